Context: an optimization exercise on an open-source flow, tuned for small area, a short achievable clock period and few clock cycles. The choices shown serve that exercise and are no tape-out recipe. Where RTL was checked, it was by simulation tests only, not by an equivalence proof against the original. Order is by start time. A run may have started before the one above it ended, and the first run may already hold edits. Not every run is shown, and edits may drop behaviour that the tests do not exercise. The RTL of runs 2, 5, 8, 9, 12, 13 and 17 was laid out without a check of its function.

==> flow/design.v <==
package acc_drain_requant_pkg;
    localparam int ACC_WIDTH   = 32;    
    localparam int ACT_WIDTH   = 8;     
    localparam int REQ_SCALE_W = 16;    
    localparam int REQ_SHIFT_W = 5;     
    localparam int SAT_IN_W = 64;
    localparam int ACT_MAX = (2 ** (ACT_WIDTH - 1)) - 1;
    localparam int ACT_MIN = -(2 ** (ACT_WIDTH - 1));
    localparam logic signed [SAT_IN_W-1:0] SAT_MAX = SAT_IN_W'(ACT_MAX);
    localparam logic signed [SAT_IN_W-1:0] SAT_MIN = SAT_IN_W'(ACT_MIN);
    typedef enum logic [1:0] {
        IDLE  = 2'd0,
        DRAIN = 2'd1,
        FLUSH = 2'd2
    } drain_state_e;
    typedef struct packed {
        logic                 sat;
        logic [ACT_WIDTH-1:0] data;
    } act_sat_t;
    function automatic logic [ACT_WIDTH:0] sat_to_act(input logic signed [SAT_IN_W-1:0] v);
        if (v > SAT_MAX) begin
            sat_to_act = {1'b1, ACT_WIDTH'(ACT_MAX)};
        end else if (v < SAT_MIN) begin
            sat_to_act = {1'b1, ACT_WIDTH'(ACT_MIN)};
        end else begin
            sat_to_act = {1'b0, v[ACT_WIDTH-1:0]};
        end
    endfunction
endpackage
import acc_drain_requant_pkg::*;
module acc_drain_requant_requant_stage
#(
    parameter int SCALE_W = REQ_SCALE_W,
    parameter int SHIFT_W = REQ_SHIFT_W
) (
    input  logic                        clk,
    input  logic                        rst_n,
    input  logic                        en_i,
    input  logic                        in_vld_i,
    input  logic [ACC_WIDTH-1:0]        acc_i,
    input  logic                        ovf_i,
    input  logic                        last_i,
    input  logic [SCALE_W-1:0]          scale_i,
    input  logic [SHIFT_W-1:0]          shift_i,
    output logic signed [ACT_WIDTH-1:0] out_data_o,
    output logic                        out_valid_o,
    output logic                        out_last_o,
    output logic                        out_sat_o
);
    localparam int PROD_W = ACC_WIDTH + SCALE_W + 1;
    logic signed [PROD_W-1:0] acc_x;
    logic signed [PROD_W-1:0] scl_x;
    logic signed [PROD_W-1:0] prod_d;
    logic                     s1_vld_q;
    logic signed [PROD_W-1:0] s1_prod_q;
    logic                     s1_ovf_q;
    logic                     s1_neg_q;
    logic                     s1_last_q;
    logic signed [PROD_W-1:0]   rnd;
    logic signed [PROD_W-1:0]   sum;
    logic signed [PROD_W-1:0]   q;
    logic signed [SAT_IN_W-1:0] q_ext;
    acc_drain_requant_pkg::act_sat_t r;
    logic [ACT_WIDTH-1:0]       s2_data_d;
    logic                       s2_sat_d;
    always_comb begin
        acc_x  = {{(PROD_W-ACC_WIDTH){acc_i[ACC_WIDTH-1]}}, acc_i};
        scl_x  = {{(PROD_W-SCALE_W){1'b0}}, scale_i};
        prod_d = acc_x * scl_x;
    end
    always_comb begin
        if (shift_i == '0) begin
            rnd = '0;
        end else begin
            rnd = PROD_W'(1) << (shift_i - SHIFT_W'(1));
        end
        sum   = s1_prod_q + rnd;
        q     = sum >>> shift_i;
        q_ext = SAT_IN_W'(q);
        r         = acc_drain_requant_pkg::sat_to_act(q_ext);
        s2_data_d = r.data;
        s2_sat_d  = r.sat;
        if (s1_ovf_q) begin
            s2_data_d = s1_neg_q ? ACT_WIDTH'(ACT_MIN) : ACT_WIDTH'(ACT_MAX);
            s2_sat_d  = 1'b1;
        end
    end
    always_ff @(posedge clk or negedge rst_n) begin
        if (!rst_n) begin
            s1_vld_q    <= 1'b0;
            s1_prod_q   <= '0;
            s1_ovf_q    <= 1'b0;
            s1_neg_q    <= 1'b0;
            s1_last_q   <= 1'b0;
            out_valid_o <= 1'b0;
            out_data_o  <= '0;
            out_last_o  <= 1'b0;
            out_sat_o   <= 1'b0;
        end else if (en_i) begin
            s1_vld_q    <= in_vld_i;
            s1_prod_q   <= prod_d;
            s1_ovf_q    <= ovf_i;
            s1_neg_q    <= acc_i[ACC_WIDTH-1];
            s1_last_q   <= last_i;
            out_valid_o <= s1_vld_q;
            out_data_o  <= s2_data_d;
            out_last_o  <= s1_last_q;
            out_sat_o   <= s2_sat_d;
        end
    end
endmodule
import acc_drain_requant_pkg::*;
module acc_drain_requant
#(
    parameter int ROWS    = 4,
    parameter int COLS    = 4,
    parameter int SCALE_W = REQ_SCALE_W,
    parameter int SHIFT_W = REQ_SHIFT_W
) (
    input  logic                            clk,
    input  logic                            rst_n,
    input  logic                            start,
    input  logic [ROWS*COLS*ACC_WIDTH-1:0]  acc_in,
    input  logic [ROWS*COLS-1:0]            ovf_in,
    input  logic [SCALE_W-1:0]              scale,
    input  logic [SHIFT_W-1:0]              shift,
    output logic                            clear_acc,
    output logic                            busy,
    output logic                            done,
    output logic signed [ACT_WIDTH-1:0]     out_data,
    output logic                            out_valid,
    input  logic                            out_ready,
    output logic                            out_last,
    output logic                            out_sat
);
    localparam int N     = ROWS * COLS;
    localparam int IDX_W = (N > 1) ? $clog2(N) : 1;
    localparam logic [IDX_W-1:0] LAST_IDX = IDX_W'(N - 1);
    acc_drain_requant_pkg::drain_state_e state_q, state_d;
    logic [IDX_W-1:0]     idx_q, idx_d;
    logic [ACC_WIDTH-1:0] acc_q [N];
    logic [N-1:0]         ovf_q;
    logic [SCALE_W-1:0]   scale_q;
    logic [SHIFT_W-1:0]   shift_q;
    logic                 clear_q, clear_d;
    logic                 done_q, done_d;
    logic                 snap;
    logic                 adv;
    logic                 iss_vld;
    logic [ACC_WIDTH-1:0] iss_acc;
    logic                 iss_ovf;
    logic                 iss_last;
    logic [SCALE_W-1:0]   iss_scale;
    assign adv       = out_ready || !out_valid;
    assign busy      = (state_q != IDLE);
    assign clear_acc = clear_q;
    assign done      = done_q;
    always_comb begin
        state_d   = state_q;
        idx_d     = idx_q;
        clear_d   = 1'b0;
        done_d    = 1'b0;
        snap      = 1'b0;
        iss_vld   = 1'b0;
        iss_acc   = acc_q[idx_q];
        iss_ovf   = ovf_q[idx_q];
        iss_scale = scale_q;
        iss_last  = (idx_q == LAST_IDX);
        case (state_q)
            IDLE: begin
                if (start) begin
                    snap      = 1'b1;
                    clear_d   = 1'b1;
                    iss_vld   = 1'b1;
                    iss_acc   = acc_in[ACC_WIDTH-1:0];
                    iss_ovf   = ovf_in[0];
                    iss_scale = scale;
                    iss_last  = (N == 1);
                    idx_d     = (N == 1) ? '0 : IDX_W'(1);
                    state_d   = (N == 1) ? FLUSH : DRAIN;
                end
            end
            DRAIN: begin
                iss_vld = 1'b1;
                if (adv) begin
                    if (idx_q == LAST_IDX) begin
                        state_d = FLUSH;
                    end else begin
                        idx_d = idx_q + 1'b1;
                    end
                end
            end
            FLUSH: begin
                if (out_valid && out_ready && out_last) begin
                    state_d = IDLE;
                    done_d  = 1'b1;
                end
            end
            default: state_d = IDLE;
        endcase
    end
    always_ff @(posedge clk or negedge rst_n) begin
        if (!rst_n) begin
            state_q <= IDLE;
            idx_q   <= '0;
            clear_q <= 1'b0;
            done_q  <= 1'b0;
        end else begin
            state_q <= state_d;
            idx_q   <= idx_d;
            clear_q <= clear_d;
            done_q  <= done_d;
        end
    end
    always_ff @(posedge clk or negedge rst_n) begin
        if (!rst_n) begin
            for (int i = 0; i < N; i++) begin
                acc_q[i] <= '0;
            end
            ovf_q   <= '0;
            scale_q <= '0;
            shift_q <= '0;
        end else if (snap) begin
            for (int i = 0; i < N; i++) begin
                acc_q[i] <= acc_in[i*ACC_WIDTH +: ACC_WIDTH];
            end
            ovf_q   <= ovf_in;
            scale_q <= scale;
            shift_q <= shift;
        end
    end
    acc_drain_requant_requant_stage #(
        .SCALE_W (SCALE_W),
        .SHIFT_W (SHIFT_W)
    ) u_stage (
        .clk         (clk),
        .rst_n       (rst_n),
        .en_i        (adv),
        .in_vld_i    (iss_vld),
        .acc_i       (iss_acc),
        .ovf_i       (iss_ovf),
        .last_i      (iss_last),
        .scale_i     (iss_scale),
        .shift_i     (shift_q),
        .out_data_o  (out_data),
        .out_valid_o (out_valid),
        .out_last_o  (out_last),
        .out_sat_o   (out_sat)
    );
endmodule
==> flow/run.sh <==
#!/bin/bash
# synth_recipe.tcl (not shown) runs the flow's synth.tcl, then flattens the netlist and writes it again
# the make line also repeats each setting of config.mk as NAME=value (left out here)
make -C /OpenROAD-flow-scripts/flow DESIGN_CONFIG=/design/flow/config.mk WORK_HOME=/design/flow/orfs CLKGATE_MAP_FILE= SYNTH_SCRIPT=/design/flow/synth_recipe.tcl finish
==> flow/config.mk <==
export PLATFORM = sky130hd
export DESIGN_NAME = acc_drain_requant
export DESIGN_NICKNAME = acc_drain_requant
export VERILOG_FILES = /design/flow/design.v
export SDC_FILE = /design/flow/constraint.sdc
export NUM_CORES = 4
export LEC_CHECK = 0
export CAP_MARGIN = 20
export CORE_MARGIN = 2
export CORE_UTILIZATION = 40
export SLEW_MARGIN = 20
==> flow/constraint.sdc <==
create_clock -name core_clock -period 10.0 [get_ports {clk}]
set_input_delay 2.0000 -clock core_clock [delete_from_list [all_inputs] [get_ports {clk}]]
set_output_delay 2.0000 -clock core_clock [all_outputs]
set_load 0.01 [all_outputs]
==> summary.txt, run 1 <==
clk root buf=clkbuf_16; internal reg-to-reg setup slack=500 ps; Hold Path Class=flip-flop to flip-flop; clk_skew=around 80 ps; largest net degree at the start of global routing=224; initial antenna violation count=26; Critical Path RT=about 10000 ps; sequential area share after synthesis=~30%; most frequent cells in the layout=2115 x nand2_1, 649 x inv_1, 618 x dfrtp_1; Setup violations, final=0; die width=362.2 um; global placement routability congestion=slightly below 1; register area=15540 sq um; Initial DRC Count=approximately 4800; clock sink total=621; syn nets=about 7500; Worst setup EP type=flip-flop; slowest CP cell=a21boi_0; Tightest Pin Transition=between 1000 and 1500 ps; grt ovf=0; area of the multi-input gates=~32000 sq um; CTS H-tree lvls=3; grt met1 use=around two fifths; number of port buffers=566; post-route insts no fill=about 8700; cts hold-fix bufs=0; Fmax=104.5 MHz; die height=around 360 um; RSZ-0062 raised after global routing=no; EDFF count, synth=0; first-pass GRT wire length=around 320000 um; CP Max Fanout=24; Seq cells post-synth=between 600 and 700; nature of the critical path startpoint=primary input; Inst Count DP=around 8500; Final Hold Viols=0; die footprint=131200 sq um; met2 GRT Util=about 52%; largest buffer count on any clock path=3; core footprint=around 130000 sq um; status=no timing/DRC/antenna violations; post-synth cell types=just under 100; Syn Inst Count=approximately 6300; row count=roughly 130; NumNets Final=between 8000 and 9000; Synth async-reset ratio=between 90% and 100%; Max-Cap Viols=0; routed wire length=about 210000 um; All-Layer GR Usage=32.33%; commonest non-fill, non-tap cell in the layout=nand2_1; Vias/cell=around 5.5; Setup CP Type=primary input to flip-flop; TritonCTS clock tree=built; WL/cell=24.56 um; final core occ=between 40% and 50%; most numerous cell on the critical path=fa_1; Crit path arrival time=~10000 ps; layout cell share with drive strength beyond 1=approximately 8%; DR DRC count=0; Final ANT Viol Nets=0; Post-DP Area=a little over 60000 sq um; CTS buffer count=74; Synth Warn #=3; FILL cells=12350; DRT Pass-1 Iters=6; clk latency of the worst-skew pair=about 700 ps; I/O pin cnt=approximately 570; Max Slew Vio Count=0; GRT met3 Usage=between 4 and 5%; Hold Path Stages=2; starting density of the core=between 40 and 50%; Min Clock Period, post-route=9574 ps; design area=approximately 63000 sq um; worst r2r path cells=32; Reg clk slew, reported paths=60 ps; routed via count=roughly 48000; period utilization=around 96%; slowest stage delay, CP=630 ps; vias in the first global route=about 49000; DP HPWL=around 170000 um; Synth Flop Type=dfrtp_1; Post-Syn Area=51330 sq um; Area Overhead vs Synth=23.14%; busiest grt layer=met2; Avg Cell Area, Syn=8.161 sq um; Rel. slew slack=around 26%
==> metrics by stage <==
stage,worst slack (ps),hold WS [ps],setup TNS [ps]
2_1_floorplan,213.5,434.6,0
3_3_place_gp,-78.68,443.5,-211.5
3_5_place_dp,-177.9,457.3,-668.6
4_1_cts,346.5,469.3,0
5_1_grt,1.691,492.6,0
6_report,426.3,467.2,0
==> path summary, 6_finish.rpt <==
path | start | to
max in group asynchronous | rst_n | acc_q[10][6]
worst min-delay path | acc_q[0][5] | acc_q[0][5]
worst max-delay path | start | u_stage.s1_prod_q[48]
min in group asynchronous | rst_n | acc_q[6][9]
worst max register to register | idx_q[1] | u_stage.s1_prod_q[48]
worst min register to register | acc_q[0][5] | acc_q[0][5]
==> flip-flops by register name (all words and copies together), names as in the netlist <==
name and flops:
u_stage.out_last_o 1, state_q 2, u_stage.out_sat_o 1, ovf_q 16
u_stage.s1_vld_q 1, clear_q 1, acc_q 512, shift_q 5
u_stage.s1_last_q 1, u_stage.s1_ovf_q 1, u_stage.out_data_o 8, u_stage.s1_neg_q 1
idx_q 4, u_stage.s1_prod_q 49, done_q 1, scale_q 16
u_stage.out_valid_o 1
==> worst max-delay path, delay by kind of cell <==
kind,cells,cell delay (ps)
AO/OA/AOI/OAI,12,2740
AND/OR/NAND/NOR,3,410
buffers and inverters,9,1510
adder cells (fa/ha/maj),7,3240
XOR/XNOR,1,130
==> synthesized netlist by cell type (21+ instances only) <==
cell / instances / area (sq um)
o221ai_1: 25 / 219.0
inv_1: 650 / 2440
o211ai_1: 33 / 247.7
nand3_1: 52 / 260.3
a22o_1: 74 / 648.1
a21o_1: 47 / 352.8
a221oi_1: 90 / 788.3
o21ai_0: 135 / 675.7
xor2_1: 39 / 341.6
a211oi_1: 40 / 300.3
buf_1: 33 / 123.9
nand2b_1: 37 / 231.5
nor2_1: 475 / 1783
mux2_2: 21 / 236.5
and3_1: 25 / 156.4
nand4_1: 68 / 425.4
a21oi_1: 135 / 675.7
ha_1: 153 / 1914
xnor2_1: 46 / 402.9
a22oi_1: 80 / 600.6
mux2i_1: 57 / 570.6
fa_1: 490 / 9809
nand2_1: 2117 / 7946
and2_1: 22 / 137.6
dfrtp_1: 621 / 15540
clkbuf_1: 317 / 1190
nor2b_1: 22 / 137.6
nor3_1: 60 / 300.3
==> repair_timing <==
item | in CTS | in global routing
resized for setup | 0 | 2
setup endpoints to repair | 0 | 4
setup buffers | 0 | 4
==> logic make-up (layout without fill, tap and decap cells) <==
group,after synthesis,after routing,share of synthesized area (%)
AND/OR/NAND/NOR,2951,2951,23.24
buffers and inverters,1013,1698,7.442
AO/OA/AOI/OAI,883,883,12.51
adder cells (fa/ha/maj),643,643,22.84
flip-flops,621,621,30.27
multiplexers,93,93,2.230
XOR/XNOR,85,85,1.450
other,1,18,0.007305
==> metal layers <==
metal	vias up	wire, um
li1	21610	-
met5	-	120
met1	23760	87200
met3	465	14340
met2	2036	98160
met4	20	12740
==> cell type report <==
class,instances,area share [%]
antenna,17,0.06730
clock buffer,108,3.321
clock inverter,24,0.5839
inverter,654,3.895
multi-input combinational,4656,50.78
sequential,621,24.59
tap,1662,3.290
timing repair buffer,912,13.47
Testbench counts, summed over its fixed seeds: cycles 18,440.
Power of run 1 is not shown: default switching activity piles up to over one toggle a cycle in this logic, so the estimate is an artifact.
==> run 2, diff against run 1 <==
==> flow/design.v (replaced) <==
package acc_drain_requant_pkg;
    localparam int ACC_WIDTH   = 32;    
    localparam int ACT_WIDTH   = 8;     
    localparam int REQ_SCALE_W = 16;    
    localparam int REQ_SHIFT_W = 5;     
    localparam int PROD_W      = ACC_WIDTH + REQ_SCALE_W;   
endpackage
import acc_drain_requant_pkg::*;
module acc_drain_requant_requant_stage (
    input  logic                 clk,
    input  logic [ACC_WIDTH-1:0] acc_i,
    input  logic                 ovf_i,
    input  logic [REQ_SCALE_W-1:0] scale_i,    
    input  logic [REQ_SHIFT_W-1:0] shift_i,    
    output logic [ACT_WIDTH-1:0] data_o,
    output logic                 sat_o
);
    localparam int W = PROD_W;
    logic [17:0]  sx;
    logic [33:0]  ax;
    logic [8:0]   b_one, b_two, b_neg;
    logic [33:0]  r [9];
    logic [W-1:0] pp [9];
    always_comb begin
        sx = {2'b00, scale_i};
        ax = {{2{acc_i[31]}}, acc_i};
        for (int j = 0; j < 9; j++) begin
            logic lo;
            lo = (j == 0) ? 1'b0 : sx[2*j-1];
            b_neg[j] = sx[2*j+1];
            b_one[j] = sx[2*j] ^ lo;
            b_two[j] = (sx[2*j+1] & ~sx[2*j] & ~lo) | (~sx[2*j+1] & sx[2*j] & lo);
            for (int i = 0; i < 34; i++) begin
                r[j][i] = ((b_one[j] & ax[i]) | (b_two[j] & ((i == 0) ? 1'b0 : ax[i-1]))) ^ b_neg[j];
            end
        end
        pp[0] = '0;
        pp[0][32:0] = r[0][32:0];
        pp[0][33] = r[0][33];
        pp[0][34] = r[0][33];
        pp[0][35] = ~r[0][33];
        for (int i = 36; i < W; i += 2) pp[0][i] = 1'b1;
        for (int j = 1; j < 9; j++) begin
            pp[j] = '0;
            for (int i = 0; i < 33; i++) if (2*j + i < W) pp[j][2*j+i] = r[j][i];
            if (2*j + 33 < W) pp[j][2*j+33] = ~r[j][33];
            pp[j][2*j-2] = b_neg[j-1];
        end
    end
    function automatic logic [2*W-1:0] csa(input logic [W-1:0] x, input logic [W-1:0] y,
                                           input logic [W-1:0] z);
        logic [W-1:0] s, c;
        s = x ^ y ^ z;
        c = ((x & y) | (x & z) | (y & z)) << 1;
        csa = {c, s};
    endfunction
    logic [W-1:0] l1 [6];
    logic [W-1:0] l2 [4];
    logic [W-1:0] l3 [3];
    logic [W-1:0] l4 [2];
    always_comb begin
        for (int g = 0; g < 3; g++) {l1[2*g+1], l1[2*g]} = csa(pp[3*g], pp[3*g+1], pp[3*g+2]);
        for (int g = 0; g < 2; g++) {l2[2*g+1], l2[2*g]} = csa(l1[3*g], l1[3*g+1], l1[3*g+2]);
        {l3[1], l3[0]} = csa(l2[0], l2[1], l2[2]);
        l3[2] = l2[3];
        {l4[1], l4[0]} = csa(l3[0], l3[1], l3[2]);
    end
    logic [W-1:0] a_s_q, a_c_q;
    logic         a_ovf_q, a_neg_q;
    always_ff @(posedge clk) begin
        a_s_q   <= l4[0];
        a_c_q   <= l4[1];
        a_ovf_q <= ovf_i;
        a_neg_q <= acc_i[ACC_WIDTH-1];
    end
    logic [W-1:0] b_p_q;
    logic         b_ovf_q, b_neg_q;
    always_ff @(posedge clk) begin
        b_p_q   <= a_s_q + a_c_q;
        b_ovf_q <= a_ovf_q;
        b_neg_q <= a_neg_q;
    end
    logic signed [W:0]   v;
    logic signed [W:0]   u;
    logic [9:0]          w;
    logic [10:0]         qq;
    logic [9:0]          q;
    logic [W-1:0]        mask;
    logic                ext_ok, in_rng, neg;
    always_comb begin
        v    = {b_p_q, 1'b0};
        u    = v >>> shift_i;
        w    = u[9:0];
        for (int j = 0; j < W; j++) mask[j] = (j >= 8) && (j - 8 >= int'(shift_i));
        neg    = b_p_q[W-1];
        ext_ok = ~|((b_p_q ^ {W{neg}}) & mask);
        qq     = {w[9], w} + 11'd1;
        q      = qq[10:1];
        in_rng = ext_ok && (q[9:7] == 3'b000 || q[9:7] == 3'b111);
        if (b_ovf_q) begin
            data_o = b_neg_q ? 8'h80 : 8'h7f;
            sat_o  = 1'b1;
        end else if (in_rng) begin
            data_o = q[7:0];
            sat_o  = 1'b0;
        end else begin
            data_o = neg ? 8'h80 : 8'h7f;
            sat_o  = 1'b1;
        end
    end
endmodule
import acc_drain_requant_pkg::*;
module acc_drain_requant (
    input  logic                   clk,
    input  logic                   rst_n,
    input  logic                   start,
    input  logic [16*ACC_WIDTH-1:0] acc_in,
    input  logic [15:0]            ovf_in,
    input  logic [REQ_SCALE_W-1:0] scale,
    input  logic [REQ_SHIFT_W-1:0] shift,
    output logic                   clear_acc,
    output logic                   busy,
    output logic                   done,
    output logic signed [ACT_WIDTH-1:0] out_data,
    output logic                   out_valid,
    input  logic                   out_ready,
    output logic                   out_last,
    output logic                   out_sat
);
    localparam int N = 16;
    logic                   busy_q, clear_q, done_q;
    logic [3:0]             head_q;
    logic [4:0]             nxt_q, want_q;
    logic                   v1_q, v2_q;
    logic [3:0]             i1_q, i2_q;
    logic [ACC_WIDTH:0]     ring_q [N];
    logic [REQ_SCALE_W-1:0] scale_q;
    logic [REQ_SHIFT_W-1:0] shift_q;
    logic accept, issue, out_free, arrive, load, drop, last_xfer;
    logic [ACT_WIDTH-1:0] res_data;
    logic                 res_sat;
    assign busy      = busy_q;
    assign clear_acc = clear_q;
    assign done      = done_q;
    assign accept    = start & ~busy_q;
    assign issue     = busy_q & ~nxt_q[4] & (head_q == nxt_q[3:0]);
    assign out_free  = ~out_valid | out_ready;
    assign arrive    = busy_q & v2_q & ({1'b0, i2_q} == want_q);
    assign load      = arrive & out_free;
    assign drop      = arrive & ~out_free;
    assign last_xfer = out_valid & out_ready & out_last;
    always_ff @(posedge clk) begin
        for (int i = 0; i < N; i++) begin
            ring_q[i] <= busy_q ? ring_q[(i + 1) % N] : {ovf_in[i], acc_in[i*ACC_WIDTH +: ACC_WIDTH]};
        end
        if (!busy_q) begin
            scale_q <= scale;
            shift_q <= shift;
        end
    end
    always_ff @(posedge clk or negedge rst_n) begin
        if (!rst_n) begin
            busy_q    <= 1'b0;
            clear_q   <= 1'b0;
            done_q    <= 1'b0;
            head_q    <= '0;
            nxt_q     <= '0;
            want_q    <= '0;
            v1_q      <= 1'b0;
            v2_q      <= 1'b0;
            out_valid <= 1'b0;
        end else begin
            clear_q <= accept;
            done_q  <= last_xfer;
            if (accept)         busy_q <= 1'b1;
            else if (last_xfer) busy_q <= 1'b0;
            head_q <= busy_q ? head_q + 4'd1 : 4'd0;
            if (!busy_q)     nxt_q <= '0;
            else if (drop)   nxt_q <= want_q;
            else if (issue)  nxt_q <= nxt_q + 5'd1;
            if (!busy_q)     want_q <= '0;
            else if (load)   want_q <= want_q + 5'd1;
            v1_q <= issue;
            v2_q <= v1_q;
            if (load)          out_valid <= 1'b1;
            else if (out_ready) out_valid <= 1'b0;
        end
    end
    always_ff @(posedge clk) begin
        i1_q <= nxt_q[3:0];
        i2_q <= i1_q;
        if (out_free) begin
            out_data <= res_data;
            out_sat  <= res_sat;
            out_last <= (i2_q == 4'd15);
        end
    end
    acc_drain_requant_requant_stage u_stage (
        .clk     (clk),
        .acc_i   (ring_q[0][ACC_WIDTH-1:0]),
        .ovf_i   (ring_q[0][ACC_WIDTH]),
        .scale_i (scale_q),
        .shift_i (shift_q),
        .data_o  (res_data),
        .sat_o   (res_sat)
    );
endmodule
==> run 2 against run 1 <==
Compared with the run above:
- sequential share of layout area rose by 5.2 points
- final cell count fell by 31%
- highest routed layer unchanged
- maximum frequency rose by 91%
- largest cell class unchanged
- utilization barely moved
- area after synthesis fell by 20%
- critical path type is now flip-flop to flip-flop
==> summary.txt, run 2 <==
nature of the critical path startpoint=flip-flop; WL/cell=roughly 22 um; Hold Path Class=flip-flop to flip-flop; CP top delay family=adder cells; syn nets=roughly 5000; clk latency of the worst-skew pair=around 670 ps; Reg clk slew, reported paths=approximately 60 ps; die width=around 320 um; commonest non-fill, non-tap cell in the layout=dfxtp_1; worst hold path endpoint=u_stage.b_neg_q; largest buffer count on any clock path=3; TritonCTS clock tree=built; core footprint=between 100000 and 150000 sq um; Setup violations, final=0; Rel. slew slack=around 22%; Avg Cell Area, Syn=9.827 sq um; post-synth top area cell=dfxtp_1; most instantiated library cell after synthesis=dfxtp_1; most frequent cells in the layout=679 x dfxtp_1, 566 x clkdlybuf4s50_1, 538 x mux2_2; Vias/cell=approximately 5.5; Largest register FFs=~530; Critical Path RT=10530 ps; Final ANT Viol Nets=0; dominant cells by area after synthesis=dfxtp_1 33%, mux2_2 15%, fa_1 10%; largest net degree at the start of global routing=a little over 200; number of post-CTS setup repair buffers=0; Setup TNS=0 ps; FILL cells=9402; Largest Register=ring_q; Area Overhead vs Synth=22.88%; Initial DRC Count=~2800; cts hold-fix bufs=0; Final Hold Viols=0; starting density of the core=40.31%; routed via count=approximately 32000; number of port buffers=around 570; most numerous cell on the critical path=fa_1; critical-path cell list=buf_4 > buf_4 > nand2_2 > o22ai_1 > nor2_1 > nor2_1 > a221oi_1 > fa_1 > inv_1 > fa_1 > fa_1 > inv_1 > fa_1; layout cell share with drive strength beyond 1=approximately 18%; routed wire length=between 100000 and 150000 um; FF-to-FF End=u_stage.a_s_q[33]; status=no timing/DRC/antenna violations; largest registers=ring_q (528), u_stage.a_s_q (48), u_stage.b_p_q (48); Tightest Pin Transition=1173 ps; internal reg-to-reg setup slack=~5000 ps; Hold Path Stages=0; DP HPWL=roughly 94000 um; grt ovf=0; period utilization=approximately half; sequential area share after synthesis=about 37%; WP buf/inv=4; clock sink total=between 700 and 800; first-pass GRT wire length=196300 um; Synth async-reset ratio=under 10%; DRT Pass-1 Iters=6; slowest stage delay, CP=approximately 660 ps; Max Slew Vio Count=0; worst r2r src=scale_q[13]; All-Layer GR Usage=about 25%; DR DRC count=0; worst r2r path cells=13; commonest cells in the netlist=679 x dfxtp_1, 538 x mux2_2, 328 x nor2_1; initial antenna violation count=35; top-area cell type share of the netlist area=between 30% and 40%; RSZ-0062 raised after global routing=no; CTS H-tree lvls=3; cts repair resizes=0; CP Max Fanout=56; Synth Flop Type=dfxtp_1; clk root buf=clkbuf_16; Min Clock Period, post-route=5009 ps; slowest CP cell=nand2_2; I/O pin cnt=approximately 570; row count=117; NumNets Final=5337; EDFF count, synth=31; global placement routability congestion=0.8999; hold path start=u_stage.a_neg_q; die footprint=~110000 sq um; post-synth cell types=roughly 80; Max-Cap Viols=0; Post-Syn Area=41010 sq um; vias in the first global route=31240; CTS buffer count=82; Synth Warn #=10; Fmax=199.6 MHz; clk_skew=between 20 and 25 ps; Setup CP Type=flip-flop to flip-flop; die height=between 300 and 400 um; Worst setup EP type=flip-flop; Crit path arrival time=between 5000 and 6000 ps; Syn Inst Count=4173; Seq cells post-synth=730
run 2: changes by cell type after synthesis, moves of 59 or more:
cell / previous run / this run
mux2_2: 21 / 538
a22o_1: 74 / 7
dfxtp_1: 0 / 679
buf_1: 33 / 92
inv_1: 650 / 249
fa_1: 490 / 214
nor2_1: 475 / 328
nand2_1: 2117 / 177
o22ai_1: 6 / 192
dfrtp_1: 621 / 20
a21oi_1: 135 / 292
ha_1: 153 / 83
run 2: routing by layer:
| metal | up-vias | track usage, % | share of wire (%) | routed length [um] |
|---|---|---|---|---|
| met5 | - | 0 | 0.14 | 181 |
| met4 | 30 | 8.333 | 3.4 | 4423 |
| met1 | 15540 | 31.00 | 41 | 53480 |
| li1 | 15260 | - | - | - |
| met3 | 249 | 5.996 | 7.9 | 10350 |
| met2 | 1262 | 41.04 | 48 | 63000 |
run 2: cell families after synthesis:
| family | Yosys count | share of synthesized area [%] |
|---|---|---|
| fa+ha+maj | 332 | 13.83 |
| mux | 615 | 17.68 |
| compound gates | 978 | 15.01 |
| buf+inv | 659 | 6.248 |
| xor+xnor | 102 | 2.178 |
| flops | 730 | 36.64 |
| simple gates | 757 | 8.406 |
run 2: layout make-up:
cell class	instances	area [sq um]	share of cell area [%]
tap	1368	1712	3.397
sequential	730	15030	29.82
multi-input combinational	2784	23460	46.56
timing repair buffer	640	6246	12.40
antenna	9	22.52	0.04469
inverter	249	934.6	1.855
clock inverter	35	505.5	1.003
clock buffer	117	2479	4.919
run 2: metrics by stage:
step	std cells	worst slack [ps]	area [sq um]	hold slack (ps)	utilization, %
finish	5932	4991	50390	325.4	49.53
global route	5931	4680	50390	332.5	49.53
CTS	5923	5088	50360	326.0	49.50
detailed placement	5771	5096	47380	312.1	46.57
global placement	5771	5132	47380	310.4	46.56
floorplan	4173	6046	41010	309.6	-
run 2: worst max path at each step:
| stage | from | to | slack (ps) | cells after the start |
|---|---|---|---|---|
| floorplan | scale_q[3] | u_stage.a_s_q[14] | 6050 | 13 |
| global placement | scale_q[13] | u_stage.a_s_q[30] | 5130 | 13 |
| detailed placement | scale_q[7] | u_stage.a_s_q[16] | 5100 | 11 |
| CTS | scale_q[7] | u_stage.a_s_q[29] | 5090 | 11 |
| global route | scale_q[13] | u_stage.a_s_q[20] | 4680 | 13 |
| finish | scale_q[13] | u_stage.a_s_q[33] | 4990 | 13 |
Power of run 2 is not shown: the default activity estimate is doubtful for this run.
==> run 3, diff against run 2 <==
--- a/flow/design.v
+++ b/flow/design.v
@@ -10,26 +10,25 @@
     input  logic                 clk,
     input  logic [ACC_WIDTH-1:0] acc_i,
     input  logic                 ovf_i,
-    input  logic [REQ_SCALE_W-1:0] scale_i,    
+    input  logic [8:0]           b_one_i,      
+    input  logic [8:0]           b_two_i,
+    input  logic [8:0]           b_neg_i,
     input  logic [REQ_SHIFT_W-1:0] shift_i,    
+    input  logic [38:8]          mask_i,       
     output logic [ACT_WIDTH-1:0] data_o,
     output logic                 sat_o
 );
     localparam int W = PROD_W;
-    logic [17:0]  sx;
     logic [33:0]  ax;
     logic [8:0]   b_one, b_two, b_neg;
     logic [33:0]  r [9];
     logic [W-1:0] pp [9];
     always_comb begin
-        sx = {2'b00, scale_i};
         ax = {{2{acc_i[31]}}, acc_i};
+        b_one = b_one_i;
+        b_two = b_two_i;
+        b_neg = b_neg_i;
         for (int j = 0; j < 9; j++) begin
-            logic lo;
-            lo = (j == 0) ? 1'b0 : sx[2*j-1];
-            b_neg[j] = sx[2*j+1];
-            b_one[j] = sx[2*j] ^ lo;
-            b_two[j] = (sx[2*j+1] & ~sx[2*j] & ~lo) | (~sx[2*j+1] & sx[2*j] & lo);
             for (int i = 0; i < 34; i++) begin
                 r[j][i] = ((b_one[j] & ax[i]) | (b_two[j] & ((i == 0) ? 1'b0 : ax[i-1]))) ^ b_neg[j];
             end
@@ -91,7 +90,9 @@
         v    = {b_p_q, 1'b0};
         u    = v >>> shift_i;
         w    = u[9:0];
-        for (int j = 0; j < W; j++) mask[j] = (j >= 8) && (j - 8 >= int'(shift_i));
+        mask = '0;
+        mask[38:8] = mask_i;
+        mask[W-1:39] = '1;
         neg    = b_p_q[W-1];
         ext_ok = ~|((b_p_q ^ {W{neg}}) & mask);
         qq     = {w[9], w} + 11'd1;
@@ -134,11 +135,14 @@
     logic                   v1_q, v2_q;
     logic [3:0]             i1_q, i2_q;
     logic [ACC_WIDTH:0]     ring_q [N];
-    logic [REQ_SCALE_W-1:0] scale_q;
+    logic [8:0]             b_one_q, b_two_q, b_neg_q;
     logic [REQ_SHIFT_W-1:0] shift_q;
+    logic [38:8]            mask_q;
+    logic [17:0]            sx;
     logic accept, issue, out_free, arrive, load, drop, last_xfer;
     logic [ACT_WIDTH-1:0] res_data;
     logic                 res_sat;
+    assign sx        = {2'b00, scale};
     assign busy      = busy_q;
     assign clear_acc = clear_q;
     assign done      = done_q;
@@ -154,8 +158,14 @@
             ring_q[i] <= busy_q ? ring_q[(i + 1) % N] : {ovf_in[i], acc_in[i*ACC_WIDTH +: ACC_WIDTH]};
         end
         if (!busy_q) begin
-            scale_q <= scale;
+            for (int j = 0; j < 9; j++) begin
+                b_neg_q[j] <= sx[2*j+1];
+                b_one_q[j] <= sx[2*j] ^ ((j == 0) ? 1'b0 : sx[2*j-1]);
+                b_two_q[j] <= (sx[2*j+1] & ~sx[2*j] & ~((j == 0) ? 1'b0 : sx[2*j-1])) |
+                              (~sx[2*j+1] & sx[2*j] & ((j == 0) ? 1'b0 : sx[2*j-1]));
+            end
             shift_q <= shift;
+            for (int j = 8; j <= 38; j++) mask_q[j] <= (j - 8 >= int'(shift));
         end
     end
     always_ff @(posedge clk or negedge rst_n) begin
@@ -199,8 +209,11 @@
         .clk     (clk),
         .acc_i   (ring_q[0][ACC_WIDTH-1:0]),
         .ovf_i   (ring_q[0][ACC_WIDTH]),
-        .scale_i (scale_q),
+        .b_one_i (b_one_q),
+        .b_two_i (b_two_q),
+        .b_neg_i (b_neg_q),
         .shift_i (shift_q),
+        .mask_i  (mask_q),
         .data_o  (res_data),
         .sat_o   (res_sat)
     );
==> flow/flow/run.sh (new file) <==
#!/bin/bash
# Own layout flow: the standard ORFS flow, with two changes to how the layout is made:
#  - ports are buffered with sky130_fd_sc_hd__buf_1 instead of the default port buffer cell
#  - repair_timing (post-CTS and post-global-route) aims for extra setup slack, so the
#    optimiser keeps improving the critical paths below the 10 ns clock period.
# Every make/tool output goes to logs in this folder (ORFS's own per-step logs stay under orfs/logs).
set -euo pipefail
MARGIN=$(cat flow/margin.txt 2>/dev/null || echo 6.5)
bash standard.sh "BUFFER_PORTS_ARGS=-buffer_cell sky130_fd_sc_hd__buf_1" \
    "SETUP_SLACK_MARGIN=${MARGIN}" finish > standard_make.log 2>&1
==> flow/flow/margin.txt (new file) <==
6.5
==> flow/standard.sh (new file) <==
#!/bin/bash
# synth_recipe.tcl (not shown) runs the flow's synth.tcl, then flattens the netlist and writes it again
# the make line also repeats each setting of config.mk as NAME=value (left out here)
make -C /OpenROAD-flow-scripts/flow DESIGN_CONFIG=/design/flow/config.mk WORK_HOME=/design/flow/orfs CLKGATE_MAP_FILE= SYNTH_SCRIPT=/design/flow/synth_recipe.tcl "${@:-finish}"
removed: flow/run.sh
==> run 3 against run 2 <==
Compared with the run above:
- first-iteration DRC count shrank 23%
- still clean
- setup slack improved by 1500 ps
- largest cell class unchanged
- count of clock-buffer cells in the layout up 5
- area after synthesis fell by 6.2%
- die area shrank 6.2%
- final cell count down 14%
- clock skew rose by 0.83 ps
- utilization shrank 2.1 points
- hold slack worse by 2.0 ps
==> summary.txt, run 3 <==
NumNets Final=around 4600; clk latency of the worst-skew pair=660 ps; post-synth cell types=73; Min Clock Period, post-route=3503 ps; Simple-Gate Fraction of Synth Area=under 10%; Syn Inst Count=3254; die width=between 300 and 400 um; vias in the first global route=around 27000; Hold Path Class=flip-flop to flip-flop; CTS buffer count=slightly above 80; worst hold path endpoint=i2_q[1]; DP HPWL=between 80000 and 90000 um; largest family of logic cells by synthesized area=multiplexers; Initial DRC Count=~2200; DRT Pass-1 Iters=6; Synth Warn #=10; Post-Syn Area=~38000 sq um; Vias/cell=about 5.2; layout cell share with drive strength beyond 1=between 20 and 25%; Final Hold Viols=0; core footprint=~95000 sq um; Rel. slew slack=28.49%; CP Max Fanout=7; first-pass GRT wire length=roughly 180000 um; FF-to-FF End=out_data[4]; Largest register FFs=about 530; Area Overhead vs Synth=17.25%; FILL cells=between 8000 and 9000; starting density of the core=40.41%; RSZ-0062 raised after global routing=yes; internal reg-to-reg setup slack=about 6500 ps; Critical Path RT=between 10000 and 15000 ps; post-synth top area cell=dfxtp_1; commonest cells in the netlist=679 x dfxtp_1, 540 x mux2_2, 260 x a22oi_1; Final ANT Viol Nets=0; area of the multi-input gates=between 20000 and 25000 sq um; Reg clk slew, reported paths=roughly 60 ps; period utilization=about a third; All-Layer GR Usage=around 24%; global placement routability congestion=around 0.9; register area=about 16000 sq um; largest buffer count on any clock path=3; grt ovf=0; worst r2r src=shift_q[0]; CTS H-tree lvls=3; most frequent cells in the layout=652 x dfxtp_1, 566 x buf_1, 539 x mux2_2; largest net degree at the start of global routing=189; Synth Flop Type=dfxtp_1; Avg Cell Area, Syn=11.82 sq um; status=no timing/DRC/antenna violations; Max Slew Vio Count=0; sequential area share after synthesis=between 40% and 50%; largest registers=ring_q (528), u_stage.a_s_q (48), u_stage.b_p_q (48); Tightest Pin Transition=1073 ps; Largest Register=ring_q; worst r2r path cells=14; hold path start=i1_q[1]; clk_skew=~26 ps; most instantiated library cell after synthesis=dfxtp_1; syn nets=between 4000 and 5000; XOR/XNOR Fraction of Synth Area=7.881%; dominant cells by area after synthesis=dfxtp_1 35%, mux2_2 16%, fa_1 11%; Seq cells post-synth=~770; commonest non-fill, non-tap cell in the layout=dfxtp_1; Crit path arrival time=3880 ps; Max-Cap Viols=0; nature of the critical path startpoint=flip-flop; Setup violations, final=0; number of port buffers=566; die height=314.0 um; EDFF count, synth=70; Synth async-reset ratio=approximately 2.6%; die footprint=around 100000 sq um; Fmax=about 290 MHz; post-synthesis mux area share=between 10% and 20%; Worst setup EP type=flip-flop; clock sink total=between 700 and 800; routed wire length=122500 um; TritonCTS clock tree=built; DR DRC count=0; row count=roughly 110; post-synthesis adder-cell area fraction=roughly 14%; Hold Path Stages=0; initial antenna violation count=23; I/O pin cnt=567; clk root buf=clkbuf_16; routed via count=approximately 27000; complex-gate fraction of the synthesized area=slightly above 9%; top-area cell type share of the netlist area=~35%; Setup CP Type=flip-flop to flip-flop; WL/cell=~24 um; Setup TNS=0 ps
## run 3: cell types whose count changed in the layout (fill, tap and decap cells not counted), moves of 120 or more
cell	before	now
buf_1	0	566
clkdlybuf4s50_1	566	0
nor2_1	322	57
a21oi_1	292	52
o22ai_1	192	10
a22oi_1	97	258
xnor2_1	57	184
o21ai_0	162	42
## run 3: worst max-delay path, stage by stage, from the launching register on
cell	delay, ps
edfxtp_1	400
buf_6	120
buf_12	120
buf_4	110
mux4_1	600
mux2_2	330
nor3_4	160
nor3_4	70
buf_4	140
and3b_1	230
a2111o_1	450
a31oi_4	200
buf_6	110
or3b_4	130
o21ai_1	70
## run 3: what timing repair did
action,in CTS,in global routing
hold buffers,0,0
gates cloned,3,1
resized for setup,57,59
endpoints found under the hold margin,0,0
endpoints found under the setup margin,81,26
pin swaps,11,14
setup buffers,28,13
## run 3: worst max-delay path by stage
stage                     cells after the start  slack [ps]           endpoint        from
after floorplan                               9        6500  u_stage.a_s_q[14]  b_neg_q[0]
after global placement                       12        5970        out_data[7]  shift_q[0]
after detailed placement                     12        5860        out_data[7]  shift_q[0]
after CTS                                    11        6440        out_data[7]  shift_q[0]
after global routing                         12        6400        out_data[7]  shift_q[0]
final                                        14        6500        out_data[4]  shift_q[0]
## run 3: stage by stage
| step | hold slack (ps) | instance area [sq um] | util, % | worst slack [ps] | std cells |
|---|---|---|---|---|---|
| 3_5_place_dp | 312.1 | 41460 | 43.57 | 5865 | 4871 |
| 5_1_grt | 324.4 | 45070 | 47.37 | 6400 | 5068 |
| 6_report | 323.4 | 45080 | 47.38 | 6497 | 5072 |
| 2_1_floorplan | 309.6 | 38460 | - | 6503 | 3254 |
| 3_3_place_gp | 310.9 | 41460 | 43.57 | 5974 | 4871 |
| 4_1_cts | 322.8 | 44720 | 47.00 | 6443 | 5051 |
## run 3: layout make-up
type / count / share of cell area (%)
Antenna cell: 7 / 0.03885
Inverter: 227 / 1.898
Sequential cell: 769 / 36.01
Timing Repair Buffer: 648 / 6.508
Tap cell: 1265 / 3.511
Clock inverter: 27 / 0.7882
Multi-Input combinational cell: 2007 / 45.76
Clock buffer: 122 / 5.492
## run 3: layer usage
metal	global-route usage [%]	part of all wire (%)
met1	30.46	40
met2	40.76	49
met3	5.995	7.4
met4	8.873	3.6
met5	0	0.091
## run 3: cell families after synthesis
logic type               after synthesis
AO/OA/AOI/OAI                        492
XOR/XNOR                             346
adder cells (fa/ha/maj)              301
buffers and inverters                479
flip-flops                           769
multiplexers                         596
AND/OR/NAND/NOR                      271
Testbench counts for the RTL of run 3, summed over its fixed seeds: cycles 20,488.
Power of run 3 is not shown: the default activity estimate is doubtful for this run.
==> run 4, diff against run 3 <==
==> flow/flow/margin.txt (replaced) <==
7.0
==> run 4 against run 3 <==
Compared with the run above:
- maximum frequency fell by 1.3%
- sequential share of layout area fell by 2.1 points
- utilization rose by 3.0 points
- critical path depth fell by 1
- design area rose by 6.3%
==> summary.txt, run 4 <==
CTS H-tree lvls=3; Crit path arrival time=between 3000 and 4000 ps; sequential area share after synthesis=between 40% and 50%; Setup violations, final=0; Reg clk slew, reported paths=~60 ps; top-area cell type share of the netlist area=35.35%; grt ovf=0; Hold Path Class=flip-flop to flip-flop; critical-path cell list=buf_6 > buf_12 > mux4_2 > mux4_2 > nand2_2 > o311ai_4 > ha_2 > o2111ai_4 > o311ai_4 > a31oi_4 > a31oi_4 > or3b_4 > o21a_1; Largest Register=ring_q; Rel. slew slack=between 20 and 30%; Worst Setup SP=shift_q[0]; NumNets Final=4662; clk_skew=32.47 ps; Max Slew Vio Count=0; Seq cells post-synth=769; XOR/XNOR Fraction of Synth Area=7.881%; RSZ-0062 raised after global routing=yes; Tightest Pin Transition=roughly 1100 ps; commonest non-fill, non-tap cell in the layout=dfxtp_1; clk root buf=clkbuf_16; first-pass GRT wire length=184100 um; Final Hold Viols=0; Vias/cell=~5.3; Simple-Gate Fraction of Synth Area=approximately 3.5%; slowest stage delay, CP=540 ps; register area=~16000 sq um; status=no timing/DRC/antenna violations; FILL cells=8505; All-Layer GR Usage=between 20% and 30%; row count=113; largest registers=ring_q (528), u_stage.a_s_q (48), u_stage.b_p_q (48); worst r2r src=shift_q[0]; DR DRC count=0; syn nets=about 4000; complex-gate fraction of the synthesized area=a little under a tenth; EDFF count, synth=70; Max-Cap Viols=0; nature of the critical path startpoint=flip-flop; die height=about 310 um; Synth Warn #=10; initial antenna violation count=25; Post-DP Area=42150 sq um; period utilization=between 30 and 40%; WL/cell=between 20 and 25 um; Synth Flop Type=dfxtp_1; CP Max Fanout=5; post-synth top area cell=dfxtp_1; design area=between 40000 and 50000 sq um; Final ANT Viol Nets=0; commonest cells in the netlist=679 x dfxtp_1, 540 x mux2_2, 260 x a22oi_1; slowest CP cell=mux4_2; Syn Inst Count=~3300; post-synthesis adder-cell area fraction=13.95%; Synth async-reset ratio=under 10%; Setup TNS=0 ps; Avg Cell Area, Syn=about 12 sq um; Min Clock Period, post-route=roughly 3500 ps; die footprint=98620 sq um; largest net degree at the start of global routing=86; pre-CTS setup slack=~6000 ps; Worst setup EP type=flip-flop; largest buffer count on any clock path=3; routed via count=between 20000 and 30000; die width=approximately 310 um; clk latency of the worst-skew pair=between 600 and 700 ps; global placement routability congestion=0.9021; clock sink total=a little under 800; DP HPWL=roughly 90000 um; I/O pin cnt=567; most frequent cells in the layout=660 x dfxtp_1, 554 x buf_1, 539 x mux2_2; DRT Pass-1 Iters=5; core footprint=between 90000 and 100000 sq um; post-synth cell types=73; Largest register FFs=approximately 530; Fmax=approximately 280 MHz; Critical Path RT=10400 ps; vias in the first global route=around 28000; layout cell share with drive strength beyond 1=32.72%; routed wire length=126200 um; most instantiated library cell after synthesis=dfxtp_1; number of port buffers=566; post-synthesis mux area share=between 10% and 20%; TritonCTS clock tree=built; area of the multi-input gates=between 20000 and 25000 sq um; Final WS setup=6452 ps; CTS buffer count=84; Initial DRC Count=slightly above 2000; Area Overhead vs Synth=24.65%; dominant cells by area after synthesis=dfxtp_1 35%, mux2_2 16%, fa_1 11%; largest family of logic cells by synthesized area=multiplexers; Setup CP Type=flip-flop to flip-flop; hold path start=u_stage.a_s_q[1]; starting density of the core=around two fifths; Post-Syn Area=~38000 sq um
==> run 4: cell counts after synthesis <==
No cell type changed its count.
==> run 4: worst paths after layout <==
| check | to | slack, ps | cells past startpoint |
|---|---|---|---|
| max | out_data[7] | 6450 | 13 |
| min | u_stage.b_p_q[1] | 330 | 0 |
| min in group asynchronous | v1_q | 1290 | 2 |
| min reg2reg | u_stage.b_p_q[1] | 330 | 0 |
| max reg2reg | out_data[7] | 6450 | 13 |
| max in group asynchronous | busy_q | 8470 | 2 |
==> run 4: kinds of logic (layout without fill, tap and decap cells) <==
family,Yosys count,count (layout)
compound gates,492,492
xor+xnor,346,346
fa+ha+maj,301,301
buf+inv,479,1102
flops,769,769
mux,596,596
other cells,0,14
simple gates,271,272
==> run 4: routing by layer <==
metal / global-route usage [%] / share of wire (%) / vias to the layer above / wire length, um
li1: - / - / 12400 / -
met2: 42.78 / 49 / 1141 / 61880
met1: 30.65 / 39 / 13470 / 49330
met3: 5.580 / 7.5 / 284 / 9501
met5: 0 / 0.072 / - / 91
met4: 10.50 / 4.3 / 14 / 5435
==> run 4: what timing repair did <==
item	CTS	global route
endpoints found under the setup margin	187	193
cloned	16	0
resized for setup	323	124
hold buffers	0	0
pin swaps	165	92
setup buffers	82	12
==> run 4: layout make-up <==
cell class	count	share of cell area [%]
clock buffers	115	5.072
flip-flops and latches	769	33.95
well taps	1265	3.302
inverters	227	1.793
multi-input cells	2007	46.05
diodes	14	0.07310
clock inverters	37	0.8354
repair buffers	723	8.928
==> run 4: stage by stage <==
step | util, % | hold WS [ps] | std cells
finish | 50.37 | 325.6 | 5157
global route | 50.35 | 333.9 | 5148
CTS | 49.73 | 326.4 | 5131
detailed placement | 44.29 | 312.1 | 4881
global placement | 44.26 | 310.0 | 4880
floorplan | - | 309.6 | 3254
==> run 4: worst max-delay path, delay by kind of cell, from the launching register on <==
family / cells / cell delay (ps)
multiplexers: 2 / 1060
flip-flops: 1 / 410
AND/OR/NAND/NOR: 2 / 530
adder cells (fa/ha/maj): 1 / 240
buffers and inverters: 2 / 250
AO/OA/AOI/OAI: 6 / 780
Power of run 4 is not shown: the default activity estimate is doubtful for this run.
==> run 5, diff against run 4 <==
--- a/flow/design.v
+++ b/flow/design.v
@@ -13,7 +13,8 @@
     input  logic [8:0]           b_one_i,      
     input  logic [8:0]           b_two_i,
     input  logic [8:0]           b_neg_i,
-    input  logic [REQ_SHIFT_W-1:0] shift_i,    
+    input  logic [3:0]           sh_hi_i,      
+    input  logic [7:0]           sh_lo_i,      
     input  logic [38:8]          mask_i,       
     output logic [ACT_WIDTH-1:0] data_o,
     output logic                 sat_o
@@ -56,40 +57,64 @@
     logic [W-1:0] l1 [6];
     logic [W-1:0] l2 [4];
     logic [W-1:0] l3 [3];
-    logic [W-1:0] l4 [2];
     always_comb begin
         for (int g = 0; g < 3; g++) {l1[2*g+1], l1[2*g]} = csa(pp[3*g], pp[3*g+1], pp[3*g+2]);
         for (int g = 0; g < 2; g++) {l2[2*g+1], l2[2*g]} = csa(l1[3*g], l1[3*g+1], l1[3*g+2]);
         {l3[1], l3[0]} = csa(l2[0], l2[1], l2[2]);
         l3[2] = l2[3];
-        {l4[1], l4[0]} = csa(l3[0], l3[1], l3[2]);
-    end
-    logic [W-1:0] a_s_q, a_c_q;
+    end
+    logic [W-1:0] a_r_q [3];
     logic         a_ovf_q, a_neg_q;
     always_ff @(posedge clk) begin
-        a_s_q   <= l4[0];
-        a_c_q   <= l4[1];
+        for (int k = 0; k < 3; k++) a_r_q[k] <= l3[k];
         a_ovf_q <= ovf_i;
         a_neg_q <= acc_i[ACC_WIDTH-1];
     end
+    logic [W-1:0] l4 [2];
     logic [W-1:0] b_p_q;
     logic         b_ovf_q, b_neg_q;
-    always_ff @(posedge clk) begin
-        b_p_q   <= a_s_q + a_c_q;
+    logic [W-1:0] pg_g [7];
+    logic [W-1:0] pg_p [7];
+    logic [W-1:0] sum_b;
+    always_comb begin
+        {l4[1], l4[0]} = csa(a_r_q[0], a_r_q[1], a_r_q[2]);
+        pg_g[0] = l4[0] & l4[1];
+        pg_p[0] = l4[0] ^ l4[1];
+        for (int lv = 0; lv < 6; lv++) begin
+            for (int i = 0; i < W; i++) begin
+                if ((i >> lv) & 1) begin
+                    pg_g[lv+1][i] = pg_g[lv][i] | (pg_p[lv][i] & pg_g[lv][((i >> lv) << lv) - 1]);
+                    pg_p[lv+1][i] = pg_p[lv][i] & pg_p[lv][((i >> lv) << lv) - 1];
+                end else begin
+                    pg_g[lv+1][i] = pg_g[lv][i];
+                    pg_p[lv+1][i] = pg_p[lv][i];
+                end
+            end
+        end
+        sum_b[0] = pg_p[0][0];
+        for (int i = 1; i < W; i++) sum_b[i] = pg_p[0][i] ^ pg_g[6][i-1];
+    end
+    always_ff @(posedge clk) begin
+        b_p_q   <= sum_b;
         b_ovf_q <= a_ovf_q;
         b_neg_q <= a_neg_q;
     end
-    logic signed [W:0]   v;
-    logic signed [W:0]   u;
+    logic [W:0]          v;
+    logic [16:0]         y;
     logic [9:0]          w;
     logic [10:0]         qq;
     logic [9:0]          q;
     logic [W-1:0]        mask;
     logic                ext_ok, in_rng, neg;
     always_comb begin
-        v    = {b_p_q, 1'b0};
-        u    = v >>> shift_i;
-        w    = u[9:0];
+        v = {b_p_q, 1'b0};
+        for (int j = 0; j < 17; j++) begin
+            y[j] = (sh_hi_i[0] & v[j]) | (sh_hi_i[1] & v[j+8]) |
+                   (sh_hi_i[2] & v[j+16]) | (sh_hi_i[3] & v[j+24]);
+        end
+        for (int i = 0; i < 10; i++) begin
+            w[i] = |(sh_lo_i & y[i +: 8]);
+        end
         mask = '0;
         mask[38:8] = mask_i;
         mask[W-1:39] = '1;
@@ -138,6 +163,9 @@
     logic [8:0]             b_one_q, b_two_q, b_neg_q;
     logic [REQ_SHIFT_W-1:0] shift_q;
     logic [38:8]            mask_q;
+    logic [3:0]             sh_hi_q;
+    logic [7:0]             sh_lo_q;
+    logic                   ld_q;
     logic [17:0]            sx;
     logic accept, issue, out_free, arrive, load, drop, last_xfer;
     logic [ACT_WIDTH-1:0] res_data;
@@ -155,7 +183,7 @@
     assign last_xfer = out_valid & out_ready & out_last;
     always_ff @(posedge clk) begin
         for (int i = 0; i < N; i++) begin
-            ring_q[i] <= busy_q ? ring_q[(i + 1) % N] : {ovf_in[i], acc_in[i*ACC_WIDTH +: ACC_WIDTH]};
+            ring_q[i] <= ld_q ? {ovf_in[i], acc_in[i*ACC_WIDTH +: ACC_WIDTH]} : ring_q[(i + 1) % N];
         end
         if (!busy_q) begin
             for (int j = 0; j < 9; j++) begin
@@ -165,12 +193,15 @@
                               (~sx[2*j+1] & sx[2*j] & ((j == 0) ? 1'b0 : sx[2*j-1]));
             end
             shift_q <= shift;
-            for (int j = 8; j <= 38; j++) mask_q[j] <= (j - 8 >= int'(shift));
-        end
+        end
+        for (int j = 8; j <= 38; j++) mask_q[j] <= (j - 8 >= int'(shift_q));
+        for (int j = 0; j < 4; j++) sh_hi_q[j] <= (shift_q[4:3] == 2'(j));
+        for (int j = 0; j < 8; j++) sh_lo_q[j] <= (shift_q[2:0] == 3'(j));
     end
     always_ff @(posedge clk or negedge rst_n) begin
         if (!rst_n) begin
             busy_q    <= 1'b0;
+            ld_q      <= 1'b1;
             clear_q   <= 1'b0;
             done_q    <= 1'b0;
             head_q    <= '0;
@@ -182,8 +213,13 @@
         end else begin
             clear_q <= accept;
             done_q  <= last_xfer;
-            if (accept)         busy_q <= 1'b1;
-            else if (last_xfer) busy_q <= 1'b0;
+            if (accept) begin
+                busy_q <= 1'b1;
+                ld_q   <= 1'b0;
+            end else if (last_xfer) begin
+                busy_q <= 1'b0;
+                ld_q   <= 1'b1;
+            end
             head_q <= busy_q ? head_q + 4'd1 : 4'd0;
             if (!busy_q)     nxt_q <= '0;
             else if (drop)   nxt_q <= want_q;
@@ -212,7 +248,8 @@
         .b_one_i (b_one_q),
         .b_two_i (b_two_q),
         .b_neg_i (b_neg_q),
-        .shift_i (shift_q),
+        .sh_hi_i (sh_hi_q),
+        .sh_lo_i (sh_lo_q),
         .mask_i  (mask_q),
         .data_o  (res_data),
         .sat_o   (res_sat)
==> flow/flow/run.sh (replaced) <==
#!/bin/bash
# Own layout flow: the standard ORFS flow (standard.sh), with these changes to how the
# layout is made:
#  - ports are buffered with sky130_fd_sc_hd__buf_1 instead of the default port buffer cell
#  - repair_timing (post-CTS and post-global-route) aims for extra setup slack (flow/margin.txt),
#    so the optimiser keeps improving the critical paths below the 10 ns clock period
#  - optional clock-tree-synthesis arguments (flow/cts_args.txt)
# Make's full output goes to standard_make.log here; ORFS's per-step logs stay under orfs/logs.
set -euo pipefail
MARGIN=$(cat flow/margin.txt 2>/dev/null || echo 6.5)
ARGS=("BUFFER_PORTS_ARGS=-buffer_cell sky130_fd_sc_hd__buf_1" "SETUP_SLACK_MARGIN=${MARGIN}")
if [[ -s flow/cts_args.txt ]]; then
  ARGS+=("CTS_ARGS=$(cat flow/cts_args.txt)")
fi
bash standard.sh "${ARGS[@]}" finish > standard_make.log 2>&1
==> run 5 against run 4 <==
Compared with the run above:
- largest cell class unchanged
- maximum frequency up 8.1%
- critical path depth shrank 12
- clock skew about the same
- first-iteration DRC count decreased by 2.0%
- die area decreased by 1.2%
- highest routed layer unchanged
- final cell count is 2.6% lower
- still clean
==> summary.txt, run 5 <==
status=no timing/DRC/antenna violations; Syn Inst Count=3196; Worst setup EP type=primary output; Max Slew Vio Count=0; top-area cell type share of the netlist area=39.94%; Final Hold Viols=0; DRT Pass-1 Iters=7; clock sink total=~820; Synth Warn #=13; clk_skew=32.35 ps; Post-Syn Area=37990 sq um; slowest stage delay, CP=~460 ps; Reg clk slew, reported paths=about 60 ps; most instantiated library cell after synthesis=dfxtp_1; global placement routability congestion=about 0.88; routed via count=25650; sequential area share after synthesis=approximately 44%; die height=roughly 310 um; WHS=324.9 ps; largest buffer count on any clock path=3; CTS H-tree lvls=3; grt ovf=0; DP HPWL=85570 um; NumNets Final=4540; post-route insts no fill=approximately 5000; largest registers=ring_q (528), u_stage.a_r_q (127), u_stage.b_p_q (48); Rel. slew slack=between 20 and 30%; layout cell share with drive strength beyond 1=a little under a quarter; critical-path cell list=buf_1; period utilization=about a third; Setup TNS=0 ps; CP Max Fanout=2; number of port buffers=between 500 and 600; core footprint=roughly 95000 sq um; EDFF count, synth=39; TritonCTS clock tree=built; nature of the critical path startpoint=flip-flop; Synth async-reset ratio=2.567%; Crit path arrival time=1280 ps; most frequent cells in the layout=712 x dfxtp_1, 554 x buf_1, 531 x mux2_2; clk root buf=clkbuf_16; Final ANT Viol Nets=0; WP buf/inv=1; routed wire length=about 120000 um; Avg Cell Area, Syn=11.89 sq um; Largest register FFs=between 500 and 600; Area Overhead vs Synth=18.40%; busiest grt layer=met2; Setup violations, final=0; syn nets=just over 4000; Seq cells post-synth=around 820; DR DRC count=0; dominant cells by area after synthesis=dfxtp_1 40%, mux2_2 16%, fa_1 12%; Inst Count DP=roughly 4800; Synth Flop Type=dfxtp_1; die width=312.2 um; Largest Register=ring_q; post-synth top area cell=dfxtp_1; Max-Cap Viols=0; post-synth cell types=66; RSZ-0062 raised after global routing=yes; grt met1 use=between 20% and 30%; Tightest Pin Transition=1045 ps; I/O pin cnt=about 570; die footprint=around 97000 sq um; WL/cell=23.00 um; commonest non-fill, non-tap cell in the layout=dfxtp_1; All-Layer GR Usage=between 20% and 30%; clk latency of the worst-skew pair=roughly 660 ps; Vias/cell=5.105; vias in the first global route=about 26000; Setup CP Type=flip-flop to primary output; cts hold-fix bufs=0; met2 GRT Util=39.27%; CP top delay family=flip-flops; Fmax=just over 300 MHz; CTS buffer count=between 80 and 90; row count=roughly 110; Initial DRC Count=2019; starting density of the core=approximately two fifths; Hold Path Class=flip-flop to flip-flop; Critical Path RT=roughly 8000 ps; commonest cells in the netlist=758 x dfxtp_1, 538 x mux2_2, 319 x a22oi_1; GRT met3 Usage=5.036%; largest net degree at the start of global routing=between 200 and 250; slowest CP cell=edfxtp_1; first-pass GRT wire length=about 170000 um; initial antenna violation count=30; Min Clock Period, post-route=3281 ps
==> run 5: cell count changes in the layout (fill, tap and decap cells not counted), sizes merged, moves of 27 or more <==
cell / delta
edfxtp: -31
xor2: -44
a22oi: +61
buf: -79
nand2: -29
dfxtp: +79
mux4: -37
a21oi: -27
==> run 5: worst register-to-register path: stages, from the launching register on <==
cell	delay, ps
dfxtp_2	320
inv_2	40
fa_1	540
inv_2	50
ha_4	210
a21o_1	150
a21o_1	180
a22oi_2	280
a31oi_4	160
o2111ai_4	240
and2_4	230
inv_2	50
fa_2	340
xor2_1	140
==> run 5: final cells by class <==
class / count / area [sq um]
antenna: 11 / 27.53
multi-input combinational: 1894 / 19690
inverter: 240 / 900.9
fill: 8700 / 49610
clock inverter: 34 / 451.7
clock buffer: 123 / 2484
sequential: 818 / 16950
tap: 1265 / 1583
timing repair buffer: 639 / 2888
==> run 5: kinds of logic (layout without fill, tap and decap cells) <==
kind of cell / Yosys count / after routing / synth area share (%)
XOR/XNOR: 327 / 327 / 7.539
flip-flops: 818 / 818 / 44.41
multiplexers: 542 / 542 / 16.05
AO/OA/AOI/OAI: 473 / 473 / 9.064
AND/OR/NAND/NOR: 245 / 245 / 3.478
buffers and inverters: 484 / 1036 / 4.917
other: 0 / 11 / 0
adder cells (fa/ha/maj): 307 / 307 / 14.54
==> run 5: what timing repair did <==
item,CTS,global route
setup buffers,12,23
pin swaps,17,47
cloned,0,1
endpoints found under the setup margin,125,267
resized for setup,80,127
==> run 5: path summary, 6_finish.rpt <==
path                                           start           endpoint  slack (ps)  cells after the start
min in group asynchronous                      rst_n            clear_q        1300                      2
worst max-delay path                        out_last           out_last        6720                      1
worst min register to register               i1_q[1]            i2_q[1]         320                      0
max in group asynchronous                      rst_n               ld_q        8400                      2
worst min-delay path                         i1_q[1]            i2_q[1]         320                      0
worst max register to register  u_stage.a_r_q[2][13]  u_stage.b_p_q[33]        6950                     13
==> run 5: routing by layer <==
metal,vias to the layer above,part of all wire [%]
li1,11890,-
met1,12550,41
met2,951,49
met3,236,6.6
met4,26,3.2
met5,-,0.14
==> run 5: stage by stage <==
| stage | utilization [%] | worst slack, ps | instance area (sq um) |
|---|---|---|---|
| after floorplan | - | 6967 | 38000 |
| after global placement | 43.40 | 6378 | 41050 |
| after detailed placement | 43.40 | 6349 | 41050 |
| after CTS | 46.85 | 6675 | 44320 |
| after global routing | 47.55 | 6679 | 44970 |
| final | 47.55 | 6719 | 44980 |
Power of run 5 is not shown: the default activity estimate is doubtful for this run.
==> run 6, diff against run 5 <==
--- a/flow/design.v
+++ b/flow/design.v
@@ -15,7 +15,7 @@
     input  logic [8:0]           b_neg_i,
     input  logic [3:0]           sh_hi_i,      
     input  logic [7:0]           sh_lo_i,      
-    input  logic [38:8]          mask_i,       
+    input  logic [REQ_SHIFT_W-1:0] shift_i,    
     output logic [ACT_WIDTH-1:0] data_o,
     output logic                 sat_o
 );
@@ -115,9 +115,7 @@
         for (int i = 0; i < 10; i++) begin
             w[i] = |(sh_lo_i & y[i +: 8]);
         end
-        mask = '0;
-        mask[38:8] = mask_i;
-        mask[W-1:39] = '1;
+        for (int j = 0; j < W; j++) mask[j] = (j >= 8) && (j - 8 >= int'(shift_i));
         neg    = b_p_q[W-1];
         ext_ok = ~|((b_p_q ^ {W{neg}}) & mask);
         qq     = {w[9], w} + 11'd1;
@@ -162,10 +160,10 @@
     logic [ACC_WIDTH:0]     ring_q [N];
     logic [8:0]             b_one_q, b_two_q, b_neg_q;
     logic [REQ_SHIFT_W-1:0] shift_q;
-    logic [38:8]            mask_q;
     logic [3:0]             sh_hi_q;
     logic [7:0]             sh_lo_q;
     logic                   ld_q;
+    logic                   ov_n_q;      
     logic [17:0]            sx;
     logic accept, issue, out_free, arrive, load, drop, last_xfer;
     logic [ACT_WIDTH-1:0] res_data;
@@ -176,11 +174,11 @@
     assign done      = done_q;
     assign accept    = start & ~busy_q;
     assign issue     = busy_q & ~nxt_q[4] & (head_q == nxt_q[3:0]);
-    assign out_free  = ~out_valid | out_ready;
+    assign out_free  = ov_n_q | out_ready;
     assign arrive    = busy_q & v2_q & ({1'b0, i2_q} == want_q);
     assign load      = arrive & out_free;
     assign drop      = arrive & ~out_free;
-    assign last_xfer = out_valid & out_ready & out_last;
+    assign last_xfer = ~ov_n_q & out_ready & want_q[4];
     always_ff @(posedge clk) begin
         for (int i = 0; i < N; i++) begin
             ring_q[i] <= ld_q ? {ovf_in[i], acc_in[i*ACC_WIDTH +: ACC_WIDTH]} : ring_q[(i + 1) % N];
@@ -194,7 +192,6 @@
             end
             shift_q <= shift;
         end
-        for (int j = 8; j <= 38; j++) mask_q[j] <= (j - 8 >= int'(shift_q));
         for (int j = 0; j < 4; j++) sh_hi_q[j] <= (shift_q[4:3] == 2'(j));
         for (int j = 0; j < 8; j++) sh_lo_q[j] <= (shift_q[2:0] == 3'(j));
     end
@@ -210,6 +207,7 @@
             v1_q      <= 1'b0;
             v2_q      <= 1'b0;
             out_valid <= 1'b0;
+            ov_n_q    <= 1'b1;
         end else begin
             clear_q <= accept;
             done_q  <= last_xfer;
@@ -228,8 +226,13 @@
             else if (load)   want_q <= want_q + 5'd1;
             v1_q <= issue;
             v2_q <= v1_q;
-            if (load)          out_valid <= 1'b1;
-            else if (out_ready) out_valid <= 1'b0;
+            if (load) begin
+                out_valid <= 1'b1;
+                ov_n_q    <= 1'b0;
+            end else if (out_ready) begin
+                out_valid <= 1'b0;
+                ov_n_q    <= 1'b1;
+            end
         end
     end
     always_ff @(posedge clk) begin
@@ -250,7 +253,7 @@
         .b_neg_i (b_neg_q),
         .sh_hi_i (sh_hi_q),
         .sh_lo_i (sh_lo_q),
-        .mask_i  (mask_q),
+        .shift_i (shift_q),
         .data_o  (res_data),
         .sat_o   (res_sat)
     );
==> run 6 against run 5 <==
Compared with the run above:
- final cell count decreased by 1.5%
- utilization is essentially flat
- first-iteration DRC count increased by 2.6%
- area after synthesis shrank 1.6%
- hold slack got worse by 0.61 ps
- register-to-register slack gained 30 ps
- synthesized cell count fell by 1.6%
- global-route usage grew 0.27 points
- design area fell by 1.7%
- maximum frequency up 3.0%
- routed wire length fell by 1.3%
- via count down 1.2%
- critical path type unchanged
- critical endpoint is now busy
==> summary.txt, run 6 <==
Final ANT Viol Nets=0; commonest non-fill, non-tap cell in the layout=dfxtp_1; number of port buffers=566; largest buffer count on any clock path=3; DP HPWL=83070 um; clk latency of the worst-skew pair=660 ps; clock sink total=around 790; vias in the first global route=25850; Avg Cell Area, Syn=~12 sq um; Seq cells post-synth=just under 800; row count=112; Reg clk slew, reported paths=approximately 60 ps; Simple-Gate Fraction of Synth Area=3.312%; Min Clock Period, post-route=~3200 ps; post-synth top area cell=dfxtp_1; Post-Syn Area=roughly 37000 sq um; die footprint=95960 sq um; top-area cell type share of the netlist area=about two fifths; critical-path cell list=buf_6; slowest CP cell=dfrtp_2; Rel. slew slack=between 30% and 40%; Final Hold Viols=0; dominant cells by area after synthesis=dfxtp_1 39%, mux2_2 16%, fa_1 12%; most frequent cells in the layout=691 x dfxtp_1, 553 x buf_1, 531 x mux2_2; period utilization=31.84%; initial antenna violation count=18; first-pass GRT wire length=167000 um; global placement routability congestion=a little under 0.9; CTS H-tree lvls=3; Syn Inst Count=3145; routed via count=roughly 25000; Largest register FFs=about 530; All-Layer GR Usage=a little under a quarter; largest net degree at the start of global routing=roughly 90; largest registers=ring_q (528), u_stage.a_r_q (127), u_stage.b_p_q (48); CP Max Fanout=2; nature of the critical path startpoint=flip-flop; slowest stage delay, CP=roughly 430 ps; grt ovf=0; Setup violations, final=0; DRT Pass-1 Iters=6; die width=between 300 and 400 um; I/O pin cnt=between 500 and 600; Critical Path RT=~8000 ps; post-synthesis mux area share=around 16%; largest family of logic cells by synthesized area=multiplexers; DR DRC count=0; XOR/XNOR Fraction of Synth Area=7.892%; layout cell share with drive strength beyond 1=23.34%; Max-Cap Viols=0; EDFF count, synth=39; Synth async-reset ratio=under 10%; cts hold-fix bufs=0; Hold Path Class=flip-flop to flip-flop; core footprint=between 90000 and 100000 sq um; commonest cells in the netlist=727 x dfxtp_1, 531 x mux2_2, 272 x a22oi_1; Synth Flop Type=dfxtp_1; complex-gate fraction of the synthesized area=a little under a tenth; Synth Warn #=13; NumNets Final=between 4000 and 5000; clk root buf=clkbuf_16; Crit path arrival time=around 1200 ps; post-synth cell types=70; WP buf/inv=1; internal reg-to-reg setup slack=~7000 ps; Vias/cell=approximately 5.1; RSZ-0062 raised after global routing=yes; Initial DRC Count=slightly above 2000; die height=a little over 300 um; sequential area share after synthesis=roughly 44%; post-synthesis adder-cell area fraction=~15%; TritonCTS clock tree=built; Area Overhead vs Synth=18.25%; Worst setup EP type=primary output; starting density of the core=between 40% and 50%; Fmax=314.1 MHz; CP top delay family=flip-flops; WL/cell=23.06 um; routed wire length=about 110000 um; Tightest Pin Transition=around 990 ps; clk_skew=about 34 ps; CTS buffer count=84; syn nets=around 4000; Setup CP Type=flip-flop to primary output; Max Slew Vio Count=0; Largest Register=ring_q; Setup TNS=0 ps; status=no timing/DRC/antenna violations; most instantiated library cell after synthesis=dfxtp_1
-- run 6: cell count changes in the layout (fill, tap and decap cells not counted), moves of 8 or more --
cell	before	now
a22oi_1	303	269
inv_1	236	208
a22o_1	2	25
dfxtp_1	712	691
dfxtp_2	39	21
o21ai_0	27	45
a22oi_2	18	3
a21boi_0	10	0
nand3_1	16	7
dfxtp_4	7	15
o22ai_1	11	3
-- run 6: repair_timing --
item                                    4_1_cts  5_1_grt
gates resized for setup                      83       96
setup buffers                                15       15
endpoints found under the hold margin         0        0
gates cloned                                  2        1
endpoints found under the setup margin      365      244
pin swaps                                    16       26
-- run 6: kinds of logic (layout without fill, tap and decap cells) --
logic type               count (synthesis)  count (layout)
AO/OA/AOI/OAI                          490             491
XOR/XNOR                               337             337
adder cells (fa/ha/maj)                307             307
buffers and inverters                  453             996
flip-flops                             788             788
multiplexers                           542             542
other                                    0               5
AND/OR/NAND/NOR                        228             228
-- run 6: final timing paths --
path                                 startpoint                end  cells past startpoint
max in group asynchronous                 rst_n             ov_n_q                      2
min in group asynchronous                 rst_n          head_q[2]                      2
setup / recovery                         busy_q               busy                      1
hold reg to reg             u_stage.a_r_q[0][2]   u_stage.b_p_q[2]                      0
hold / removal              u_stage.a_r_q[0][2]   u_stage.b_p_q[2]                      0
setup reg to reg           u_stage.a_r_q[2][21]  u_stage.b_p_q[47]                     11
-- run 6: stage by stage --
| step | utilization, % | instances | instance area [sq um] | hold slack (ps) | worst slack (ps) |
|---|---|---|---|---|---|
| global placement | 43.44 | 4757 | 40420 | 310.3 | 6548 |
| detailed placement | 43.44 | 4757 | 40420 | 312.1 | 6548 |
| CTS | 46.97 | 4927 | 43700 | 325.2 | 6757 |
| floorplan | - | 3145 | 37410 | 309.6 | 6985 |
| global route | 47.52 | 4945 | 44220 | 331.0 | 6758 |
| finish | 47.53 | 4948 | 44220 | 324.3 | 6817 |
-- run 6: worst register-to-register path: cells and delay by family, from the launching register on --
kind | cells | cell delay [ps]
adder cells (fa/ha/maj) | 2 | 780
flip-flops | 1 | 320
AO/OA/AOI/OAI | 7 | 1410
AND/OR/NAND/NOR | 1 | 320
XOR/XNOR | 1 | 130
-- run 6: area by class of cell --
cell class	instances	area, sq um
inverters	211	792.0
flip-flops and latches	788	16370
multi-input cells	1905	19840
repair buffers	632	2844
well taps	1254	1569
fillers	8634	48820
clock buffers	127	2537
diodes	5	12.51
clock inverters	26	260.3
-- run 6: layer usage --
| layer | up-vias | GRT usage, % | wire length, um |
|---|---|---|---|
| li1 | 11720 | - | - |
| met1 | 12390 | 28.10 | 44590 |
| met2 | 1014 | 40.22 | 56570 |
| met3 | 213 | 5.806 | 8707 |
| met4 | 6 | 8.763 | 4177 |
| met5 | - | 0 | 44 |
Testbench counts for the RTL of run 6, summed over its fixed seeds: cycles 20,488.
Power of run 6 is not shown: the default activity estimate is doubtful for this run.
==> run 7, diff against run 6 <==
==> flow/flow/cts_args.txt (new file) <==
-sink_clustering_enable -repair_clock_nets -sink_clustering_size 20 -sink_clustering_max_diameter 100 -buf_list sky130_fd_sc_hd__clkbuf_16 -dont_use_dummy_load
==> run 7 against run 6 <==
Compared with the run above:
- maximum frequency rose by 0.49%
- via count fell by 0.32%
- still clean
- count of clock-buffer cells in the layout fell by 79
- register-to-register slack got worse by 50 ps
- flip-flop and latch count did not move
- hold slack improved by 6.4 ps
- utilization fell by 1.2 points
- highest routed layer unchanged
- clock skew rose by 50 ps
- sequential share of layout area rose by 0.91 points
- area after synthesis did not move
- critical path depth did not move
==> summary.txt, run 7 <==
routed via count=25260; Avg Cell Area, Syn=11.89 sq um; RSZ-0062 raised after global routing=yes; initial antenna violation count=21; grt ovf=0; routed wire length=about 110000 um; most instantiated library cell after synthesis=dfxtp_1; syn nets=4005; die width=around 310 um; Synth Flop Type=dfxtp_1; WHS=between 300 and 400 ps; worst r2r src=b_one_q[0]; Syn Inst Count=3145; Initial DRC Count=approximately 2100; All-Layer GR Usage=roughly 23%; CTS H-tree lvls=2; I/O pin cnt=approximately 570; Fmax=about 320 MHz; vias in the first global route=25490; Worst setup EP type=primary output; dominant cells by area after synthesis=dfxtp_1 39%, mux2_2 16%, fa_1 12%; Rel. slew slack=between 30 and 40%; Crit path arrival time=between 1000 and 1500 ps; critical-path cell list=buf_6; Synth Warn #=13; global placement routability congestion=0.8678; Setup violations, final=0; core footprint=93050 sq um; largest registers=ring_q (528), u_stage.a_r_q (127), u_stage.b_p_q (48); Largest Register=ring_q; post-synth cell types=70; Tightest Pin Transition=just under 1000 ps; status=no timing/DRC/antenna violations; DP HPWL=roughly 83000 um; WL/cell=23.50 um; largest buffer count on any clock path=3; die height=slightly above 300 um; DRT Pass-1 Iters=6; period utilization=a little under a third; Final Hold Viols=0; layout cell share with drive strength beyond 1=24.07%; NumNets Final=between 4000 and 5000; commonest cells in the netlist=727 x dfxtp_1, 531 x mux2_2, 272 x a22oi_1; row count=approximately 110; internal reg-to-reg setup slack=6930 ps; FF-to-FF End=u_stage.a_r_q[0][28]; die footprint=roughly 96000 sq um; clk latency of the worst-skew pair=~640 ps; slowest stage delay, CP=around 440 ps; cts hold-fix bufs=0; Seq cells post-synth=approximately 790; Post-Syn Area=37400 sq um; Worst Setup EP=busy; starting density of the core=40.19%; final core occ=a little under half; post-synth top area cell=dfxtp_1; Final ANT Viol Nets=0; clock sink total=just under 800; WP buf/inv=1; Worst Setup SP=busy_q; TritonCTS clock tree=built; Final WS setup=about 7000 ps; clk_skew=83.68 ps; Setup TNS=0 ps; slowest CP cell=dfrtp_2; Synth async-reset ratio=about 2.8%; DR DRC count=0; EDFF count, synth=39; top-area cell type share of the netlist area=between 30 and 40%; sequential area share after synthesis=43.52%; nature of the critical path startpoint=flip-flop; cell count along the critical path=1; Setup CP Type=flip-flop to primary output; most frequent cells in the layout=691 x dfxtp_1, 553 x buf_1, 531 x mux2_2; Max-Cap Viols=0; Min Clock Period, post-route=around 3200 ps; CP Max Fanout=2; Area Overhead vs Synth=15.38%; pre-CTS setup slack=~6500 ps; Largest register FFs=528; CTS buffer count=48; Reg clk slew, reported paths=80 ps; Vias/cell=around 5.2; number of port buffers=~570; CP top delay family=flip-flops; Max Slew Vio Count=0; clk root buf=clkbuf_16; first-pass GRT wire length=around 170000 um; commonest non-fill, non-tap cell in the layout=dfxtp_1; Hold Path Class=flip-flop to flip-flop; worst r2r path cells=9; Critical Path RT=approximately 8000 ps; largest net degree at the start of global routing=92
-- run 7: what timing repair did --
| item | in CTS | in global routing |
|---|---|---|
| gates cloned | 2 | 4 |
| endpoints found under the setup margin | 367 | 257 |
| setup buffers | 18 | 31 |
| pin swaps | 23 | 111 |
| resized for setup | 90 | 167 |
-- run 7: cells by family after synthesis --
logic type / synth area share (%)
multiplexers: 16.38
flip-flops: 43.52
AND/OR/NAND/NOR: 3.312
XOR/XNOR: 7.892
adder cells (fa/ha/maj): 14.77
AO/OA/AOI/OAI: 9.471
buffers and inverters: 4.657
-- run 7: layer usage --
| metal | wire (um) | part of all wire, % | global-route usage [%] | vias to the layer above |
|---|---|---|---|---|
| met5 | 44 | 0.038 | 0 | - |
| met4 | 4269 | 3.7 | 8.067 | 6 |
| met3 | 8327 | 7.3 | 5.356 | 199 |
| met2 | 57100 | 50 | 40.06 | 980 |
| met1 | 44630 | 39 | 27.99 | 12430 |
| li1 | - | - | - | 11640 |
-- run 7: cell type report --
class,count,area (sq um)
clock buffers,48,1201
inverters,211,792.0
fillers,8733,49900
well taps,1254,1569
repair buffers,654,3068
diodes,7,17.52
flip-flops and latches,788,16360
multi-input cells,1905,20140
-- run 7: how the worst min path moves through the flow --
stage	startpoint	end	slack (ps)	depth (start not counted)
2_1_floorplan	i1_q[0]	i2_q[0]	310	0
3_3_place_gp	i1_q[0]	i2_q[0]	310	0
3_5_place_dp	u_stage.a_r_q[0][2]	u_stage.b_p_q[2]	310	0
4_1_cts	u_stage.a_r_q[0][2]	u_stage.b_p_q[2]	330	0
5_1_grt	u_stage.a_r_q[0][2]	u_stage.b_p_q[2]	340	0
6_report	u_stage.a_r_q[0][2]	u_stage.b_p_q[2]	330	0
-- run 7: metrics by stage --
stage | cell area (sq um) | std cells
finish | 43150 | 4867
global route | 43150 | 4864
CTS | 42130 | 4825
floorplan | 37410 | 3145
detailed placement | 40420 | 4757
global placement | 40420 | 4757
Power of run 7 is not shown: the default activity estimate is doubtful for this run.
==> run 8, diff against run 7 <==
--- a/flow/design.v
+++ b/flow/design.v
@@ -172,10 +172,10 @@
     assign busy      = busy_q;
     assign clear_acc = clear_q;
     assign done      = done_q;
-    assign accept    = start & ~busy_q;
-    assign issue     = busy_q & ~nxt_q[4] & (head_q == nxt_q[3:0]);
+    assign accept    = start & ld_q;
+    assign issue     = ~ld_q & ~nxt_q[4] & (head_q == nxt_q[3:0]);
     assign out_free  = ov_n_q | out_ready;
-    assign arrive    = busy_q & v2_q & ({1'b0, i2_q} == want_q);
+    assign arrive    = ~ld_q & v2_q & ({1'b0, i2_q} == want_q);
     assign load      = arrive & out_free;
     assign drop      = arrive & ~out_free;
     assign last_xfer = ~ov_n_q & out_ready & want_q[4];
@@ -183,7 +183,7 @@
         for (int i = 0; i < N; i++) begin
             ring_q[i] <= ld_q ? {ovf_in[i], acc_in[i*ACC_WIDTH +: ACC_WIDTH]} : ring_q[(i + 1) % N];
         end
-        if (!busy_q) begin
+        if (ld_q) begin
             for (int j = 0; j < 9; j++) begin
                 b_neg_q[j] <= sx[2*j+1];
                 b_one_q[j] <= sx[2*j] ^ ((j == 0) ? 1'b0 : sx[2*j-1]);
@@ -218,11 +218,11 @@
                 busy_q <= 1'b0;
                 ld_q   <= 1'b1;
             end
-            head_q <= busy_q ? head_q + 4'd1 : 4'd0;
-            if (!busy_q)     nxt_q <= '0;
+            head_q <= ld_q ? 4'd0 : head_q + 4'd1;
+            if (ld_q)         nxt_q <= '0;
             else if (drop)   nxt_q <= want_q;
             else if (issue)  nxt_q <= nxt_q + 5'd1;
-            if (!busy_q)     want_q <= '0;
+            if (ld_q)         want_q <= '0;
             else if (load)   want_q <= want_q + 5'd1;
             v1_q <= issue;
             v2_q <= v1_q;
==> run 8 against run 7 <==
Compared with the run above:
- flip-flop and latch count did not move
- still clean on timing, DRC and antenna
- critical path type is now flip-flop to flip-flop
- routed wire length rose by 1.6%
- die area rose by 0.51%
- count of clock-buffer cells in the layout fell by 1
- first-iteration DRC count fell by 23%
- global-route usage rose by 0.42 points
- via count fell by 0.75%
- register-to-register slack got worse by 210 ps
==> summary.txt, run 8 <==
Final ANT Viol Nets=0; post-synthesis mux area share=16.29%; slowest stage delay, CP=roughly 560 ps; EDFF count, synth=39; commonest non-fill, non-tap cell in the layout=dfxtp_1; Reg clk slew, reported paths=approximately 80 ps; sequential area share after synthesis=between 40 and 50%; die height=310.6 um; commonest cells in the netlist=727 x dfxtp_1, 531 x mux2_2, 274 x a22oi_1; layout cell share with drive strength beyond 1=23.46%; I/O pin cnt=567; XOR/XNOR Fraction of Synth Area=between 7 and 8%; largest buffer count on any clock path=3; DR DRC count=0; clk latency of the worst-skew pair=around 620 ps; Vias/cell=5.147; largest net degree at the start of global routing=154; worst r2r src=u_stage.a_r_q[2][21]; clock sink total=about 800; dominant cells by area after synthesis=dfxtp_1 39%, mux2_2 16%, fa_1 12%; CP Max Fanout=3; CP top delay family=simple AND/OR/NAND/NOR gates; Tightest Pin Transition=approximately 1000 ps; Synth Flop Type=dfxtp_1; period utilization=between 30% and 40%; DRT Pass-1 Iters=6; Largest Register=ring_q; Avg Cell Area, Syn=11.94 sq um; Critical Path RT=roughly 11000 ps; die width=between 300 and 400 um; Largest register FFs=~530; Simple-Gate Fraction of Synth Area=under 10%; Synth async-reset ratio=about 2.8%; largest registers=ring_q (528), u_stage.a_r_q (127), u_stage.b_p_q (48); Setup CP Type=flip-flop to flip-flop; Fmax=roughly 300 MHz; post-synth top area cell=dfxtp_1; row count=around 110; Area Overhead vs Synth=14.36%; number of port buffers=between 500 and 600; Hold Path Class=flip-flop to flip-flop; Min Clock Period, post-route=~3300 ps; top-area cell type share of the netlist area=38.72%; initial antenna violation count=13; WP buf/inv=1; Crit path arrival time=between 3000 and 4000 ps; cts hold-fix bufs=0; syn nets=approximately 4000; Rel. slew slack=between 20% and 30%; DP HPWL=about 86000 um; NumNets Final=4473; complex-gate fraction of the synthesized area=about a tenth; RSZ-0062 raised after global routing=yes; largest family of logic cells by synthesized area=multiplexers; Max-Cap Viols=0; core footprint=slightly above 90000 sq um; Initial DRC Count=between 1500 and 2000; most frequent cells in the layout=676 x dfxtp_1, 553 x buf_1, 531 x mux2_2; routed wire length=~120000 um; status=no timing/DRC/antenna violations; busiest grt layer=met2; clk root buf=clkbuf_16; met2 GRT Util=a little over two fifths; Worst Setup SP=u_stage.a_r_q[2][21]; Worst setup EP type=flip-flop; die footprint=96450 sq um; post-synthesis adder-cell area fraction=between 10 and 15%; critical-path cell list=fa_1 > ha_4 > nand3_2 > or4_4 > or2_4 > o21ba_4 > o31ai_4 > nand4_1 > buf_4 > o21bai_1 > xor2_1; most instantiated library cell after synthesis=dfxtp_1; hold path start=i1_q[0]; first-pass GRT wire length=approximately 170000 um; vias in the first global route=26030; FILL cells=8690; Syn Inst Count=3149; GRT met3 Usage=~4.5%; Final Hold Viols=0; TritonCTS clock tree=built; Post-Syn Area=37590 sq um; Setup TNS=0 ps; Synth Warn #=13; nature of the critical path startpoint=flip-flop; clk_skew=~52 ps; Setup violations, final=0; post-synth cell types=88; grt ovf=0; starting density of the core=around two fifths; WL/cell=23.85 um; grt met1 use=about 28%; Seq cells post-synth=788; Max Slew Vio Count=0; CTS buffer count=47; routed via count=25070; CTS H-tree lvls=2; global placement routability congestion=a little under 0.9; slowest CP cell=or4_4; All-Layer GR Usage=a little under a quarter
## run 8: per-layer routing
metal | wire (um) | up-vias | share of wire [%]
met1 | 45650 | 12370 | 39
li1 | - | 11640 | -
met3 | 7096 | 165 | 6.1
met5 | 58 | - | 0.050
met2 | 59620 | 884 | 51
met4 | 3761 | 8 | 3.2
## run 8: logic make-up after synthesis
logic type / Yosys count
adders and majority gates: 307
muxes: 542
AOI/OAI and AO/OA: 492
buffers and inverters: 457
xor gates and xnor gates: 338
DFF: 788
and+or+nand+nor: 225
## run 8: area by class of cell
cell class                 count  area, sq um  area share (%)
tap                         1254         1569           3.650
inverter                     212        795.8           1.851
timing repair buffer         659         2998           6.973
clock buffer                  47         1176           2.736
antenna                        6        15.01         0.03493
sequential                   788        16370           38.09
multi-input combinational   1905        20060           46.67
## run 8: worst paths after layout
| check | to | slack [ps] | cells past startpoint |
|---|---|---|---|
| max in group asynchronous | ov_n_q | 8400 | 2 |
| worst max-delay path | u_stage.b_p_q[45] | 6720 | 11 |
| worst max register to register | u_stage.b_p_q[45] | 6720 | 11 |
| min in group asynchronous | clear_q | 1330 | 2 |
| worst min-delay path | i2_q[0] | 330 | 0 |
| worst min register to register | i2_q[0] | 330 | 0 |
## run 8: timing repair
item                       in CTS  in global routing
gates cloned                    2                  0
setup buffers                  41                 20
setup endpoints to repair     433                104
gates resized for setup       105                 68
pin swaps                      48                 35
## run 8: metrics by stage
step                      instance area [sq um]  std cells  util [%]  hold WS, ps  worst slack, ps
after CTS                                 42570       4845     45.68        331.8             6648
after detailed placement                  40690       4755     43.67        312.1             6367
after global placement                    40690       4755     43.67        310.8             6451
after floorplan                           37730       3149         -        309.6             6958
final                                     42990       4871     46.13        331.6             6718
after global routing                      42980       4868     46.12        338.9             6612
Power of run 8 is not shown: the default activity estimate is doubtful for this run.
==> run 9, diff against run 8 <==
--- a/flow/config.mk
+++ b/flow/config.mk
@@ -7,5 +7,5 @@
 export LEC_CHECK = 0
 export CAP_MARGIN = 20
 export CORE_MARGIN = 2
-export CORE_UTILIZATION = 40
+export CORE_UTILIZATION = 60
 export SLEW_MARGIN = 20
==> run 9 against run 8 <==
Compared with the run above:
- final cell count down 7.9%
- non-clock buffer count up 15
- setup slack better by 41 ps
- synthesized cell count unchanged
- utilization up 24 points
- still clean on timing, DRC and antenna
- flip-flop and latch count unchanged
- design area up 0.14%
- die area down 33%
==> summary.txt, run 9 <==
cts hold-fix bufs=0; Setup TNS=0 ps; largest buffer count on any clock path=3; number of port buffers=between 500 and 600; final core occ=a little over two thirds; Min Clock Period, post-route=about 3200 ps; WL/cell=~26 um; Crit path arrival time=around 3800 ps; clk latency of the worst-skew pair=about 620 ps; Largest Register=ring_q; Fmax=just over 300 MHz; die footprint=roughly 65000 sq um; row count=91; post-synth cell types=88; EDFF count, synth=39; starting density of the core=about three fifths; layout cell share with drive strength beyond 1=around 25%; syn nets=about 4000; dominant cells by area after synthesis=dfxtp_1 39%, mux2_2 16%, fa_1 12%; Post-Syn Area=between 30000 and 40000 sq um; largest registers=ring_q (528), u_stage.a_r_q (127), u_stage.b_p_q (48); NumNets Final=approximately 4500; Initial DRC Count=2083; DP HPWL=~84000 um; grt ovf=0; most instantiated library cell after synthesis=dfxtp_1; design area=roughly 43000 sq um; Avg Cell Area, Syn=about 12 sq um; Post-DP Area=40150 sq um; Synth Flop Type=dfxtp_1; grt met1 use=a little over two fifths; Final ANT Viol Nets=0; initial antenna violation count=32; Setup violations, final=0; met2 GRT Util=about three fifths; clock sink total=a little under 800; Syn Inst Count=around 3100; busiest grt layer=met2; Area Overhead vs Synth=14.52%; All-Layer GR Usage=between 30% and 40%; Seq cells post-synth=788; CP Max Fanout=5; Hold Path Class=flip-flop to flip-flop; nature of the critical path startpoint=flip-flop; first-pass GRT wire length=between 150000 and 200000 um; Reg clk slew, reported paths=80 ps; die width=254.3 um; routed via count=26110; TritonCTS clock tree=built; post-synth top area cell=dfxtp_1; FILL cells=between 4000 and 5000; largest net degree at the start of global routing=between 200 and 250; core footprint=around 62000 sq um; DR DRC count=0; DRT Pass-1 Iters=6; Tightest Pin Transition=approximately 990 ps; Max-Cap Viols=0; RSZ-0062 raised after global routing=yes; die height=254.3 um; clk root buf=clkbuf_16; period utilization=between 30% and 40%; Critical Path RT=around 11000 ps; Vias/cell=a little under 6; CTS H-tree lvls=2; Worst setup EP type=flip-flop; Max Slew Vio Count=0; Largest register FFs=approximately 530; status=no timing/DRC/antenna violations; most frequent cells in the layout=680 x dfxtp_1, 551 x buf_1, 531 x mux2_2; Final Hold Viols=0; Rel. slew slack=roughly a third; Setup CP Type=flip-flop to flip-flop; vias in the first global route=27610; commonest non-fill, non-tap cell in the layout=dfxtp_1; I/O pin cnt=~570; top-area cell type share of the netlist area=between 30% and 40%; commonest cells in the netlist=727 x dfxtp_1, 531 x mux2_2, 274 x a22oi_1; sequential area share after synthesis=43.30%; CTS buffer count=47; Synth async-reset ratio=under 10%; routed wire length=about 120000 um; Synth Warn #=13; clk_skew=65.76 ps; global placement routability congestion=between 0.9 and 1; GRT met3 Usage=7.604%
run 9: cell type report:
type	instances	area, sq um	share of cell area, %
clock buffers	47	1176	2.732
inverters	212	798.3	1.854
multi-input cells	1905	20320	47.20
repair buffers	674	3253	7.556
flip-flops and latches	788	16400	38.10
well taps	837	1047	2.433
diodes	23	57.56	0.1337
run 9: timing repair:
item                                    CTS  global route
endpoints found under the hold margin     0             0
gates resized for setup                 122           135
pin swaps                                39            91
setup buffers                            40            35
endpoints found under the setup margin  320           203
cloned                                    2             2
run 9: worst paths after layout:
check	from	endpoint	slack, ps	cells past startpoint
min in group asynchronous	rst_n	busy_q	1360	1
worst min-delay path	i1_q[1]	i2_q[1]	330	0
worst max-delay path	u_stage.a_r_q[0][21]	u_stage.b_p_q[45]	6760	10
max in group asynchronous	rst_n	ov_n_q	8270	1
worst max register to register	u_stage.a_r_q[0][21]	u_stage.b_p_q[45]	6760	10
worst min register to register	i1_q[1]	i2_q[1]	330	0
run 9: per-layer routing:
layer  vias up  wire [um]
li1      11680          -
met1     12970      44530
met2      1159      56910
met3       298       8771
met4         4       5663
met5         -         27
run 9: through the flow:
step                std cells  hold WS (ps)  worst slack (ps)
CTS                      4426         331.3              6690
floorplan                3149         309.6              6958
global route             4478         339.0              6699
global placement         4337         310.9              6103
detailed placement       4337         312.1              6031
finish                   4486         331.8              6760
run 9: critical path: stages (launching register included):
cell and delay, ps:
dfxtp_2 330, fa_1 520, ha_4 320, nand3_2 80, or4_4 590, or2_4 260, o21ba_4 220, o31ai_4 210
nand4_1 210, o21bai_1 240, xor2_1 200
run 9: cells by family after synthesis:
logic type | share of synthesized area, %
AOI/OAI and AO/OA | 9.775
xor gates and xnor gates | 7.875
adders and majority gates | 14.69
buffers and inverters | 4.779
DFF | 43.30
muxes | 16.29
and+or+nand+nor | 3.285
Power of run 9 is not shown: the default activity estimate is doubtful for this run.
==> run 10, diff against run 9 <==
--- a/flow/design.v
+++ b/flow/design.v
@@ -163,6 +163,7 @@
     logic [3:0]             sh_hi_q;
     logic [7:0]             sh_lo_q;
     logic                   ld_q;
+    logic                   rot_q;       
     logic                   ov_n_q;      
     logic [17:0]            sx;
     logic accept, issue, out_free, arrive, load, drop, last_xfer;
@@ -181,7 +182,8 @@
     assign last_xfer = ~ov_n_q & out_ready & want_q[4];
     always_ff @(posedge clk) begin
         for (int i = 0; i < N; i++) begin
-            ring_q[i] <= ld_q ? {ovf_in[i], acc_in[i*ACC_WIDTH +: ACC_WIDTH]} : ring_q[(i + 1) % N];
+            ring_q[i] <= ({(ACC_WIDTH+1){ld_q}} & {ovf_in[i], acc_in[i*ACC_WIDTH +: ACC_WIDTH]}) |
+                         ({(ACC_WIDTH+1){rot_q}} & ring_q[(i + 1) % N]);
         end
         if (ld_q) begin
             for (int j = 0; j < 9; j++) begin
@@ -199,6 +201,7 @@
         if (!rst_n) begin
             busy_q    <= 1'b0;
             ld_q      <= 1'b1;
+            rot_q     <= 1'b0;
             clear_q   <= 1'b0;
             done_q    <= 1'b0;
             head_q    <= '0;
@@ -218,6 +221,7 @@
                 busy_q <= 1'b0;
                 ld_q   <= 1'b1;
             end
+            rot_q <= ~(ld_q ? ~start : last_xfer);
             head_q <= ld_q ? 4'd0 : head_q + 4'd1;
             if (ld_q)         nxt_q <= '0;
             else if (drop)   nxt_q <= want_q;
--- a/flow/config.mk
+++ b/flow/config.mk
@@ -7,5 +7,5 @@
 export LEC_CHECK = 0
 export CAP_MARGIN = 20
 export CORE_MARGIN = 2
-export CORE_UTILIZATION = 60
+export CORE_UTILIZATION = 40
 export SLEW_MARGIN = 20
==> run 10 against run 9 <==
Compared with the run above:
- still clean on timing, DRC and antenna
- final cell count rose by 8.0%
- design area fell by 2.5%
- utilization fell by 23 points
- via count rose by 3.3%
- flip-flop and latch count rose by 1
- critical path type unchanged
- count of clock-buffer cells in the layout rose by 1
- highest routed layer unchanged
==> summary.txt, run 10 <==
row count=110; die height=between 300 and 400 um; I/O pin cnt=about 570; All-Layer GR Usage=24.84%; Seq cells post-synth=between 700 and 800; cts hold-fix bufs=0; TritonCTS clock tree=built; clk root buf=clkbuf_16; Hold Path Class=flip-flop to flip-flop; top-area cell type share of the netlist area=between 30% and 40%; largest registers=ring_q (528), u_stage.a_r_q (127), u_stage.b_p_q (48); WL/cell=approximately 25 um; EDFF count, synth=39; global placement routability congestion=0.9103; Rel. slew slack=between 30 and 40%; post-synth top area cell=dfxtp_1; clk latency of the worst-skew pair=~640 ps; die width=roughly 310 um; Vias/cell=5.568; Area Overhead vs Synth=14.90%; Avg Cell Area, Syn=between 10 and 15 sq um; Setup TNS=0 ps; CTS H-tree lvls=2; first-pass GRT wire length=175600 um; Largest Register=ring_q; Synth async-reset ratio=between 2 and 3%; DP HPWL=between 80000 and 90000 um; Syn Inst Count=3250; routed via count=about 27000; Synth Flop Type=dfxtp_1; WHS=~330 ps; Reg clk slew, reported paths=approximately 80 ps; status=no timing/DRC/antenna violations; number of port buffers=about 570; Max-Cap Viols=0; Critical Path RT=10490 ps; Max Slew Vio Count=0; Tightest Pin Transition=about 950 ps; commonest non-fill, non-tap cell in the layout=dfxtp_1; clock sink total=789; largest buffer count on any clock path=3; Final Hold Viols=0; largest net degree at the start of global routing=approximately 220; starting density of the core=slightly above 40%; routed wire length=between 100000 and 150000 um; grt ovf=0; most frequent cells in the layout=701 x dfxtp_1, 556 x buf_1, 550 x a22o_1; RSZ-0062 raised after global routing=yes; vias in the first global route=approximately 27000; die footprint=around 94000 sq um; syn nets=around 4000; Largest register FFs=528; Post-Syn Area=36540 sq um; CTS buffer count=48; layout cell share with drive strength beyond 1=8.060%; Initial DRC Count=2392; dominant cells by area after synthesis=dfxtp_1 40%, a22o_1 13%, fa_1 12%; DRT Pass-1 Iters=6; Synth Warn #=13; Min Clock Period, post-route=between 3000 and 4000 ps; initial antenna violation count=16; nature of the critical path startpoint=flip-flop; core footprint=approximately 90000 sq um; Fmax=309.3 MHz; Worst setup EP type=flip-flop; clk_skew=slightly below 100 ps; CP Max Fanout=5; period utilization=between 30 and 40%; commonest cells in the netlist=727 x dfxtp_1, 554 x a22o_1, 278 x a22oi_1; NumNets Final=4522; Final ANT Viol Nets=0; most instantiated library cell after synthesis=dfxtp_1; DR DRC count=0; sequential area share after synthesis=between 40% and 50%; Setup CP Type=flip-flop to flip-flop; Crit path arrival time=around 3700 ps; Setup violations, final=0; post-synth cell types=between 70 and 80
run 10: cell types whose count changed in the layout (fill, tap and decap cells not counted), moves of 8 or more:
cell	previous run	this run
a21o_1	14	6
a21oi_1	31	23
a22o_1	17	550
a22oi_1	244	272
a22oi_2	33	6
dfxtp_1	680	701
dfxtp_2	23	6
diode_2	23	7
inv_1	203	217
mux2_2	531	4
o21a_1	10	20
xnor2_2	13	4
run 10: per-layer routing:
metal  GRT usage (%)  vias up  part of all wire, %
met5               0        -                0.055
met4           7.102       10                  2.8
met3           4.825      197                  7.4
met2           40.99     1095                   48
met1           33.14    13370                   42
li1                -    12300                    -
run 10: worst paths after layout:
kind / startpoint / endpoint / slack (ps) / cells after the start
max: u_stage.a_r_q[2][25] / u_stage.b_p_q[44] / 6770 / 11
min: u_stage.a_r_q[0][1] / u_stage.b_p_q[1] / 330 / 0
max reg2reg: u_stage.a_r_q[2][25] / u_stage.b_p_q[44] / 6770 / 11
min reg2reg: u_stage.a_r_q[0][1] / u_stage.b_p_q[1] / 330 / 0
max in group asynchronous: rst_n / ov_n_q / 8380 / 2
min in group asynchronous: rst_n / done_q / 1340 / 2
run 10: area by class of cell:
type                       instances  area, sq um
fill                            8476        48310
multi-input combinational       1931        18840
sequential                       789        16390
timing repair buffer             672         3234
tap                             1176         1471
clock buffer                      48         1201
inverter                         220        825.8
antenna                            7        17.52
run 10: cells by family after synthesis:
kind of cell               count (synthesis)  share of synthesized area (%)
AOI/OAI and AO/OA                       1015                          22.47
and+or+nand+nor                          260                          3.805
buffers and inverters                    530                          5.551
xor gates and xnor gates                 335                          8.030
DFF                                      789                          44.62
adders and majority gates                307                          15.12
muxes                                     14                         0.4109
run 10: what timing repair did:
action                                  CTS  global route
pin swaps                                21            44
gates resized for setup                 106           122
endpoints found under the setup margin  392           129
setup buffers                            28            28
cloned                                    0             2
run 10: metrics by stage:
step	worst slack, ps	instances	utilization, %	instance area (sq um)
after floorplan	7001	3250	-	36590
after global placement	6435	4730	43.63	39390
after detailed placement	6403	4730	43.64	39400
after CTS	6773	4806	45.64	41210
after global routing	6653	4843	46.50	41980
final	6767	4843	46.50	41980
run 10: worst max-delay path, stage by stage, from the launching register on:
cell	delay (ps)
dfxtp_1	310
fa_1	610
ha_4	240
a21o_1	170
a221o_1	350
nor4_4	190
o21bai_2	150
a221oi_4	350
a21oi_2	110
or3_4	380
a21oi_2	170
xnor2_1	120
Testbench counts for the RTL of run 10, summed over its fixed seeds: cycles 20,488.
Power of run 10 is not shown: the default activity estimate is doubtful for this run.
==> run 11, diff against run 10 <==
==> flow/flow/margin.txt (replaced) <==
7.3
==> run 11 against run 10 <==
Compared with the run above:
- setup slack got worse by 49 ps
- routed wire length rose by 8.4%
- still clean
- largest cell class unchanged
- design area rose by 6.5%
- final cell count rose by 2.3%
==> summary.txt, run 11 <==
status=no timing/DRC/antenna violations; Seq cells post-synth=around 790; most instantiated library cell after synthesis=dfxtp_1; routed wire length=between 100000 and 150000 um; I/O pin cnt=around 570; row count=110; initial antenna violation count=17; clock sink total=a little under 800; largest registers=ring_q (528), u_stage.a_r_q (127), u_stage.b_p_q (48); post-synth cell types=73; Max-Cap Viols=0; starting density of the core=around 40%; most frequent cells in the layout=691 x dfxtp_1, 553 x buf_1, 551 x a22o_1; Setup CP Type=flip-flop to flip-flop; CTS H-tree lvls=2; Rel. slew slack=around 34%; period utilization=approximately a third; nature of the critical path startpoint=flip-flop; grt ovf=0; NumNets Final=4627; CP Max Fanout=4; RSZ-0062 raised after global routing=yes; largest buffer count on any clock path=3; top-area cell type share of the netlist area=39.83%; post-synth top area cell=dfxtp_1; Setup TNS=0 ps; TritonCTS clock tree=built; Post-DP Area=just under 40000 sq um; Syn Inst Count=~3300; final core occ=between 40 and 50%; first-pass GRT wire length=about 190000 um; Worst setup EP type=flip-flop; clk latency of the worst-skew pair=630 ps; Tightest Pin Transition=between 900 and 1000 ps; Min Clock Period, post-route=between 3000 and 4000 ps; Synth Warn #=13; WL/cell=approximately 26 um; global placement routability congestion=between 0.8 and 0.9; Post-Syn Area=36540 sq um; design area=approximately 45000 sq um; Area Overhead vs Synth=22.35%; Largest register FFs=528; Max Slew Vio Count=0; Setup violations, final=0; Vias/cell=about 5.7; Reg clk slew, reported paths=approximately 80 ps; Initial DRC Count=2407; die height=approximately 310 um; core footprint=90290 sq um; Avg Cell Area, Syn=between 10 and 15 sq um; largest net degree at the start of global routing=a little under 200; die footprint=approximately 94000 sq um; Synth async-reset ratio=under 10%; dominant cells by area after synthesis=dfxtp_1 40%, a22o_1 13%, fa_1 12%; EDFF count, synth=39; Hold Path Class=flip-flop to flip-flop; syn nets=4110; Largest Register=ring_q; number of port buffers=between 500 and 600; Final Hold Viols=0; CTS buffer count=48; routed via count=28200; commonest cells in the netlist=727 x dfxtp_1, 554 x a22o_1, 278 x a22oi_1; sequential area share after synthesis=between 40% and 50%; vias in the first global route=~28000; layout cell share with drive strength beyond 1=17.66%; Final ANT Viol Nets=0; Crit path arrival time=~3800 ps; commonest non-fill, non-tap cell in the layout=dfxtp_1; Critical Path RT=10490 ps; DP HPWL=84840 um; DR DRC count=0; All-Layer GR Usage=26.81%; clk_skew=approximately 96 ps; Fmax=about 300 MHz; Synth Flop Type=dfxtp_1; die width=around 310 um; DRT Pass-1 Iters=6; clk root buf=clkbuf_16
run 11: changes by cell type in the layout (fill, tap and decap cells not counted), moves of 24 or more:
cell	previous run	this run
fa_1	223	182
inv_1	217	174
fa_2	1	42
a22oi_1	272	168
buf_6	30	54
a22oi_2	6	110
inv_2	3	45
buf_4	67	96
buf_12	5	33
run 11: worst max-delay path, cell delays in order (launching register included):
cell      delay, ps
dfxtp_1         320
fa_1            590
ha_4            230
a21o_1          170
a221o_1         380
nor4_4          190
o21bai_1        130
a221oi_2        260
buf_4           200
a21oi_4          60
or3_4           390
a21oi_2         150
xnor2_1         120
run 11: metal layers:
| metal | GRT usage, % | vias to the layer above | share of wire (%) |
|---|---|---|---|
| met1 | 34.71 | 14040 | 41 |
| met4 | 8.881 | 10 | 3.4 |
| met2 | 44.41 | 1376 | 48 |
| met5 | 0 | - | 0.053 |
| met3 | 5.903 | 271 | 8.4 |
| li1 | - | 12510 | - |
run 11: stage by stage:
stage	std cells	hold slack [ps]	worst slack, ps
4_1_cts	4899	329.3	6776
3_5_place_dp	4730	312.1	6335
3_3_place_gp	4730	311.5	6443
5_1_grt	4948	337.0	6583
2_1_floorplan	3250	309.6	7052
6_report	4953	331.3	6717
run 11: cells by family (layout without fill, tap and decap cells):
kind of cell               count (synthesis)  count (layout)  synth area share, %
other                                      0              12                    0
muxes                                     14              14               0.4109
buffers and inverters                    530            1045                5.551
AOI/OAI and AO/OA                       1015            1015                22.47
and+or+nand+nor                          260             260                3.805
xor gates and xnor gates                 335             335                8.030
adders and majority gates                307             307                15.12
DFF                                      789             789                44.62
run 11: final timing paths:
check / startpoint / endpoint / slack [ps] / cells after the start
worst max register to register: u_stage.a_r_q[1][25] / u_stage.b_p_q[44] / 6720 / 12
min in group asynchronous: rst_n / want_q[4] / 1350 / 2
worst min register to register: i1_q[3] / i2_q[3] / 330 / 0
worst min-delay path: i1_q[3] / i2_q[3] / 330 / 0
max in group asynchronous: rst_n / ld_q / 8360 / 2
worst max-delay path: u_stage.a_r_q[1][25] / u_stage.b_p_q[44] / 6720 / 12
run 11: layout make-up:
type | count | area (sq um)
antenna | 12 | 30.03
inverter | 220 | 828.3
sequential | 789 | 16420
tap | 1176 | 1471
timing repair buffer | 777 | 4787
multi-input combinational | 1931 | 19970
fill | 8230 | 45580
clock buffer | 48 | 1201
run 11: what timing repair did:
item | CTS | global route
setup endpoints to repair | 438 | 248
resized for setup | 397 | 194
hold buffers | 0 | 0
cloned | 14 | 1
setup buffers | 107 | 41
pin swaps | 135 | 140
Power of run 11 is not shown: the default activity estimate is doubtful for this run.
==> run 12, diff against run 11 <==
--- a/flow/design.v
+++ b/flow/design.v
@@ -95,7 +95,7 @@
         for (int i = 1; i < W; i++) sum_b[i] = pg_p[0][i] ^ pg_g[6][i-1];
     end
     always_ff @(posedge clk) begin
-        b_p_q   <= sum_b;
+        b_p_q   <= l4[0] + l4[1];
         b_ovf_q <= a_ovf_q;
         b_neg_q <= a_neg_q;
     end
==> flow/flow/margin.txt (replaced) <==
7.0
==> run 12 against run 11 <==
Compared with the run above:
- still clean
- highest routed layer unchanged
- critical endpoint is now out_last
- via count down 2.2%
- die area up 0.77%
- non-clock buffer count fell by 104
- largest cell class unchanged
==> summary.txt, run 12 <==
status=no timing/DRC/antenna violations; global placement routability congestion=just under 0.9; grt met1 use=a little under a third; Crit path arrival time=1270 ps; row count=~110; met2 GRT Util=between 40% and 50%; clk root buf=clkbuf_16; Synth Flop Type=dfxtp_1; CP Max Fanout=1; design area=about 42000 sq um; Largest register FFs=between 500 and 600; vias in the first global route=about 27000; Max-Cap Viols=0; CTS buffer count=47; Synth Warn #=13; largest buffer count on any clock path=3; Avg Cell Area, Syn=11.12 sq um; cts hold-fix bufs=0; first-pass GRT wire length=~180000 um; Setup violations, final=0; commonest cells in the netlist=727 x dfxtp_1, 562 x a22o_1, 268 x a22oi_1; WL/cell=around 25 um; CP top delay family=flip-flops; routed wire length=~120000 um; Seq cells post-synth=789; Tightest Pin Transition=between 900 and 1000 ps; core footprint=91390 sq um; largest registers=ring_q (528), u_stage.a_r_q (127), u_stage.b_p_q (48); Worst setup EP type=primary output; Setup TNS=0 ps; Post-DP Area=39660 sq um; die footprint=roughly 95000 sq um; critical-path cell list=buf_1; Syn Inst Count=3310; TritonCTS clock tree=built; Final WS setup=6726 ps; layout cell share with drive strength beyond 1=under 10%; Fmax=305.4 MHz; I/O pin cnt=~570; Max Slew Vio Count=0; dominant cells by area after synthesis=dfxtp_1 40%, a22o_1 13%, fa_1 12%; Final Hold Viols=0; post-synth top area cell=dfxtp_1; clk_skew=~62 ps; Area Overhead vs Synth=14.33%; Hold Path Class=flip-flop to flip-flop; NumNets Final=4578; top-area cell type share of the netlist area=just under 40%; Final ANT Viol Nets=0; RSZ-0062 raised after global routing=yes; commonest non-fill, non-tap cell in the layout=dfxtp_1; Reg clk slew, reported paths=80 ps; routed via count=around 28000; final core occ=between 40% and 50%; All-Layer GR Usage=24.81%; most instantiated library cell after synthesis=dfxtp_1; nature of the critical path startpoint=flip-flop; largest net degree at the start of global routing=just over 200; CTS H-tree lvls=2; clk latency of the worst-skew pair=~630 ps; slowest stage delay, CP=about 500 ps; initial antenna violation count=26; grt ovf=0; post-synth cell types=73; Min Clock Period, post-route=around 3300 ps; Post-Syn Area=approximately 37000 sq um; WP buf/inv=1; starting density of the core=about two fifths; busiest grt layer=met2; number of port buffers=around 570; clock sink total=roughly 800; pre-CTS setup slack=~6500 ps; syn nets=~4200; sequential area share after synthesis=approximately 44%; Initial DRC Count=2513; most frequent cells in the layout=689 x dfxtp_1, 558 x a22o_1, 553 x buf_1; DP HPWL=86680 um; DR DRC count=0; die width=a little over 300 um; Critical Path RT=8000 ps; period utilization=between 30 and 40%; GRT met3 Usage=roughly 4.5%; Largest Register=ring_q; Vias/cell=5.607; Synth async-reset ratio=roughly 2.9%; DRT Pass-1 Iters=7; Setup CP Type=flip-flop to primary output; Rel. slew slack=about two fifths; EDFF count, synth=39; die height=approximately 300 um; slowest CP cell=edfxtp_1
## run 12: cell count changes in the layout (fill, tap and decap cells not counted), sizes merged, moves of 15 or more
cell	before	now
a21oi	31	54
buf	766	666
inv	220	205
o21ai	49	85
## run 12: final cells by class
class	instances	area, sq um
sequential	789	16380
multi-input combinational	2006	19110
fill	8613	49290
inverter	205	769.5
antenna	14	35.03
timing repair buffer	673	3146
clock buffer	47	1176
tap	1186	1484
## run 12: through the flow
stage          hold WS [ps]  cells
3_3_place_gp          312.6   4795
6_report              324.5   4920
4_1_cts               325.1   4882
2_1_floorplan         309.6   3310
3_5_place_dp          312.1   4795
5_1_grt               335.6   4915
## run 12: kinds of logic (layout without fill, tap and decap cells)
logic type	Yosys count	in the layout	synth area share, %
xor+xnor	341	341	8.111
flops	789	789	44.27
fa+ha+maj	303	303	14.78
mux	7	7	0.2039
other cells	0	14	0
simple gates	273	274	3.989
compound gates	1081	1081	23.18
buf+inv	516	925	5.464
## run 12: layer usage
layer / wire (um) / vias to the layer above
met3: 8230 / 232
met2: 59850 / 1120
met1: 49180 / 13640
met5: 134 / -
li1: - / 12580
met4: 4533 / 20
## run 12: timing repair
action,in CTS,in global routing
setup endpoints to repair,119,63
setup buffers,38,24
resized for setup,114,81
cloned,2,0
pin swaps,31,61
## run 12: final timing paths
kind	start	end	slack, ps	depth (start not counted)
worst max-delay path	out_last	out_last	6730	1
worst min-delay path	u_stage.a_r_q[0][2]	u_stage.b_p_q[2]	320	0
worst max register to register	sh_hi_q[2]	out_data[1]	6790	12
worst min register to register	u_stage.a_r_q[0][2]	u_stage.b_p_q[2]	320	0
max in group asynchronous	rst_n	ov_n_q	8290	2
min in group asynchronous	rst_n	rot_q	1350	2
## run 12: worst register-to-register path: stages, from the launching register on
cell      delay [ps]
dfxtp_4          360
buf_6            130
a22o_4           240
or2_4            260
a22o_1           260
nor3_4           220
inv_1             70
ha_2             190
o31a_1           160
a311oi_2         450
a32oi_4          120
or2_4            290
a41o_1           230
Power of run 12 is not shown: the default activity estimate is doubtful for this run.
==> run 13, diff against run 12 <==
--- a/flow/design.v
+++ b/flow/design.v
@@ -82,9 +82,9 @@
         pg_p[0] = l4[0] ^ l4[1];
         for (int lv = 0; lv < 6; lv++) begin
             for (int i = 0; i < W; i++) begin
-                if ((i >> lv) & 1) begin
-                    pg_g[lv+1][i] = pg_g[lv][i] | (pg_p[lv][i] & pg_g[lv][((i >> lv) << lv) - 1]);
-                    pg_p[lv+1][i] = pg_p[lv][i] & pg_p[lv][((i >> lv) << lv) - 1];
+                if (i >= (1 << lv)) begin
+                    pg_g[lv+1][i] = pg_g[lv][i] | (pg_p[lv][i] & pg_g[lv][i - (1 << lv)]);
+                    pg_p[lv+1][i] = pg_p[lv][i] & pg_p[lv][i - (1 << lv)];
                 end else begin
                     pg_g[lv+1][i] = pg_g[lv][i];
                     pg_p[lv+1][i] = pg_p[lv][i];
@@ -95,7 +95,7 @@
         for (int i = 1; i < W; i++) sum_b[i] = pg_p[0][i] ^ pg_g[6][i-1];
     end
     always_ff @(posedge clk) begin
-        b_p_q   <= l4[0] + l4[1];
+        b_p_q   <= sum_b;
         b_ovf_q <= a_ovf_q;
         b_neg_q <= a_neg_q;
     end
==> run 13 against run 12 <==
Compared with the run above:
- utilization down 0.15 points
- hold slack improved by 6.1 ps
- largest cell class unchanged
- global-route usage fell by 0.20 points
- routed wire length fell by 2.1%
- final cell count fell by 0.41%
- synthesized cell count decreased by 0.48%
- highest routed layer unchanged
- design area fell by 0.17%
- non-clock buffer count grew 2
- still clean
- via count decreased by 2.0%
- flip-flop and latch count is the same
- die area is 0.28% higher
==> summary.txt, run 13 <==
status=no timing/DRC/antenna violations; most instantiated library cell after synthesis=dfxtp_1; first-pass GRT wire length=roughly 180000 um; CTS buffer count=47; met2 GRT Util=42.38%; syn nets=4150; largest registers=ring_q (528), u_stage.a_r_q (127), u_stage.b_p_q (48); Synth Flop Type=dfxtp_1; Post-DP Area=between 30000 and 40000 sq um; Critical Path RT=10500 ps; Largest register FFs=approximately 530; GRT met3 Usage=around 4.4%; clk latency of the worst-skew pair=approximately 640 ps; vias in the first global route=approximately 27000; most numerous cell on the critical path=a21o_1; clk root buf=clkbuf_16; Rel. slew slack=between 30% and 40%; dominant cells by area after synthesis=dfxtp_1 39%, a22o_1 13%, fa_1 12%; layout cell share with drive strength beyond 1=8.524%; Synth Warn #=13; TritonCTS clock tree=built; DP HPWL=85810 um; die footprint=~95000 sq um; Syn Inst Count=roughly 3300; Max-Cap Viols=0; busiest grt layer=met2; routed wire length=119300 um; Initial DRC Count=approximately 2100; commonest cells in the netlist=727 x dfxtp_1, 557 x a22o_1, 265 x a22oi_1; Setup violations, final=0; clk_skew=75.53 ps; Post-Syn Area=around 37000 sq um; Synth async-reset ratio=roughly 2.9%; All-Layer GR Usage=24.61%; core footprint=roughly 92000 sq um; top-area cell type share of the netlist area=around 39%; CP Max Fanout=3; Fmax=297.9 MHz; critical-path cell list=fa_1 > ha_4 > a21o_1 > a31o_1 > a221o_1 > o211ai_4 > buf_6 > a211oi_4 > or2_1 > a21o_1 > a41oi_2 > nor2b_2 > xnor2_1; starting density of the core=40.35%; Area Overhead vs Synth=13.81%; Final Hold Viols=0; RSZ-0062 raised after global routing=yes; Setup TNS=0 ps; most frequent cells in the layout=691 x dfxtp_1, 555 x a22o_1, 555 x buf_1; DRT Pass-1 Iters=9; Hold Path Class=flip-flop to flip-flop; grt met1 use=about a third; sequential area share after synthesis=approximately 44%; global placement routability congestion=about 0.88; EDFF count, synth=39; period utilization=between 30% and 40%; Avg Cell Area, Syn=11.21 sq um; post-synth top area cell=dfxtp_1; WL/cell=approximately 24 um; nature of the critical path startpoint=flip-flop; NumNets Final=4565; Reg clk slew, reported paths=around 80 ps; die width=between 300 and 400 um; slowest CP cell=fa_1; row count=roughly 110; largest net degree at the start of global routing=around 220; Min Clock Period, post-route=roughly 3400 ps; number of port buffers=566; initial antenna violation count=13; I/O pin cnt=~570; Tightest Pin Transition=1035 ps; CTS H-tree lvls=2; Max Slew Vio Count=0; Vias/cell=around 5.5; slowest stage delay, CP=590 ps; design area=roughly 42000 sq um; clock sink total=between 700 and 800; cts hold-fix bufs=0; Seq cells post-synth=789; DR DRC count=0; routed via count=27050; grt ovf=0; Final ANT Viol Nets=0; largest buffer count on any clock path=3; commonest non-fill, non-tap cell in the layout=dfxtp_1; post-synth cell types=just under 90; Crit path arrival time=about 3900 ps; Worst setup EP type=flip-flop; die height=between 300 and 400 um; Largest Register=ring_q; Setup CP Type=flip-flop to flip-flop
[run 13: changes by cell type after synthesis, sizes merged, moves of 4 or more]
cell     change
a211o        +4
a21o         +8
a21oi        -8
buf         +13
clkbuf      -15
mux2         +6
nand2        +4
nand4       -11
o2111ai      +4
o21ai       -15
o22ai        +4
or3          +4
xnor2        +8
xor2        -14
[run 13: through the flow]
step           instances  hold slack (ps)  utilization (%)  setup WS, ps
2_1_floorplan       3294            309.6                -          6902
3_3_place_gp        4778            311.1            43.42          6545
3_5_place_dp        4778            312.1            43.42          6357
4_1_cts             4878            331.7            45.53          6662
5_1_grt             4898            336.4            45.91          6544
6_report            4900            330.5            45.92          6643
[run 13: final cells by class]
class                      instances  area (sq um)
antenna                            7         17.52
inverter                         202         758.2
sequential                       789         16390
tap                             1186          1484
fill                            8569         49500
timing repair buffer             675          3119
clock buffer                      47          1176
multi-input combinational       1994         19080
[run 13: timing repair]
| action | 4_1_cts | 5_1_grt |
|---|---|---|
| resized for setup | 105 | 67 |
| setup buffers | 53 | 15 |
| endpoints found under the hold margin | 0 | 0 |
| pin swaps | 36 | 24 |
| setup endpoints to repair | 435 | 302 |
[run 13: worst max-delay path, delay by kind of cell (launching register included)]
family,cells,cell delay [ps]
compound gates,7,1470
xor+xnor,1,120
fa+ha+maj,2,810
buf+inv,1,140
flops,1,320
simple gates,2,430
[run 13: cell families (layout without fill, tap and decap cells)]
family / Yosys count / count (layout) / share of synthesized area, %
AOI/OAI and AO/OA: 1061 / 1061 / 22.99
xor gates and xnor gates: 335 / 335 / 7.945
adders and majority gates: 305 / 305 / 14.79
buffers and inverters: 511 / 924 / 5.374
DFF: 789 / 789 / 44.15
muxes: 16 / 16 / 0.5387
other: 0 / 7 / 0
and+or+nand+nor: 277 / 277 / 4.215
[run 13: layer usage]
layer,vias up,part of all wire (%)
met3,161,6.2
met4,8,2.3
met1,13410,42
met5,-,0.044
met2,958,49
li1,12510,-
[run 13: path summary, 6_finish.rpt]
check | cells after the start | to | slack, ps | from
worst max-delay path | 13 | u_stage.b_p_q[45] | 6640 | u_stage.a_r_q[0][13]
worst min-delay path | 0 | i2_q[1] | 330 | i1_q[1]
worst max register to register | 13 | u_stage.b_p_q[45] | 6640 | u_stage.a_r_q[0][13]
worst min register to register | 0 | i2_q[1] | 330 | i1_q[1]
max in group asynchronous | 2 | ov_n_q | 8330 | rst_n
min in group asynchronous | 2 | busy_q | 1380 | rst_n
Power of run 13 is not shown: the default activity estimate is doubtful for this run.
==> run 14, diff against run 13 <==
--- a/flow/design.v
+++ b/flow/design.v
@@ -82,9 +82,9 @@
         pg_p[0] = l4[0] ^ l4[1];
         for (int lv = 0; lv < 6; lv++) begin
             for (int i = 0; i < W; i++) begin
-                if (i >= (1 << lv)) begin
-                    pg_g[lv+1][i] = pg_g[lv][i] | (pg_p[lv][i] & pg_g[lv][i - (1 << lv)]);
-                    pg_p[lv+1][i] = pg_p[lv][i] & pg_p[lv][i - (1 << lv)];
+                if ((i >> lv) & 1) begin
+                    pg_g[lv+1][i] = pg_g[lv][i] | (pg_p[lv][i] & pg_g[lv][((i >> lv) << lv) - 1]);
+                    pg_p[lv+1][i] = pg_p[lv][i] & pg_p[lv][((i >> lv) << lv) - 1];
                 end else begin
                     pg_g[lv+1][i] = pg_g[lv][i];
                     pg_p[lv+1][i] = pg_p[lv][i];
==> flow/flow/cts_args.txt (replaced) <==
-sink_clustering_enable -repair_clock_nets -sink_clustering_size 26 -sink_clustering_max_diameter 120 -buf_list sky130_fd_sc_hd__clkbuf_16 -dont_use_dummy_load
==> run 14 against run 13 <==
Compared with the run above:
- non-clock buffer count grew 2
- count of clock-buffer cells in the layout is 8 lower
- flip-flop and latch count stayed put
- routed wire length rose by 0.87%
==> summary.txt, run 14 <==
status=no timing/DRC/antenna violations; core footprint=between 90000 and 100000 sq um; CP Max Fanout=5; first-pass GRT wire length=roughly 180000 um; die height=slightly above 300 um; most numerous cell on the critical path=a21oi_2; die footprint=roughly 94000 sq um; CTS buffer count=39; Seq cells post-synth=approximately 790; grt ovf=0; Hold Path Stages=0; routed wire length=between 100000 and 150000 um; CTS H-tree lvls=2; post-synth top area cell=dfxtp_1; starting density of the core=around two fifths; Min Clock Period, post-route=3241 ps; nature of the critical path startpoint=flip-flop; clock sink total=789; Vias/cell=5.569; slowest stage delay, CP=approximately 600 ps; post-synthesis mux area share=less than 1%; Synth async-reset ratio=under 10%; NumNets Final=4518; routed via count=between 20000 and 30000; hold path start=u_stage.a_r_q[0][2]; Crit path arrival time=roughly 3800 ps; Tightest Pin Transition=around 970 ps; I/O pin cnt=567; die width=between 300 and 400 um; Largest register FFs=between 500 and 600; TritonCTS clock tree=built; commonest non-fill, non-tap cell in the layout=dfxtp_1; Max Slew Vio Count=0; DP HPWL=around 84000 um; vias in the first global route=~27000; layout cell share with drive strength beyond 1=8.069%; Rel. slew slack=roughly a third; worst hold path endpoint=u_stage.b_p_q[2]; Avg Cell Area, Syn=about 11 sq um; slowest CP cell=fa_1; number of port buffers=566; post-synthesis adder-cell area fraction=15.12%; largest registers=ring_q (528), u_stage.a_r_q (127), u_stage.b_p_q (48); Critical Path RT=between 10000 and 15000 ps; syn nets=4110; Setup violations, final=0; Synth Warn #=13; Final Hold Viols=0; Worst setup EP type=flip-flop; Max-Cap Viols=0; largest buffer count on any clock path=3; Largest Register=ring_q; Setup TNS=0 ps; EDFF count, synth=39; row count=110; Post-Syn Area=36540 sq um; XOR/XNOR Fraction of Synth Area=about 8%; Hold Path Class=flip-flop to flip-flop; Final ANT Viol Nets=0; worst r2r path cells=12; Area Overhead vs Synth=14.30%; All-Layer GR Usage=24.87%; internal reg-to-reg setup slack=6760 ps; Setup CP Type=flip-flop to flip-flop; RSZ-0062 raised after global routing=yes; critical-path cell list=fa_1 > ha_4 > a21o_1 > a221o_1 > nor4_4 > o21bai_2 > a221oi_4 > buf_4 > a21oi_2 > or3_4 > a21oi_2 > xnor2_1; DR DRC count=0; clk root buf=clkbuf_16; Syn Inst Count=roughly 3300; Simple-Gate Fraction of Synth Area=3.805%; Reg clk slew, reported paths=around 100 ps; Initial DRC Count=around 2500; largest family of logic cells by synthesized area=compound AO/OA/AOI/OAI gates; dominant cells by area after synthesis=dfxtp_1 40%, a22o_1 13%, fa_1 12%; WL/cell=24.88 um; global placement routability congestion=a little over 0.9; complex-gate fraction of the synthesized area=between 20% and 30%; commonest cells in the netlist=727 x dfxtp_1, 554 x a22o_1, 278 x a22oi_1; Synth Flop Type=dfxtp_1; sequential area share after synthesis=~45%; clk latency of the worst-skew pair=~630 ps; top-area cell type share of the netlist area=between 30% and 40%; DRT Pass-1 Iters=6; post-synth cell types=73; worst r2r src=u_stage.a_r_q[2][25]; clk_skew=between 80 and 90 ps; final core occ=a little under half; initial antenna violation count=12; period utilization=between 30% and 40%; most frequent cells in the layout=701 x dfxtp_1, 556 x buf_1, 549 x a22o_1; largest net degree at the start of global routing=215; Fmax=308.6 MHz; most instantiated library cell after synthesis=dfxtp_1; FF-to-FF End=u_stage.b_p_q[44]
==> run 14: cell count changes in the layout (fill, tap and decap cells not counted), moves of 10 or more <==
cell     change
o21ai_0     -11
a22oi_1     +10
o21a_1      +14
inv_1       +16
nor2_1      -11
dfxtp_2     -12
dfxtp_1     +10
a21o_1      -19
a21oi_1     -14
xor2_1      +16
xnor2_1     -19
==> run 14: cell type report <==
cell class	count	area [sq um]
Timing Repair Buffer	677	3233
Inverter	220	825.8
Sequential cell	789	16380
Tap cell	1176	1471
Clock buffer	39	975.9
Multi-Input combinational cell	1931	18860
Antenna cell	7	17.52
Fill cell	8520	48520
==> run 14: worst max-delay path, delay by kind of cell (launching register included) <==
kind,cells,cell delay (ps)
AO/OA/AOI/OAI,6,1170
XOR/XNOR,1,120
adder cells (fa/ha/maj),2,830
buffers and inverters,1,160
flip-flops,1,320
AND/OR/NAND/NOR,2,580
==> run 14: worst max path at each step <==
| stage | to | cells past startpoint | slack, ps | start |
|---|---|---|---|---|
| 2_1_floorplan | out_data[0] | 11 | 7000 | sh_hi_q[1] |
| 3_5_place_dp | u_stage.b_p_q[44] | 10 | 6400 | u_stage.a_r_q[2][11] |
| 5_1_grt | u_stage.b_p_q[44] | 12 | 6630 | u_stage.a_r_q[0][26] |
| 3_3_place_gp | out_data[0] | 8 | 6430 | shift_q[3] |
| 6_report | u_stage.b_p_q[44] | 12 | 6760 | u_stage.a_r_q[2][25] |
| 4_1_cts | u_stage.b_p_q[47] | 12 | 6770 | u_stage.a_r_q[0][26] |
==> run 14: metrics by stage <==
stage | hold WS, ps | cell area [sq um] | std cells | setup slack [ps]
2_1_floorplan | 309.6 | 36590 | 3250 | 7001
3_3_place_gp | 310.7 | 39390 | 4730 | 6435
3_5_place_dp | 312.1 | 39400 | 4730 | 6403
4_1_cts | 333.7 | 41080 | 4809 | 6767
5_1_grt | 330.3 | 41760 | 4838 | 6634
6_report | 330.9 | 41760 | 4839 | 6759
==> run 14: routing by layer <==
| metal | track usage [%] | up-vias | share of wire, % |
|---|---|---|---|
| met5 | 0 | - | 0.032 |
| met4 | 6.373 | 6 | 2.3 |
| met3 | 4.424 | 170 | 6.9 |
| met2 | 41.38 | 1059 | 48 |
| met1 | 33.45 | 13430 | 43 |
| li1 | - | 12290 | - |
==> run 14: logic make-up after synthesis <==
| logic type | count (synthesis) |
|---|---|
| adders and majority gates | 307 |
| xor gates and xnor gates | 335 |
| AOI/OAI and AO/OA | 1015 |
| buffers and inverters | 530 |
| muxes | 14 |
| and+or+nand+nor | 260 |
| DFF | 789 |
==> run 14: timing repair <==
item,4_1_cts,5_1_grt
pin swaps,21,34
cloned,0,1
hold endpoints to repair,0,0
setup buffers,40,22
setup endpoints to repair,337,115
gates resized for setup,111,108
hold buffers,0,0
Testbench counts for the RTL of run 14, summed over its fixed seeds: cycles 20,488.
Power of run 14 is not shown: the default activity estimate is doubtful for this run.
==> run 15, diff against run 14 <==
==> flow/flow/cts_args.txt (replaced) <==
-sink_clustering_enable -repair_clock_nets -sink_clustering_size 20 -sink_clustering_max_diameter 100 -buf_list sky130_fd_sc_hd__clkbuf_16 -dont_use_dummy_load
==> flow/flow/margin.txt (replaced) <==
6.8
==> run 15 against run 14 <==
Compared with the run above:
- still clean
- utilization is 0.76 points lower
- global-route usage is 0.26 points higher
- routed wire length is 0.74% higher
- register-to-register slack better by 60 ps
- final cell count is 0.50% lower
==> summary.txt, run 15 <==
Reg clk slew, reported paths=80 ps; Tightest Pin Transition=about 1000 ps; Hold Path Class=flip-flop to flip-flop; largest registers=ring_q (528), u_stage.a_r_q (127), u_stage.b_p_q (48); All-Layer GR Usage=about 25%; Final Hold Viols=0; CP top delay family=flip-flops; post-synth top area cell=dfxtp_1; row count=110; register area=around 16000 sq um; worst r2r path cells=11; Max Slew Vio Count=0; die width=between 300 and 400 um; top-area cell type share of the netlist area=approximately two fifths; commonest cells in the netlist=727 x dfxtp_1, 554 x a22o_1, 278 x a22oi_1; Synth Flop Type=dfxtp_1; WP buf/inv=1; Vias/cell=roughly 5.6; vias in the first global route=about 27000; WL/cell=about 25 um; clk root buf=clkbuf_16; commonest non-fill, non-tap cell in the layout=dfxtp_1; largest buffer count on any clock path=3; die footprint=about 94000 sq um; Final ANT Viol Nets=0; EDFF count, synth=39; Worst Setup SP=out_last; DRT Pass-1 Iters=8; CP Max Fanout=1; status=no timing/DRC/antenna violations; Largest Register=ring_q; clock sink total=789; largest net degree at the start of global routing=roughly 220; FF-to-FF End=out_data[0]; Critical Path RT=about 8000 ps; layout cell share with drive strength beyond 1=between 5 and 6%; worst r2r src=u_stage.b_p_q[15]; I/O pin cnt=about 570; Max-Cap Viols=0; die height=306.2 um; Synth async-reset ratio=under 10%; worst hold path endpoint=i2_q[0]; routed wire length=around 120000 um; clk_skew=86.17 ps; Rel. slew slack=30.69%; FILL cells=~8500; routed via count=roughly 27000; critical-path cell list=buf_6; Worst setup EP type=primary output; CTS H-tree lvls=2; sequential area share after synthesis=44.62%; dominant cells by area after synthesis=dfxtp_1 40%, a22o_1 13%, fa_1 12%; most instantiated library cell after synthesis=dfxtp_1; nature of the critical path startpoint=flip-flop; RSZ-0062 raised after global routing=yes; Hold Path Stages=0; NumNets Final=4490; starting density of the core=about two fifths; Syn Inst Count=around 3300; CTS buffer count=48; Min Clock Period, post-route=around 3200 ps; slowest CP cell=edfxtp_1; Setup TNS=0 ps; Setup CP Type=flip-flop to primary output; post-route insts no fill=roughly 4800; Area Overhead vs Synth=12.43%; slowest stage delay, CP=between 400 and 500 ps; number of port buffers=between 500 and 600; area of the multi-input gates=18410 sq um; DR DRC count=0; Fmax=314.2 MHz; core footprint=~90000 sq um; Setup violations, final=0; period utilization=between 30% and 40%; internal reg-to-reg setup slack=between 6000 and 7000 ps; Seq cells post-synth=~800; global placement routability congestion=between 0.8 and 0.9; syn nets=slightly above 4000; Crit path arrival time=approximately 1200 ps; Synth Warn #=13; Largest register FFs=roughly 530; most frequent cells in the layout=704 x dfxtp_1, 561 x buf_1, 554 x a22o_1; Avg Cell Area, Syn=around 11 sq um; grt ovf=0; first-pass GRT wire length=177900 um; TritonCTS clock tree=built; DP HPWL=about 86000 um; Initial DRC Count=approximately 2300; post-synth cell types=73; Inst Count DP=approximately 4700; Post-Syn Area=approximately 37000 sq um; hold path start=i1_q[0]; initial antenna violation count=19; clk latency of the worst-skew pair=between 600 and 700 ps
## run 15: metal layers
metal	global-route usage [%]	routed length, um	vias up
met5	0.2067	112	-
met4	7.969	3688	16
met3	5.364	9288	211
met2	41.39	57460	1175
met1	32.95	50720	13290
li1	-	-	12240
## run 15: kinds of logic (layout without fill, tap and decap cells)
kind of cell	after synthesis	count (layout)	share of synthesized area, %
AO/OA/AOI/OAI	1015	1015	22.47
XOR/XNOR	335	335	8.030
adder cells (fa/ha/maj)	307	307	15.12
buffers and inverters	530	908	5.551
flip-flops	789	789	44.62
multiplexers	14	14	0.4109
other	0	11	0
AND/OR/NAND/NOR	260	260	3.805
## run 15: area by class of cell
type                       instances  share of cell area (%)
inverter                         220                   2.010
sequential                       789                   39.78
antenna                           11                 0.06701
timing repair buffer             640                   6.814
clock buffer                      48                   2.924
tap                             1176                   3.582
multi-input combinational       1931                   44.83
## run 15: timing repair
action	4_1_cts	5_1_grt
setup buffers	16	7
hold buffers	0	0
setup endpoints to repair	106	59
resized for setup	55	20
cloned	0	1
pin swaps	25	11
## run 15: worst max-delay path by stage
stage | slack [ps] | cells past startpoint | end
after floorplan | 6810 | 11 | u_stage.b_p_q[44]
after global placement | 6360 | 13 | u_stage.b_p_q[44]
after detailed placement | 6320 | 10 | u_stage.b_p_q[47]
after CTS | 6740 | 1 | out_last
after global routing | 6730 | 9 | u_stage.a_r_q[0][33]
final | 6820 | 1 | out_last
## run 15: metrics by stage
| step | util, % | hold WS (ps) | instance area [sq um] | setup WS (ps) |
|---|---|---|---|---|
| 3_5_place_dp | 43.59 | 312.1 | 39360 | 6317 |
| 2_1_floorplan | - | 309.6 | 36540 | 6815 |
| 6_report | 45.50 | 326.5 | 41080 | 6818 |
| 5_1_grt | 45.49 | 337.0 | 41070 | 6729 |
| 4_1_cts | 45.30 | 329.2 | 40900 | 6744 |
| 3_3_place_gp | 43.59 | 311.0 | 39360 | 6362 |
Power of run 15 is not shown: the default activity estimate is doubtful for this run.
==> run 16, diff against run 15 <==
==> flow/flow/margin.txt (replaced) <==
6.6
==> run 16 against run 15 <==
Compared with the run above:
- still clean
- via count shrank 1.1%
- utilization down 0.22 points
- synthesized cell count stayed put
- maximum frequency down 5.7%
- final cell count increased by 0.15%
==> summary.txt, run 16 <==
grt ovf=0; CP Max Fanout=18; Worst setup EP type=flip-flop; Worst Setup SP=ring_q[0][22]; global placement routability congestion=0.9091; Setup violations, final=0; status=no timing/DRC/antenna violations; NumNets Final=around 4500; clk_skew=approximately 80 ps; most numerous cell on the critical path=fa_1; Reg clk slew, reported paths=around 90 ps; starting density of the core=40.47%; RSZ-0062 raised after global routing=yes; critical-path cell list=a22oi_1 > xnor2_1 > fa_1 > inv_1 > fa_1 > inv_1 > fa_1; period utilization=33.74%; Rel. slew slack=around 21%; commonest cells in the netlist=727 x dfxtp_1, 554 x a22o_1, 278 x a22oi_1; post-synth top area cell=dfxtp_1; Final ANT Viol Nets=0; clock sink total=789; initial antenna violation count=23; Hold Path Class=flip-flop to flip-flop; Setup CP Type=flip-flop to flip-flop; slowest stage delay, CP=between 1000 and 1500 ps; die footprint=93780 sq um; largest registers=ring_q (528), u_stage.a_r_q (127), u_stage.b_p_q (48); DRT Pass-1 Iters=6; Crit path arrival time=3840 ps; die height=roughly 300 um; hold path start=u_stage.a_r_q[0][0]; Setup TNS=0 ps; first-pass GRT wire length=around 180000 um; largest buffer count on any clock path=3; slowest CP cell=dfxtp_1; Largest register FFs=approximately 530; Largest Register=ring_q; number of port buffers=about 570; Vias/cell=5.524; routed via count=around 27000; vias in the first global route=26730; commonest non-fill, non-tap cell in the layout=dfxtp_1; Syn Inst Count=between 3000 and 4000; WP buf/inv=2; All-Layer GR Usage=around a quarter; WHS=roughly 330 ps; Post-Syn Area=between 30000 and 40000 sq um; area of the multi-input gates=about 18000 sq um; nature of the critical path startpoint=flip-flop; dominant cells by area after synthesis=dfxtp_1 40%, a22o_1 13%, fa_1 12%; worst r2r src=ring_q[0][22]; CP top delay family=adder cells; TritonCTS clock tree=built; Max Slew Vio Count=0; largest net degree at the start of global routing=around 210; top-area cell type share of the netlist area=around two fifths; sequential area share after synthesis=~45%; routed wire length=119600 um; clk root buf=clkbuf_16; EDFF count, synth=39; post-synth cell types=between 70 and 80; die width=roughly 300 um; I/O pin cnt=approximately 570; Synth Flop Type=dfxtp_1; row count=110; Initial DRC Count=between 2000 and 2500; Seq cells post-synth=approximately 800; Area Overhead vs Synth=11.89%; syn nets=roughly 4000; most frequent cells in the layout=716 x dfxtp_1, 566 x buf_1, 553 x a22o_1; Fmax=296.4 MHz; CTS buffer count=between 40 and 50; layout cell share with drive strength beyond 1=4.712%; most instantiated library cell after synthesis=dfxtp_1; Min Clock Period, post-route=~3400 ps; DR DRC count=0; clk latency of the worst-skew pair=approximately 630 ps; Tightest Pin Transition=between 1000 and 1500 ps; Final Hold Viols=0; Avg Cell Area, Syn=roughly 11 sq um; Critical Path RT=~10000 ps; Synth Warn #=13; DP HPWL=approximately 86000 um; CTS H-tree lvls=2; cts hold-fix bufs=0; Synth async-reset ratio=2.915%; core footprint=90290 sq um; register area=16330 sq um; WL/cell=between 20 and 25 um; Max-Cap Viols=0; FILL cells=8549
## run 16: cell counts after synthesis
Identical to the previous run, type by type.
## run 16: layout make-up
class                      instances  share of cell area [%]
antenna                           17                  0.1041
clock buffer                      47                   2.877
inverter                         220                   2.020
multi-input combinational       1931                   44.77
sequential                       789                   39.94
tap                             1176                   3.599
timing repair buffer             642                   6.687
## run 16: logic make-up after synthesis
kind of cell	after synthesis	synth area share (%)
buffers and inverters	530	5.551
xor gates and xnor gates	335	8.030
and+or+nand+nor	260	3.805
muxes	14	0.4109
AOI/OAI and AO/OA	1015	22.47
DFF	789	44.62
adders and majority gates	307	15.12
## run 16: per-stage QoR
step	area [sq um]	std cells	utilization [%]	worst slack [ps]
floorplan	36540	3250	-	6743
global placement	39370	4735	43.61	6314
finish	40880	4822	45.28	6626
global route	40880	4820	45.27	6509
CTS	40640	4788	45.01	6586
detailed placement	39370	4735	43.61	6306
## run 16: final timing paths
check / to / slack (ps) / depth (start not counted)
max: u_stage.a_r_q[1][23] / 6630 / 7
min: u_stage.b_p_q[0] / 330 / 0
max reg2reg: u_stage.a_r_q[1][23] / 6630 / 7
min reg2reg: u_stage.b_p_q[0] / 330 / 0
max in group asynchronous: ov_n_q / 8380 / 2
min in group asynchronous: head_q[3] / 1340 / 2
## run 16: timing repair
action                                 4_1_cts  5_1_grt
pin swaps                                    2        6
setup endpoints to repair                   14       41
endpoints found under the hold margin        0        0
gates resized for setup                     12       26
setup buffers                                6       17
## run 16: metal layers
metal  global-route usage [%]  up-vias  routed length [um]
met5                        0        -                  84
met3                    5.834      187               10030
met4                    8.037       12                3433
met1                    32.78    13060               50330
li1                         -    12240                   -
met2                    40.27     1138               55740
Power of run 16 is not shown: the default activity estimate is doubtful for this run.
==> run 17, diff against run 16 <==
--- a/flow/design.v
+++ b/flow/design.v
@@ -158,7 +158,8 @@
     logic                   v1_q, v2_q;
     logic [3:0]             i1_q, i2_q;
     logic [ACC_WIDTH:0]     ring_q [N];
-    logic [8:0]             b_one_q, b_two_q, b_neg_q;
+    logic [REQ_SCALE_W-1:0] scale_q;
+    logic [8:0]             b_one, b_two, b_neg;
     logic [REQ_SHIFT_W-1:0] shift_q;
     logic [3:0]             sh_hi_q;
     logic [7:0]             sh_lo_q;
@@ -169,7 +170,15 @@
     logic accept, issue, out_free, arrive, load, drop, last_xfer;
     logic [ACT_WIDTH-1:0] res_data;
     logic                 res_sat;
-    assign sx        = {2'b00, scale};
+    assign sx        = {2'b00, scale_q};
+    always_comb begin
+        for (int j = 0; j < 9; j++) begin
+            b_neg[j] = sx[2*j+1];
+            b_one[j] = sx[2*j] ^ ((j == 0) ? 1'b0 : sx[2*j-1]);
+            b_two[j] = (sx[2*j+1] & ~sx[2*j] & ~((j == 0) ? 1'b0 : sx[2*j-1])) |
+                       (~sx[2*j+1] & sx[2*j] & ((j == 0) ? 1'b0 : sx[2*j-1]));
+        end
+    end
     assign busy      = busy_q;
     assign clear_acc = clear_q;
     assign done      = done_q;
@@ -186,12 +195,7 @@
                          ({(ACC_WIDTH+1){rot_q}} & ring_q[(i + 1) % N]);
         end
         if (ld_q) begin
-            for (int j = 0; j < 9; j++) begin
-                b_neg_q[j] <= sx[2*j+1];
-                b_one_q[j] <= sx[2*j] ^ ((j == 0) ? 1'b0 : sx[2*j-1]);
-                b_two_q[j] <= (sx[2*j+1] & ~sx[2*j] & ~((j == 0) ? 1'b0 : sx[2*j-1])) |
-                              (~sx[2*j+1] & sx[2*j] & ((j == 0) ? 1'b0 : sx[2*j-1]));
-            end
+            scale_q <= scale;
             shift_q <= shift;
         end
         for (int j = 0; j < 4; j++) sh_hi_q[j] <= (shift_q[4:3] == 2'(j));
@@ -252,9 +256,9 @@
         .clk     (clk),
         .acc_i   (ring_q[0][ACC_WIDTH-1:0]),
         .ovf_i   (ring_q[0][ACC_WIDTH]),
-        .b_one_i (b_one_q),
-        .b_two_i (b_two_q),
-        .b_neg_i (b_neg_q),
+        .b_one_i (b_one),
+        .b_two_i (b_two),
+        .b_neg_i (b_neg),
         .sh_hi_i (sh_hi_q),
         .sh_lo_i (sh_lo_q),
         .shift_i (shift_q),
==> flow/flow/cts_args.txt (replaced) <==
-sink_clustering_enable -repair_clock_nets -sink_clustering_size 26 -sink_clustering_max_diameter 120 -buf_list sky130_fd_sc_hd__clkbuf_16 -dont_use_dummy_load
==> flow/flow/margin.txt (replaced) <==
6.8
==> run 17 against run 16 <==
Compared with the run above:
- still clean on timing, DRC and antenna
- count of clock-buffer cells in the layout shrank 8
- clock skew decreased by 0.76 ps
- sequential share of layout area fell by 7.8 points
- flip-flop and latch count down 8
- design area grew 23%
- die area is 15% higher
- first-iteration DRC count rose by 110%
- global-route usage increased by 3.2 points
- via count increased by 44%
- utilization is 2.5 points higher
- routed wire length increased by 38%
- critical endpoint is now u_stage.a_r_q[0][21]
==> summary.txt, run 17 <==
clk_skew=between 70 and 80 ps; routed wire length=around 170000 um; number of port buffers=approximately 570; grt ovf=0; All-Layer GR Usage=28.03%; largest buffer count on any clock path=3; Avg Cell Area, Syn=between 8 and 9 sq um; row count=119; internal reg-to-reg setup slack=between 6000 and 7000 ps; Hold Path Stages=0; core footprint=about 100000 sq um; top-area cell type share of the netlist area=34.53%; Initial DRC Count=4781; CTS H-tree lvls=2; Tightest Pin Transition=slightly above 900 ps; I/O pin cnt=567; Reg clk slew, reported paths=100 ps; final core occ=a little under half; nature of the critical path startpoint=flip-flop; global placement routability congestion=0.8904; Fmax=between 200 and 300 MHz; largest net degree at the start of global routing=198; Syn Inst Count=about 4700; NumNets Final=slightly below 6000; Critical Path RT=roughly 10000 ps; commonest cells in the netlist=727 x dfxtp_1, 553 x a22o_1, 458 x nand2_1; commonest non-fill, non-tap cell in the layout=dfxtp_1; CP Max Fanout=62; post-synth cell types=79; routed via count=between 30000 and 40000; clk latency of the worst-skew pair=620 ps; layout cell share with drive strength beyond 1=11.28%; Largest Register=ring_q; status=no timing/DRC/antenna violations; Setup CP Type=flip-flop to flip-flop; DP HPWL=100900 um; DRT Pass-1 Iters=9; Max-Cap Viols=0; Seq cells post-synth=~780; EDFF count, synth=31; FF-to-FF End=u_stage.a_r_q[0][21]; Hold Path Class=flip-flop to flip-flop; largest registers=ring_q (528), u_stage.a_r_q (127), u_stage.b_p_q (48); Final ANT Viol Nets=0; sequential area share after synthesis=38.11%; clk root buf=clkbuf_16; syn nets=~5500; worst r2r path cells=8; starting density of the core=between 40% and 50%; Synth Flop Type=dfxtp_1; FILL cells=10030; Crit path arrival time=3760 ps; Post-Syn Area=42150 sq um; post-synth top area cell=dfxtp_1; period utilization=about a third; Vias/cell=around 6; WL/cell=approximately 26 um; TritonCTS clock tree=built; initial antenna violation count=15; DR DRC count=0; Synth async-reset ratio=roughly 3%; Area Overhead vs Synth=18.90%; Synth Warn #=13; Rel. slew slack=between 30% and 40%; worst r2r src=scale_q[10]; die width=approximately 330 um; Largest register FFs=around 530; most instantiated library cell after synthesis=dfxtp_1; Final Hold Viols=0; Setup violations, final=0; hold path start=u_stage.a_r_q[0][1]; Worst setup EP type=flip-flop; Max Slew Vio Count=0; Min Clock Period, post-route=between 3000 and 4000 ps; RSZ-0062 raised after global routing=yes; clock sink total=~780; dominant cells by area after synthesis=dfxtp_1 35%, a22o_1 11%, fa_1 11%; die height=328.6 um; die footprint=approximately 110000 sq um; vias in the first global route=between 30000 and 40000; Setup TNS=0 ps; worst hold path endpoint=u_stage.b_p_q[1]; most frequent cells in the layout=719 x dfxtp_1, 564 x buf_1, 553 x a22o_1; first-pass GRT wire length=between 200000 and 250000 um; CTS buffer count=39; cts hold-fix bufs=0
run 17: changes by cell type after synthesis, moves of 163 or more:
cell      delta
xnor2_1    -163
a21oi_1    +224
o21ai_0    +309
nor2_1     +271
a22oi_1    -219
nand2_1    +404
clkbuf_1   +176
run 17: logic make-up (layout without fill, tap and decap cells):
family                   count (synthesis)  in the layout  share of synthesized area [%]
XOR/XNOR                                67             67                          1.392
AO/OA/AOI/OAI                         1603           1603                          26.46
flip-flops                             781            781                          38.11
AND/OR/NAND/NOR                       1016           1021                          10.42
other                                    0              8                              0
buffers and inverters                  763           1108                          6.985
adder cells (fa/ha/maj)                447            447                          16.43
multiplexers                             8              8                         0.1959
run 17: worst max-delay path: stages, from the launching register on:
cell,delay (ps)
edfxtp_1,420
buf_12,200
clkbuf_16,300
maj3_1,340
o21ai_1,270
fa_1,490
fa_1,520
inv_1,70
fa_1,450
run 17: worst max-delay path by stage:
stage                      startpoint                    to  depth (start not counted)
final                     scale_q[10]  u_stage.a_r_q[0][21]                          8
after global routing       scale_q[2]  u_stage.a_r_q[0][21]                         10
after CTS                  scale_q[8]  u_stage.a_r_q[0][18]                          7
after detailed placement   scale_q[8]  u_stage.a_r_q[0][13]                          9
after global placement     scale_q[8]  u_stage.a_r_q[0][13]                          9
after floorplan            scale_q[9]  u_stage.a_r_q[0][11]                          9
run 17: area by class of cell:
type	count	area (sq um)	share of cell area, %
timing repair buffer	823	6062	12.10
multi-input combinational	3146	24300	48.49
tap	1391	1740	3.473
inverter	246	928.4	1.853
sequential	781	16080	32.10
antenna	8	20.02	0.03995
clock buffer	39	975.9	1.948
run 17: metrics by stage:
stage / instance area, sq um / worst slack (ps) / hold WS [ps] / instances
CTS: 48250 / 6756 / 325.6 / 6347
floorplan: 42160 / 6795 / 309.6 / 4685
global route: 50110 / 6652 / 331.3 / 6433
finish: 50110 / 6656 / 327.3 / 6434
global placement: 44610 / 5505 / 310.7 / 6197
detailed placement: 44610 / 5370 / 312.1 / 6197
run 17: what timing repair did:
| item | 4_1_cts | 5_1_grt |
|---|---|---|
| setup buffers | 71 | 52 |
| endpoints found under the setup margin | 143 | 106 |
| pin swaps | 28 | 83 |
| cloned | 40 | 27 |
| gates resized for setup | 246 | 265 |
run 17: per-layer routing:
metal	wire [um]	GRT usage, %
met5	51	0
met4	7672	10.82
met3	15990	4.981
met2	74900	44.66
met1	66610	37.80
Power of run 17 is not shown: the default activity estimate is doubtful for this run.
==> run 18, diff against run 17 <==
--- a/flow/design.v
+++ b/flow/design.v
@@ -158,8 +158,7 @@
     logic                   v1_q, v2_q;
     logic [3:0]             i1_q, i2_q;
     logic [ACC_WIDTH:0]     ring_q [N];
-    logic [REQ_SCALE_W-1:0] scale_q;
-    logic [8:0]             b_one, b_two, b_neg;
+    logic [8:0]             b_one_q, b_two_q, b_neg_q;
     logic [REQ_SHIFT_W-1:0] shift_q;
     logic [3:0]             sh_hi_q;
     logic [7:0]             sh_lo_q;
@@ -170,15 +169,7 @@
     logic accept, issue, out_free, arrive, load, drop, last_xfer;
     logic [ACT_WIDTH-1:0] res_data;
     logic                 res_sat;
-    assign sx        = {2'b00, scale_q};
-    always_comb begin
-        for (int j = 0; j < 9; j++) begin
-            b_neg[j] = sx[2*j+1];
-            b_one[j] = sx[2*j] ^ ((j == 0) ? 1'b0 : sx[2*j-1]);
-            b_two[j] = (sx[2*j+1] & ~sx[2*j] & ~((j == 0) ? 1'b0 : sx[2*j-1])) |
-                       (~sx[2*j+1] & sx[2*j] & ((j == 0) ? 1'b0 : sx[2*j-1]));
-        end
-    end
+    assign sx        = {2'b00, scale};
     assign busy      = busy_q;
     assign clear_acc = clear_q;
     assign done      = done_q;
@@ -195,7 +186,12 @@
                          ({(ACC_WIDTH+1){rot_q}} & ring_q[(i + 1) % N]);
         end
         if (ld_q) begin
-            scale_q <= scale;
+            for (int j = 0; j < 9; j++) begin
+                b_neg_q[j] <= sx[2*j+1];
+                b_one_q[j] <= sx[2*j] ^ ((j == 0) ? 1'b0 : sx[2*j-1]);
+                b_two_q[j] <= (sx[2*j+1] & ~sx[2*j] & ~((j == 0) ? 1'b0 : sx[2*j-1])) |
+                              (~sx[2*j+1] & sx[2*j] & ((j == 0) ? 1'b0 : sx[2*j-1]));
+            end
             shift_q <= shift;
         end
         for (int j = 0; j < 4; j++) sh_hi_q[j] <= (shift_q[4:3] == 2'(j));
@@ -256,9 +252,9 @@
         .clk     (clk),
         .acc_i   (ring_q[0][ACC_WIDTH-1:0]),
         .ovf_i   (ring_q[0][ACC_WIDTH]),
-        .b_one_i (b_one),
-        .b_two_i (b_two),
-        .b_neg_i (b_neg),
+        .b_one_i (b_one_q),
+        .b_two_i (b_two_q),
+        .b_neg_i (b_neg_q),
         .sh_hi_i (sh_hi_q),
         .sh_lo_i (sh_lo_q),
         .shift_i (shift_q),
==> run 18 against run 17 <==
Compared with the run above:
- routed wire length down 27%
- hold slack got worse by 14 ps
- synthesized cell count down 31%
- critical path depth is 4 higher
- register-to-register slack improved by 180 ps
- utilization decreased by 2.5 points
- via count shrank 30%
- count of clock-buffer cells in the layout shrank 1
- flip-flop and latch count grew 8
- die area fell by 13%
==> summary.txt, run 18 <==
Worst Setup EP=u_stage.b_p_q[44]; Min Clock Period, post-route=roughly 3200 ps; Setup CP Type=flip-flop to flip-flop; final core occ=45.27%; most instantiated library cell after synthesis=dfxtp_1; Reg clk slew, reported paths=about 100 ps; first-pass GRT wire length=~180000 um; Setup violations, final=0; Avg Cell Area, Syn=around 11 sq um; row count=110; global placement routability congestion=about 0.89; DP HPWL=85620 um; DR DRC count=0; clk_skew=a little over 60 ps; routed wire length=between 100000 and 150000 um; WL/cell=about 25 um; Area Overhead vs Synth=11.86%; Syn Inst Count=~3300; Rel. slew slack=between 30% and 40%; WHS=313.3 ps; number of port buffers=roughly 570; Hold Path Stages=0; Crit path arrival time=3660 ps; NumNets Final=4483; Vias/cell=roughly 5.6; FILL cells=~8600; Critical Path RT=about 11000 ps; I/O pin cnt=between 500 and 600; Largest register FFs=528; most frequent cells in the layout=702 x dfxtp_1, 561 x buf_1, 553 x a22o_1; starting density of the core=about 40%; met1 WL=approximately 51000 um; Final Hold Viols=0; worst r2r path cells=12; DR top layer=met5; syn nets=between 4000 and 5000; Hold Path Class=flip-flop to flip-flop; Initial DRC Count=2282; Tightest Pin Transition=1020 ps; RSZ-0062 raised after global routing=yes; Setup TNS=0 ps; register area=16350 sq um; nature of the critical path startpoint=flip-flop; Seq cells post-synth=just under 800; routed via count=around 27000; All-Layer GR Usage=25.04%; FF-to-FF End=u_stage.b_p_q[44]; top-area cell type share of the netlist area=39.83%; post-synth top area cell=dfxtp_1; status=no timing/DRC/antenna violations; clk latency of the worst-skew pair=~600 ps; Max Slew Vio Count=0; sequential area share after synthesis=roughly 45%; Max-Cap Viols=0; grt ovf=0; period utilization=31.61%; commonest non-fill, non-tap cell in the layout=dfxtp_1; CTS buffer count=38; largest buffer count on any clock path=3; Synth Flop Type=dfxtp_1; Final ANT Viol Nets=0; layout cell share with drive strength beyond 1=5.385%; Worst Setup SP=u_stage.a_r_q[0][25]; Fmax=between 300 and 400 MHz; DRT Pass-1 Iters=5; clock sink total=~790; CTS H-tree lvls=2; TritonCTS clock tree=built; EDFF count, synth=39; area of the multi-input gates=approximately 18000 sq um; vias in the first global route=26960; Worst setup EP type=flip-flop; core footprint=roughly 90000 sq um; Post-Syn Area=roughly 37000 sq um; die footprint=93780 sq um; largest registers=ring_q (528), u_stage.a_r_q (127), u_stage.b_p_q (48); Synth async-reset ratio=slightly below 3%; CP Max Fanout=3; die height=a little over 300 um; commonest cells in the netlist=727 x dfxtp_1, 554 x a22o_1, 278 x a22oi_1; worst r2r src=u_stage.a_r_q[0][25]; Synth Warn #=13; die width=306.2 um; Largest Register=ring_q; largest net degree at the start of global routing=about 220; initial antenna violation count=20; met3 routed WL=slightly above 9000 um; internal reg-to-reg setup slack=~6800 ps; dominant cells by area after synthesis=dfxtp_1 40%, a22o_1 13%, fa_1 12%; pre-CTS setup slack=between 6000 and 7000 ps; clk root buf=clkbuf_16; Final WS setup=6839 ps; post-synth cell types=73; routed wl met2=~57000 um
run 18: changes by cell type after synthesis, sizes merged, moves of 43 or more:
cell and delta:
xnor2 +163, a21oi -224, o21ai -309, a221oi -43, a22oi +217, o211ai -55
o22ai -134, nand2 -404, xor2 +105, maj3 -140, nor2 -270, clkbuf -177
run 18: final cells by class:
type / instances / share of cell area (%)
sequential: 789 / 40.00
tap: 1176 / 3.600
inverter: 220 / 2.021
multi-input combinational: 1931 / 45.08
clock buffer: 38 / 2.327
antenna: 11 / 0.06735
timing repair buffer: 643 / 6.904
run 18: routing by layer:
layer  GRT usage, %  up-vias
met1          32.71    13190
li1               -    12210
met4          7.604       16
met5         0.2067        -
met2          41.32     1118
met3          5.654      186
run 18: cell families (layout without fill, tap and decap cells):
logic type,after synthesis,count (layout),share of synthesized area [%]
fa+ha+maj,307,307,15.12
simple gates,260,260,3.805
compound gates,1015,1015,22.47
xor+xnor,335,335,8.030
other cells,0,11,0
flops,789,789,44.62
buf+inv,530,901,5.551
mux,14,14,0.4109
run 18: how the worst min path moves through the flow:
| stage | startpoint | end |
|---|---|---|
| 4_1_cts | i1_q[3] | i2_q[3] |
| 6_report | i1_q[3] | i2_q[3] |
| 3_3_place_gp | i1_q[0] | i2_q[0] |
| 5_1_grt | i1_q[3] | i2_q[3] |
| 2_1_floorplan | i1_q[0] | i2_q[0] |
| 3_5_place_dp | i1_q[0] | i2_q[0] |
run 18: worst max-delay path: stages, from the launching register on:
cell and delay (ps):
dfxtp_2 330, fa_1 570, ha_4 210, a21o_1 170
a221o_1 360, nor4_2 210, o21bai_1 130, a221oi_2 220
buf_4 170, a21oi_2 60, or3_4 380, a21oi_2 160
xnor2_1 120
run 18: repair_timing:
item                       CTS  global route
hold buffers                 0             0
cloned                       0             0
resized for setup           57            26
setup buffers               16            11
pin swaps                   25            12
setup endpoints to repair  102            30
run 18: stage by stage:
stage / cell area (sq um) / instances
2_1_floorplan: 36540 / 3250
3_3_place_gp: 39360 / 4732
3_5_place_dp: 39360 / 4732
4_1_cts: 40660 / 4786
5_1_grt: 40860 / 4805
6_report: 40870 / 4808
Testbench counts for the RTL of run 18, summed over its fixed seeds: cycles 20,488.
Power of run 18 is not shown: the default activity estimate is doubtful for this run.

afterwards: timing with drivers on the ports:
The results above use ideal ports. As a check the final layouts listed here were re-extracted and re-timed, cells and wires unchanged.
Step 1 (the two cells are an assumption about what drives the block):
set clk [get_ports {clk}]
set_driving_cell -lib_cell sky130_fd_sc_hd__clkbuf_16 $clk
set_driving_cell -lib_cell sky130_fd_sc_hd__buf_2 [delete_from_list [all_inputs] $clk]
Step 2 moves the port delays by t, midway between the first and last clock arrival at a register: inputs arrive t later, outputs are due t later. That takes back most of the time a late clock gives input paths.
Three values: ideal ports, drivers, drivers and shift; two values: the first two.
run | t (ns) | setup WS [ns] | slew at the worst register clock pin (ns)
run 1 | 0.720 | 0.426 / 0.453 / -0.267 | 0.07 / 0.07
run 2 | 0.732 | 4.991 / 4.991 / 4.991 | 0.07 / 0.07
run 3 | 0.722 | 6.497 / 6.497 / 6.393 | 0.06 / 0.06
run 4 | 0.726 | 6.452 / 6.452 / 6.452 | 0.07 / 0.07
run 5 | 0.716 | 6.719 / 6.650 / 6.767 | 0.06 / 0.06
run 6 | 0.706 | 6.817 / 6.750 / 6.748 | 0.07 / 0.07
run 7 | 0.655 | 6.832 / 6.764 / 6.774 | 0.09 / 0.09
run 8 | 0.661 | 6.718 / 6.718 / 6.718 | 0.09 / 0.09
run 9 | 0.648 | 6.760 / 6.760 / 6.686 | 0.09 / 0.09
run 10 | 0.656 | 6.767 / 6.763 / 6.767 | 0.09 / 0.09
run 11 | 0.660 | 6.717 / 6.717 / 6.717 | 0.10 / 0.10
run 12 | 0.673 | 6.726 / 6.653 / 6.657 | 0.09 / 0.09
run 13 | 0.660 | 6.643 / 6.643 / 6.643 | 0.09 / 0.09
run 14 | 0.649 | 6.759 / 6.759 / 6.730 | 0.11 / 0.11
run 15 | 0.653 | 6.818 / 6.747 / 6.636 | 0.09 / 0.09
run 16 | 0.660 | 6.626 / 6.626 / 6.591 | 0.09 / 0.09
run 17 | 0.659 | 6.656 / 6.656 / 6.615 | 0.11 / 0.11
run 18 | 0.642 | 6.839 / 6.781 / 6.577 | 0.11 / 0.11
With both steps, setup timing fails in run 1, where it was met with ideal ports. The setup slack of run 1, which loses most, moves by +0.027 ns with the drivers and by -0.693 ns with both steps.
